Source: an optimization exercise on an open RTL-to-GDS flow (aim: small area). Production flows keep margins and buffers that such runs may drop. Where RTL was checked, it was by simulation tests only, not by an equivalence proof against the original. Runs are listed by start time; runs that overlapped did not see each other's results, and the first one shown may already differ from the original design. Some runs may be left out. An edit can pass the tests and still lose a function that they never use. Function not checked in runs 5, 10 and 11: the RTL went through the layout flow alone. The clock port is modelled as an ideal driver; clocking choices that lean on that would not hold on a real chip. Power and IR drop assume default switching activity.

==> flow/config.mk <==
export PLATFORM = sky130hd
export DESIGN_NAME = cpu_top
export DESIGN_NICKNAME = cpu_top
export VERILOG_FILES = /design/flow/design.v
export SDC_FILE = /design/flow/constraint.sdc
export NUM_CORES = 4
export LEC_CHECK = 0
export CAP_MARGIN = 20
export CORE_MARGIN = 2
export CORE_UTILIZATION = 40
export SLEW_MARGIN = 20
==> flow/constraint.sdc <==
create_clock -name core_clock -period 5.0 [get_ports {clk}]
set_input_delay 1.0000 -clock core_clock [delete_from_list [all_inputs] [get_ports {clk}]]
set_output_delay 1.0000 -clock core_clock [all_outputs]
set_load 0.01 [all_outputs]
==> flow/design.v <==
package cpu_pkg;
  typedef logic [16-1:0] data_t;
  typedef logic [$clog2(8)-1:0] reg_idx_t;
  typedef logic [$clog2(32)-1:0] pc_t;
  typedef enum logic [3:0] {
    OP_AND = 4'd3,
    OP_OR  = 4'd4,
    OP_XOR = 4'd5,
    OP_GT  = 4'd6,
    OP_LT  = 4'd7,
    OP_MOV = 4'd9
  } opcode_e;
  typedef struct packed {
    opcode_e                   op;
    reg_idx_t                  rd;     
    reg_idx_t                  ra;     
    reg_idx_t                  rb;     
    logic [32-14:0]  rsvd;   
  } instr_t;
  typedef struct packed {
    logic    valid;
    instr_t  instr;
  } load_req_t;
  typedef struct packed {
    logic    valid;
    instr_t  instr;
  } exec_t;
  typedef enum logic [1:0] {IDLE, RUN, DRAIN} seq_state_e;
endpackage
`timescale 1ns/1ps
module alu (
  input  cpu_pkg::opcode_e  op,
  input  cpu_pkg::data_t    a,
  input  cpu_pkg::data_t    b,
  output cpu_pkg::data_t    result
);
  logic a_gt_b;
  logic a_lt_b;
  assign a_gt_b = (a > b);
  assign a_lt_b = (a < b);
  always_comb
  begin
    case (op)
      cpu_pkg::OP_AND:
        result = a & b;
      cpu_pkg::OP_OR:
        result = a | b;
      cpu_pkg::OP_XOR:
        result = a ^ b;
      cpu_pkg::OP_GT:
        result = cpu_pkg::data_t'(a_gt_b);   
      cpu_pkg::OP_LT:
        result = cpu_pkg::data_t'(a_lt_b);
      cpu_pkg::OP_MOV:
        result = a;
      default:
        result = '0;   
    endcase
  end
endmodule
`timescale 1ns/1ps
module reg_bank (
  input  logic            clk,
  input  logic            reset,
  input  cpu_pkg::exec_t  exec,
  input  cpu_pkg::data_t  alu_result,
  input  cpu_pkg::data_t  p0,
  input  cpu_pkg::data_t  p1,
  input  logic [1:0]      p_sel,
  output cpu_pkg::data_t  rd_a,
  output cpu_pkg::data_t  rd_b,
  output cpu_pkg::data_t  p0_out,
  output cpu_pkg::data_t  p1_out
);
  cpu_pkg::data_t regs [8];
  cpu_pkg::data_t wr_data;
  logic           wr_r0;
  logic           wr_r1;
  assign wr_r0 = (exec.instr.rd == cpu_pkg::reg_idx_t'(0));
  assign wr_r1 = (exec.instr.rd == cpu_pkg::reg_idx_t'(1));
  always_comb
  begin
    wr_data = alu_result;
    if (wr_r0 && !p_sel[0])
      wr_data = p0;
    else if (wr_r1 && !p_sel[1])
      wr_data = p1;
  end
  always_ff @(posedge clk or posedge reset)
  begin
    if (reset)
    begin
      for (int i = 0; i < 8; i++)
        regs[i] <= '0;
    end
    else if (exec.valid)
    begin
      regs[exec.instr.rd] <= wr_data;   
    end
  end
  assign rd_a = regs[exec.instr.ra];
  assign rd_b = regs[exec.instr.rb];
  assign p0_out = regs[0];
  assign p1_out = regs[1];
endmodule
`timescale 1ns/1ps
module run_sequencer (
  input  logic  clk,
  input  logic  reset,
  input  logic  run,
  input  logic  last,
  output logic  fetch_en,
  output logic  busy,
  output logic  done
);
  cpu_pkg::seq_state_e state;
  cpu_pkg::seq_state_e state_nxt;
  always_comb
  begin
    state_nxt = state;
    case (state)
      cpu_pkg::IDLE:  if (run) state_nxt = cpu_pkg::RUN;
      cpu_pkg::RUN:   if (last) state_nxt = cpu_pkg::DRAIN;   
      cpu_pkg::DRAIN: state_nxt = cpu_pkg::IDLE;              
      default:        state_nxt = cpu_pkg::IDLE;
    endcase
  end
  always_ff @(posedge clk or posedge reset)
  begin
    if (reset)
    begin
      state <= cpu_pkg::IDLE;
      done  <= 1'b0;
    end
    else
    begin
      state <= state_nxt;
      done  <= (state == cpu_pkg::DRAIN);   
    end
  end
  assign fetch_en = (state == cpu_pkg::RUN);
  assign busy     = (state != cpu_pkg::IDLE);
endmodule
`timescale 1ns/1ps
module program_counter (
  input  logic          clk,
  input  logic          reset,
  input  logic          load_valid,
  input  logic          fetch_en,
  output cpu_pkg::pc_t  load_addr,
  output cpu_pkg::pc_t  fetch_addr,
  output logic          last
);
  logic [$clog2(32):0] load_cnt;
  always_ff @(posedge clk or posedge reset)
  begin
    if (reset)
      load_cnt <= '0;
    else if (load_valid)
      load_cnt <= load_cnt + 1'b1;
  end
  always_ff @(posedge clk or posedge reset)
  begin
    if (reset)
      fetch_addr <= '0;
    else if (!fetch_en)
      fetch_addr <= '0;   
    else
      fetch_addr <= fetch_addr + 1'b1;
  end
  assign load_addr = load_cnt[$clog2(32)-1:0];
  assign last = ({1'b0, fetch_addr} == load_cnt - 1'b1);
endmodule
`timescale 1ns/1ps
module program_mem (
  input  logic                clk,
  input  logic                reset,
  input  cpu_pkg::load_req_t  load,
  input  cpu_pkg::pc_t        load_addr,
  input  logic                fetch_en,
  input  cpu_pkg::pc_t        fetch_addr,
  input  logic                busy,
  output cpu_pkg::exec_t      exec
);
  logic [32-1:0] mem [32];
  cpu_pkg::instr_t         ir;         
  logic                    ir_valid;
  always_ff @(posedge clk)
  begin
    if (load.valid)
      mem[load_addr] <= load.instr;
    if (fetch_en)
      ir <= mem[fetch_addr];
  end
  always_ff @(posedge clk or posedge reset)
  begin
    if (reset)
      ir_valid <= 1'b0;
    else
      ir_valid <= fetch_en;   
  end
  assign exec = {ir_valid, ir};
endmodule
`timescale 1ns/1ps
module cpu_top (
  input  logic                clk,
  input  logic                reset,
  input  logic [32:0]         load,     
  input  logic                run,
  input  logic [15:0]         p0,
  input  logic [15:0]         p1,
  input  logic [1:0]          p_sel,
  output logic                busy,
  output logic                done,
  output logic [15:0]         p0_out,
  output logic [15:0]         p1_out
);
  cpu_pkg::load_req_t  load_s;
  assign load_s = load;
  logic            fetch_en;
  logic            last;
  cpu_pkg::pc_t    load_addr;
  cpu_pkg::pc_t    fetch_addr;
  cpu_pkg::exec_t  exec;      
  cpu_pkg::data_t  rd_a;
  cpu_pkg::data_t  rd_b;
  cpu_pkg::data_t  alu_result;
  run_sequencer u_seq (
    .clk      (clk),
    .reset    (reset),
    .run      (run),
    .last     (last),
    .fetch_en (fetch_en),
    .busy     (busy),
    .done     (done)
  );
  program_counter u_pc (
    .clk        (clk),
    .reset      (reset),
    .load_valid (load_s.valid),
    .fetch_en   (fetch_en),
    .load_addr  (load_addr),
    .fetch_addr (fetch_addr),
    .last       (last)
  );
  program_mem u_mem (
    .clk        (clk),
    .reset      (reset),
    .load       (load_s),
    .load_addr  (load_addr),
    .fetch_en   (fetch_en),
    .fetch_addr (fetch_addr),
    .busy       (busy),
    .exec       (exec)
  );
  reg_bank u_regs (
    .clk        (clk),
    .reset      (reset),
    .exec       (exec),
    .alu_result (alu_result),
    .p0         (p0),
    .p1         (p1),
    .p_sel      (p_sel),
    .rd_a       (rd_a),
    .rd_b       (rd_b),
    .p0_out     (p0_out),
    .p1_out     (p1_out)
  );
  alu u_alu (
    .op     (exec.instr.op),
    .a      (rd_a),
    .b      (rd_b),
    .result (alu_result)
  );
endmodule
==> flow/run.sh <==
#!/bin/bash
# synth_recipe.tcl (not shown) runs the flow's synth.tcl, then flattens the netlist and writes it again
# the make line also repeats each setting of config.mk as NAME=value (left out here)
make -C /OpenROAD-flow-scripts/flow DESIGN_CONFIG=/design/flow/config.mk WORK_HOME=/design/flow/orfs CLKGATE_MAP_FILE= SYNTH_SCRIPT=/design/flow/synth_recipe.tcl finish
==> run notes, run 1 <==
* Synth Area per Inst at 13.9 um2
* Pre-antenna DRT Iters at 5
* Slew @ Worst Pin at 1.06 ns
* First-pass GRT wire length at 106 mm
* Distinct cells, synth at 80
* Crit path max-delay cell type: edfxtp_1
* Post-CTS sizing at 0
* P per Cell Area at 612 nW/um2
* Worst Path Required at 5.45 ns
* Initial Util at 40.2%
* H-tree Lvls at 2
* Total global-route track usage at 21.0%
* Layout cell share with drive strength beyond 1 at 17.1%
* # clock sinks at 572
* WP data arrival at 4.80 ns
* Largest family of logic cells by synthesized area: compound AO/OA/AOI/OAI gates
* Critical path, cell by cell: nor2b_1, o2bb2ai_1, a221oi_1, nor2_1, ha_1, nor2_1, o21ai_0, a21oi_1, nor4_1, mux2i_4, a22oi_1
* Sequential area share after synthesis at 62.5%
* Vias in the first global route at 16.4k
* Delay-heaviest family, CP: simple AND/OR/NAND/NOR gates
* Synthesis-stage register bit count at 572
* Peak supply drop at 0.322 mV
* Class of the worst hold path: flip-flop to flip-flop
* Num CTS Buffers at 59
* Mapped cell area at 26300 um2
* Number of synthesized flops with an enable pin at 429
* Congestion Overflow GR at 0
* Mapped Cells at 1887
* Vias per Instance at 5.69
* Warnings, synthesis at 6
* Area growth from synthesis to layout at 14.7%
* Min-delay src: u_regs.regs[2][15]$_DFFE_PP0P_
* Post-synthesis compound-gate area fraction at 12.5%
* F_max at 230 MHz
* Most frequent cells in the layout: edfxtp_1 (429), nand2_1 (178), dfrtp_1 (139)
* Top FF cell, synth: edfxtp_1
* Setup TNS at 0 ns
* Routed len/inst at 24.5 um
* Slew headroom at 29.0%
* Worst-path fanout max at 25
* Die Y at 261 um
* Critical Path Source Type: flip-flop
* Ys async rst share at 25.0%
* Crit. Startpoint: u_mem.ir[24]$_DFFE_PP_
* Final Hold Fails at 0
* Simple-Gate Fraction of Synth Area at 7.16%
* Slew Viols, Final at 0
* Largest net degree at the start of global routing at 104
* Fin crit period at 4.34 ns
* DRC at 0
* R2r setup slk at 0.66 ns
* Crit path capture type: flip-flop
* Post-synthesis mux area share at 11.6%
* Placer Congestion at 0.888
* Post-layout util at 46.2%
* Ant diodes at 0
* Reg2Reg Depth at 11
* HPWL Detailed at 45.3 mm
* CTS tree: built
* R2r endpoint: u_regs.regs[6][0]$_DFFE_PP0P_
* Die W at 261 um
* Type of the worst setup path: flip-flop to flip-flop
* Commonest non-fill, non-tap cell in the layout: edfxtp_1
* Layout Nets at 2108
* Root buf cell: clkbuf_16
* Hold-fix buffers, CTS at 0
* Initial antenna violation count at 0
* Outcome: complete, no violations
* Floorplan core area at 65400 um2
* CP max stage delay at 0.96 ns
* CTS clock-pin slew for the worst setup and hold paths at 0.06 ns
* 1st-iter DRT viols at 1375
* Antenna-violating nets left at 0
* XOR/XNOR Fraction of Synth Area at 0.433%
* Via Count at 16.5k
* Top cell by count, worst path: nor2_1
* Final setup fails at 0
* FF-to-FF Start: u_mem.ir[24]$_DFFE_PP_
* CP Depth at 11
* Port bufs at 84
* IO Count at 104
* Buf+Inv Stages, Crit Path at 0
* Die area at 67900 um2
* Static Leak at 10.5 nW
* Clk Latency, worst-skew pair at 0.65 ns
* Row count at 94
* Clock Tree Buf Depth at 3
* Max_cap viols at 0
* Fin crit share at 86.8%
* Setup Buffers After CTS at 0
* Wirelength, routed at 70.9 mm
* Critical Path End: u_regs.regs[6][0]$_DFFE_PP0P_
* Post-synthesis adder-cell area fraction at 2.57%
* RSZ-0062 raised after global routing: false
* Clock skew after layout at 0.0433 ns
[metal layers]
metal	global-route usage, %	routed length (um)	share of wire (%)
met1	28.4	30500	43
met2	34.2	33700	48
met3	2.54	3750	5.3
met4	8.83	2920	4.1
met5	0	0	0
[cells by family (layout without fill, tap and decap cells)]
kind of cell             Yosys count  after routing
XOR/XNOR                          13             13
AO/OA/AOI/OAI                    455            455
AND/OR/NAND/NOR                  403            403
buffers and inverters            185            329
multiplexers                     205            205
flip-flops                       572            572
adder cells (fa/ha/maj)           54             54
[where the power goes]
part           switching (mW)  total, mW  internal [mW]  leakage [nW]
combinational            4.43       7.39           2.96          3.83
sequential              0.868       6.75           5.88          5.77
clock                    1.87       4.33           2.46         0.922
[worst register-to-register path: stages (launching register included)]
cell and delay [ns]:
edfxtp_1 0.96, nor2b_1 0.45, o2bb2ai_1 0.24, a221oi_1 0.48, nor2_1 0.22, ha_1 0.40
nor2_1 0.07, o21ai_0 0.15, a21oi_1 0.08, nor4_1 0.51, mux2i_4 0.48, a22oi_1 0.12
[synth_stat cells, types with 6 or more instances]
library cell	number	share of area, %
o221ai_1	35	1.2
a221oi_1	15	0.50
o21ai_0	69	1.3
a21oi_1	41	0.78
mux4_2	75	6.4
o32a_1	7	0.27
dfrtp_1	143	14
o21ai_1	112	2.1
a22oi_1	35	1.0
buf_2	27	0.51
a21boi_0	15	0.43
nand2b_1	24	0.57
ha_1	54	2.6
o22ai_1	22	0.52
o221a_2	9	0.39
a211oi_1	6	0.17
mux2i_1	95	3.6
o21a_1	6	0.17
buf_6	10	0.43
xnor2_1	8	0.27
o2bb2ai_1	6	0.20
nand2_1	179	2.6
a22o_1	7	0.23
nor2b_1	35	0.83
edfxtp_1	429	49
o21ai_2	6	0.20
a221oi_4	9	0.90
buf_1	8	0.11
buf_4	10	0.29
nand3_1	21	0.40
nor2_1	91	1.3
inv_1	57	0.81
mux2_2	30	1.3
o31ai_1	19	0.54
nor3_1	15	0.29
clkbuf_1	71	1.0
[flip-flops by register name (all words and copies together), names as in the netlist]
name and count:
u_mem.ir 13, u_mem.mem 416, u_pc.load_cnt 6, u_pc.fetch_addr 5, u_seq.done 1, u_regs.regs 128, u_mem.ir_valid 1, u_seq.state 2
[stage by stage]
stage / area, um2 / power [mW] / worst slack (ns) / hold WS, ns / std cells
3_3_place_gp: 28300 / 14.0 / 0.784 / 0.471 / 2786
4_1_cts: 30200 / 18.5 / 0.731 / 0.492 / 2894
5_1_grt: 30200 / 19.5 / 0.397 / 0.514 / 2895
6_report: 30200 / 18.5 / 0.658 / 0.492 / 2895
2_1_floorplan: 26300 / 11.7 / 0.162 / 0.426 / 1887
3_5_place_dp: 28300 / 14.2 / 0.787 / 0.481 / 2786
[area by class of cell]
type	instances	area, um2
Tap cell	864	1080
Clock inverter	34	337
Multi-Input combinational cell	1130	9070
Fill cell	5809	35200
Sequential cell	572	16500
Inverter	58	223
Timing Repair Buffer	163	1460
Clock buffer	74	1550
[how the worst min path moves through the flow]
stage                                endpoint  slack (ns)  cells after the start
2_1_floorplan            u_seq.done$_DFF_PP0_        0.43                      1
6_report       u_regs.regs[2][15]$_DFFE_PP0P_        0.49                      2
3_5_place_dp   u_regs.regs[2][15]$_DFFE_PP0P_        0.48                      2
3_3_place_gp   u_regs.regs[2][15]$_DFFE_PP0P_        0.47                      2
5_1_grt          u_pc.load_cnt[5]$_DFFE_PP0P_        0.51                      1
4_1_cts          u_pc.load_cnt[5]$_DFFE_PP0P_        0.49                      1
==> inputs of run 2 (changes only) <==
==> flow/design.v (replaced) <==
package cpu_pkg;
  typedef logic [15:0] data_t;
  typedef logic [2:0]  reg_idx_t;
  typedef logic [4:0]  pc_t;
  typedef struct packed {
    logic [1:0] fn;
    reg_idx_t   rd;
    reg_idx_t   ra;
    reg_idx_t   rb;
  } cinstr_t;
endpackage
`timescale 1ns/1ps
module alu (
  input  logic [1:0]      fn,
  input  cpu_pkg::data_t  a,
  input  cpu_pkg::data_t  b,
  output cpu_pkg::data_t  result
);
  cpu_pkg::data_t  d;
  logic            lt;
  assign d = a ^ b;
  always_comb
  begin
    lt = 1'b0;
    for (int i = 0; i < 16; i++)
      lt = d[i] ? b[i] : lt;
  end
  always_comb
  begin
    case (fn)
      2'd0:    result = {15'd0, lt};
      2'd1:    result = a & b;
      2'd2:    result = a | b;
      default: result = d;
    endcase
  end
endmodule
`timescale 1ns/1ps
module reg_bank (
  input  logic               clk,
  input  logic               reset,
  input  logic               we,
  input  cpu_pkg::reg_idx_t  rd,
  input  cpu_pkg::reg_idx_t  ra,
  input  cpu_pkg::reg_idx_t  rb,
  input  cpu_pkg::data_t     alu_result,
  input  cpu_pkg::data_t     p0,
  input  cpu_pkg::data_t     p1,
  input  logic [1:0]         p_sel,
  output cpu_pkg::data_t     rd_a,
  output cpu_pkg::data_t     rd_b,
  output cpu_pkg::data_t     p0_out,
  output cpu_pkg::data_t     p1_out
);
  cpu_pkg::data_t regs [8];
  logic [7:0]     sel_a;
  logic [7:0]     sel_b;
  always_ff @(posedge clk or posedge reset)
  begin
    if (reset)
    begin
      for (int i = 0; i < 8; i++)
        regs[i] <= '0;
    end
    else if (we)
    begin
      if (rd == 3'd0)
        regs[0] <= p_sel[0] ? alu_result : p0;
      else if (rd == 3'd1)
        regs[1] <= p_sel[1] ? alu_result : p1;
      else
        regs[rd] <= alu_result;
    end
  end
  always_comb
  begin
    rd_a = '0;
    rd_b = '0;
    for (int i = 0; i < 8; i++)
    begin
      sel_a[i] = (ra == 3'(i));
      sel_b[i] = (rb == 3'(i));
      rd_a = rd_a | (regs[i] & {16{sel_a[i]}});
      rd_b = rd_b | (regs[i] & {16{sel_b[i]}});
    end
  end
  assign p0_out = regs[0];
  assign p1_out = regs[1];
endmodule
`timescale 1ns/1ps
module run_sequencer (
  input  logic  clk,
  input  logic  reset,
  input  logic  run,
  input  logic  last,
  output logic  exec,
  output logic  busy,
  output logic  done
);
  always_ff @(posedge clk or posedge reset)
  begin
    if (reset)
    begin
      busy <= 1'b0;
      exec <= 1'b0;
      done <= 1'b0;
    end
    else
    begin
      busy <= exec ? !last : (busy | run);
      exec <= exec ? !last : busy;
      done <= exec & last;
    end
  end
endmodule
`timescale 1ns/1ps
module program_counter (
  input  logic          clk,
  input  logic          reset,
  input  logic          load_valid,
  input  logic          exec,
  output cpu_pkg::pc_t  load_addr,
  output cpu_pkg::pc_t  fetch_addr,
  output logic          last
);
  cpu_pkg::pc_t  cnt;    
  cpu_pkg::pc_t  pc;
  cpu_pkg::pc_t  pc_inc;
  assign pc_inc = pc + 1'b1;
  assign last   = (pc_inc == cnt);
  always_ff @(posedge clk or posedge reset)
  begin
    if (reset)
      cnt <= '0;
    else if (load_valid)
      cnt <= cnt + 1'b1;
  end
  always_ff @(posedge clk or posedge reset)
  begin
    if (reset)
      pc <= '0;
    else if (exec)
      pc <= last ? '0 : pc_inc;
  end
  assign load_addr  = cnt;
  assign fetch_addr = pc;
endmodule
`timescale 1ns/1ps
module program_mem (
  input  logic              clk,
  input  logic              load_valid,
  input  logic [31:0]       load_instr,
  input  cpu_pkg::pc_t      load_addr,
  input  cpu_pkg::pc_t      fetch_addr,
  output cpu_pkg::cinstr_t  instr
);
  logic [10:0]        mem [32];
  logic [1:0]         fn;
  cpu_pkg::reg_idx_t  xa;
  cpu_pkg::reg_idx_t  xb;
  logic [3:0]         op;
  cpu_pkg::reg_idx_t  ra;
  cpu_pkg::reg_idx_t  rb;
  assign op = load_instr[31:28];
  assign ra = load_instr[24:22];
  assign rb = load_instr[21:19];
  always_comb
  begin
    xa = ra;
    xb = ra;
    fn = 2'd0;
    case (op)
      4'd3: begin fn = 2'd1; xb = rb; end   
      4'd4: begin fn = 2'd2; xb = rb; end   
      4'd5: begin fn = 2'd3; xb = rb; end   
      4'd6: begin fn = 2'd0; xa = rb; end   
      4'd7: begin fn = 2'd0; xb = rb; end   
      4'd9: begin fn = 2'd1;          end   
      default: ;                            
    endcase
  end
  always_ff @(posedge clk)
  begin
    if (load_valid)
      mem[load_addr] <= {fn, load_instr[27:25], xa, xb};
  end
  logic [10:0]  rd_word;
  always_comb
  begin
    rd_word = '0;
    for (int i = 0; i < 32; i++)
      rd_word = rd_word | (mem[i] & {11{fetch_addr == 5'(i)}});
  end
  assign instr = rd_word;
endmodule
`timescale 1ns/1ps
module cpu_top (
  input  logic                clk,
  input  logic                reset,
  input  logic [32:0]         load,     
  input  logic                run,
  input  logic [15:0]         p0,
  input  logic [15:0]         p1,
  input  logic [1:0]          p_sel,
  output logic                busy,
  output logic                done,
  output logic [15:0]         p0_out,
  output logic [15:0]         p1_out
);
  logic              exec;
  logic              last;
  cpu_pkg::pc_t      load_addr;
  cpu_pkg::pc_t      fetch_addr;
  cpu_pkg::cinstr_t  instr;
  cpu_pkg::data_t    rd_a;
  cpu_pkg::data_t    rd_b;
  cpu_pkg::data_t    alu_result;
  run_sequencer u_seq (
    .clk   (clk),
    .reset (reset),
    .run   (run),
    .last  (last),
    .exec  (exec),
    .busy  (busy),
    .done  (done)
  );
  program_counter u_pc (
    .clk        (clk),
    .reset      (reset),
    .load_valid (load[32]),
    .exec       (exec),
    .load_addr  (load_addr),
    .fetch_addr (fetch_addr),
    .last       (last)
  );
  program_mem u_mem (
    .clk        (clk),
    .load_valid (load[32]),
    .load_instr (load[31:0]),
    .load_addr  (load_addr),
    .fetch_addr (fetch_addr),
    .instr      (instr)
  );
  reg_bank u_regs (
    .clk        (clk),
    .reset      (reset),
    .we         (exec),
    .rd         (instr.rd),
    .ra         (instr.ra),
    .rb         (instr.rb),
    .alu_result (alu_result),
    .p0         (p0),
    .p1         (p1),
    .p_sel      (p_sel),
    .rd_a       (rd_a),
    .rd_b       (rd_b),
    .p0_out     (p0_out),
    .p1_out     (p1_out)
  );
  alu u_alu (
    .fn     (instr.fn),
    .a      (rd_a),
    .b      (rd_b),
    .result (alu_result)
  );
endmodule
==> run 2 against run 1 <==
Compared with the run above:
- now fails the layout checks on negative setup slack
- highest routed layer unchanged
- clock skew down 0.012 ns
- area after synthesis down 14%
- die area down 14%
==> run notes, run 2 <==
* Outcome: failed layout checks
* Ys async rst share at 28.6%
* CTS clock-pin slew for the worst setup and hold paths at 0.06 ns
* # clock sinks at 493
* 1st-iter DRT viols at 2083
* Leading area contributor after synthesis: edfxtp_1
* Max_cap viols at 0
* Slew Viols, Final at 0
* Via Count at 17.1k
* Slew headroom at 21.1%
* M1 GR Usage at 37.8%
* Top FF cell, synth: edfxtp_1
* Placer Congestion at 0.940
* CTS tree: built
* Layout Nets at 2275
* Mapped cell area at 22500 um2
* M2 GR Usage at 38.7%
* Layout cell share with drive strength beyond 1 at 24.2%
* Fin crit period at 5.13 ns
* Die W at 241 um
* Hold-fix buffers, CTS at 0
* Failed Checks: negative setup slack
* Distinct cells, synth at 77
* Synth top area share at 46.9%
* Root buf cell: clkbuf_16
* Pre-antenna DRT Iters at 6
* F_max at 195 MHz
* Routed len/inst at 25.0 um
* Critical path, cell by cell: ha_2, and3_4, ha_4, buf_12, a222oi_1, o21ai_1, a211oi_2, nand4_1, buf_12, clkinv_4, nor2_2, a22o_1, a221o_1, ha_4, and3_4, a32o_2, a2111oi_4, o311ai_2, a311oi_2, o31ai_1, o211a_2, mux2_4
* Gr busiest metal: met2
* Met3 Usage GRT at 3.41%
* Wirelength, routed at 73.9 mm
* Placed insts at 2848
* Type of the worst setup path: flip-flop to flip-flop
* Setup TNS at -0.714 ns
* Initial Util at 40.2%
* DRC at 0
* Sequential area share after synthesis at 62.5%
* RSZ-0062 raised after global routing: true
* Crit path capture type: flip-flop
* Number of synthesized flops with an enable pin at 352
* Die area at 58300 um2
* Ant diodes at 0
* Final setup fails at 8
* Class of the worst hold path: flip-flop to flip-flop
* Row count at 87
* Clock Tree Buf Depth at 3
* Final Hold Fails at 0
* Crit path max-delay cell type: dfrtp_1
* First-pass GRT wire length at 109 mm
* Max reg flops at 352
* Final std cells w/o fill at 2959
* Largest net degree at the start of global routing at 67
* H-tree Lvls at 2
* Synthesis-stage register bit count at 493
* Vias in the first global route at 16.6k
* Warnings, synthesis at 6
* Most flops, register: u_mem.mem
* Synth Area per Inst at 12.2 um2
* CP max stage delay at 0.42 ns
* Largest registers: u_mem.mem: 352 flops, u_regs.regs: 128 flops
* Total global-route track usage at 25.6%
* Most numerous cell in the Yosys netlist: edfxtp_1
* Post-layout util at 50.4%
* WP data arrival at 5.62 ns
* Die Y at 241 um
* Clk Latency, worst-skew pair at 0.63 ns
* Worst-path fanout max at 8
* Cell Area, Placed at 26300 um2
* Port bufs at 84
* Fin area at 28300 um2
* Antenna-violating nets left at 0
* Setup ws final at -0.126 ns
* Initial antenna violation count at 1
* Worst Path Required at 5.50 ns
* Vias per Instance at 5.77
* Multi-input logic area at 8150 um2
* Fill cell count at 4876
* Congestion Overflow GR at 0
* Area growth from synthesis to layout at 25.4%
* Most frequent cells in the layout: edfxtp_1 (352), buf_4 (258), nand2_1 (225)
* Slew @ Worst Pin at 1.18 ns
* Mapped Cells at 1848
* Num CTS Buffers at 51
* HPWL Detailed at 50.7 mm
* Clock skew after layout at 0.0318 ns
* Critical Path Source Type: flip-flop
* IO Count at 104
* Synth area leaders: edfxtp_1 (47%), dfrtp_1 (16%), nand2_1 (3.8%), mux2_2 (3.2%), a22oi_1 (2.9%)
* Synth top cells by count: edfxtp_1 (352), nand2_1 (227), nor2_1 (156), dfrtp_1 (141), o21ai_0 (108)
* Fin crit share at 103%
* Commonest non-fill, non-tap cell in the layout: edfxtp_1
* Floorplan core area at 56100 um2
* FF+latch area at 14100 um2
## run 2: layer usage
layer,wire length (um),vias to the layer above
li1,-,7636
met1,33100,8521
met2,32800,776
met3,5680,130
met4,2360,0
met5,0,-
## run 2: cell type report
type                       count  share of cell area, %
sequential                   493                   49.9
multi-input combinational   1192                   28.8
timing repair buffer         368                   11.5
clock buffer                  71                   5.00
tap                          756                   3.35
inverter                      56                  0.783
clock inverter                23                  0.726
## run 2: timing repair
item | in CTS | in global routing
pin swaps | 12 | 10
setup buffers | 4 | 12
resized for setup | 29 | 29
setup endpoints to repair | 9 | 18
## run 2: worst paths after layout
check	slack (ns)	depth (start not counted)	endpoint	from
max in group asynchronous	3.14	3	u_regs.regs[4][3]$_DFFE_PP0P_	reset
max	-0.13	22	u_regs.regs[5][0]$_DFFE_PP0P_	u_pc.pc[0]$_DFFE_PP0P_
min in group asynchronous	0.87	2	u_regs.regs[1][11]$_DFFE_PP0P_	reset
max reg2reg	-0.13	22	u_regs.regs[5][0]$_DFFE_PP0P_	u_pc.pc[0]$_DFFE_PP0P_
min reg2reg	0.51	2	u_regs.regs[6][2]$_DFFE_PP0P_	u_regs.regs[6][2]$_DFFE_PP0P_
min	0.51	2	u_regs.regs[6][2]$_DFFE_PP0P_	u_regs.regs[6][2]$_DFFE_PP0P_
## run 2: logic make-up after synthesis
| group | count (synthesis) | synth area share [%] |
|---|---|---|
| xor+xnor | 10 | 0.388 |
| fa+ha+maj | 43 | 2.39 |
| flops | 493 | 62.5 |
| simple gates | 557 | 11.4 |
| compound gates | 451 | 13.9 |
| mux | 131 | 6.35 |
| buf+inv | 163 | 3.09 |
## run 2: worst max-delay path: cells and delay by family (launching register included)
family          cells  cell delay [ns]
simple gates        4             0.69
fa+ha+maj           3             0.63
compound gates     11             2.47
flops               1             0.42
mux                 1             0.30
buf+inv             3             0.46
## run 2: per-stage QoR
step           worst slack (ns)  hold WS [ns]
6_report                 -0.126         0.512
5_1_grt                  -0.364         0.538
3_5_place_dp             -0.425         0.490
3_3_place_gp             -0.530         0.486
2_1_floorplan           -0.0761         0.462
4_1_cts                  -0.153         0.503
Power of run 2 is not shown: default switching activity piles up to over one toggle a cycle in this logic, so the estimate is an artifact.
==> inputs of run 3 (changes only) <==
==> flow/design.v (replaced) <==
package cpu_pkg;
  typedef logic [15:0] data_t;
  typedef logic [2:0]  reg_idx_t;
  typedef logic [4:0]  pc_t;
  localparam logic [1:0] FN_LT  = 2'b00;
  localparam logic [1:0] FN_AND = 2'b01;
  localparam logic [1:0] FN_XOR = 2'b10;
  localparam logic [1:0] FN_OR  = 2'b11;
endpackage
`timescale 1ns/1ps
module alu (
  input  logic [1:0]      fn,
  input  cpu_pkg::data_t  a,
  input  cpu_pkg::data_t  b,
  output cpu_pkg::data_t  result
);
  cpu_pkg::data_t  x;    
  cpu_pkg::data_t  h;    
  logic            lt;
  assign x = a & b;
  assign h = a ^ b;
  always_comb
  begin
    lt = 1'b0;
    for (int i = 0; i < 16; i++)
      lt = h[i] ? b[i] : lt;
  end
  always_comb
  begin
    result = (x & {16{fn[0]}}) | (h & {16{fn[1]}});
    if (fn == cpu_pkg::FN_LT)
      result[0] = lt;
  end
endmodule
`timescale 1ns/1ps
module reg_dec (
  input  cpu_pkg::reg_idx_t  idx,
  input  logic [7:0]         mask,
  output logic [7:0]         sel
);
  always_comb
  begin
    for (int i = 0; i < 8; i++)
      sel[i] = (idx == 3'(i)) & mask[i];
  end
endmodule
module reg_rd (
  input  logic [7:0]         sel,
  input  logic [7:0][15:0]   regs,
  output cpu_pkg::data_t     q
);
  always_comb
  begin
    q = '0;
    for (int i = 0; i < 8; i++)
      q = q | (regs[i] & {16{sel[i]}});
  end
endmodule
module reg_bank (
  input  logic               clk,
  input  logic               reset,
  input  logic               we,
  input  cpu_pkg::reg_idx_t  rd,
  input  cpu_pkg::reg_idx_t  ra,
  input  cpu_pkg::reg_idx_t  rb,
  input  cpu_pkg::data_t     alu_result,
  input  cpu_pkg::data_t     p0,
  input  cpu_pkg::data_t     p1,
  input  logic [1:0]         p_sel,
  output cpu_pkg::data_t     rd_a,
  output cpu_pkg::data_t     rd_b,
  output cpu_pkg::data_t     p0_out,
  output cpu_pkg::data_t     p1_out
);
  logic [7:0][15:0]  regs;
  logic [7:0]        written;    
  logic [7:0]        wsel;
  logic [7:0]        sel_a;
  logic [7:0]        sel_b;
  assign written[1:0] = 2'b11;
  reg_dec u_dec_w (.idx(rd), .mask({8{we}}), .sel(wsel));
  reg_dec u_dec_a (.idx(ra), .mask(written), .sel(sel_a));
  reg_dec u_dec_b (.idx(rb), .mask(written), .sel(sel_b));
  always_ff @(posedge clk or posedge reset)
  begin
    if (reset)
    begin
      regs[0] <= '0;
      regs[1] <= '0;
    end
    else
    begin
      if (wsel[0])
        regs[0] <= p_sel[0] ? alu_result : p0;
      if (wsel[1])
        regs[1] <= p_sel[1] ? alu_result : p1;
    end
  end
  always_ff @(posedge clk or posedge reset)
  begin
    if (reset)
      written[7:2] <= '0;
    else
      written[7:2] <= written[7:2] | wsel[7:2];
  end
  always_ff @(posedge clk)
  begin
    for (int i = 2; i < 8; i++)
      if (wsel[i])
        regs[i] <= alu_result;
  end
  reg_rd u_rd_a (.sel(sel_a), .regs(regs), .q(rd_a));
  reg_rd u_rd_b (.sel(sel_b), .regs(regs), .q(rd_b));
  assign p0_out = regs[0];
  assign p1_out = regs[1];
endmodule
`timescale 1ns/1ps
module run_sequencer (
  input  logic  clk,
  input  logic  reset,
  input  logic  run,
  input  logic  last,
  output logic  exec,
  output logic  busy,
  output logic  done
);
  always_ff @(posedge clk or posedge reset)
  begin
    if (reset)
    begin
      busy <= 1'b0;
      exec <= 1'b0;
      done <= 1'b0;
    end
    else
    begin
      busy <= exec ? !last : (busy | run);
      exec <= exec ? !last : busy;
      done <= exec & last;
    end
  end
endmodule
`timescale 1ns/1ps
module word_dec (
  input  cpu_pkg::pc_t  addr,
  input  logic          en,
  output logic [31:0]   sel
);
  always_comb
  begin
    for (int i = 0; i < 32; i++)
      sel[i] = en & (addr == 5'(i));
  end
endmodule
module program_counter (
  input  logic          clk,
  input  logic          reset,
  input  logic          load_valid,
  input  logic          exec,
  output logic [31:0]   wsel,
  output logic [31:0]   rsel,
  output logic          last
);
  cpu_pkg::pc_t  cnt;    
  cpu_pkg::pc_t  pc;     
  cpu_pkg::pc_t  pc_inc;
  assign pc_inc = pc + 1'b1;
  assign last   = (pc_inc == cnt);
  always_ff @(posedge clk or posedge reset)
  begin
    if (reset)
      cnt <= '0;
    else if (load_valid)
      cnt <= cnt + 1'b1;
  end
  always_ff @(posedge clk or posedge reset)
  begin
    if (reset)
      pc <= '0;
    else if (exec)
      pc <= last ? '0 : pc_inc;
  end
  word_dec u_wdec (.addr(cnt), .en(load_valid), .sel(wsel));
  word_dec u_rdec (.addr(pc),  .en(1'b1),       .sel(rsel));
endmodule
`timescale 1ns/1ps
module instr_enc (
  input  logic [31:0]  instr,
  output logic [10:0]  code
);
  logic [3:0]         op;
  logic [1:0]         fn;
  cpu_pkg::reg_idx_t  ra;
  cpu_pkg::reg_idx_t  rb;
  cpu_pkg::reg_idx_t  xa;
  cpu_pkg::reg_idx_t  xb;
  assign op = instr[31:28];
  assign ra = instr[24:22];
  assign rb = instr[21:19];
  always_comb
  begin
    xa = ra;
    xb = ra;
    fn = cpu_pkg::FN_LT;
    case (op)
      4'd3: begin fn = cpu_pkg::FN_AND; xb = rb; end   
      4'd4: begin fn = cpu_pkg::FN_OR;  xb = rb; end   
      4'd5: begin fn = cpu_pkg::FN_XOR; xb = rb; end   
      4'd6: begin fn = cpu_pkg::FN_LT;  xa = rb; end   
      4'd7: begin fn = cpu_pkg::FN_LT;  xb = rb; end   
      4'd9: begin fn = cpu_pkg::FN_AND;          end   
      default: ;                                       
    endcase
  end
  assign code = {fn, instr[27:25], xa, xb};
endmodule
module mem_rd (
  input  logic [31:0]        sel,
  input  logic [31:0][10:0]  mem,
  output logic [10:0]        q
);
  always_comb
  begin
    q = '0;
    for (int i = 0; i < 32; i++)
      q = q | (mem[i] & {11{sel[i]}});
  end
endmodule
module program_mem (
  input  logic               clk,
  input  logic [31:0]        load_instr,
  input  logic [31:0]        wsel,
  input  logic [31:0]        rsel,
  output logic [10:0]        instr
);
  logic [31:0][10:0]  mem;
  logic [10:0]        code;
  instr_enc u_enc (.instr(load_instr), .code(code));
  always_ff @(posedge clk)
  begin
    for (int i = 0; i < 32; i++)
      if (wsel[i])
        mem[i] <= code;
  end
  mem_rd u_rd (.sel(rsel), .mem(mem), .q(instr));
endmodule
`timescale 1ns/1ps
module cpu_top (
  input  logic                clk,
  input  logic                reset,
  input  logic [32:0]         load,     
  input  logic                run,
  input  logic [15:0]         p0,
  input  logic [15:0]         p1,
  input  logic [1:0]          p_sel,
  output logic                busy,
  output logic                done,
  output logic [15:0]         p0_out,
  output logic [15:0]         p1_out
);
  logic            exec;
  logic            last;
  logic [31:0]     wsel;
  logic [31:0]     rsel;
  logic [10:0]     instr;    
  cpu_pkg::data_t  rd_a;
  cpu_pkg::data_t  rd_b;
  cpu_pkg::data_t  alu_result;
  run_sequencer u_seq (
    .clk   (clk),
    .reset (reset),
    .run   (run),
    .last  (last),
    .exec  (exec),
    .busy  (busy),
    .done  (done)
  );
  program_counter u_pc (
    .clk        (clk),
    .reset      (reset),
    .load_valid (load[32]),
    .exec       (exec),
    .wsel       (wsel),
    .rsel       (rsel),
    .last       (last)
  );
  program_mem u_mem (
    .clk        (clk),
    .load_instr (load[31:0]),
    .wsel       (wsel),
    .rsel       (rsel),
    .instr      (instr)
  );
  reg_bank u_regs (
    .clk        (clk),
    .reset      (reset),
    .we         (exec),
    .rd         (instr[8:6]),
    .ra         (instr[5:3]),
    .rb         (instr[2:0]),
    .alu_result (alu_result),
    .p0         (p0),
    .p1         (p1),
    .p_sel      (p_sel),
    .rd_a       (rd_a),
    .rd_b       (rd_b),
    .p0_out     (p0_out),
    .p1_out     (p1_out)
  );
  alu u_alu (
    .fn     (instr[10:9]),
    .a      (rd_a),
    .b      (rd_b),
    .result (alu_result)
  );
endmodule
--- a/flow/config.mk
+++ b/flow/config.mk
@@ -9,3 +9,4 @@
 export CORE_MARGIN = 2
 export CORE_UTILIZATION = 40
 export SLEW_MARGIN = 20
+export SYNTH_HIERARCHICAL = 1
==> run 3 against run 2 <==
Compared with the run above:
- now clean on timing, DRC and antenna
- synthesized cell count down 26%
- wire length down 27%
- area after synthesis decreased by 6.7%
- critical endpoint is now u_regs.regs[0]$_DFFE_PP0P_
- non-clock buffer count is 167 lower
- register-to-register slack improved by 0.27 ns
- critical path depth decreased by 5
==> run notes, run 3 <==
* Outcome: complete, no violations
* Wirelength, routed at 54.1 mm
* Post-synthesis mux area share at 2.06%
* Mapped cell area at 21000 um2
* Final setup fails at 0
* DRC at 0
* Largest net degree at the start of global routing at 39
* F_max at 206 MHz
* Largest family of logic cells by synthesized area: compound AO/OA/AOI/OAI gates
* P per Cell Area at 720 nW/um2
* Slew headroom at 23.4%
* XOR/XNOR Fraction of Synth Area at 0.375%
* Pre-antenna DRT Iters at 8
* Via Count at 12.9k
* Simple-Gate Fraction of Synth Area at 8.30%
* Placer Congestion at 0.857
* Total global-route track usage at 19.8%
* Synth Area per Inst at 15.5 um2
* RSZ-0062 raised after global routing: false
* Warnings, synthesis at 16
* Sequential area share after synthesis at 70.0%
* Port bufs at 84
* CTS clock-pin slew for the worst setup and hold paths at 0.06 ns
* Top FF cell, synth: edfxtp_1
* Initial antenna violation count at 0
* Worst-path fanout max at 16
* FF+latch area at 14700 um2
* Crit path capture type: flip-flop
* Hold_ws at 0.495 ns
* Synth top cells by count: edfxtp_1 (448), a22oi_1 (304), nor2_1 (100), nand4_1 (80), dfrtp_1 (51)
* Worst Path Required at 5.51 ns
* Post-synthesis adder-cell area fraction at 1.13%
* Hold-fix buffers, CTS at 0
* Floorplan core area at 52200 um2
* Placed insts at 2137
* IO Count at 104
* Setup TNS at 0 ns
* H-tree Lvls at 2
* Place WS at -0.0835 ns
* Synth top area share at 63.9%
* Fin crit share at 97.1%
* Peak supply drop at 0.528 mV
* Fin crit period at 4.86 ns
* Critical Path Source Type: flip-flop
* Commonest non-fill, non-tap cell in the layout: edfxtp_1
* Crit path max-delay cell type: or4_4
* Die W at 233 um
* Critical path, cell by cell: nand4b_1, nor2_1, a22oi_1, nand4_1, or4_4, buf_4, nor4b_2, buf_12, a22oi_1, nand4_1, ha_1, or3_4, a2111oi_4, a221oi_2, o22ai_2, mux2i_1, a21oi_1
* Num CTS Buffers at 52
* Final std cells w/o fill at 2236
* Area growth from synthesis to layout at 17.0%
* # clock sinks at 499
* Post-synthesis compound-gate area fraction at 13.3%
* Fill cell count at 4515
* HPWL Detailed at 34.7 mm
* Type of the worst setup path: flip-flop to flip-flop
* Routed len/inst at 24.2 um
* Synthesis-stage register bit count at 499
* Root buf cell: clkbuf_16
* Vias in the first global route at 12.9k
* Most flops, register: u_mem.mem
* Mapped Cells at 1361
* 1st-iter DRT viols at 1072
* WP data arrival at 5.37 ns
* Slew Viols, Final at 0
* Class of the worst hold path: flip-flop to flip-flop
* Setup ws final at 0.145 ns
* Initial Util at 40.3%
* CTS tree: built
* Ant diodes at 0
* Layout Nets at 1595
* First-pass GRT wire length at 80.1 mm
* Most numerous cell in the Yosys netlist: edfxtp_1
* Slew @ Worst Pin at 1.14 ns
* Distinct cells, synth at 69
* Die Y at 233 um
* CP max stage delay at 0.63 ns
* Number of synthesized flops with an enable pin at 448
* Die area at 54400 um2
* Synth area leaders: edfxtp_1 (64%), a22oi_1 (11%), dfrtp_1 (6.1%), nand4_1 (2.4%), buf_6 (2.1%)
* Largest registers: u_mem.mem: 352 flops, u_regs.regs: 128 flops, u_regs.written: 6 flops
* Most frequent cells in the layout: edfxtp_1 (448), a22oi_1 (304), buf_4 (112)
* Congestion Overflow GR at 0
* Max reg flops at 352
* Clk Latency, worst-skew pair at 0.60 ns
* Row count at 84
* Antenna-violating nets left at 0
* Power Total at 17.7 mW
* Clock skew after layout at 0.0203 ns
* Layout cell share with drive strength beyond 1 at 18.4%
* Final Hold Fails at 0
* Static Leak at 8.21 nW
* Clock Tree Buf Depth at 3
* Ys async rst share at 10.2%
* Max_cap viols at 0
* Leading area contributor after synthesis: edfxtp_1
* Vias per Instance at 5.76
* Multi-input logic area at 5480 um2
==> run 3: cell count changes after synthesis, moves of 58 or more <==
cell	before	now
a21oi_1	93	34
a22oi_1	87	304
clkbuf_1	81	17
dfrtp_1	141	51
edfxtp_1	352	448
mux2_2	65	7
nand2_1	227	13
o21ai_0	108	3
==> run 3: per-module statistics from Yosys, one instance, submodules excluded, a selection <==
module           times used  cell area (um2)  cells
reg_bank                  1             4810    280
word_dec                  2              234     47
run_sequencer             1              110      9
program_mem               1            10600    352
reg_dec                   3             96.3      8
alu                       1              621     72
reg_rd                    2              758     96
program_counter           1              597     57
mem_rd                    1             1890    263
instr_enc                 1              169     18
==> run 3: metrics by stage <==
step           cell area (um2)  util, %
6_report                 24600     47.1
5_1_grt                  24600     47.1
4_1_cts                  24500     47.0
3_5_place_dp             22800     43.6
3_3_place_gp             22800     43.6
2_1_floorplan            21100        -
==> run 3: logic make-up (layout without fill, tap and decap cells) <==
kind of cell / count (synthesis) / count (layout)
AO/OA/AOI/OAI: 376 / 376
XOR/XNOR: 9 / 9
adder cells (fa/ha/maj): 19 / 19
buffers and inverters: 130 / 307
flip-flops: 499 / 499
multiplexers: 42 / 42
other: 2 / 12
AND/OR/NAND/NOR: 284 / 284
==> run 3: per-layer routing <==
| metal | GRT usage, % | up-vias | part of all wire, % |
|---|---|---|---|
| met5 | 0 | - | 0 |
| met4 | 6.97 | 0 | 3.0 |
| met3 | 2.58 | 114 | 5.6 |
| met2 | 33.7 | 478 | 49 |
| met1 | 26.0 | 6468 | 42 |
| li1 | - | 5827 | - |
==> run 3: critical path: cells and delay by family (launching register included) <==
kind,cells,cell delay [ns]
AND/OR/NAND/NOR,7,2.29
AO/OA/AOI/OAI,6,1.13
flip-flops,1,0.52
multiplexers,1,0.12
adder cells (fa/ha/maj),1,0.30
buffers and inverters,2,0.38
==> run 3: power breakdown <==
part           switching [mW]  internal, mW  leakage, nW
Clock                    1.63          2.32        0.839
Combinational            4.38          3.19         2.71
Sequential              0.476          5.75         4.66
==> run 3: area by class of cell <==
cell class	instances	area share [%]
sequential	499	59.8
clock inverter	36	1.58
clock buffer	60	5.53
multi-input combinational	742	22.3
inverter	10	0.152
tap	688	3.50
timing repair buffer	201	7.16
==> run 3: path summary, 6_finish.rpt <==
check	start	endpoint	slack, ns	cells after the start
worst min-delay path	u_regs.written[7]$_DFF_PP0_	u_regs.written[7]$_DFF_PP0_	0.50	1
worst max-delay path	u_pc.pc[4]$_DFFE_PP0P_	u_regs.regs[0]$_DFFE_PP0P_	0.14	17
worst min register to register	u_regs.written[7]$_DFF_PP0_	u_regs.written[7]$_DFF_PP0_	0.50	1
worst max register to register	u_pc.pc[4]$_DFFE_PP0P_	u_regs.regs[0]$_DFFE_PP0P_	0.14	17
min in group asynchronous	reset	u_seq.done$_DFF_PP0_	0.65	2
max in group asynchronous	reset	u_regs.written[7]$_DFF_PP0_	3.66	3
==> run 3: what timing repair did <==
action,in CTS,in global routing
endpoints found under the setup margin,8,10
resized for setup,9,20
pin swaps,0,2
setup buffers,0,2
==> inputs of run 4 (changes only) <==
--- a/flow/config.mk
+++ b/flow/config.mk
@@ -8,5 +8,7 @@
 export CAP_MARGIN = 20
 export CORE_MARGIN = 2
 export CORE_UTILIZATION = 40
+export CTS_BUF_LIST = sky130_fd_sc_hd__clkbuf_4 sky130_fd_sc_hd__clkbuf_8
+export CTS_CLUSTER_SIZE = 20
 export SLEW_MARGIN = 20
 export SYNTH_HIERARCHICAL = 1
==> run 4 against run 3 <==
Compared with the run above:
- non-clock buffer count is 1 lower
- cell count is 2.3% higher
- combinational power hardly changed
- count of clock-buffer cells in the layout is 52 higher
- hold slack worse by 0.00056 ns
- global-route usage is 0.19 points higher
- wire length hardly changed
- clock power is 13% lower
- utilization is 0.36 points lower
- sequential share of layout area is 0.46 points higher
- sequential power hardly changed
- final area is 0.76% lower
- highest routed layer unchanged
==> run notes, run 4 <==
* Distinct cells, synth at 69
* Clock Tree Buf Depth at 3
* Most numerous cell in the Yosys netlist: edfxtp_1
* Area growth from synthesis to layout at 16.1%
* Cell Area, Placed at 22800 um2
* Max reg flops at 352
* Synthesis-stage register bit count at 499
* Largest net degree at the start of global routing at 39
* Fin crit period at 4.83 ns
* Number of synthesized flops with an enable pin at 448
* Via Count at 13.1k
* Wirelength, routed at 54.1 mm
* Num CTS Buffers at 82
* Commonest non-fill, non-tap cell in the layout: edfxtp_1
* Initial antenna violation count at 0
* CTS clock-pin slew for the worst setup and hold paths at 0.05 ns
* Critical Path Source Type: flip-flop
* Die Y at 233 um
* Reg2Reg Depth at 17
* First-pass GRT wire length at 80.6 mm
* Fin area at 24400 um2
* Top FF cell, synth: edfxtp_1
* FF-to-FF Start: u_pc.pc[4]$_DFFE_PP0P_
* Final setup fails at 0
* Die W at 233 um
* Floorplan core area at 52200 um2
* Sequential area share after synthesis at 70.0%
* F_max at 207 MHz
* HPWL Detailed at 34.7 mm
* Antenna-violating nets left at 0
* Row count at 84
* Min-delay src: u_regs.written[7]$_DFF_PP0_
* P per Cell Area at 704 nW/um2
* Placer Congestion at 0.857
* Mapped Cells at 1361
* Largest registers: u_mem.mem: 352 flops, u_regs.regs: 128 flops, u_regs.written: 6 flops
* Worst-path fanout max at 16
* Clk Latency, worst-skew pair at 0.65 ns
* R2r setup slk at 0.17 ns
* Synth Area per Inst at 15.5 um2
* Congestion Overflow GR at 0
* Clock skew after layout at 0.0311 ns
* Fin crit share at 96.7%
* Setup TNS at 0 ns
* Vias per Instance at 5.71
* DRC at 0
* H-tree Lvls at 3
* Vias in the first global route at 13.1k
* Max_cap viols at 0
* Leading area contributor after synthesis: edfxtp_1
* 1st-iter DRT viols at 1163
* Synth top cells by count: edfxtp_1 (448), a22oi_1 (304), nor2_1 (100), nand4_1 (80), dfrtp_1 (51)
* Type of the worst setup path: flip-flop to flip-flop
* Slew Viols, Final at 0
* Slew @ Worst Pin at 1.08 ns
* IO Count at 104
* # clock sinks at 499
* Pre-antenna DRT Iters at 5
* Ys async rst share at 10.2%
* Routed len/inst at 23.7 um
* Outcome: complete, no violations
* Slew headroom at 27.9%
* Port bufs at 84
* WP data arrival at 5.38 ns
* Ant diodes at 0
* Layout cell share with drive strength beyond 1 at 20.5%
* Synth top area share at 63.9%
* Initial Util at 40.3%
* Layout Nets at 1624
* Static Leak at 8.20 nW
* Final Hold Fails at 0
* Most frequent cells in the layout: edfxtp_1 (448), a22oi_1 (304), buf_4 (111)
* Class of the worst hold path: flip-flop to flip-flop
* Synth area leaders: edfxtp_1 (64%), a22oi_1 (11%), dfrtp_1 (6.1%), nand4_1 (2.4%), buf_6 (2.1%)
* Root buf cell: clkbuf_8
* RSZ-0062 raised after global routing: false
* Total global-route track usage at 20.0%
* R2r endpoint: u_regs.regs[0]$_DFFE_PP0P_
* Worst Path Required at 5.55 ns
* Mapped cell area at 21000 um2
* Crit path capture type: flip-flop
* Most flops, register: u_mem.mem
* Hold-fix buffers, CTS at 0
* Die area at 54400 um2
* Worst Hold End: u_regs.written[7]$_DFF_PP0_
* Worst hold stages at 1
* Warnings, synthesis at 16
* CTS tree: built
* Peak supply drop at 0.538 mV
-- run 4: changes by cell type in the layout (fill, tap and decap cells not counted), sizes merged --
cell / delta
clkinv: +13
inv: -1
clkbuf: +52
buf: -1
clkinvlp: -6
bufinv: -6
-- run 4: cell families after synthesis --
logic type	synth area share [%]
AOI/OAI and AO/OA	13.3
xor gates and xnor gates	0.375
adders and majority gates	1.13
buffers and inverters	4.76
DFF	70.0
muxes	2.06
other	0.0357
and+or+nand+nor	8.30
-- run 4: layout make-up --
cell class / count / area [um2]
clock buffers: 112 / 1380
clock inverters: 36 / 193
fillers: 4555 / 27800
inverters: 10 / 37.5
multi-input cells: 742 / 5480
flip-flops and latches: 499 / 14700
well taps: 688 / 861
repair buffers: 200 / 1750
-- run 4: layer usage --
layer	global-route usage, %	up-vias	routed length (um)
li1	-	5897	-
met2	33.9	450	26700
met5	0	-	0
met1	25.6	6589	22600
met3	3.88	121	3200
met4	6.79	0	1620
-- run 4: worst max-delay path by stage --
stage,startpoint,endpoint
after floorplan,u_pc.pc[0]$_DFFE_PP0P_,u_regs.regs[0]$_DFFE_PP0P_
after global placement,u_pc.pc[0]$_DFFE_PP0P_,u_regs.regs[16]$_DFFE_PP0P_
after detailed placement,u_pc.pc[4]$_DFFE_PP0P_,u_regs.regs[0]$_DFFE_PP0P_
after CTS,u_pc.pc[2]$_DFFE_PP0P_,u_regs.regs[0]$_DFFE_PP0P_
after global routing,u_pc.pc[1]$_DFFE_PP0P_,u_regs.regs[0]$_DFFE_PP0P_
final,u_pc.pc[4]$_DFFE_PP0P_,u_regs.regs[0]$_DFFE_PP0P_
-- run 4: Yosys stat by module (local to each module, per instance), a selection --
module | flops+latches | area (um2) | cells
run_sequencer | 3 | 110 | 9
reg_dec | 0 | 96.3 | 8
reg_bank | 134 | 4810 | 280
program_mem | 352 | 10600 | 352
word_dec | 0 | 234 | 47
program_counter | 10 | 597 | 57
-- run 4: metrics by stage --
stage / total power [mW] / hold WS [ns] / worst slack, ns / cells / util [%]
6_report: 17.2 / 0.495 / 0.166 / 2287 / 46.8
5_1_grt: 18.1 / 0.514 / 0.0109 / 2287 / 46.8
4_1_cts: 17.2 / 0.488 / 0.00140 / 2285 / 46.6
3_5_place_dp: 13.7 / 0.471 / -0.0835 / 2137 / 43.6
3_3_place_gp: 13.5 / 0.462 / -0.0621 / 2137 / 43.6
2_1_floorplan: 11.0 / 0.443 / 0.756 / 1371 / -
-- run 4: critical path: stages, from the launching register on --
cell and delay [ns]:
dfrtp_1 0.52, nand4b_1 0.28, nor2_1 0.21, a22oi_1 0.30, nand4_1 0.23, or4_4 0.62
buf_4 0.16, nor4b_2 0.35, buf_12 0.21, a22oi_1 0.10, nand4_1 0.18, ha_1 0.29
or3_4 0.41, a2111oi_4 0.21, a221oi_2 0.10, o22ai_2 0.26, mux2i_1 0.12, a21oi_1 0.17
-- run 4: timing repair --
| action | in CTS | in global routing |
|---|---|---|
| cloned | 0 | 0 |
| gates resized for setup | 9 | 19 |
| setup endpoints to repair | 8 | 10 |
| pin swaps | 0 | 4 |
| setup buffers | 0 | 2 |
-- run 4: report_power, final --
group          total [mW]  internal (mW)  switching [mW]
clock network        3.42           1.84            1.58
registers            6.23           5.75           0.474
logic                7.56           3.18            4.38
==> inputs of run 5 (changes only) <==
--- a/flow/design.v
+++ b/flow/design.v
@@ -49,11 +49,13 @@
   input  logic [7:0][15:0]   regs,
   output cpu_pkg::data_t     q
 );
-  always_comb
-  begin
-    q = '0;
-    for (int i = 0; i < 8; i++)
-      q = q | (regs[i] & {16{sel[i]}});
+  for (genvar b = 0; b < 16; b++)
+  begin : g_bit
+    logic [2:0]  t;
+    aoi3 u_aoi0 (.s(sel[2:0]), .d({regs[2][b], regs[1][b], regs[0][b]}), .y(t[0]));
+    aoi3 u_aoi1 (.s(sel[5:3]), .d({regs[5][b], regs[4][b], regs[3][b]}), .y(t[1]));
+    assign t[2] = ~|(sel[7:6] & {regs[7][b], regs[6][b]});
+    assign q[b] = ~&t;
   end
 endmodule
 module reg_bank (
@@ -120,6 +122,7 @@
   input  logic  reset,
   input  logic  run,
   input  logic  last,
+  output logic  fetch,
   output logic  exec,
   output logic  busy,
   output logic  done
@@ -128,60 +131,56 @@
   begin
     if (reset)
     begin
-      busy <= 1'b0;
-      exec <= 1'b0;
-      done <= 1'b0;
+      fetch <= 1'b0;
+      exec  <= 1'b0;
+      done  <= 1'b0;
     end
     else
     begin
-      busy <= exec ? !last : (busy | run);
-      exec <= exec ? !last : busy;
-      done <= exec & last;
+      fetch <= fetch ? !last : run;
+      exec  <= fetch;
+      done  <= exec & !fetch;    
     end
   end
+  assign busy = fetch | exec;
 endmodule
 `timescale 1ns/1ps
 module word_dec (
   input  cpu_pkg::pc_t  addr,
-  input  logic          en,
   output logic [31:0]   sel
 );
   always_comb
   begin
     for (int i = 0; i < 32; i++)
-      sel[i] = en & (addr == 5'(i));
+      sel[i] = (addr == 5'(i));
   end
 endmodule
 module program_counter (
   input  logic          clk,
   input  logic          reset,
   input  logic          load_valid,
-  input  logic          exec,
-  output logic [31:0]   wsel,
+  input  logic          fetch,
   output logic [31:0]   rsel,
   output logic          last
 );
-  cpu_pkg::pc_t  cnt;    
+  cpu_pkg::pc_t  top;    
   cpu_pkg::pc_t  pc;     
-  cpu_pkg::pc_t  pc_inc;
-  assign pc_inc = pc + 1'b1;
-  assign last   = (pc_inc == cnt);
+  assign last = (pc == '0);
   always_ff @(posedge clk or posedge reset)
   begin
     if (reset)
-      cnt <= '0;
+      top <= '1;
     else if (load_valid)
-      cnt <= cnt + 1'b1;
+      top <= top + 1'b1;
   end
   always_ff @(posedge clk or posedge reset)
   begin
     if (reset)
-      pc <= '0;
-    else if (exec)
-      pc <= last ? '0 : pc_inc;
+      pc <= '1;
+    else
+      pc <= fetch ? pc - 1'b1 : top;
   end
-  word_dec u_wdec (.addr(cnt), .en(load_valid), .sel(wsel));
-  word_dec u_rdec (.addr(pc),  .en(1'b1),       .sel(rsel));
+  word_dec u_rdec (.addr(pc), .sel(rsel));
 endmodule
 `timescale 1ns/1ps
 module instr_enc (
@@ -214,22 +213,45 @@
   end
   assign code = {fn, instr[27:25], xa, xb};
 endmodule
+module aoi3 (
+  input  logic [2:0]  s,
+  input  logic [2:0]  d,
+  output logic        y
+);
+  assign y = ~|(s & d);
+endmodule
+module mem_rd_bit (
+  input  logic [31:0]  sel,
+  input  logic [31:0]  d,
+  output logic         q
+);
+  logic [10:0]  t;    
+  for (genvar g = 0; g < 10; g++)
+  begin : g_aoi
+    aoi3 u_aoi (.s(sel[3*g +: 3]), .d(d[3*g +: 3]), .y(t[g]));
+  end
+  assign t[10] = ~|(sel[31:30] & d[31:30]);
+  assign q     = ~&t;
+endmodule
 module mem_rd (
   input  logic [31:0]        sel,
   input  logic [31:0][10:0]  mem,
   output logic [10:0]        q
 );
-  always_comb
-  begin
-    q = '0;
-    for (int i = 0; i < 32; i++)
-      q = q | (mem[i] & {11{sel[i]}});
+  for (genvar b = 0; b < 11; b++)
+  begin : g_bit
+    logic [31:0]  col;
+    for (genvar i = 0; i < 32; i++)
+    begin : g_col
+      assign col[i] = mem[i][b];
+    end
+    mem_rd_bit u_bit (.sel(sel), .d(col), .q(q[b]));
   end
 endmodule
 module program_mem (
   input  logic               clk,
   input  logic [31:0]        load_instr,
-  input  logic [31:0]        wsel,
+  input  logic               load_valid,
   input  logic [31:0]        rsel,
   output logic [10:0]        instr
 );
@@ -238,11 +260,13 @@
   instr_enc u_enc (.instr(load_instr), .code(code));
   always_ff @(posedge clk)
   begin
-    for (int i = 0; i < 32; i++)
-      if (wsel[i])
-        mem[i] <= code;
+    if (load_valid)
+      mem <= {mem[30:0], code};
   end
-  mem_rd u_rd (.sel(rsel), .mem(mem), .q(instr));
+  logic [10:0]  rd_word;
+  mem_rd u_rd (.sel(rsel), .mem(mem), .q(rd_word));
+  always_ff @(posedge clk)
+    instr <= rd_word;
 endmodule
 `timescale 1ns/1ps
 module cpu_top (
@@ -258,9 +282,9 @@
   output logic [15:0]         p0_out,
   output logic [15:0]         p1_out
 );
+  logic            fetch;
   logic            exec;
   logic            last;
-  logic [31:0]     wsel;
   logic [31:0]     rsel;
   logic [10:0]     instr;    
   cpu_pkg::data_t  rd_a;
@@ -271,6 +295,7 @@
     .reset (reset),
     .run   (run),
     .last  (last),
+    .fetch (fetch),
     .exec  (exec),
     .busy  (busy),
     .done  (done)
@@ -279,15 +304,14 @@
     .clk        (clk),
     .reset      (reset),
     .load_valid (load[32]),
-    .exec       (exec),
-    .wsel       (wsel),
+    .fetch      (fetch),
     .rsel       (rsel),
     .last       (last)
   );
   program_mem u_mem (
     .clk        (clk),
     .load_instr (load[31:0]),
-    .wsel       (wsel),
+    .load_valid (load[32]),
     .rsel       (rsel),
     .instr      (instr)
   );
==> flow/config.mk (replaced) <==
export PLATFORM = sky130hd
export DESIGN_NAME = cpu_top
export DESIGN_NICKNAME = cpu_top
export VERILOG_FILES = /design/flow/design.v
export SDC_FILE = /design/flow/constraint.sdc
export NUM_CORES = 4
export LEC_CHECK = 0
export CAP_MARGIN = 20
export CORE_MARGIN = 2
export CORE_UTILIZATION = 65
export CTS_BUF_LIST = sky130_fd_sc_hd__clkbuf_16
export CTS_CLUSTER_DIAMETER = 100
export CTS_CLUSTER_SIZE = 30
export PLACE_DENSITY = 0.75
export SLEW_MARGIN = 20
export SYNTH_HIERARCHICAL = 1
==> run 5 against run 4 <==
Compared with the run above:
- still clean on timing, DRC and antenna
- sequential power increased by 3%
- power down 24%
- global-route usage up 8.0 points
- non-clock buffer count decreased by 104
- clock skew down 0.018 ns
==> run notes, run 5 <==
* Vias in the first global route at 11.7k
* Slew headroom at 21.8%
* Worst-path fanout max at 16
* Static Leak at 7.39 nW
* Leading area contributor after synthesis: edfxtp_1
* Ys async rst share at 10.0%
* Final std cells w/o fill at 1623
* # clock sinks at 510
* Slew Viols, Final at 0
* Num CTS Buffers at 20
* H-tree Lvls at 1
* CTS clock-pin slew for the worst setup and hold paths at 0.12 ns
* Sequential area share after synthesis at 74.1%
* Fin crit period at 3.51 ns
* Initial Util at 66.1%
* Max_cap viols at 0
* Top FF cell, synth: edfxtp_1
* Via Count at 12.0k
* Most flops, register: u_mem.mem
* Row count at 64
* Floorplan core area at 30600 um2
* Worst Path Required at 5.40 ns
* Synth Area per Inst at 17.5 um2
* Hold-fix buffers, CTS at 0
* Most numerous cell in the Yosys netlist: edfxtp_1
* Layout cell share with drive strength beyond 1 at 10.9%
* Clock skew after layout at 0.0131 ns
* Place WS at 1.54 ns
* Placer Congestion at 0.862
* Synth top cells by count: edfxtp_1 (448), a222oi_1 (174), nor2_1 (71), dfrtp_1 (41), a21oi_1 (38)
* Antenna-violating nets left at 0
* Most frequent cells in the layout: edfxtp_1 (448), a222oi_1 (174), clkdlybuf4s50_1 (82)
* RSZ-0062 raised after global routing: false
* DRC at 0
* Gr busiest metal: met2
* Mapped Cells at 1153
* Simple-Gate Fraction of Synth Area at 6.67%
* FF-to-FF Start: u_mem.instr[2]$_DFF_P_
* Final Hold Fails at 0
* Initial antenna violation count at 0
* Largest registers: u_mem.mem: 352 flops, u_regs.regs: 128 flops, u_mem.instr: 11 flops
* Placed insts at 1584
* F_max at 285 MHz
* Type of the worst setup path: flip-flop to flip-flop
* Met3 Usage GRT at 3.94%
* Pre-antenna DRT Iters at 9
* Synth top area share at 66.6%
* Die area at 32500 um2
* Clk Latency, worst-skew pair at 0.55 ns
* Class of the worst hold path: flip-flop to flip-flop
* Die Y at 180 um
* Crit. Startpoint: u_mem.instr[2]$_DFF_P_
* CTS tree: built
* Total global-route track usage at 28.0%
* Post-synthesis compound-gate area fraction at 13.1%
* Layout Nets at 1302
* Root buf cell: clkbuf_16
* R2r endpoint: u_regs.regs[16]$_DFFE_PP0P_
* Wirelength, routed at 46.2 mm
* Port bufs at 84
* Slew @ Worst Pin at 1.17 ns
* R2r setup slk at 1.49 ns
* Distinct cells, synth at 62
* Vias per Instance at 7.41
* Routed len/inst at 28.5 um
* Outcome: complete, no violations
* IO Count at 104
* Critical Path End: u_regs.regs[16]$_DFFE_PP0P_
* Area growth from synthesis to layout at 7.83%
* First-pass GRT wire length at 69.8 mm
* Largest family of logic cells by synthesized area: compound AO/OA/AOI/OAI gates
* Synth area leaders: edfxtp_1 (67%), a222oi_1 (8.6%), dfrtp_1 (5.1%), mux2i_1 (1.7%), nor2_1 (1.3%)
* XOR/XNOR Fraction of Synth Area at 0.303%
* Crit path capture type: flip-flop
* Post-synthesis adder-cell area fraction at 1.18%
* Ant diodes at 0
* Setup Buffers After CTS at 0
* WP data arrival at 3.90 ns
* 1st-iter DRT viols at 2166
* Die W at 180 um
* Commonest non-fill, non-tap cell in the layout: edfxtp_1
* Fin crit share at 70.1%
* Final setup fails at 0
* Congestion Overflow GR at 0
* Reg2Reg Depth at 10
* Setup ws final at 1.49 ns
* M2 GR Usage at 47.4%
* Number of synthesized flops with an enable pin at 448
* Clock Tree Buf Depth at 3
* M1 GR Usage at 37.3%
* Warnings, synthesis at 14
* P per Cell Area at 601 nW/um2
* Largest net degree at the start of global routing at 112
* Peak supply drop at 0.298 mV
* Max reg flops at 352
* Setup TNS at 0 ns
* Power Total at 13.1 mW
* HPWL Detailed at 28.7 mm
* Synthesis-stage register bit count at 510
* Post-CTS sizing at 0
* Critical Path Source Type: flip-flop
* Post-synthesis mux area share at 2.07%
* Mapped cell area at 20200 um2
==> run 5: area by class of cell <==
cell class                      instances  area (um2)
Timing Repair Buffer                   96         956
Clock buffer                           21         526
Fill cell                            1982        8800
Multi-Input combinational cell        575        4750
Clock inverter                         15        56.3
Tap cell                              396         495
Inverter                               10        37.5
Sequential cell                       510       15000
==> run 5: stage by stage <==
| step | util, % | hold slack (ns) | instance area (um2) |
|---|---|---|---|
| 2_1_floorplan | - | 0.421 | 20200 |
| 3_3_place_gp | 69.2 | 0.428 | 21200 |
| 3_5_place_dp | 69.2 | 0.433 | 21200 |
| 4_1_cts | 71.1 | 0.452 | 21800 |
| 5_1_grt | 71.2 | 0.468 | 21800 |
| 6_report | 71.2 | 0.454 | 21800 |
==> run 5: kinds of logic (layout without fill, tap and decap cells) <==
kind of cell             after synthesis  count (layout)
buffers and inverters                 71             142
flip-flops                           510             510
XOR/XNOR                               7               7
other                                  1               4
multiplexers                          41              41
adder cells (fa/ha/maj)               19              19
AO/OA/AOI/OAI                        285             285
AND/OR/NAND/NOR                      219             219
==> run 5: power by group <==
part           leakage (nW)  switching [mW]  internal (mW)
sequential             4.98           0.624           5.80
combinational          2.07            2.80           1.89
clock                 0.339            1.19          0.775
total                  7.39            4.62           8.46
==> run 5: worst min-delay path by stage <==
stage                                   startpoint                       end  depth (start not counted)  slack [ns]
final                     u_mem.mem[209]$_DFFE_PP_  u_mem.mem[220]$_DFFE_PP_                          0        0.45
after CTS                 u_mem.mem[239]$_DFFE_PP_  u_mem.mem[250]$_DFFE_PP_                          0        0.45
after global placement     u_mem.mem[40]$_DFFE_PP_   u_mem.mem[51]$_DFFE_PP_                          0        0.43
after global routing      u_mem.mem[229]$_DFFE_PP_  u_mem.mem[240]$_DFFE_PP_                          0        0.47
after floorplan              u_seq.fetch$_DFF_PP0_      u_seq.exec$_DFF_PP0_                          0        0.42
after detailed placement  u_mem.mem[302]$_DFFE_PP_  u_mem.mem[313]$_DFFE_PP_                          0        0.43
==> run 5: modules after synthesis, one instance, submodules excluded, a selection <==
| module | cells | cell area (um2) | flip-flops and latches | times used |
|---|---|---|---|---|
| word_dec | 47 | 221 | 0 | 1 |
| run_sequencer | 8 | 105 | 3 | 1 |
| reg_rd | 36 | 299 | 0 | 2 |
| instr_enc | 18 | 169 | 0 | 1 |
| aoi3 | 1 | 10.0 | 0 | 174 |
| reg_dec | 8 | 96.3 | 0 | 3 |
| reg_bank | 280 | 4810 | 134 | 1 |
| program_mem | 363 | 10800 | 363 | 1 |
| program_counter | 40 | 460 | 10 | 1 |
| alu | 72 | 621 | 0 | 1 |
| mem_rd_bit | 5 | 36.3 | 0 | 11 |
==> run 5: layer usage <==
layer  vias to the layer above  share of wire (%)  wire length, um
met5                         -                  0                0
li1                       5117                  -                -
met3                       114                8.9             4130
met1                      6014                 37            17000
met2                       776                 50            23300
met4                         0                4.0             1830
==> run 5: critical path, stage by stage, from the launching register on <==
cell       delay (ns)
dfxtp_1          0.47
and4bb_2         0.46
a222oi_1         0.40
nand3_1          0.15
ha_1             0.34
mux2i_1          0.44
a2111oi_4        0.14
a221oi_2         0.43
o22ai_2          0.26
mux2i_1          0.18
a21oi_1          0.09
==> inputs of run 6 (changes only) <==
--- a/flow/design.v
+++ b/flow/design.v
@@ -145,14 +145,27 @@
   assign busy = fetch | exec;
 endmodule
 `timescale 1ns/1ps
+package stage_seq;
+  function automatic logic [4:0] step(input logic [4:0] s);
+    step = {s[3:0], s[4] ^ s[2] ^ (s[3:0] == 4'd0)};
+  endfunction
+  function automatic logic [4:0] back(input logic [4:0] s);
+    back = {s[0] ^ s[3] ^ (s[4:1] == 4'd0), s[4:1]};
+  endfunction
+endpackage
 module word_dec (
   input  cpu_pkg::pc_t  addr,
   output logic [31:0]   sel
 );
+  logic [4:0]  st;
   always_comb
   begin
-    for (int i = 0; i < 32; i++)
-      sel[i] = (addr == 5'(i));
+    st = '0;
+    for (int j = 0; j < 32; j++)
+    begin
+      sel[j] = (addr == st);
+      st     = stage_seq::step(st);
+    end
   end
 endmodule
 module program_counter (
@@ -165,20 +178,21 @@
 );
   cpu_pkg::pc_t  top;    
   cpu_pkg::pc_t  pc;     
+  localparam cpu_pkg::pc_t  STAGE_M1 = 5'b10000;    
   assign last = (pc == '0);
   always_ff @(posedge clk or posedge reset)
   begin
     if (reset)
-      top <= '1;
+      top <= STAGE_M1;
     else if (load_valid)
-      top <= top + 1'b1;
+      top <= stage_seq::step(top);
   end
   always_ff @(posedge clk or posedge reset)
   begin
     if (reset)
-      pc <= '1;
+      pc <= STAGE_M1;
     else
-      pc <= fetch ? pc - 1'b1 : top;
+      pc <= fetch ? stage_seq::back(pc) : top;
   end
   word_dec u_rdec (.addr(pc), .sel(rsel));
 endmodule
==> flow/flow/run.sh (new file) <==
#!/bin/bash
# The standard layout (standard.sh, standard synthesis unchanged) with two
# changes: ports are buffered with buf_1 instead of a delay buffer, and the
# clock tree is built from clkbuf_16 in large clusters without dummy loads.
set -euo pipefail
CTS="-sink_clustering_enable -repair_clock_nets -dont_use_dummy_load"
CTS="$CTS -sink_clustering_size 30 -sink_clustering_max_diameter 100"
CTS="$CTS -buf_list sky130_fd_sc_hd__clkbuf_16"
bash standard.sh finish \
  "BUFFER_PORTS_ARGS=-buffer_cell sky130_fd_sc_hd__buf_1" \
  "CTS_ARGS=$CTS" > standard.log 2>&1
==> flow/standard.sh (new file) <==
#!/bin/bash
# synth_recipe.tcl (not shown) runs the flow's synth.tcl, then flattens the netlist and writes it again
# the make line also repeats each setting of config.mk as NAME=value (left out here)
make -C /OpenROAD-flow-scripts/flow DESIGN_CONFIG=/design/flow/config.mk WORK_HOME=/design/flow/orfs CLKGATE_MAP_FILE= SYNTH_SCRIPT=/design/flow/synth_recipe.tcl "${@:-finish}"
--- a/flow/config.mk
+++ b/flow/config.mk
@@ -8,9 +8,6 @@
 export CAP_MARGIN = 20
 export CORE_MARGIN = 2
 export CORE_UTILIZATION = 65
-export CTS_BUF_LIST = sky130_fd_sc_hd__clkbuf_16
-export CTS_CLUSTER_DIAMETER = 100
-export CTS_CLUSTER_SIZE = 30
 export PLACE_DENSITY = 0.75
 export SLEW_MARGIN = 20
 export SYNTH_HIERARCHICAL = 1
removed: flow/run.sh
==> run 6 against run 5 <==
Compared with the run above:
- still clean on timing, DRC and antenna
- first-iteration DRC count up 4.4%
- global-route usage down 0.38 points
- critical path depth unchanged
- count of clock-buffer cells in the layout down 1
- sequential power down 0.6%
- hold slack worse by 0.13 ns
- power down 2.5%
- cell count down 0.92%
- largest power group unchanged
- highest routed layer unchanged
==> run notes, run 6 <==
* Outcome: complete, no violations
* P per Cell Area at 601 nW/um2
* Routed len/inst at 28.4 um
* Synth area leaders: edfxtp_1 (67%), a222oi_1 (8.6%), dfrtp_1 (6.1%), mux2i_1 (1.7%), buf_4 (1.3%)
* Pre-antenna DRT Iters at 7
* Clk Latency, worst-skew pair at 0.54 ns
* Die W at 180 um
* Root buf cell: clkbuf_16
* Row count at 64
* Crit path capture type: flip-flop
* Initial Util at 66.0%
* Leading area contributor after synthesis: edfxtp_1
* Crit path max-delay cell type: dfxtp_1
* H-tree Lvls at 1
* Clock Tree Buf Depth at 3
* Hold-fix buffers, CTS at 0
* Synthesis-stage register bit count at 510
* Synth Area per Inst at 17.6 um2
* Setup TNS at 0 ns
* First-pass GRT wire length at 68.9 mm
* Commonest non-fill, non-tap cell in the layout: edfxtp_1
* Ys async rst share at 10.0%
* Final Hold Fails at 0
* Max reg flops at 352
* Wirelength, routed at 45.6 mm
* Placer Congestion at 0.861
* Buf+Inv Stages, Crit Path at 0
* Max_cap viols at 0
* Total global-route track usage at 27.6%
* Die area at 32500 um2
* Layout cell share with drive strength beyond 1 at 11.5%
* Distinct cells, synth at 62
* Die Y at 180 um
* Slew Viols, Final at 0
* 1st-iter DRT viols at 2262
* Setup Buffers After CTS at 0
* F_max at 305 MHz
* Fin crit period at 3.28 ns
* CP max stage delay at 0.46 ns
* Vias in the first global route at 11.6k
* Critical path, cell by cell: and4b_2, a222oi_1, nand3_1, ha_1, nor3_2, a2111oi_4, a221oi_2, o22ai_2, mux2i_1, a21oi_1
* Slew headroom at 21.2%
* Hold_ws at 0.320 ns
* Vias per Instance at 7.46
* Type of the worst setup path: flip-flop to flip-flop
* Final setup fails at 0
* Floorplan core area at 30600 um2
* Most flops, register: u_mem.mem
* Antenna-violating nets left at 0
* Layout Nets at 1301
* RSZ-0062 raised after global routing: false
* Synth top cells by count: edfxtp_1 (448), a222oi_1 (174), nor2_1 (68), dfrtp_1 (49), buf_4 (35)
* IO Count at 104
* Worst-path fanout max at 16
* Reg2Reg Depth at 10
* Warnings, synthesis at 14
* Worst Path Required at 5.39 ns
* Sequential area share after synthesis at 74.1%
* Slew @ Worst Pin at 1.18 ns
* Top FF cell, synth: edfxtp_1
* Largest net degree at the start of global routing at 71
* Static Leak at 7.10 nW
* WP data arrival at 3.66 ns
* # clock sinks at 510
* Mapped cell area at 20200 um2
* Mapped Cells at 1148
* Ant diodes at 0
* CP Depth at 10
* Delay-heaviest family, CP: compound AO/OA/AOI/OAI gates
* Most numerous cell in the Yosys netlist: edfxtp_1
* Critical Path Source Type: flip-flop
* CTS clock-pin slew for the worst setup and hold paths at 0.11 ns
* Fin crit share at 65.5%
* Largest registers: u_mem.mem: 352 flops, u_regs.regs: 128 flops, u_mem.instr: 11 flops
* Num CTS Buffers at 20
* Clock skew after layout at 0.0219 ns
* Post-CTS sizing at 0
* CTS tree: built
* Port bufs at 84
* Power Total at 12.8 mW
* Via Count at 12.0k
* HPWL Detailed at 28.6 mm
* Initial antenna violation count at 0
* Congestion Overflow GR at 0
* Class of the worst hold path: input port to async pin
* Peak supply drop at 0.302 mV
* Synth top area share at 66.7%
* DRC at 0
* Most frequent cells in the layout: edfxtp_1 (448), a222oi_1 (174), buf_1 (83)
* Area growth from synthesis to layout at 5.24%
* Number of synthesized flops with an enable pin at 448
[run 6: cell count changes after synthesis, sizes merged, moves of 2 or more]
cell,change
ha,-2
nand4,-2
mux2,+5
o21ai,+2
xnor2,-6
dfrtp,+8
dfstp,-8
nor2,-3
nand2,+2
a21oi,-5
[run 6: cell families after synthesis]
| family | count (synthesis) | share of synthesized area [%] |
|---|---|---|
| flops | 510 | 74.1 |
| buf+inv | 71 | 2.59 |
| mux | 46 | 2.36 |
| fa+ha+maj | 17 | 1.05 |
| compound gates | 286 | 13.2 |
| simple gates | 217 | 6.65 |
| other cells | 1 | 0.0186 |
[run 6: per-module statistics from Yosys (local to each module, per instance), excerpt]
module / flip-flops and latches / times used
alu: 0 / 1
aoi3: 0 / 174
instr_enc: 0 / 1
mem_rd_bit: 0 / 11
program_counter: 10 / 1
program_mem: 363 / 1
reg_bank: 134 / 1
reg_dec: 0 / 3
reg_rd: 0 / 2
run_sequencer: 3 / 1
word_dec: 0 / 1
[run 6: through the flow]
step / util, % / setup WS, ns / cells / instance area [um2]
finish: 69.4 / 1.72 / 1608 / 21200
global route: 69.4 / 1.47 / 1608 / 21200
CTS: 69.3 / 1.73 / 1607 / 21200
detailed placement: 67.7 / 1.75 / 1587 / 20700
global placement: 67.7 / 1.77 / 1587 / 20700
floorplan: - / 2.01 / 1151 / 20200
[run 6: where the power goes]
group / switching (mW) / total [mW] / internal (mW) / leakage, nW
combinational: 2.79 / 4.50 / 1.71 / 1.87
clock: 1.15 / 1.88 / 0.726 / 0.246
sequential: 0.612 / 6.38 / 5.77 / 4.99
total: 4.56 / 12.8 / 8.20 / 7.10
[run 6: layout make-up]
type	count	area, um2
clock buffer	20	500
fill	2039	9350
timing repair buffer	102	508
tap	396	495
sequential	510	15000
multi-input combinational	570	4740
inverter	10	37.5
[run 6: worst paths after layout]
| check | startpoint | endpoint | slack [ns] |
|---|---|---|---|
| worst max-delay path | u_mem.instr[2]$_DFF_P_ | u_regs.regs[16]$_DFFE_PP0P_ | 1.72 |
| worst min-delay path | reset | u_seq.fetch$_DFF_PP0_ | 0.32 |
| worst max register to register | u_mem.instr[2]$_DFF_P_ | u_regs.regs[16]$_DFFE_PP0P_ | 1.72 |
| worst min register to register | u_mem.mem[144]$_DFFE_PP_ | u_mem.mem[155]$_DFFE_PP_ | 0.46 |
| max in group asynchronous | reset | u_regs.written[7]$_DFF_PP0_ | 4.00 |
| min in group core_clock | u_mem.mem[144]$_DFFE_PP_ | u_mem.mem[155]$_DFFE_PP_ | 0.46 |
[run 6: metal layers]
metal	vias up	track usage (%)	wire length, um
li1	5113	-	-
met1	6020	37.8	17000
met2	751	46.4	22700
met3	116	3.80	4270
met4	0	8.90	1600
met5	-	0	0
==> inputs of run 7 (changes only) <==
--- a/flow/flow/run.sh
+++ b/flow/flow/run.sh
@@ -8,4 +8,4 @@
 CTS="$CTS -buf_list sky130_fd_sc_hd__clkbuf_16"
 bash standard.sh finish \
   "BUFFER_PORTS_ARGS=-buffer_cell sky130_fd_sc_hd__buf_1" \
-  "CTS_ARGS=$CTS" > standard.log 2>&1
+  "CTS_ARGS=$CTS" RECOVER_POWER=100 > standard.log 2>&1
==> run 7 against run 6 <==
Compared with the run above:
- the layout now fails its checks (max-capacitance violations, max-slew violations)
- non-clock buffer count stayed put
- clock skew hardly changed
- first-iteration DRC count is 2.9% lower
- area after synthesis stayed put
- cell count stayed put
- die area stayed put
- count of clock-buffer cells in the layout stayed put
- register-to-register slack worse by 0.40 ns
- power is 1.4% lower
- sequential cell count stayed put
- fmax is 12% lower
- via count is 0.29% lower
- critical endpoint is now u_mem.mem[250]$_DFFE_PP_
==> run notes, run 7 <==
* Top FF cell, synth: edfxtp_1
* CP max stage delay at 2.04 ns
* H-tree Lvls at 1
* Sequential area share after synthesis at 74.1%
* Cell Area, Placed at 20700 um2
* Buf+Inv Stages, Crit Path at 2
* Clk Latency, worst-skew pair at 0.55 ns
* Layout Nets at 1301
* Wirelength, routed at 45.6 mm
* Die W at 180 um
* Critical Path Source Type: input port
* R2r setup slk at 1.32 ns
* Vias in the first global route at 11.6k
* Leading area contributor after synthesis: edfxtp_1
* Num CTS Buffers at 20
* # clock sinks at 510
* Placer Congestion at 0.861
* Max_cap viols at 6
* Largest net degree at the start of global routing at 71
* Total global-route track usage at 27.6%
* Pre-antenna DRT Iters at 9
* Ant diodes at 0
* Placed insts at 1587
* Synth top area share at 66.7%
* IO Count at 104
* Vias per Instance at 7.44
* Worst Path Required at 5.12 ns
* Routed len/inst at 28.4 um
* Worst-path fanout max at 70
* Hold-fix buffers, CTS at 0
* Congestion Overflow GR at 0
* Commonest non-fill, non-tap cell in the layout: edfxtp_1
* CTS tree: built
* HPWL Detailed at 28.6 mm
* Fin area at 21100 um2
* Final Hold Fails at 0
* Clock Tree Buf Depth at 3
* Area growth from synthesis to layout at 4.40%
* F_max at 269 MHz
* 1st-iter DRT viols at 2197
* Class of the worst hold path: input port to async pin
* Hold_ws at 0.320 ns
* Failed Checks: max-capacitance violations, max-slew violations
* WP data arrival at 3.83 ns
* Clock skew after layout at 0.0222 ns
* Crit path max-delay cell type: dlymetal6s4s_1
* RSZ-0062 raised after global routing: false
* Fin crit period at 3.71 ns
* Setup TNS at 0 ns
* Final setup fails at 0
* P per Cell Area at 598 nW/um2
* Ys async rst share at 10.0%
* Outcome: failed layout checks
* Static Leak at 7.04 nW
* Synth Area per Inst at 17.6 um2
* Initial Util at 66.0%
* Crit path capture type: flip-flop
* Synth top cells by count: edfxtp_1 (448), a222oi_1 (174), nor2_1 (68), dfrtp_1 (49), buf_4 (35)
* Most flops, register: u_mem.mem
* Root buf cell: clkbuf_16
* Final std cells w/o fill at 1608
* First-pass GRT wire length at 68.9 mm
* Post-CTS sizing at 0
* Most numerous cell in the Yosys netlist: edfxtp_1
* Slew headroom at -73.2%
* Critical path, cell by cell: clkbuf_4, dlymetal6s4s_1
* Largest registers: u_mem.mem: 352 flops, u_regs.regs: 128 flops, u_mem.instr: 11 flops
* Floorplan core area at 30600 um2
* Type of the worst setup path: input port to flip-flop
* Mapped Cells at 1148
* CTS clock-pin slew for the worst setup and hold paths at 0.11 ns
* Distinct cells, synth at 62
* Synth area leaders: edfxtp_1 (67%), a222oi_1 (8.6%), dfrtp_1 (6.1%), mux2i_1 (1.7%), buf_4 (1.3%)
* Antenna-violating nets left at 0
* Row count at 64
* Die area at 32500 um2
* Peak supply drop at 0.302 mV
* Slew Viols, Final at 263
* Delay-heaviest family, CP: buffers and inverters
* Layout cell share with drive strength beyond 1 at 8.58%
* Synthesis-stage register bit count at 510
* Warnings, synthesis at 14
* Number of synthesized flops with an enable pin at 448
* Fin crit share at 74.3%
* Most frequent cells in the layout: edfxtp_1 (448), a222oi_1 (174), buf_1 (83)
* Mapped cell area at 20200 um2
* Port bufs at 84
* Setup Buffers After CTS at 0
* Via Count at 12.0k
* Initial antenna violation count at 0
* Max reg flops at 352
* DRC at 0
* Die Y at 180 um
* Slew @ Worst Pin at 2.60 ns
-- run 7: path summary, 6_finish.rpt --
check	cells past startpoint	startpoint	endpoint
setup / recovery	2	load[32]	u_mem.mem[250]$_DFFE_PP_
hold / removal	2	reset	u_seq.exec$_DFF_PP0_
setup reg to reg	10	u_mem.instr[1]$_DFF_P_	u_regs.regs[16]$_DFFE_PP0P_
hold reg to reg	0	u_mem.mem[56]$_DFFE_PP_	u_mem.mem[67]$_DFFE_PP_
max in group asynchronous	3	reset	u_regs.written[7]$_DFF_PP0_
min in group core_clock	0	u_mem.mem[56]$_DFFE_PP_	u_mem.mem[67]$_DFFE_PP_
-- run 7: kinds of logic (layout without fill, tap and decap cells) --
logic type / after synthesis / count (layout) / synth area share [%]
other: 1 / 4 / 0.0186
adders and majority gates: 17 / 17 / 1.05
DFF: 510 / 510 / 74.1
buffers and inverters: 71 / 132 / 2.59
muxes: 46 / 46 / 2.36
and+or+nand+nor: 217 / 217 / 6.65
AOI/OAI and AO/OA: 286 / 286 / 13.2
-- run 7: where the power goes --
| group | switching [mW] | internal [mW] |
|---|---|---|
| clock | 1.15 | 0.726 |
| sequential | 0.610 | 5.78 |
| combinational | 2.76 | 1.57 |
| total | 4.52 | 8.07 |
-- run 7: through the flow --
| step | power [mW] | worst slack [ns] | util, % |
|---|---|---|---|
| after detailed placement | 10.9 | 1.75 | 67.7 |
| after floorplan | 9.57 | 2.01 | - |
| after CTS | 12.7 | 1.73 | 69.3 |
| after global placement | 10.7 | 1.77 | 67.7 |
| after global routing | 13.2 | 0.987 | 68.9 |
| final | 12.6 | 1.29 | 68.9 |
-- run 7: area by class of cell --
class | instances | area (um2)
clock buffers | 20 | 500
inverters | 10 | 37.5
flip-flops and latches | 510 | 15000
repair buffers | 102 | 422
well taps | 396 | 495
multi-input cells | 570 | 4660
fillers | 2066 | 9520
-- run 7: modules after synthesis, one instance, submodules excluded, a selection --
module | flops+latches | cells inside | cell area [um2] | times used
program_mem | 363 | 363 | 10800 | 1
reg_bank | 134 | 280 | 4810 | 1
alu | 0 | 72 | 621 | 1
program_counter | 10 | 35 | 437 | 1
reg_rd | 0 | 36 | 299 | 2
word_dec | 0 | 47 | 221 | 1
instr_enc | 0 | 18 | 169 | 1
run_sequencer | 3 | 8 | 105 | 1
reg_dec | 0 | 8 | 96.3 | 3
mem_rd_bit | 0 | 5 | 36.3 | 11
aoi3 | 0 | 1 | 10.0 | 174
-- run 7: per-layer routing --
| layer | part of all wire [%] | track usage [%] |
|---|---|---|
| met5 | 0 | 0 |
| met1 | 37 | 37.8 |
| met2 | 50 | 46.4 |
| met4 | 3.0 | 8.90 |
| met3 | 9.5 | 3.80 |
==> inputs of run 8 (changes only) <==
--- a/flow/flow/run.sh
+++ b/flow/flow/run.sh
@@ -8,4 +8,4 @@
 CTS="$CTS -buf_list sky130_fd_sc_hd__clkbuf_16"
 bash standard.sh finish \
   "BUFFER_PORTS_ARGS=-buffer_cell sky130_fd_sc_hd__buf_1" \
-  "CTS_ARGS=$CTS" RECOVER_POWER=100 > standard.log 2>&1
+  "CTS_ARGS=$CTS" REMOVE_ABC_BUFFERS=1 > standard.log 2>&1
==> run 8 against run 7 <==
Compared with the run above:
- now clean on timing, DRC and antenna
- cell count shrank 0.44%
- sequential power is essentially flat
- wire length shrank 0.42%
- register-to-register slack gained 0.27 ns
- via count shrank 0.14%
==> run notes, run 8 <==
* Crit. Startpoint: u_mem.instr[2]$_DFF_P_
* Die Y at 180 um
* # clock sinks at 510
* Top FF cell, synth: edfxtp_1
* Mapped Cells at 1148
* Most flops, register: u_mem.mem
* Commonest non-fill, non-tap cell in the layout: edfxtp_1
* Synth top cells by count: edfxtp_1 (448), a222oi_1 (174), nor2_1 (68), dfrtp_1 (49), buf_4 (35)
* Via Count at 11.9k
* Most frequent cells in the layout: edfxtp_1 (448), a222oi_1 (174), buf_1 (83)
* Critical Path Source Type: flip-flop
* Initial antenna violation count at 0
* Area growth from synthesis to layout at 4.86%
* Reg2Reg Depth at 10
* Floorplan core area at 30600 um2
* Class of the worst hold path: input port to async pin
* Routed len/inst at 28.4 um
* Fin crit share at 68.2%
* First-pass GRT wire length at 68.6 mm
* Fill cell count at 2009
* Synthesis-stage register bit count at 510
* Antenna-violating nets left at 0
* Peak supply drop at 0.553 mV
* Mapped cell area at 20200 um2
* Warnings, synthesis at 14
* Type of the worst setup path: flip-flop to flip-flop
* Initial Util at 66.0%
* HPWL Detailed at 28.7 mm
* Largest net degree at the start of global routing at 149
* Port bufs at 84
* Power Total at 12.9 mW
* Slew Viols, Final at 0
* Leading area contributor after synthesis: edfxtp_1
* Setup ws final at 1.59 ns
* Clk Latency, worst-skew pair at 0.55 ns
* Hold-fix buffers, CTS at 0
* Setup Buffers After CTS at 0
* Vias per Instance at 7.46
* Final Hold Fails at 0
* CTS tree: built
* FF-to-FF Start: u_mem.instr[2]$_DFF_P_
* RSZ-0062 raised after global routing: false
* WP data arrival at 3.89 ns
* Congestion Overflow GR at 0
* Hold_ws at 0.293 ns
* Synth Area per Inst at 17.6 um2
* Total global-route track usage at 27.6%
* Static Leak at 7.06 nW
* Pre-antenna DRT Iters at 7
* Distinct cells, synth at 62
* Fin crit period at 3.41 ns
* Sequential area share after synthesis at 74.1%
* Worst-path fanout max at 16
* Most numerous cell in the Yosys netlist: edfxtp_1
* Slew headroom at 20.2%
* CTS clock-pin slew for the worst setup and hold paths at 0.11 ns
* IO Count at 104
* Worst Path Required at 5.48 ns
* 1st-iter DRT viols at 2485
* Slew @ Worst Pin at 1.19 ns
* Number of synthesized flops with an enable pin at 448
* Synth area leaders: edfxtp_1 (67%), a222oi_1 (8.6%), dfrtp_1 (6.1%), mux2i_1 (1.7%), buf_4 (1.3%)
* Vias in the first global route at 11.6k
* Ant diodes at 0
* Wirelength, routed at 45.4 mm
* R2r setup slk at 1.59 ns
* Num CTS Buffers at 20
* Setup TNS at 0 ns
* Post-CTS sizing at 0
* Clock Tree Buf Depth at 3
* Root buf cell: clkbuf_16
* Outcome: complete, no violations
* H-tree Lvls at 1
* Place WS at 1.69 ns
* Clock skew after layout at 0.0299 ns
* Row count at 64
* Placer Congestion at 0.907
* Ys async rst share at 10.0%
* Final setup fails at 0
* Die W at 180 um
* Layout cell share with drive strength beyond 1 at 10.7%
* DRC at 0
* Max reg flops at 352
* R2r endpoint: u_regs.regs[0]$_DFFE_PP0P_
* Max_cap viols at 0
* Crit path capture type: flip-flop
* Die area at 32500 um2
* P per Cell Area at 609 nW/um2
* Synth top area share at 66.7%
* F_max at 293 MHz
* Layout Nets at 1294
* Largest registers: u_mem.mem: 352 flops, u_regs.regs: 128 flops, u_mem.instr: 11 flops
## run 8: power by group
part / internal, mW / total, mW / switching, mW / leakage [nW]
clock network: 0.726 / 1.89 / 1.16 / 0.246
registers: 5.77 / 6.39 / 0.618 / 4.99
logic: 1.71 / 4.61 / 2.89 / 1.83
## run 8: critical path, stage by stage, from the launching register on
cell and delay (ns):
dfxtp_1 0.46, and4bb_2 0.50, a222oi_1 0.48, nand3_1 0.19, ha_1 0.36, or3_4 0.37
a2111oi_4 0.22, a221oi_2 0.15, o22ai_2 0.32, mux2i_1 0.13, a21oi_1 0.18
## run 8: cell type report
class | instances | area, um2 | share of cell area (%)
clock buffers | 20 | 500 | 2.37
inverters | 10 | 37.5 | 0.177
multi-input cells | 570 | 4740 | 22.4
flip-flops and latches | 510 | 15000 | 70.7
well taps | 396 | 495 | 2.34
repair buffers | 95 | 439 | 2.08
## run 8: worst max path at each step
stage	end	cells past startpoint
global placement	u_regs.regs[16]$_DFFE_PP0P_	10
floorplan	u_regs.regs[0]$_DFFE_PP0P_	10
finish	u_regs.regs[0]$_DFFE_PP0P_	10
CTS	u_regs.regs[0]$_DFFE_PP0P_	10
detailed placement	u_regs.regs[0]$_DFFE_PP0P_	10
global route	u_regs.regs[0]$_DFFE_PP0P_	10
## run 8: routing by layer
layer | GRT usage (%) | vias to the layer above | share of wire (%)
met4 | 7.10 | 2 | 2.7
met1 | 41.2 | 5959 | 40
li1 | - | 5087 | -
met2 | 40.9 | 796 | 44
met3 | 7.52 | 104 | 13
met5 | 1.19 | - | 0.11
## run 8: modules after synthesis (local to each module, per instance), excerpt
module	cells	cell area (um2)	copies in the design
reg_dec	8	96.3	3
program_counter	35	437	1
word_dec	47	221	1
alu	72	621	1
reg_rd	36	299	2
program_mem	363	10800	1
instr_enc	18	169	1
aoi3	1	10.0	174
run_sequencer	8	105	1
mem_rd_bit	5	36.3	11
reg_bank	280	4810	1
## run 8: logic make-up (layout without fill, tap and decap cells)
| logic type | Yosys count | count (layout) | synth area share (%) |
|---|---|---|---|
| buf+inv | 71 | 125 | 2.59 |
| compound gates | 286 | 286 | 13.2 |
| fa+ha+maj | 17 | 17 | 1.05 |
| other cells | 1 | 4 | 0.0186 |
| flops | 510 | 510 | 74.1 |
| simple gates | 217 | 217 | 6.65 |
| mux | 46 | 46 | 2.36 |
## run 8: through the flow
stage / instances / area [um2] / utilization, %
2_1_floorplan: 1090 / 19700 / -
3_3_place_gp: 1579 / 20600 / 67.5
3_5_place_dp: 1579 / 20600 / 67.5
4_1_cts: 1599 / 21100 / 69.1
5_1_grt: 1601 / 21200 / 69.2
6_report: 1601 / 21200 / 69.2
==> inputs of run 9 (changes only) <==
==> flow/flow/run.sh (replaced) <==
#!/bin/bash
# The standard layout (standard.sh, standard synthesis unchanged) with
# these changes: ports are buffered with buf_1 instead of a delay buffer;
# synthesis buffers are removed at floorplan and placement rebuffers as needed;
# the clock tree is built from clkbuf_16 in large clusters without dummy
# loads; after CTS, gates off the critical paths are downsized (post_cts.tcl).
set -euo pipefail
CTS="-sink_clustering_enable -repair_clock_nets -dont_use_dummy_load"
CTS="$CTS -sink_clustering_size 30 -sink_clustering_max_diameter 100"
CTS="$CTS -buf_list sky130_fd_sc_hd__clkbuf_16"
bash standard.sh finish \
  "BUFFER_PORTS_ARGS=-buffer_cell sky130_fd_sc_hd__buf_1" \
  "CTS_ARGS=$CTS" REMOVE_ABC_BUFFERS=1 \
  "POST_CTS_TCL=$PWD/flow/post_cts.tcl" > standard.log 2>&1
==> flow/flow/post_cts.tcl (new file) <==
# After CTS: downsize gates on paths with slack to spare, then fix any
# slew or capacitance this leaves, and legalize the placement again.
estimate_parasitics -placement
repair_timing -recover_power 100 -verbose
repair_design -verbose -cap_margin 20 -slew_margin 20
detailed_placement
check_placement -verbose
==> run 9 against run 8 <==
Compared with the run above:
- fmax is 17% lower
- still clean
- synthesized cell count unchanged
- die area is the same
- first-iteration DRC count down 2.1%
- register-to-register slack lost 0.69 ns
- hold slack better by 0.0025 ns
- critical endpoint unchanged
- sequential power barely moved
- count of clock-buffer cells in the layout is the same
- critical path depth unchanged
- via count rose by 0.44%
- cell count is 0.31% higher
- sequential cell count unchanged
==> run notes, run 9 <==
* Gr busiest metal: met1
* Final setup fails at 0
* CTS tree: built
* Most flops, register: u_mem.mem
* Largest net degree at the start of global routing at 105
* Crit path max-delay cell type: and4bb_1
* Routed len/inst at 28.5 um
* Static Leak at 7.10 nW
* Row count at 64
* First-pass GRT wire length at 68.9 mm
* Antenna-violating nets left at 0
* Met3 Usage GRT at 8.04%
* 1st-iter DRT viols at 2432
* Wirelength, routed at 45.7 mm
* Port bufs at 84
* Outcome: complete, no violations
* Peak supply drop at 0.553 mV
* Hold_ws at 0.296 ns
* Slew Viols, Final at 0
* Buf+Inv Stages, Crit Path at 0
* Class of the worst hold path: input port to async pin
* Post-layout util at 69.1%
* IO Count at 104
* WP data arrival at 4.58 ns
* # clock sinks at 510
* Vias in the first global route at 11.6k
* Most frequent cells in the layout: edfxtp_1 (448), a222oi_1 (174), buf_1 (83)
* Clock skew after layout at 0.0242 ns
* Placed insts at 1579
* Largest registers: u_mem.mem: 352 flops, u_regs.regs: 128 flops, u_mem.instr: 11 flops
* CP max stage delay at 0.99 ns
* Fill cell count at 2022
* Top FF cell, synth: edfxtp_1
* Leading area contributor after synthesis: edfxtp_1
* Delay-heaviest family, CP: compound AO/OA/AOI/OAI gates
* Fin area at 21100 um2
* FF+latch area at 15000 um2
* Most numerous cell in the Yosys netlist: edfxtp_1
* Layout Nets at 1299
* P per Cell Area at 598 nW/um2
* Type of the worst setup path: flip-flop to flip-flop
* Setup TNS at 0 ns
* Power Total at 12.6 mW
* Synth Area per Inst at 17.6 um2
* Final std cells w/o fill at 1606
* Sequential area share after synthesis at 74.1%
* M2 GR Usage at 41.1%
* Fin crit period at 4.10 ns
* RSZ-0062 raised after global routing: false
* Pre-antenna DRT Iters at 10
* Die Y at 180 um
* Vias per Instance at 7.47
* Cell Area, Placed at 20600 um2
* Ant diodes at 0
* F_max at 244 MHz
* Crit path capture type: flip-flop
* Synth top cells by count: edfxtp_1 (448), a222oi_1 (174), nor2_1 (68), dfrtp_1 (49), buf_4 (35)
* Floorplan core area at 30600 um2
* Mapped cell area at 20200 um2
* Final Hold Fails at 0
* Placer Congestion at 0.907
* Commonest non-fill, non-tap cell in the layout: edfxtp_1
* Die area at 32500 um2
* Synth top area share at 66.7%
* Number of synthesized flops with an enable pin at 448
* Initial Util at 66.0%
* Die W at 180 um
* Max reg flops at 352
* Initial antenna violation count at 0
* Layout cell share with drive strength beyond 1 at 8.76%
* Worst-path fanout max at 16
* Multi-input logic area at 4630 um2
* Slew headroom at 21.7%
* Synth area leaders: edfxtp_1 (67%), a222oi_1 (8.6%), dfrtp_1 (6.1%), mux2i_1 (1.7%), buf_4 (1.3%)
* Congestion Overflow GR at 0
* Setup ws final at 0.897 ns
* Critical Path Source Type: flip-flop
* FF-to-FF Start: u_mem.instr[4]$_DFF_P_
* Worst Path Required at 5.48 ns
* Clk Latency, worst-skew pair at 0.55 ns
* Synthesis-stage register bit count at 510
* DRC at 0
* HPWL Detailed at 28.7 mm
* Area growth from synthesis to layout at 4.77%
* Total global-route track usage at 27.8%
* Ys async rst share at 10.0%
* CTS clock-pin slew for the worst setup and hold paths at 0.11 ns
* Fin crit share at 82.1%
* Warnings, synthesis at 14
* Place WS at 1.69 ns
* Critical path, cell by cell: and4bb_1, a222oi_1, nand3_1, ha_1, or3_1, a2111oi_0, a221oi_1, o22ai_1, mux2i_1, a21oi_1
* Max_cap viols at 0
* M1 GR Usage at 41.1%
* Mapped Cells at 1148
* Distinct cells, synth at 62
* Slew @ Worst Pin at 1.17 ns
* Via Count at 12.0k
* Crit. Startpoint: u_mem.instr[4]$_DFF_P_
[run 9: cell counts after synthesis]
No cell type changed its count.
[run 9: worst paths after layout]
path / to / slack [ns] / depth (start not counted)
worst max-delay path: u_regs.regs[0]$_DFFE_PP0P_ / 0.90 / 10
worst min-delay path: u_seq.done$_DFF_PP0_ / 0.30 / 2
worst max register to register: u_regs.regs[0]$_DFFE_PP0P_ / 0.90 / 10
worst min register to register: u_mem.mem[210]$_DFFE_PP_ / 0.45 / 0
max in group asynchronous: u_regs.regs[23]$_DFFE_PP0P_ / 3.96 / 4
min in group core_clock: u_mem.mem[210]$_DFFE_PP_ / 0.45 / 0
[run 9: cell families after synthesis]
| logic type | after synthesis | share of synthesized area [%] |
|---|---|---|
| simple gates | 217 | 6.65 |
| fa+ha+maj | 17 | 1.05 |
| compound gates | 286 | 13.2 |
| flops | 510 | 74.1 |
| buf+inv | 71 | 2.59 |
| mux | 46 | 2.36 |
| other cells | 1 | 0.0186 |
[run 9: final cells by class]
class	count	area share, %
multi-input cells	570	21.9
repair buffers	100	2.49
inverters	10	0.178
clock buffers	20	2.37
flip-flops and latches	510	70.7
well taps	396	2.34
[run 9: Yosys stat by module, one instance, submodules excluded, a selection]
module           cells inside  times used
reg_dec                     8           3
run_sequencer               8           1
word_dec                   47           1
program_counter            35           1
instr_enc                  18           1
program_mem               363           1
reg_rd                     36           2
alu                        72           1
aoi3                        1         174
reg_bank                  280           1
mem_rd_bit                  5          11
[run 9: per-layer routing]
metal / routed length, um / part of all wire, % / vias up
met1: 18100 / 40 / 5970
met4: 1200 / 2.6 / 2
li1: - / - / 5108
met3: 5940 / 13 / 102
met2: 20400 / 45 / 819
met5: 45 / 0.098 / -
[run 9: worst register-to-register path, cell delays in order, from the launching register on]
cell and delay, ns:
dfxtp_1 0.46, and4bb_1 0.99, a222oi_1 0.22, nand3_1 0.17, ha_1 0.27, or3_1 0.41, a2111oi_0 0.36, a221oi_1 0.25
o22ai_1 0.56, mux2i_1 0.15, a21oi_1 0.19
[run 9: power by group]
part           switching [mW]  internal, mW
Combinational            2.81          1.54
Clock                    1.16         0.727
Sequential              0.619          5.77
==> inputs of run 10 (changes only) <==
--- a/flow/design.v
+++ b/flow/design.v
@@ -194,7 +194,7 @@
     else
       pc <= fetch ? stage_seq::back(pc) : top;
   end
-  word_dec u_rdec (.addr(pc), .sel(rsel));
+  word_dec u_rdec (.addr(top), .sel(rsel));
 endmodule
 `timescale 1ns/1ps
 module instr_enc (
@@ -266,21 +266,21 @@
   input  logic               clk,
   input  logic [31:0]        load_instr,
   input  logic               load_valid,
+  input  logic               fetch,
   input  logic [31:0]        rsel,
   output logic [10:0]        instr
 );
   logic [31:0][10:0]  mem;
   logic [10:0]        code;
+  logic [10:0]        rd_word;
   instr_enc u_enc (.instr(load_instr), .code(code));
+  mem_rd u_rd (.sel(rsel), .mem(mem), .q(rd_word));
   always_ff @(posedge clk)
   begin
-    if (load_valid)
-      mem <= {mem[30:0], code};
+    if (load_valid || fetch)
+      mem <= {mem[30:0], fetch ? rd_word : code};
   end
-  logic [10:0]  rd_word;
-  mem_rd u_rd (.sel(rsel), .mem(mem), .q(rd_word));
-  always_ff @(posedge clk)
-    instr <= rd_word;
+  assign instr = mem[0];
 endmodule
 `timescale 1ns/1ps
 module cpu_top (
@@ -326,6 +326,7 @@
     .clk        (clk),
     .load_instr (load[31:0]),
     .load_valid (load[32]),
+    .fetch      (fetch),
     .rsel       (rsel),
     .instr      (instr)
   );
==> run 10 against run 9 <==
Compared with the run above:
- clock power about the same
- synthesized cell count grew 1.1%
- count of clock-buffer cells in the layout did not move
- critical path type unchanged
- highest routed layer is now met4
- cell count did not move
- power is 20% higher
- still clean
- sequential share of layout area shrank 1.0 points
==> run notes, run 10 <==
* Warnings, synthesis at 14
* CTS clock-pin slew for the worst setup and hold paths at 0.11 ns
* Ant diodes at 0
* Peak supply drop at 0.411 mV
* Vias in the first global route at 11.7k
* Congestion Overflow GR at 0
* Synth Area per Inst at 17.4 um2
* Antenna-violating nets left at 0
* Total global-route track usage at 26.2%
* Crit path max-delay cell type: and4b_1
* Routed len/inst at 27.3 um
* Most numerous cell in the Yosys netlist: edfxtp_1
* Crit path capture type: flip-flop
* DRC at 0
* CTS tree: built
* Clock skew after layout at 0.0268 ns
* Final setup fails at 0
* Delay-heaviest family, CP: compound AO/OA/AOI/OAI gates
* Die area at 32500 um2
* 1st-iter DRT viols at 2314
* Synthesis-stage register bit count at 499
* Buf+Inv Stages, Crit Path at 0
* Placed insts at 1584
* R2r setup slk at 0.96 ns
* Reg2Reg Depth at 10
* Initial Util at 66.1%
* Most flops, register: u_mem.mem
* Die Y at 180 um
* # clock sinks at 499
* Leading area contributor after synthesis: edfxtp_1
* Worst Path Required at 5.41 ns
* F_max at 248 MHz
* Critical Path Source Type: flip-flop
* Initial antenna violation count at 0
* Via Count at 12.0k
* Type of the worst setup path: flip-flop to flip-flop
* Most frequent cells in the layout: edfxtp_1 (448), a222oi_1 (174), buf_1 (83)
* Mapped Cells at 1161
* Layout Nets at 1299
* Pre-antenna DRT Iters at 6
* Slew headroom at 23.6%
* Floorplan core area at 30600 um2
* R2r endpoint: u_regs.regs[16]$_DFFE_PP0P_
* Slew @ Worst Pin at 1.14 ns
* Port bufs at 84
* Place WS at 1.55 ns
* Fin crit share at 80.7%
* Row count at 64
* Fin crit period at 4.04 ns
* Top FF cell, synth: edfxtp_1
* Number of synthesized flops with an enable pin at 448
* Mapped cell area at 20200 um2
* Wirelength, routed at 43.9 mm
* FF-to-FF Start: u_mem.mem[3]$_DFFE_PP_
* Largest net degree at the start of global routing at 64
* Layout cell share with drive strength beyond 1 at 10.5%
* P per Cell Area at 719 nW/um2
* Final std cells w/o fill at 1606
* Slew Viols, Final at 0
* Post-layout util at 69.1%
* Static Leak at 7.49 nW
* Synth top cells by count: edfxtp_1 (448), a222oi_1 (174), nor2_1 (68), dfrtp_1 (49), buf_4 (46)
* Die W at 180 um
* Worst-path fanout max at 16
* First-pass GRT wire length at 66.2 mm
* Power Total at 15.2 mW
* Multi-input logic area at 4850 um2
* HPWL Detailed at 28.2 mm
* WP data arrival at 4.44 ns
* Fill cell count at 2036
* Synth area leaders: edfxtp_1 (67%), a222oi_1 (8.6%), dfrtp_1 (6.1%), buf_4 (1.7%), mux2i_1 (1.7%)
* Final Hold Fails at 0
* Area growth from synthesis to layout at 4.52%
* Max reg flops at 352
* Critical path, cell by cell: and4b_1, a222oi_1, nand3_1, ha_1, nor3_1, a2111oi_4, a221oi_1, o22ai_1, mux2i_1, a21oi_1
* CP max stage delay at 0.57 ns
* Placer Congestion at 0.884
* RSZ-0062 raised after global routing: false
* Vias per Instance at 7.46
* Outcome: complete, no violations
* Sequential area share after synthesis at 72.9%
* Commonest non-fill, non-tap cell in the layout: edfxtp_1
* FF+latch area at 14700 um2
* Largest registers: u_mem.mem: 352 flops, u_regs.regs: 128 flops, u_regs.written: 6 flops
* Synth top area share at 66.5%
* Max_cap viols at 0
* IO Count at 104
* Clk Latency, worst-skew pair at 0.54 ns
* Distinct cells, synth at 62
* Setup ws final at 0.965 ns
* Ys async rst share at 10.2%
* Class of the worst hold path: input port to async pin
[run 10: worst max path at each step]
stage / start / endpoint / slack [ns] / depth (start not counted)
after detailed placement: u_mem.mem[3]$_DFFE_PP_ / u_regs.regs[16]$_DFFE_PP0P_ / 1.55 / 10
after global placement: u_mem.mem[1]$_DFFE_PP_ / u_regs.regs[16]$_DFFE_PP0P_ / 1.63 / 10
after global routing: u_mem.mem[3]$_DFFE_PP_ / u_regs.regs[16]$_DFFE_PP0P_ / 0.71 / 10
after floorplan: load[32] / u_mem.mem[0]$_DFFE_PP_ / -4.36 / 1
final: u_mem.mem[3]$_DFFE_PP_ / u_regs.regs[16]$_DFFE_PP0P_ / 0.96 / 10
[run 10: worst register-to-register path, delay by kind of cell (launching register included)]
family / cells / cell delay [ns]
mux: 1 / 0.23
fa+ha+maj: 1 / 0.37
compound gates: 5 / 1.53
simple gates: 3 / 1.21
flops: 1 / 0.56
[run 10: stage by stage]
stage / setup TNS, ns / hold slack [ns] / area, um2
finish: 0 / 0.320 / 21100
global route: 0 / 0.336 / 21100
detailed placement: 0 / 0.432 / 20600
global placement: 0 / 0.428 / 20600
floorplan: -1533.42 / 0.425 / 19700
[run 10: cell families (layout without fill, tap and decap cells)]
family / after synthesis / after routing / share of synthesized area, %
buffers and inverters: 83 / 129 / 3.04
flip-flops: 499 / 499 / 72.9
AND/OR/NAND/NOR: 218 / 218 / 6.66
multiplexers: 57 / 57 / 3.13
AO/OA/AOI/OAI: 286 / 286 / 13.2
adder cells (fa/ha/maj): 17 / 17 / 1.05
other: 1 / 4 / 0.0185
[run 10: metal layers]
metal  GRT usage, %  vias up  part of all wire, %
met5              0        -                    0
met4           8.13        0                  2.9
met3           3.62       80                   11
met2           38.8      768                   45
met1           41.2     6019                   41
li1               -     5113                    -
[run 10: final cells by class]
type | instances | share of cell area [%]
Inverter | 10 | 0.178
Clock buffer | 20 | 2.37
Tap cell | 396 | 2.34
Timing Repair Buffer | 99 | 2.43
Sequential cell | 499 | 69.7
Multi-Input combinational cell | 582 | 23.0
[run 10: Yosys stat by module (local to each module, per instance), excerpt]
module           flip-flops and latches  copies in the design  cells inside  cell area (um2)
reg_rd                                0                     2            36              299
instr_enc                             0                     1            18              169
program_counter                      10                     1            35              437
word_dec                              0                     1            47              221
alu                                   0                     1            72              621
mem_rd_bit                            0                    11             5             36.3
reg_dec                               0                     3             8             96.3
program_mem                         352                     1           376            10800
[run 10: where the power goes]
group	total [mW]	switching [mW]	internal (mW)
Combinational	4.55	2.79	1.76
Sequential	8.77	1.32	7.45
Clock	1.88	1.16	0.726
==> inputs of run 11 (changes only) <==
--- a/flow/design.v
+++ b/flow/design.v
@@ -155,6 +155,7 @@
 endpackage
 module word_dec (
   input  cpu_pkg::pc_t  addr,
+  input  logic          en,
   output logic [31:0]   sel
 );
   logic [4:0]  st;
@@ -163,7 +164,7 @@
     st = '0;
     for (int j = 0; j < 32; j++)
     begin
-      sel[j] = (addr == st);
+      sel[j] = en & (addr == st);
       st     = stage_seq::step(st);
     end
   end
@@ -194,7 +195,7 @@
     else
       pc <= fetch ? stage_seq::back(pc) : top;
   end
-  word_dec u_rdec (.addr(top), .sel(rsel));
+  word_dec u_rdec (.addr(top), .en(fetch), .sel(rsel));
 endmodule
 `timescale 1ns/1ps
 module instr_enc (
@@ -235,21 +236,22 @@
   assign y = ~|(s & d);
 endmodule
 module mem_rd_bit (
-  input  logic [31:0]  sel,
-  input  logic [31:0]  d,
+  input  logic [32:0]  sel,
+  input  logic [32:0]  d,
   output logic         q
 );
   logic [10:0]  t;    
-  for (genvar g = 0; g < 10; g++)
+  for (genvar g = 0; g < 11; g++)
   begin : g_aoi
     aoi3 u_aoi (.s(sel[3*g +: 3]), .d(d[3*g +: 3]), .y(t[g]));
   end
-  assign t[10] = ~|(sel[31:30] & d[31:30]);
-  assign q     = ~&t;
+  assign q = ~&t;
 endmodule
 module mem_rd (
   input  logic [31:0]        sel,
   input  logic [31:0][10:0]  mem,
+  input  logic               load_valid,
+  input  logic [10:0]        code,
   output logic [10:0]        q
 );
   for (genvar b = 0; b < 11; b++)
@@ -259,7 +261,7 @@
     begin : g_col
       assign col[i] = mem[i][b];
     end
-    mem_rd_bit u_bit (.sel(sel), .d(col), .q(q[b]));
+    mem_rd_bit u_bit (.sel({load_valid, sel}), .d({code[b], col}), .q(q[b]));
   end
 endmodule
 module program_mem (
@@ -272,13 +274,13 @@
 );
   logic [31:0][10:0]  mem;
   logic [10:0]        code;
-  logic [10:0]        rd_word;
+  logic [10:0]        shift_in;
   instr_enc u_enc (.instr(load_instr), .code(code));
-  mem_rd u_rd (.sel(rsel), .mem(mem), .q(rd_word));
+  mem_rd u_rd (.sel(rsel), .mem(mem), .load_valid(load_valid), .code(code), .q(shift_in));
   always_ff @(posedge clk)
   begin
     if (load_valid || fetch)
-      mem <= {mem[30:0], fetch ? rd_word : code};
+      mem <= {mem[30:0], shift_in};
   end
   assign instr = mem[0];
 endmodule
==> run 11 against run 10 <==
Compared with the run above:
- area after synthesis down 0.91%
- fmax up 3.1%
- hold slack better by 0.047 ns
- cell count down 0.62%
- sequential share of layout area up 0.68 points
- die area down 0.89%
- utilization down 0.49 points
- count of clock-buffer cells in the layout unchanged
- wire length up 0.10%
- highest routed layer unchanged
- setup slack better by 0.12 ns
- critical endpoint unchanged
==> run notes, run 11 <==
* Outcome: complete, no violations
* Initial Util at 65.7%
* DRC at 0
* Floorplan core area at 30500 um2
* Die W at 180 um
* Max reg flops at 352
* Met3 Usage GRT at 3.30%
* HPWL Detailed at 28.7 mm
* Final setup fails at 0
* F_max at 256 MHz
* Mapped Cells at 1149
* Final Hold Fails at 0
* R2r setup slk at 1.09 ns
* Critical Path Source Type: flip-flop
* Mapped cell area at 20000 um2
* Vias per Instance at 7.30
* CTS tree: built
* # clock sinks at 499
* Layout cell share with drive strength beyond 1 at 8.50%
* Total global-route track usage at 26.6%
* Slew Viols, Final at 0
* Distinct cells, synth at 62
* FF-to-FF Start: u_mem.mem[0]$_DFFE_PP_
* Commonest non-fill, non-tap cell in the layout: edfxtp_1
* WP data arrival at 4.30 ns
* First-pass GRT wire length at 66.8 mm
* Vias in the first global route at 11.5k
* IO Count at 104
* Largest registers: u_mem.mem: 352 flops, u_regs.regs: 128 flops, u_regs.written: 6 flops
* Number of synthesized flops with an enable pin at 448
* Synth Area per Inst at 17.4 um2
* Initial antenna violation count at 0
* Setup ws final at 1.09 ns
* Row count at 64
* Antenna-violating nets left at 0
* Synth area leaders: edfxtp_1 (67%), a222oi_1 (9.2%), dfrtp_1 (6.1%), buf_4 (1.7%), mux2i_1 (1.7%)
* CTS clock-pin slew for the worst setup and hold paths at 0.11 ns
* Synth top cells by count: edfxtp_1 (448), a222oi_1 (185), nor2_1 (68), dfrtp_1 (49), buf_4 (46)
* Port bufs at 84
* Cell Area, Placed at 20400 um2
* RSZ-0062 raised after global routing: false
* Layout Nets at 1289
* Class of the worst hold path: input port to async pin
* Ys async rst share at 10.2%
* Congestion Overflow GR at 0
* Largest net degree at the start of global routing at 95
* Max_cap viols at 0
* Worst-path fanout max at 16
* Most frequent cells in the layout: edfxtp_1 (448), a222oi_1 (185), buf_1 (84)
* Via Count at 11.6k
* Worst Path Required at 5.39 ns
* Placer Congestion at 0.871
* Crit path capture type: flip-flop
* Place WS at 1.49 ns
* R2r endpoint: u_regs.regs[16]$_DFFE_PP0P_
* Ant diodes at 0
* Most numerous cell in the Yosys netlist: edfxtp_1
* Fin crit period at 3.91 ns
* Wirelength, routed at 43.9 mm
* Fin crit share at 78.3%
* Pre-antenna DRT Iters at 9
* Most flops, register: u_mem.mem
* Synthesis-stage register bit count at 499
* Gr busiest metal: met2
* Top FF cell, synth: edfxtp_1
* Type of the worst setup path: flip-flop to flip-flop
* Clock skew after layout at 0.0676 ns
* 1st-iter DRT viols at 2176
* Sequential area share after synthesis at 73.5%
* Die area at 32200 um2
* Slew @ Worst Pin at 1.21 ns
* Synth top area share at 67.1%
* Clk Latency, worst-skew pair at 0.57 ns
* Slew headroom at 19.7%
* Reg2Reg Depth at 10
* Fill cell count at 2022
* Area growth from synthesis to layout at 4.46%
* M2 GR Usage at 45.2%
* Fin area at 20900 um2
* Routed len/inst at 27.5 um
* Die Y at 180 um
* Leading area contributor after synthesis: edfxtp_1
* Warnings, synthesis at 14
* M1 GR Usage at 37.2%
-- run 11: cell types whose count changed after synthesis, sizes merged, moves of 3 or more --
cell,previous run,this run
a222oi,174,185
a22o,25,14
mux2,23,12
nand2,23,12
nand3,33,43
nand3b,5,2
nand4b,0,3
nand4bb,0,3
or3,3,13
or3b,3,0
or4,11,0
-- run 11: worst max path at each step --
stage,start,endpoint,slack (ns),depth (start not counted)
floorplan,load[32],u_mem.mem[0]$_DFFE_PP_,-4.36,1
global placement,u_mem.mem[0]$_DFFE_PP_,u_regs.regs[16]$_DFFE_PP0P_,1.60,10
detailed placement,u_mem.mem[0]$_DFFE_PP_,u_regs.regs[16]$_DFFE_PP0P_,1.49,10
global route,u_mem.mem[0]$_DFFE_PP_,u_regs.regs[16]$_DFFE_PP0P_,0.88,10
finish,u_mem.mem[0]$_DFFE_PP_,u_regs.regs[16]$_DFFE_PP0P_,1.09,10
-- run 11: modules after synthesis (local to each module, per instance), a selection --
module           cells  times used
program_mem        364           1
reg_bank           280           1
alu                 72           1
program_counter     35           1
reg_rd              36           2
word_dec            47           1
instr_enc           18           1
run_sequencer        8           1
reg_dec              8           3
mem_rd_bit           4          11
-- run 11: worst max-delay path: stages, from the launching register on --
cell	delay (ns)
edfxtp_1	0.55
and4b_1	0.57
a222oi_1	0.48
nand3_1	0.16
ha_1	0.35
mux2i_1	0.40
a2111oi_4	0.13
a221oi_1	0.47
o22ai_1	0.33
mux2i_1	0.21
a21oi_1	0.08
-- run 11: cells by family (layout without fill, tap and decap cells) --
kind of cell / count (synthesis) / after routing / share of synthesized area, %
buffers and inverters: 82 / 130 / 3.02
multiplexers: 46 / 46 / 2.37
other: 1 / 4 / 0.0187
flip-flops: 499 / 499 / 73.5
adder cells (fa/ha/maj): 17 / 17 / 1.06
AND/OR/NAND/NOR: 218 / 218 / 6.58
AO/OA/AOI/OAI: 286 / 286 / 13.4
-- run 11: area by class of cell --
type / instances / area (um2) / area share [%]
timing repair buffer: 100 / 470 / 2.25
multi-input combinational: 571 / 4690 / 22.4
sequential: 499 / 14700 / 70.4
tap: 396 / 495 / 2.37
inverter: 10 / 37.5 / 0.179
clock buffer: 20 / 500 / 2.39
-- run 11: metal layers --
layer	vias to the layer above	wire [um]
met5	-	0
met4	0	1090
met3	73	3590
met2	581	21900
met1	5896	17300
li1	5094	-
-- run 11: stage by stage --
| step | util, % | hold slack [ns] | std cells | setup TNS (ns) |
|---|---|---|---|---|
| floorplan | - | 0.425 | 1080 | -1533.46 |
| global placement | 67.0 | 0.427 | 1575 | 0 |
| detailed placement | 67.0 | 0.433 | 1575 | 0 |
| global route | 68.6 | 0.384 | 1596 | 0 |
| finish | 68.6 | 0.367 | 1596 | 0 |
Power of run 11 is not shown: the default activity estimate is doubtful for this run.
==> inputs of run 12 (changes only) <==
--- a/flow/design.v
+++ b/flow/design.v
@@ -83,19 +83,24 @@
   reg_dec u_dec_w (.idx(rd), .mask({8{we}}), .sel(wsel));
   reg_dec u_dec_a (.idx(ra), .mask(written), .sel(sel_a));
   reg_dec u_dec_b (.idx(rb), .mask(written), .sel(sel_b));
-  always_ff @(posedge clk or posedge reset)
-  begin
-    if (reset)
-    begin
-      regs[0] <= '0;
-      regs[1] <= '0;
+  logic [1:0][2:0]   psel;    
+  logic [1:0][15:0]  pword;
+  logic [1:0][15:0]  pnext_n;
+  assign pword[0] = p0;
+  assign pword[1] = p1;
+  for (genvar r = 0; r < 2; r++)
+  begin : g_port
+    assign psel[r] = {!wsel[r], wsel[r] & !p_sel[r], wsel[r] & p_sel[r]};
+    for (genvar b = 0; b < 16; b++)
+    begin : g_bit
+      aoi3 u_aoi (.s(psel[r]), .d({regs[r][b], pword[r][b], alu_result[b]}), .y(pnext_n[r][b]));
     end
-    else
+    always_ff @(posedge clk or posedge reset)
     begin
-      if (wsel[0])
-        regs[0] <= p_sel[0] ? alu_result : p0;
-      if (wsel[1])
-        regs[1] <= p_sel[1] ? alu_result : p1;
+      if (reset)
+        regs[r] <= '0;
+      else
+        regs[r] <= ~pnext_n[r];
     end
   end
   always_ff @(posedge clk or posedge reset)
==> run 12 against run 11 <==
Compared with the run above:
- still clean
- hold slack worse by 0.058 ns
- clock skew down 0.034 ns
- non-clock buffer count down 3
- count of clock-buffer cells in the layout unchanged
- die area down 1.0%
- wire length down 1.3%
- global-route usage up 0.73 points
- via count up 0.64%
- largest cell class unchanged
==> run notes, run 12 <==
* Synth top cells by count: edfxtp_1 (448), a222oi_1 (217), dfrtp_1 (49), buf_4 (46)
* Static Leak at 7.28 nW
* Slew Viols, Final at 0
* Routed len/inst at 27.7 um
* Setup ws final at 0.875 ns
* CTS clock-pin slew for the worst setup and hold paths at 0.11 ns
* Cell Area, Placed at 20300 um2
* Distinct cells, synth at 63
* R2r endpoint: u_regs.regs[0]$_DFF_PP0_
* Clock skew after layout at 0.0336 ns
* Placer Congestion at 0.894
* Ant diodes at 0
* Fin area at 20800 um2
* CTS tree: built
* Top FF cell, synth: edfxtp_1
* Vias per Instance at 7.51
* Port bufs at 84
* Via Count at 11.7k
* Most numerous cell in the Yosys netlist: edfxtp_1
* R2r setup slk at 0.87 ns
* WP data arrival at 4.56 ns
* Row count at 63
* Critical path, cell by cell: and4bb_1, a222oi_1, nand3_1, inv_1, ha_1, mux2i_1, a2111oi_4, a221oi_1, o22ai_1, a222oi_1, inv_1
* Slew @ Worst Pin at 1.13 ns
* Fill cell count at 1963
* Wirelength, routed at 43.3 mm
* Sequential area share after synthesis at 74.3%
* Worst-path fanout max at 16
* Type of the worst setup path: flip-flop to flip-flop
* Fin crit period at 4.13 ns
* Pre-antenna DRT Iters at 12
* Fin crit share at 82.5%
* Largest registers: u_mem.mem: 352 flops, u_regs.regs: 128 flops, u_regs.written: 6 flops
* IO Count at 104
* Area growth from synthesis to layout at 5.04%
* Total global-route track usage at 27.3%
* Largest net degree at the start of global routing at 65
* Max_cap viols at 0
* Final std cells w/o fill at 1561
* Floorplan core area at 29900 um2
* Clk Latency, worst-skew pair at 0.55 ns
* # clock sinks at 499
* Ys async rst share at 10.2%
* Place WS at 1.44 ns
* 1st-iter DRT viols at 2200
* Final setup fails at 0
* Synth top area share at 67.9%
* Synthesis-stage register bit count at 499
* First-pass GRT wire length at 65.3 mm
* Initial antenna violation count at 1
* F_max at 242 MHz
* Synth Area per Inst at 17.8 um2
* Worst Path Required at 5.43 ns
* Die W at 179 um
* Crit path capture type: flip-flop
* Most flops, register: u_mem.mem
* CP max stage delay at 0.94 ns
* DRC at 0
* Synth area leaders: edfxtp_1 (68%), a222oi_1 (11%), dfrtp_1 (6.2%), buf_4 (1.7%), a22oi_2 (1.3%)
* Die area at 31900 um2
* Outcome: complete, no violations
* Placed insts at 1539
* Layout cell share with drive strength beyond 1 at 8.45%
* Commonest non-fill, non-tap cell in the layout: edfxtp_1
* P per Cell Area at 730 nW/um2
* Reg2Reg Depth at 11
* Layout Nets at 1260
* Number of synthesized flops with an enable pin at 448
* HPWL Detailed at 28.9 mm
* Class of the worst hold path: input port to async pin
* Max reg flops at 352
* Leading area contributor after synthesis: edfxtp_1
* Crit path max-delay cell type: and4bb_1
* Final Hold Fails at 0
* FF-to-FF Start: u_mem.mem[5]$_DFFE_PP_
* Congestion Overflow GR at 0
* Slew headroom at 24.7%
* Mapped cell area at 19800 um2
* Die Y at 179 um
* Initial Util at 66.4%
* Most frequent cells in the layout: edfxtp_1 (448), a222oi_1 (217), buf_1 (84)
* Critical Path Source Type: flip-flop
* RSZ-0062 raised after global routing: false
* Setup TNS at 0 ns
* Vias in the first global route at 11.4k
* Warnings, synthesis at 14
* Antenna-violating nets left at 0
* Peak supply drop at 0.385 mV
* Mapped Cells at 1113
==> run 12: metal layers <==
layer	wire [um]	vias to the layer above	GRT usage, %
li1	-	5046	-
met1	16700	5851	37.2
met2	21300	720	46.2
met3	3890	101	3.50
met4	1400	0	9.04
met5	0	-	0
==> run 12: worst max path at each step <==
stage	slack, ns	startpoint	to	depth (start not counted)
2_1_floorplan	-4.36	load[32]	u_mem.mem[0]$_DFFE_PP_	1
3_3_place_gp	1.52	u_mem.mem[0]$_DFFE_PP_	u_regs.regs[16]$_DFF_PP0_	10
3_5_place_dp	1.44	u_mem.mem[4]$_DFFE_PP_	u_regs.regs[0]$_DFF_PP0_	10
5_1_grt	0.70	u_mem.mem[4]$_DFFE_PP_	u_regs.regs[0]$_DFF_PP0_	10
6_report	0.87	u_mem.mem[5]$_DFFE_PP_	u_regs.regs[0]$_DFF_PP0_	11
==> run 12: worst max-delay path, delay by kind of cell (launching register included) <==
kind | cells | cell delay [ns]
mux | 1 | 0.23
fa+ha+maj | 1 | 0.24
simple gates | 2 | 1.13
compound gates | 5 | 1.72
flops | 1 | 0.56
buf+inv | 2 | 0.14
==> run 12: area by class of cell <==
cell class / instances / area [um2] / share of cell area (%)
multi-input cells: 511 / 4440 / 21.3
well taps: 390 / 488 / 2.34
inverters: 44 / 165 / 0.793
flip-flops and latches: 499 / 14700 / 70.7
repair buffers: 97 / 502 / 2.41
clock buffers: 20 / 500 / 2.40
==> run 12: per-module statistics from Yosys, one instance, submodules excluded, excerpt <==
module	cell area, um2	cells inside	copies in the design
instr_enc	169	18	1
run_sequencer	105	8	1
program_mem	10700	364	1
mem_rd_bit	23.8	4	11
alu	621	72	1
word_dec	234	47	1
reg_dec	96.3	8	3
aoi3	10.0	1	217
reg_bank	4280	212	1
reg_rd	299	36	2
program_counter	437	35	1
==> run 12: kinds of logic (layout without fill, tap and decap cells) <==
kind of cell | count (synthesis) | count (layout) | share of synthesized area (%)
other cells | 1 | 4 | 0.0189
simple gates | 190 | 190 | 6.21
mux | 14 | 14 | 0.783
flops | 499 | 499 | 74.3
fa+ha+maj | 17 | 17 | 1.07
buf+inv | 106 | 161 | 3.24
compound gates | 286 | 286 | 14.4
==> run 12: power by group <==
part	leakage [nW]	internal [mW]	total [mW]	switching [mW]
sequential	5.22	7.60	8.98	1.39
combinational	1.82	1.59	4.36	2.77
clock	0.246	0.725	1.87	1.14
total	7.28	9.91	15.2	5.30
==> run 12: through the flow <==
stage	hold WS, ns	power (mW)	util [%]
after floorplan	0.425	11.6	-
after global placement	0.429	13.1	68.0
after detailed placement	0.432	13.3	68.0
after global routing	0.331	15.9	69.7
final	0.309	15.2	69.7
==> inputs of run 13 (changes only) <==
--- a/flow/flow/run.sh
+++ b/flow/flow/run.sh
@@ -6,8 +6,8 @@
 # loads; after CTS, gates off the critical paths are downsized (post_cts.tcl).
 set -euo pipefail
 CTS="-sink_clustering_enable -repair_clock_nets -dont_use_dummy_load"
-CTS="$CTS -sink_clustering_size 30 -sink_clustering_max_diameter 100"
-CTS="$CTS -buf_list sky130_fd_sc_hd__clkbuf_16"
+CTS="$CTS -sink_clustering_size 16 -sink_clustering_max_diameter 60"
+CTS="$CTS -buf_list sky130_fd_sc_hd__clkbuf_8"
 bash standard.sh finish \
   "BUFFER_PORTS_ARGS=-buffer_cell sky130_fd_sc_hd__buf_1" \
   "CTS_ARGS=$CTS" REMOVE_ABC_BUFFERS=1 \
==> run 13 against run 12 <==
Compared with the run above:
- non-clock buffer count unchanged
- utilization about the same
- largest cell class unchanged
- still clean on timing, DRC and antenna
- critical path type unchanged
- sequential cell count unchanged
- final area about the same
- area after synthesis unchanged
- die area unchanged
- sequential share of layout area about the same
==> run notes, run 13 <==
* P per Cell Area at 728 nW/um2
* Class of the worst hold path: input port to async pin
* Peak supply drop at 0.399 mV
* Met3 Usage GRT at 4.41%
* Commonest non-fill, non-tap cell in the layout: edfxtp_1
* Ys async rst share at 10.2%
* HPWL Detailed at 28.9 mm
* M2 GR Usage at 45.4%
* Layout Nets at 1277
* First-pass GRT wire length at 65.6 mm
* Number of synthesized flops with an enable pin at 448
* Congestion Overflow GR at 0
* Slew Viols, Final at 0
* Distinct cells, synth at 63
* Sequential area share after synthesis at 74.3%
* Floorplan core area at 29900 um2
* Top cell by count, worst path: a222oi_1
* IO Count at 104
* CP max stage delay at 0.93 ns
* Slew headroom at 23.3%
* # clock sinks at 499
* M1 GR Usage at 37.2%
* Total global-route track usage at 27.5%
* Via Count at 11.8k
* Type of the worst setup path: flip-flop to flip-flop
* Outcome: complete, no violations
* Area growth from synthesis to layout at 5.06%
* Wirelength, routed at 43.6 mm
* Initial antenna violation count at 0
* Synth top cells by count: edfxtp_1 (448), a222oi_1 (217), dfrtp_1 (49), buf_4 (46)
* Crit path max-delay cell type: and4bb_1
* Worst Path Required at 5.44 ns
* Clock skew after layout at 0.0515 ns
* Layout cell share with drive strength beyond 1 at 9.68%
* Delay-heaviest family, CP: compound AO/OA/AOI/OAI gates
* Max reg flops at 352
* Critical path, cell by cell: and4bb_1, a222oi_1, nand3_1, ha_1, nor3_1, a2111oi_4, a221oi_1, o22ai_1, a222oi_1, inv_1
* Leading area contributor after synthesis: edfxtp_1
* Port bufs at 84
* Top FF cell, synth: edfxtp_1
* Warnings, synthesis at 14
* Routed len/inst at 27.6 um
* WP data arrival at 4.65 ns
* Placer Congestion at 0.894
* 1st-iter DRT viols at 2194
* F_max at 237 MHz
* Most numerous cell in the Yosys netlist: edfxtp_1
* Static Leak at 7.30 nW
* Fin crit share at 84.3%
* RSZ-0062 raised after global routing: false
* Worst-path fanout max at 16
* Max_cap viols at 0
* Ant diodes at 0
* Most frequent cells in the layout: edfxtp_1 (448), a222oi_1 (217), buf_1 (84)
* Antenna-violating nets left at 0
* Die area at 31900 um2
* Gr busiest metal: met2
* Synth area leaders: edfxtp_1 (68%), a222oi_1 (11%), dfrtp_1 (6.2%), buf_4 (1.7%), a22oi_2 (1.3%)
* Mapped Cells at 1113
* Most flops, register: u_mem.mem
* Row count at 63
* Die Y at 179 um
* DRC at 0
* Synthesis-stage register bit count at 499
* Buf+Inv Stages, Crit Path at 1
* Vias in the first global route at 11.6k
* Critical Path Source Type: flip-flop
* Post-layout util at 69.7%
* Largest net degree at the start of global routing at 65
* CTS tree: built
* Final setup fails at 0
* Initial Util at 66.4%
* Synth top area share at 67.9%
* Pre-antenna DRT Iters at 10
* Vias per Instance at 7.48
* CTS clock-pin slew for the worst setup and hold paths at 0.10 ns
* Mapped cell area at 19800 um2
* Slew @ Worst Pin at 1.15 ns
* Clk Latency, worst-skew pair at 0.57 ns
* Crit path capture type: flip-flop
* Synth Area per Inst at 17.8 um2
* Final Hold Fails at 0
* Fin crit period at 4.21 ns
* Largest registers: u_mem.mem: 352 flops, u_regs.regs: 128 flops, u_regs.written: 6 flops
* Die W at 179 um
* Power Total at 15.2 mW
[run 13: per-layer routing]
metal	routed length [um]	share of wire [%]
met5	0	0
met4	1510	3.5
met3	4070	9.3
met2	21000	48
met1	17000	39
[run 13: worst reg2reg max path: stages, from the launching register on]
cell       delay (ns)
edfxtp_1         0.55
and4bb_1         0.93
a222oi_1         0.24
nand3_1          0.16
ha_1             0.28
nor3_1           0.43
a2111oi_4        0.13
a221oi_1         0.51
o22ai_1          0.39
a222oi_1         0.41
inv_1            0.08
[run 13: path summary, 6_finish.rpt]
path | start | endpoint | slack, ns | cells past startpoint
hold reg to reg | u_mem.mem[184]$_DFFE_PP_ | u_mem.mem[195]$_DFFE_PP_ | 0.42 | 0
min in group core_clock | u_mem.mem[184]$_DFFE_PP_ | u_mem.mem[195]$_DFFE_PP_ | 0.42 | 0
max in group asynchronous | reset | u_regs.regs[2]$_DFF_PP0_ | 3.96 | 4
setup reg to reg | u_mem.mem[5]$_DFFE_PP_ | u_regs.regs[0]$_DFF_PP0_ | 0.79 | 10
hold / removal | reset | u_seq.fetch$_DFF_PP0_ | 0.33 | 2
setup / recovery | u_mem.mem[5]$_DFFE_PP_ | u_regs.regs[0]$_DFF_PP0_ | 0.79 | 10
[run 13: final cells by class]
cell class,count,area [um2]
multi-input combinational,511,4430
inverter,44,165
timing repair buffer,97,502
clock buffer,37,509
fill,1980,9050
sequential,499,14700
tap,390,488
[run 13: cells by family after synthesis]
logic type / Yosys count / synth area share (%)
simple gates: 190 / 6.21
flops: 499 / 74.3
fa+ha+maj: 17 / 1.07
other cells: 1 / 0.0189
buf+inv: 106 / 3.24
mux: 14 / 0.783
compound gates: 286 / 14.4
[run 13: report_power, final]
part           leakage (nW)  switching, mW  internal (mW)
combinational          1.82           2.76           1.58
clock                 0.266           1.17          0.668
sequential             5.22           1.38           7.60
[run 13: per-module statistics from Yosys (local to each module, per instance), a selection]
module / area [um2] / copies in the design
word_dec: 234 / 1
reg_bank: 4280 / 1
instr_enc: 169 / 1
run_sequencer: 105 / 1
reg_dec: 96.3 / 3
mem_rd_bit: 23.8 / 11
program_mem: 10700 / 1
reg_rd: 299 / 2
[run 13: through the flow]
| step | cell area [um2] | std cells | setup WS [ns] | hold slack (ns) | setup TNS (ns) |
|---|---|---|---|---|---|
| 2_1_floorplan | 19400 | 1054 | -4.36 | 0.425 | -1533.46 |
| 6_report | 20800 | 1578 | 0.787 | 0.332 | 0 |
| 5_1_grt | 20800 | 1578 | 0.655 | 0.336 | 0 |
| 3_5_place_dp | 20300 | 1539 | 1.44 | 0.432 | 0 |
| 3_3_place_gp | 20300 | 1539 | 1.52 | 0.429 | 0 |
==> inputs of run 14 (changes only) <==
--- a/flow/flow/run.sh
+++ b/flow/flow/run.sh
@@ -6,8 +6,8 @@
 # loads; after CTS, gates off the critical paths are downsized (post_cts.tcl).
 set -euo pipefail
 CTS="-sink_clustering_enable -repair_clock_nets -dont_use_dummy_load"
-CTS="$CTS -sink_clustering_size 16 -sink_clustering_max_diameter 60"
-CTS="$CTS -buf_list sky130_fd_sc_hd__clkbuf_8"
+CTS="$CTS -sink_clustering_size 30 -sink_clustering_max_diameter 100"
+CTS="$CTS -buf_list sky130_fd_sc_hd__clkbuf_16"
 bash standard.sh finish \
   "BUFFER_PORTS_ARGS=-buffer_cell sky130_fd_sc_hd__buf_1" \
   "CTS_ARGS=$CTS" REMOVE_ABC_BUFFERS=1 \
--- a/flow/config.mk
+++ b/flow/config.mk
@@ -5,9 +5,9 @@
 export SDC_FILE = /design/flow/constraint.sdc
 export NUM_CORES = 4
 export LEC_CHECK = 0
-export CAP_MARGIN = 20
+export CAP_MARGIN = 5
 export CORE_MARGIN = 2
 export CORE_UTILIZATION = 65
 export PLACE_DENSITY = 0.75
-export SLEW_MARGIN = 20
+export SLEW_MARGIN = 5
 export SYNTH_HIERARCHICAL = 1
==> run 14 against run 13 <==
Compared with the run above:
- still clean
- area after synthesis stayed put
- non-clock buffer count unchanged
- power is 0.25% higher
- hold slack lost 0.023 ns
- utilization hardly changed
- first-iteration DRC count rose by 0.27%
- fmax grew 2.1%
- final area is essentially flat
- critical path type unchanged
==> run notes, run 14 <==
* Outcome: complete, no violations
* 1st-iter DRT viols at 2200
* Most flops, register: u_mem.mem
* CP Depth at 11
* Most frequent cells in the layout: edfxtp_1 (448), a222oi_1 (217), buf_1 (84)
* Net Sw Frac at 34.8%
* Final Hold Fails at 0
* First-pass GRT wire length at 65.3 mm
* Switching power at 5.30 mW
* Warnings, synthesis at 14
* Clk pwr share at 12.3%
* Synth area leaders: edfxtp_1 (68%), a222oi_1 (11%), dfrtp_1 (6.2%), buf_4 (1.7%), a22oi_2 (1.3%)
* Initial Util at 66.4%
* Placer Congestion at 0.894
* Most numerous cell in the Yosys netlist: edfxtp_1
* Largest net degree at the start of global routing at 65
* Slew @ Worst Pin at 1.13 ns
* CP max stage delay at 0.94 ns
* HPWL Detailed at 28.9 mm
* Vias per Instance at 7.51
* Place WS at 1.44 ns
* Clock skew after layout at 0.0336 ns
* Number of synthesized flops with an enable pin at 448
* Sequential area share after synthesis at 74.3%
* Reg2Reg Depth at 11
* Antenna-violating nets left at 0
* Max_cap viols at 0
* Vias in the first global route at 11.4k
* M2 GR Usage at 46.2%
* Post-layout util at 69.7%
* Leading area contributor after synthesis: edfxtp_1
* Commonest non-fill, non-tap cell in the layout: edfxtp_1
* R2r endpoint: u_regs.regs[0]$_DFF_PP0_
* M1 GR Usage at 37.2%
* Max reg flops at 352
* Gr busiest metal: met2
* Wirelength, routed at 43.3 mm
* Critical path, cell by cell: and4bb_1, a222oi_1, nand3_1, inv_1, ha_1, mux2i_1, a2111oi_4, a221oi_1, o22ai_1, a222oi_1, inv_1
* Largest registers: u_mem.mem: 352 flops, u_regs.regs: 128 flops, u_regs.written: 6 flops
* Congestion Overflow GR at 0
* RSZ-0062 raised after global routing: false
* Fin crit share at 82.5%
* Row count at 63
* Class of the worst hold path: input port to async pin
* Crit. Startpoint: u_mem.mem[5]$_DFFE_PP_
* Worst-path fanout max at 16
* Die W at 179 um
* Floorplan core area at 29900 um2
* Slew Viols, Final at 0
* Buf+Inv Stages, Crit Path at 2
* CTS clock-pin slew for the worst setup and hold paths at 0.11 ns
* Ys async rst share at 10.2%
* # clock sinks at 499
* Int Pwr at 9.91 mW
* Die Y at 179 um
* Layout cell share with drive strength beyond 1 at 8.45%
* Fill cell count at 1963
* Hold_ws at 0.309 ns
* Sequential share of power at 59.1%
* R2r setup slk at 0.87 ns
* Synth Area per Inst at 17.8 um2
* Cell Area, Placed at 20300 um2
* WP data arrival at 4.56 ns
* Layout Nets at 1260
* Crit path capture type: flip-flop
* Crit path max-delay cell type: and4bb_1
* P per Cell Area at 730 nW/um2
* Routed len/inst at 27.7 um
* CTS tree: built
* Mapped Cells at 1113
* Synth top cells by count: edfxtp_1 (448), a222oi_1 (217), dfrtp_1 (49), buf_4 (46)
* Via Count at 11.7k
* Distinct cells, synth at 63
* Critical Path Source Type: flip-flop
* Combinational power share at 28.6%
* Total global-route track usage at 27.3%
* Pre-antenna DRT Iters at 12
* Synth top area share at 67.9%
* FF-to-FF Start: u_mem.mem[5]$_DFFE_PP_
* Fin crit period at 4.13 ns
* Static Leak at 7.28 nW
* Type of the worst setup path: flip-flop to flip-flop
* Clk Latency, worst-skew pair at 0.55 ns
* IO Count at 104
* Port bufs at 84
* Critical Path End: u_regs.regs[0]$_DFF_PP0_
* Fin area at 20800 um2
* Peak supply drop at 0.385 mV
* Setup ws final at 0.875 ns
* DRC at 0
* Synthesis-stage register bit count at 499
* Worst Path Required at 5.43 ns
* Slew headroom at 24.7%
* Mapped cell area at 19800 um2
* Setup TNS at 0 ns
* Met3 Usage GRT at 3.50%
* Die area at 31900 um2
* Ant diodes at 0
* Delay-heaviest family, CP: compound AO/OA/AOI/OAI gates
* Final setup fails at 0
* Initial antenna violation count at 1
* Top FF cell, synth: edfxtp_1
* Area growth from synthesis to layout at 5.04%
* F_max at 242 MHz
run 14: Yosys stat by module (local to each module, per instance), excerpt:
module	area (um2)	flip-flops and latches
aoi3	10.0	0
instr_enc	169	0
mem_rd_bit	23.8	0
program_counter	437	10
program_mem	10700	352
reg_bank	4280	134
reg_dec	96.3	0
run_sequencer	105	3
run 14: per-layer routing:
layer	wire length [um]	vias to the layer above
li1	-	5046
met1	16700	5851
met2	21300	720
met3	3890	101
met4	1400	0
met5	0	-
run 14: kinds of logic (layout without fill, tap and decap cells):
| kind of cell | Yosys count | after routing | share of synthesized area (%) |
|---|---|---|---|
| DFF | 499 | 499 | 74.3 |
| AOI/OAI and AO/OA | 286 | 286 | 14.4 |
| and+or+nand+nor | 190 | 190 | 6.21 |
| buffers and inverters | 106 | 161 | 3.24 |
| adders and majority gates | 17 | 17 | 1.07 |
| muxes | 14 | 14 | 0.783 |
| other | 1 | 4 | 0.0189 |
run 14: final cells by class:
type	instances	area [um2]	area share, %
Timing Repair Buffer	97	502	2.41
Sequential cell	499	14700	70.7
Inverter	44	165	0.793
Tap cell	390	488	2.34
Multi-Input combinational cell	511	4440	21.3
Clock buffer	20	500	2.40
run 14: how the worst min path moves through the flow:
stage | to | depth (start not counted) | startpoint
finish | u_seq.fetch$_DFF_PP0_ | 2 | reset
global route | u_seq.fetch$_DFF_PP0_ | 2 | reset
detailed placement | u_mem.mem[95]$_DFFE_PP_ | 0 | u_mem.mem[84]$_DFFE_PP_
global placement | u_mem.mem[94]$_DFFE_PP_ | 0 | u_mem.mem[83]$_DFFE_PP_
floorplan | u_mem.mem[110]$_DFFE_PP_ | 0 | u_mem.mem[99]$_DFFE_PP_
run 14: power by group through the flow:
| stage | clock network (mW) | logic [mW] | registers, mW |
|---|---|---|---|
| 6_report | 1.87 | 4.36 | 8.98 |
| 5_1_grt | 2.02 | 4.72 | 9.20 |
| 3_5_place_dp | 0 | 4.33 | 9.01 |
| 3_3_place_gp | 0 | 4.22 | 8.83 |
| 2_1_floorplan | 0 | 3.01 | 8.62 |
run 14: stage by stage:
step,power [mW],std cells
detailed placement,13.3,1539
global placement,13.1,1539
floorplan,11.6,1054
global route,15.9,1561
finish,15.2,1561
==> inputs of run 15 (changes only) <==
--- a/flow/config.mk
+++ b/flow/config.mk
@@ -5,9 +5,10 @@
 export SDC_FILE = /design/flow/constraint.sdc
 export NUM_CORES = 4
 export LEC_CHECK = 0
-export CAP_MARGIN = 5
+export CAP_MARGIN = 20
 export CORE_MARGIN = 2
 export CORE_UTILIZATION = 65
+export GPL_TIMING_DRIVEN = 0
 export PLACE_DENSITY = 0.75
-export SLEW_MARGIN = 5
+export SLEW_MARGIN = 20
 export SYNTH_HIERARCHICAL = 1
==> run 15 against run 14 <==
Compared with the run above:
- die area did not move
- combinational power about the same
- critical path depth decreased by 1
- global-route usage hardly changed
- setup slack got worse by 0.035 ns
- critical path type unchanged
- largest power group unchanged
- highest routed layer unchanged
==> run notes, run 15 <==
* WP data arrival at 4.57 ns
* Warnings, synthesis at 14
* Critical Path Source Type: flip-flop
* Post-layout util at 69.8%
* Die Y at 179 um
* Synth top cells by count: edfxtp_1 (448), a222oi_1 (217), dfrtp_1 (49), buf_4 (46)
* Worst Path Required at 5.41 ns
* Congestion Overflow GR at 0
* Placed insts at 1537
* Layout Nets at 1257
* RSZ-0062 raised after global routing: false
* First-pass GRT wire length at 65.1 mm
* Hold_ws at 0.323 ns
* Setup ws final at 0.839 ns
* Most frequent cells in the layout: edfxtp_1 (448), a222oi_1 (217), buf_1 (83)
* Largest registers: u_mem.mem: 352 flops, u_regs.regs: 128 flops, u_regs.written: 6 flops
* Class of the worst hold path: input port to async pin
* Placer Congestion at 0.893
* Commonest non-fill, non-tap cell in the layout: edfxtp_1
* Worst-path fanout max at 16
* Synth Area per Inst at 17.8 um2
* Crit path capture type: flip-flop
* Routed len/inst at 28.1 um
* Antenna-violating nets left at 0
* Number of synthesized flops with an enable pin at 448
* Port bufs at 84
* R2r endpoint: u_regs.regs[16]$_DFF_PP0_
* Power Total at 15.3 mW
* Vias in the first global route at 11.3k
* Final setup fails at 0
* Final Hold Fails at 0
* Simple-Gate Fraction of Synth Area at 6.21%
* 1st-iter DRT viols at 2383
* Final std cells w/o fill at 1558
* Max reg flops at 352
* Clk pwr share at 12.3%
* Post-synthesis adder-cell area fraction at 1.07%
* Vias per Instance at 7.59
* Ant diodes at 0
* Post-synthesis mux area share at 0.783%
* IO Count at 104
* Mapped cell area at 19800 um2
* FF-to-FF Start: u_mem.mem[2]$_DFFE_PP_
* XOR/XNOR Fraction of Synth Area at 0%
* CTS clock-pin slew for the worst setup and hold paths at 0.11 ns
* Layout cell share with drive strength beyond 1 at 8.30%
* Peak supply drop at 0.377 mV
* Pre-antenna DRT Iters at 8
* Synth area leaders: edfxtp_1 (68%), a222oi_1 (11%), dfrtp_1 (6.2%), buf_4 (1.7%), a22oi_2 (1.3%)
* Fin area at 20800 um2
* Synth top area share at 67.9%
* Largest net degree at the start of global routing at 60
* Critical path, cell by cell: and4b_1, a222oi_1, nand3_1, ha_1, a211oi_1, o21ai_0, a221oi_1, o22ai_1, a222oi_1, inv_1
* P per Cell Area at 732 nW/um2
* Cell Area, Placed at 20400 um2
* Fin crit share at 83.2%
* Ys async rst share at 10.2%
* Max_cap viols at 0
* DRC at 0
* Floorplan core area at 29900 um2
* Int Pwr at 9.92 mW
* Clk Latency, worst-skew pair at 0.55 ns
* Type of the worst setup path: flip-flop to flip-flop
* Die W at 179 um
* CTS tree: built
* Slew @ Worst Pin at 1.11 ns
* Most flops, register: u_mem.mem
* Delay-heaviest family, CP: compound AO/OA/AOI/OAI gates
* Fin crit period at 4.16 ns
* Via Count at 11.8k
* Total global-route track usage at 27.3%
* Mapped Cells at 1113
* Switching power at 5.33 mW
* Combinational power share at 28.8%
* Slew Viols, Final at 0
* CP max stage delay at 0.90 ns
* Wirelength, routed at 43.8 mm
* Synthesis-stage register bit count at 499
* Static Leak at 7.29 nW
* Slew headroom at 26.0%
* Crit path max-delay cell type: and4b_1
* HPWL Detailed at 29.4 mm
* Row count at 63
* Buf+Inv Stages, Crit Path at 1
* Clock skew after layout at 0.0526 ns
* F_max at 240 MHz
* Post-synthesis compound-gate area fraction at 14.4%
* Largest family of logic cells by synthesized area: compound AO/OA/AOI/OAI gates
* Reg2Reg Depth at 10
* R2r setup slk at 0.84 ns
* Sequential share of power at 58.9%
* Top FF cell, synth: edfxtp_1
* # clock sinks at 499
* Outcome: complete, no violations
* Initial Util at 66.4%
* Place WS at 0.668 ns
* Sequential area share after synthesis at 74.3%
* Leading area contributor after synthesis: edfxtp_1
* Area growth from synthesis to layout at 5.16%
* Die area at 31900 um2
* Most numerous cell in the Yosys netlist: edfxtp_1
* Initial antenna violation count at 0
* Setup TNS at 0 ns
* Distinct cells, synth at 63
* Top cell by count, worst path: a222oi_1
* Net Sw Frac at 35.0%
run 15: final cells by class:
type	instances	area [um2]
timing repair buffer	94	508
sequential	499	14700
tap	390	488
clock buffer	20	500
inverter	44	165
fill	1958	9030
multi-input combinational	511	4450
run 15: cells by family after synthesis:
| logic type | count (synthesis) |
|---|---|
| simple gates | 190 |
| fa+ha+maj | 17 |
| mux | 14 |
| other cells | 1 |
| buf+inv | 106 |
| flops | 499 |
| compound gates | 286 |
run 15: modules after synthesis (local to each module, per instance), excerpt:
module / cell area, um2 / flops+latches / copies in the design
reg_bank: 4280 / 134 / 1
instr_enc: 169 / 0 / 1
run_sequencer: 105 / 3 / 1
mem_rd_bit: 23.8 / 0 / 11
program_mem: 10700 / 352 / 1
aoi3: 10.0 / 0 / 217
reg_dec: 96.3 / 0 / 3
reg_rd: 299 / 0 / 2
alu: 621 / 0 / 1
program_counter: 437 / 10 / 1
word_dec: 234 / 0 / 1
run 15: worst max-delay path by stage:
stage                                 from                        end  slack [ns]  depth (start not counted)
finish              u_mem.mem[2]$_DFFE_PP_  u_regs.regs[16]$_DFF_PP0_        0.84                         10
global route        u_mem.mem[2]$_DFFE_PP_   u_regs.regs[0]$_DFF_PP0_        0.74                         10
detailed placement                load[32]   u_mem.mem[318]$_DFFE_PP_        0.67                          7
global placement                  load[32]   u_mem.mem[340]$_DFFE_PP_       -7.74                          2
floorplan                         load[32]     u_mem.mem[0]$_DFFE_PP_       -4.36                          1
run 15: layer usage:
layer / vias up / track usage, % / wire [um]
li1: 5054 / - / -
met1: 6001 / 37.3 / 17000
met2: 680 / 46.7 / 21800
met3: 84 / 3.37 / 3790
met4: 0 / 7.99 / 1120
met5: - / 0 / 0
run 15: worst reg2reg max path: cells and delay by family (launching register included):
kind | cells | cell delay, ns
fa+ha+maj | 1 | 0.32
simple gates | 2 | 1.06
flops | 1 | 0.57
buf+inv | 1 | 0.08
compound gates | 6 | 1.99
run 15: power groups by stage:
stage          clock network (mW)  registers (mW)  logic, mW
6_report                     1.87            8.99       4.39
5_1_grt                      2.03            9.21       4.73
3_5_place_dp                    0            9.02       4.38
3_3_place_gp                    0            8.98       4.22
2_1_floorplan                   0            8.62       3.01
==> inputs of run 16 (changes only) <==
--- a/flow/config.mk
+++ b/flow/config.mk
@@ -7,8 +7,8 @@
 export LEC_CHECK = 0
 export CAP_MARGIN = 20
 export CORE_MARGIN = 2
-export CORE_UTILIZATION = 65
+export CORE_UTILIZATION = 75
 export GPL_TIMING_DRIVEN = 0
-export PLACE_DENSITY = 0.75
+export PLACE_DENSITY = 0.85
 export SLEW_MARGIN = 20
 export SYNTH_HIERARCHICAL = 1
==> run 16 against run 15 <==
Compared with the run above:
- sequential cell count stayed put
- cell count is 3.5% lower
- utilization is 9.9 points higher
- clock skew is 0.0092 ns higher
- critical path depth stayed put
- fmax is 3.1% lower
- non-clock buffer count stayed put
- global-route usage is 4.7 points higher
- hold slack better by 0.055 ns
- via count is 2.4% higher
- final area is 0.62% lower
- critical endpoint unchanged
==> run notes, run 16 <==
* Synth area leaders: edfxtp_1 (68%), a222oi_1 (11%), dfrtp_1 (6.2%), buf_4 (1.7%), a22oi_2 (1.3%)
* Number of synthesized flops with an enable pin at 448
* Post-synthesis adder-cell area fraction at 1.07%
* Max_cap viols at 0
* Leading area contributor after synthesis: edfxtp_1
* Synth Area per Inst at 17.8 um2
* Distinct cells, synth at 63
* Wirelength, routed at 45.0 mm
* Mapped cell area at 19800 um2
* Ys async rst share at 10.2%
* Die W at 167 um
* Via Count at 12.1k
* Die Y at 167 um
* Initial Util at 76.3%
* Routed len/inst at 30.0 um
* 1st-iter DRT viols at 2567
* Vias per Instance at 8.05
* # clock sinks at 499
* Post-synthesis compound-gate area fraction at 14.4%
* Fin crit share at 85.8%
* Slew @ Worst Pin at 1.26 ns
* XOR/XNOR Fraction of Synth Area at 0%
* Congestion Overflow GR at 0
* Antenna-violating nets left at 0
* Synthesis-stage register bit count at 499
* Ant diodes at 0
* Worst-path fanout max at 16
* Class of the worst hold path: input port to async pin
* IO Count at 104
* Pre-antenna DRT Iters at 13
* Area growth from synthesis to layout at 4.50%
* Total global-route track usage at 32.0%
* Layout Nets at 1257
* Crit path capture type: flip-flop
* RSZ-0062 raised after global routing: false
* Initial antenna violation count at 0
* F_max at 233 MHz
* Warnings, synthesis at 14
* Top cell by count, worst path: a222oi_1
* Final setup fails at 0
* Mapped Cells at 1113
* Placer Congestion at 0.899
* Worst Path Required at 5.41 ns
* Simple-Gate Fraction of Synth Area at 6.21%
* Commonest non-fill, non-tap cell in the layout: edfxtp_1
* Most numerous cell in the Yosys netlist: edfxtp_1
* Sequential area share after synthesis at 74.3%
* Top FF cell, synth: edfxtp_1
* Cell Area, Placed at 20300 um2
* Floorplan core area at 26000 um2
* R2r setup slk at 0.71 ns
* First-pass GRT wire length at 68.0 mm
* DRC at 0
* Largest net degree at the start of global routing at 61
* Clk Latency, worst-skew pair at 0.56 ns
* CP max stage delay at 0.96 ns
* Final Hold Fails at 0
* Slew Viols, Final at 0
* Fin crit period at 4.29 ns
* Most flops, register: u_mem.mem
* Type of the worst setup path: flip-flop to flip-flop
* Critical Path Source Type: flip-flop
* Slew headroom at 16.2%
* Max reg flops at 352
* Largest family of logic cells by synthesized area: compound AO/OA/AOI/OAI gates
* Hold_ws at 0.378 ns
* Most frequent cells in the layout: edfxtp_1 (448), a222oi_1 (217), buf_1 (83)
* Synth top cells by count: edfxtp_1 (448), a222oi_1 (217), dfrtp_1 (49), buf_4 (46)
* Outcome: complete, no violations
* Row count at 59
* Vias in the first global route at 11.7k
* CTS tree: built
* Layout cell share with drive strength beyond 1 at 8.39%
* CTS clock-pin slew for the worst setup and hold paths at 0.11 ns
* Synth top area share at 67.9%
* Port bufs at 84
* Crit path max-delay cell type: and4b_1
* Post-synthesis mux area share at 0.783%
* HPWL Detailed at 30.0 mm
* Fin area at 20700 um2
* Clock skew after layout at 0.0618 ns
* Die area at 27700 um2
* Largest registers: u_mem.mem: 352 flops, u_regs.regs: 128 flops, u_regs.written: 6 flops
* WP data arrival at 4.70 ns
* Critical path, cell by cell: and4b_1, a222oi_1, nand3_1, ha_1, mux2i_1, a2111oi_4, a221oi_1, o22ai_1, a222oi_1, inv_1
run 16: critical path, delay by kind of cell (launching register included):
family          cells  cell delay, ns
compound gates      5            1.73
fa+ha+maj           1            0.26
buf+inv             1            0.09
flops               1            0.57
mux                 1            0.39
simple gates        2            1.09
run 16: through the flow:
stage	setup TNS (ns)	std cells	setup WS (ns)	util [%]
after global placement	-2647.94	1473	-7.56	77.3
after floorplan	-1533.46	1054	-4.36	-
final	0	1503	0.708	79.7
after global routing	0	1503	0.629	79.7
after detailed placement	0	1482	1.24	78.2
run 16: Yosys stat by module (local to each module, per instance), excerpt:
module	flip-flops and latches	cells	times used	cell area, um2
word_dec	0	47	1	234
alu	0	72	1	621
program_counter	10	35	1	437
reg_rd	0	36	2	299
instr_enc	0	18	1	169
run_sequencer	3	8	1	105
aoi3	0	1	217	10.0
reg_dec	0	8	3	96.3
reg_bank	134	212	1	4280
program_mem	352	364	1	10700
mem_rd_bit	0	4	11	23.8
run 16: path summary, 6_finish.rpt:
check,from,end,cells past startpoint
setup / recovery,u_mem.mem[5]$_DFFE_PP_,u_regs.regs[16]$_DFF_PP0_,10
hold / removal,reset,u_seq.exec$_DFF_PP0_,2
setup reg to reg,u_mem.mem[5]$_DFFE_PP_,u_regs.regs[16]$_DFF_PP0_,10
hold reg to reg,u_mem.mem[194]$_DFFE_PP_,u_mem.mem[205]$_DFFE_PP_,0
max in group asynchronous,reset,u_regs.regs[23]$_DFF_PP0_,3
min in group core_clock,u_mem.mem[194]$_DFFE_PP_,u_mem.mem[205]$_DFFE_PP_,0
run 16: logic make-up after synthesis:
kind of cell / after synthesis
AO/OA/AOI/OAI: 286
adder cells (fa/ha/maj): 17
buffers and inverters: 106
flip-flops: 499
multiplexers: 14
other: 1
AND/OR/NAND/NOR: 190
run 16: final cells by class:
class | instances | area [um2]
clock buffers | 20 | 500
fillers | 1377 | 5270
inverters | 44 | 165
multi-input cells | 511 | 4450
flip-flops and latches | 499 | 14700
well taps | 335 | 419
repair buffers | 94 | 447
run 16: layer usage:
metal | wire [um] | share of wire [%] | up-vias | GRT usage, %
li1 | - | - | 5032 | -
met1 | 16200 | 36 | 6021 | 44.3
met2 | 22500 | 50 | 938 | 53.8
met3 | 4940 | 11 | 111 | 3.99
met4 | 1440 | 3.2 | 0 | 11.4
met5 | 0 | 0 | - | 0
Power of run 16 is not shown: the default activity estimate is doubtful for this run.

==> afterwards: timing with drivers on the ports <==
Ports are ideal in the flow. The routed layouts listed here were re-timed in OpenROAD.
Step 1 (the two cells are an assumption about what drives the block):
set clk [get_ports {clk}]
set_driving_cell -lib_cell sky130_fd_sc_hd__clkbuf_16 $clk
set_driving_cell -lib_cell sky130_fd_sc_hd__buf_2 [delete_from_list [all_inputs] $clk]
Step 2 adds t to the input delays and takes it off the output delays; t is the mean of the earliest and latest rising clock arrival at the registers after step 1. Input paths then give back, and output paths get back, about the clock's delay inside the block.
Slacks: ideal / step 1 / step 2; pairs: ideal / step 1.
| run | shift t [ns] | slack for setup (ns) | hold WS [ns] | worst register clock-pin slew, ns |
|---|---|---|---|---|
| run 1 | 0.685 | 0.658 / 0.658 / 0.658 | 0.492 / 0.492 / 0.492 | 0.07 / 0.07 |
| run 2 | 0.666 | -0.126 / -0.126 / -0.126 | 0.512 / 0.512 / 0.512 | 0.07 / 0.07 |
| run 3 | 0.651 | 0.145 / 0.145 / 0.145 | 0.495 / 0.495 / 0.495 | 0.06 / 0.06 |
| run 4 | 0.690 | 0.166 / 0.166 / 0.166 | 0.495 / 0.495 / 0.495 | 0.07 / 0.07 |
| run 5 | 0.591 | 1.494 / 1.494 / 1.494 | 0.454 / 0.454 / 0.454 | 0.12 / 0.12 |
| run 6 | 0.581 | 1.724 / 1.724 / 1.724 | 0.320 / 0.295 / 0.458 | 0.12 / 0.12 |
| run 7 | 0.581 | 1.287 / 1.314 / 0.732 | 0.320 / 0.295 / 0.459 | 0.12 / 0.12 |
| run 8 | 0.593 | 1.590 / 1.590 / 1.590 | 0.293 / 0.259 / 0.451 | 0.11 / 0.11 |
| run 9 | 0.591 | 0.897 / 0.897 / 0.897 | 0.296 / 0.262 / 0.454 | 0.11 / 0.11 |
| run 10 | 0.589 | 0.965 / 0.965 / 0.965 | 0.320 / 0.286 / 0.439 | 0.11 / 0.11 |
| run 11 | 0.586 | 1.086 / 1.086 / 1.086 | 0.367 / 0.334 / 0.425 | 0.12 / 0.12 |
| run 12 | 0.582 | 0.875 / 0.875 / 0.875 | 0.309 / 0.278 / 0.447 | 0.12 / 0.12 |
| run 13 | 0.591 | 0.787 / 0.787 / 0.787 | 0.332 / 0.307 / 0.416 | 0.10 / 0.10 |
| run 14 | 0.582 | 0.875 / 0.875 / 0.875 | 0.309 / 0.278 / 0.447 | 0.12 / 0.12 |
| run 15 | 0.576 | 0.839 / 0.839 / 0.761 | 0.323 / 0.296 / 0.431 | 0.12 / 0.12 |
| run 16 | 0.582 | 0.708 / 0.708 / 0.708 | 0.378 / 0.348 / 0.424 | 0.11 / 0.11 |
For run 7, which loses most, drivers alone change the setup slack by +0.027 ns; drivers and shift together by -0.555 ns.
